Context: an optimization exercise on an open-source flow, tuned for small area and a short achievable clock period. The choices shown serve that exercise and are no tape-out recipe.
At most, simulation tests tie the RTL to the original design; equivalence was not proved.
The runs stand in the order in which they began. Some may have run side by side, so a run need not build on the results above it, and the first need not be the original design.
Some runs may be left out. An edit can pass the tests and still lose a function that they never use.
The RTL of runs 3, 4, 6, 11, 16 and 22 was laid out without a check of its function.
Power figures rest on the tool's default switching activity, not on a simulated workload. The flow treats the clock pin as an ideal source, which a real chip does not have.

==> flow/design.v <==
`timescale 1ns/1ps
module md4_stream_driver #(
  parameter int unsigned MSG_DEPTH  = 256,
  parameter int unsigned ADDR_W     = 8,
  parameter int unsigned SIZE_W     = 64,
  parameter int unsigned HASH_BYTES = 16
) (
  input  logic                    CLK,
  input  logic                    RESET_N,
  input  logic                    WR_EN,
  input  logic [ADDR_W-1:0]       WR_ADDR,
  input  logic [7:0]              WR_DATA,
  input  logic [SIZE_W-1:0]       MSG_LEN,
  input  logic                    START,
  output logic                    BUSY,
  output logic                    DONE,
  output logic                    ERROR,
  output logic [8*HASH_BYTES-1:0] DIGEST,
  output logic                    HC_START,
  input  logic                    HC_BUSY,
  input  logic                    HC_DONE,
  output logic [SIZE_W-1:0]       HC_SIZE,
  output logic [7:0]              HC_IN_BYTE,
  output logic                    HC_IN_EMPTY,
  input  logic                    HC_IN_READ,
  input  logic [7:0]              HC_OUT_BYTE,
  output logic                    HC_OUT_FULL,
  input  logic                    HC_OUT_WRITE
);
  logic [7:0]  r_buf [256];
  logic        r_busy;
  logic        r_done;
  logic        r_error;
  logic [8:0]  r_len;         
  logic [8:0]  r_rem;         
  logic [7:0]  r_addr;        
  logic [7:0]  r_byte;        
  logic [7:0]  r_next;        
  logic        r_empty;
  logic [4:0]  r_cnt;         
  logic [7:0]  r_dig [16];
  logic w_unused_hc_busy;
  assign w_unused_hc_busy = HC_BUSY;
  wire idle     = !r_busy && !r_done;
  wire len_ok   = (MSG_LEN[63:9] == '0) && (!MSG_LEN[8] || (MSG_LEN[7:0] == '0));
  wire start_ok = idle && START && len_ok;
  wire rd_ok    = r_busy && HC_IN_READ && !r_empty;
  wire wr_ok    = r_busy && HC_OUT_WRITE && !r_cnt[4];
  wire cnt16_n  = r_cnt[4] || (HC_OUT_WRITE && (r_cnt[3:0] == 4'd15));
  assign BUSY        = r_busy;
  assign HC_START    = r_busy;
  assign DONE        = r_done;
  assign ERROR       = r_error;
  assign HC_SIZE     = {55'd0, r_len};
  assign HC_IN_BYTE  = r_byte;
  assign HC_IN_EMPTY = r_empty;
  assign HC_OUT_FULL = !r_busy || r_cnt[4];
  genvar g;
  generate
    for (g = 0; g < 16; g++) begin : g_dig
      assign DIGEST[127-8*g -: 8] = (r_cnt > 5'(g)) ? r_dig[g] : 8'd0;
    end
  endgenerate
  always_ff @(posedge CLK) begin
    if (idle && WR_EN) r_buf[WR_ADDR] <= WR_DATA;
  end
  logic [15:0] w_hi, w_lo;
  logic [7:0]  w_rd;
  always_comb begin
    w_hi = '0;
    w_lo = '0;
    w_hi[r_addr[7:4]] = 1'b1;
    w_lo[r_addr[3:0]] = 1'b1;
    w_rd = '0;
    for (int h = 0; h < 16; h++) begin
      logic [7:0] grp;
      grp = '0;
      for (int l = 0; l < 16; l++) grp = grp | ({8{w_lo[l]}} & r_buf[16*h+l]);
      w_rd = w_rd | ({8{w_hi[h]}} & grp);
    end
  end
  always_ff @(posedge CLK) begin
    if (!r_busy) begin
      r_byte <= r_buf[0];
      r_next <= r_buf[1];
      r_addr <= 8'd2;
      r_rem  <= MSG_LEN[8:0];
    end else if (rd_ok) begin
      r_byte <= r_next;
      r_next <= w_rd;
      r_addr <= r_addr + 8'd1;
      r_rem  <= r_rem - 9'd1;
    end
  end
  always_ff @(posedge CLK) begin
    for (int k = 0; k < 16; k++) begin
      if (wr_ok && r_cnt[3:0] == 4'(k)) r_dig[k] <= HC_OUT_BYTE;
    end
  end
  always_ff @(posedge CLK) begin
    if (!RESET_N) begin
      r_busy  <= 1'b0;
      r_done  <= 1'b0;
      r_error <= 1'b0;
      r_len   <= '0;
      r_empty <= 1'b1;
      r_cnt   <= '0;
    end else begin
      r_done <= r_busy && HC_DONE;
      if (r_busy) begin
        if ((HC_IN_READ && r_empty) || (HC_OUT_WRITE && r_cnt[4]) || (HC_DONE && !cnt16_n))
          r_error <= 1'b1;
        if (wr_ok) r_cnt <= r_cnt + 5'd1;
        if (HC_DONE) begin
          r_busy  <= 1'b0;
          r_empty <= 1'b1;
        end else if (rd_ok) begin
          r_empty <= (r_rem == 9'd1);
        end
      end else if (idle && START) begin
        r_error <= !len_ok;
        if (len_ok) begin
          r_busy  <= 1'b1;
          r_len   <= MSG_LEN[8:0];
          r_empty <= (MSG_LEN[8:0] == 9'd0);
          r_cnt   <= '0;
        end
      end
    end
  end
endmodule
==> flow/run.sh <==
#!/bin/bash
# synth_recipe.tcl (not shown) runs the flow's synth.tcl, then flattens the netlist and writes it again
# the make line also repeats each setting of config.mk as NAME=value (left out here)
make -C /OpenROAD-flow-scripts/flow DESIGN_CONFIG=/design/flow/config.mk WORK_HOME=/design/flow/orfs CLKGATE_MAP_FILE= SYNTH_SCRIPT=/design/flow/synth_recipe.tcl finish
==> flow/config.mk <==
export PLATFORM = sky130hd
export DESIGN_NAME = md4_stream_driver
export DESIGN_NICKNAME = md4_stream_driver
export VERILOG_FILES = /design/flow/design.v
export SDC_FILE = /design/flow/constraint.sdc
export NUM_CORES = 4
export LEC_CHECK = 0
export CAP_MARGIN = 20
export CORE_MARGIN = 2
export CORE_UTILIZATION = 40
export SLEW_MARGIN = 20
==> flow/constraint.sdc <==
create_clock -name core_clock -period 5.5 [get_ports {CLK}]
set_input_delay 1.1000 -clock core_clock [delete_from_list [all_inputs] [get_ports {CLK}]]
set_output_delay 1.1000 -clock core_clock [all_outputs]
set_load 0.01 [all_outputs]
==> results of run 1 <==
[cell usage after synthesis (all sizes together), types with 28 or more instances]
| master | n | area (um^2) |
|---|---|---|
| nand2 | 387 | 1455 |
| a22o | 139 | 1217 |
| nand3 | 148 | 740.7 |
| nor4 | 45 | 281.5 |
| a222oi | 192 | 1922 |
| edfxtp | 2201 | 66090 |
| clkbuf | 295 | 1107 |
| nor2b | 91 | 569.3 |
| inv | 28 | 105.1 |
| a211oi | 40 | 300.3 |
| a2111oi | 50 | 437.9 |
| mux2 | 116 | 1306 |
| nand4 | 111 | 694.4 |
| o2bb2ai | 40 | 350.3 |
| a221oi | 190 | 1664 |
| o22ai | 54 | 337.8 |
| o21ai | 143 | 723.2 |
| a221o | 48 | 480.5 |
| and2 | 96 | 600.6 |
| mux2i | 242 | 2422 |
| buf | 271 | 1439 |
| o211ai | 40 | 300.3 |
| a32oi | 36 | 315.3 |
| nor3 | 50 | 250.2 |
| o2111ai | 32 | 280.3 |
| and3 | 43 | 269.0 |
| nor2 | 403 | 1513 |
| a21oi | 181 | 905.9 |
| a31oi | 61 | 381.6 |
| a22oi | 472 | 3543 |
[flip-flops by register name (all words and copies together) (netlist names), 5 cells and up]
signal  count
r_dig     128
r_rem       9
r_len       9
r_next      8
r_cnt       5
r_byte      8
r_addr      8
r_buf    2048
[layer usage]
| metal | vias to the layer above | global-route usage, % |
|---|---|---|
| met5 | - | 0.5159 |
| met4 | 42 | 26.20 |
| met3 | 1961 | 15.85 |
| met2 | 8136 | 50.28 |
| met1 | 37260 | 44.64 |
| li1 | 28080 | - |
[cells by family (layout without fill, tap and decap cells)]
kind of cell / count (synthesis) / in the layout / synth area share, %
fa+ha+maj: 17 / 17 / 0.2241
buf+inv: 595 / 1354 / 2.797
mux: 358 / 358 / 3.928
flops: 2227 / 2227 / 70.18
xor+xnor: 16 / 16 / 0.1556
compound gates: 1846 / 1846 / 15.08
simple gates: 1484 / 1484 / 7.633
other cells: 1 / 102 / 0.003951
[per-stage QoR]
step | hold WS, ns | area, um^2 | instances | power [mW] | util (%)
after floorplan | 0.5232 | 95120 | 6598 | 19.14 | -
after global placement | 0.5035 | 105100 | 10090 | 19.55 | 44.58
after detailed placement | 0.5090 | 105100 | 10090 | 19.56 | 44.59
after CTS | 0.5304 | 112500 | 10510 | 34.81 | 47.74
after global routing | 0.5684 | 112500 | 10510 | 35.49 | 47.75
final | 0.5217 | 112600 | 10550 | 34.85 | 47.80
[cell type report]
cell class | instances | area (um^2)
sequential | 2227 | 66630
antenna | 47 | 117.6
inverter | 29 | 108.9
multi-input combinational | 3776 | 26310
clock inverter | 149 | 1659
fill | 20300 | 123000
tap | 3150 | 3941
timing repair buffer | 909 | 8100
clock buffer | 267 | 5766
[critical path, cell delays in order, from the launching register on]
cell and delay [ns]:
dfxtp_4 0.68, o21a_2 0.52, buf_4 0.69, nor3_2 0.15
buf_12 0.28, or2_0 0.25, buf_4 0.27, a221oi_1 0.33
a31oi_1 0.47, a2111oi_0 0.91, buf_4 0.26, nand4_1 0.10
o32a_1 0.31
[worst min path at each step]
stage | end | slack, ns
4_1_cts | r_len[4]$_SDFFE_PN0P_ | 0.53
3_3_place_gp | r_len[7]$_SDFFE_PN0P_ | 0.50
2_1_floorplan | r_byte[0]$_DFFE_PP_ | 0.52
6_report | r_len[4]$_SDFFE_PN0P_ | 0.52
5_1_grt | r_len[0]$_SDFFE_PN0P_ | 0.57
3_5_place_dp | r_len[0]$_SDFFE_PN0P_ | 0.51
[power groups by stage]
stage                     combinational (mW)  sequential (mW)  clock [mW]
after detailed placement               0.526             19.0           0
final                                  0.547             18.7        15.6
after CTS                              0.525             18.7        15.6
after global routing                   0.558             18.7        16.3
after global placement                 0.513             19.0           0
after floorplan                        0.106             19.0           0
==> results by group, run 1 <==
Timing
  • Fin crit period: about 5.5 ns
  • Final worst setup slack: -0.003106 ns
  • Max-Slew Margin vs Limit: 11.43%
  • RSZ-0062 raised after global routing: no
  • Slew Viols, Final: 0
  • Setup tns final: -0.003106 ns
  • Final Hold Fails: 0
  • Fmax: 181.7 MHz
  • Endpoints failing setup: 1
  • Fin crit share: 100.1%
  • Clk_skew: 0.08007 ns
  • Worst slew pin tran: 1.326 ns

Worst setup path
  • Worst Reg2Reg Path Length in Cells: 12
  • Worst Setup SP: r_addr[3]$_SDFFE_PN0P_
  • Worst reg2reg setup slack: -0.003 ns
  • Worst Path Arrival: around 6.2 ns
  • CP Launch Type: flop
  • Worst r2r src: r_addr[3]$_SDFFE_PN0P_
  • FF-to-FF End: r_next[7]$_DFFE_PP_
  • Worst EP required: 6.20 ns
  • Largest fanout on the critical path: 28
  • Setup CP Type: flop to flop
  • Worst setup endpoint: r_next[7]$_DFFE_PP_
  • CP Capture Type: flop

Floorplan
  • # IOs: 302
  • Core area: 235600 um^2
  • Row count: 178
  • Die span in x: between 400 and 500 um
  • Die height: ~490 um
  • Total die area: 241200 um^2
  • Initial Util: 40.28%

Cells and area
  • Final #Nets: 7279
  • Most common cell after layout, fill and taps aside: edfxtp_1
  • Share of cells above drive strength 1: roughly 17%
  • Synthesis-to-layout area growth: 18.67%
  • Most frequent cells in the layout: 2201 x edfxtp_1, 613 x buf_4, 472 x a22oi_1, 397 x nor2_1, 386 x nand2_1

Detailed routing
  • Post-DRT Antenna Nets: 0
  • M1 WL: 153000 um
  • Total wire length: 453700 um
  • Drt pass-1 iters: 13
  • Residual DRC: 0
  • Via count: 75480
  • WL/cell: approximately 43 um
  • Top Layer Used: met5
  • Routed vias/inst: 7.152
  • Routed length on met2: 185000 um
  • WL met3: around 77000 um
  • Iteration-0 DRC Markers: 16400

Synthesis
  • Synthesized instance count: 6544
  • Seq/Total Area, Yosys: 70.18%
  • Top FF cell, synth: edfxtp_1
  • Synth Warn #: 2
  • Mapped cell area: 94910 um^2
  • Asr flop ratio synth: 0%
  • Post-synth EDFFs: 2201
  • Yosys reg bits: 2227
  • Synth cell types: 83
  • Avg Synthesized Cell Area: 14.50 um^2

Pwr
  • Cell-internal power: 27.42 mW
  • PD cells: 309.4 nW/um^2
  • Logic pwr share: 1.6%
  • Leakage: 35.47 nW
  • Max IR drop VDD: around 0.00036 V
  • Net Sw Frac: 21.32%
  • Sw power: 7.429 mW
  • Clk pwr share: around 45%
  • Seq pwr share: 53.6%

Outcome
  • Status: complete, but fails checks
  • Layout check failures: negative setup slack

Clock network
  • H-tree levels: 4
  • TritonCTS Buffers: 223
  • Clock sinks: 2227
  • PostCTS Resize Cnt: 0
  • Worst skew pair latency: 0.94 ns
  • Post-CTS Setup Inserts: 0
  • CTS Hold Buffers Added: 0
  • CTS Buffer Depth: 3
  • CTS tree: built
  • Clock transition at path regs: 0.07 ns
  • Root buf cell: clkbuf_16

Min path
  • Hold crit path type: flop to flop
  • Hold Crit Start: r_len[4]$_SDFFE_PN0P_
  • WHS Path Cells: 2

Place
  • Post-detail-place hpwl: 285900 um
  • Port Buf Inserts: roughly 250
  • Place WS: between 0.3 and 0.4 ns
  • GPL Wtd Cong: approximately 1

Global routing
  • GRT overflow: 0
  • First-pass GRT wire length: around 600000 um
  • Antenna violations before repair: 55
  • Largest net degree at the start of global routing: 174
  • GRT Total Usage: 36.22%
  • Vias in the first global route: 69370

Job
  • Max-capacitance violation count: 0
==> run 2, diff against run 1 <==
--- a/flow/design.v
+++ b/flow/design.v
@@ -65,6 +65,8 @@
     if (idle && WR_EN) r_buf[WR_ADDR] <= WR_DATA;
   end
-  logic [15:0] w_hi, w_lo;
-  logic [7:0]  w_rd;
+  logic [15:0]  w_hi, w_lo;
+  logic [255:0] w_sel;
+  logic [7:0]   w_grp_n [86];
+  logic [7:0]   w_rd;
   always_comb begin
     w_hi = '0;
@@ -72,11 +74,20 @@
     w_hi[r_addr[7:4]] = 1'b1;
     w_lo[r_addr[3:0]] = 1'b1;
+    for (int i = 0; i < 256; i++) w_sel[i] = w_hi[i / 16] && w_lo[i % 16];
+  end
+  generate
+    for (g = 0; g < 85; g++) begin : g_rd
+      md4_rd_aoi3 u_aoi (
+        .d0(r_buf[3*g]),   .s0(w_sel[3*g]),
+        .d1(r_buf[3*g+1]), .s1(w_sel[3*g+1]),
+        .d2(r_buf[3*g+2]), .s2(w_sel[3*g+2]),
+        .yn(w_grp_n[g])
+      );
+    end
+  endgenerate
+  assign w_grp_n[85] = ~(r_buf[255] & {8{w_sel[255]}});
+  always_comb begin
     w_rd = '0;
-    for (int h = 0; h < 16; h++) begin
-      logic [7:0] grp;
-      grp = '0;
-      for (int l = 0; l < 16; l++) grp = grp | ({8{w_lo[l]}} & r_buf[16*h+l]);
-      w_rd = w_rd | ({8{w_hi[h]}} & grp);
-    end
+    for (int i = 0; i < 86; i++) w_rd = w_rd | ~w_grp_n[i];
   end
   always_ff @(posedge CLK) begin
@@ -130,2 +141,13 @@
   end
 endmodule
+module md4_rd_aoi3 (
+  input  logic [7:0] d0,
+  input  logic [7:0] d1,
+  input  logic [7:0] d2,
+  input  logic       s0,
+  input  logic       s1,
+  input  logic       s2,
+  output logic [7:0] yn
+);
+  assign yn = ~(({8{s0}} & d0) | ({8{s1}} & d1) | ({8{s2}} & d2));
+endmodule
--- a/flow/config.mk
+++ b/flow/config.mk
@@ -10,2 +10,3 @@
 export CORE_UTILIZATION = 40
 export SLEW_MARGIN = 20
+export SYNTH_HIERARCHICAL = 1
==> run 2 against run 1 <==
The run now finishes clean. Flip-flop and latch count stayed put. Clock skew is 0.032 ns lower. Routed wire length is 50% lower. Final area is 17% lower. Critical path depth is 2 higher. First-iteration DRC count is 50% lower. Worst setup slack better by 0.33 ns. Die area is 14% lower. Global-route usage is 15 points lower. Area after synthesis is 14% lower. Core utilization is 1.5 points lower. Critical path type unchanged. Critical endpoint is now r_next[6]$_DFFE_PP_. Largest cell class unchanged.
==> results by group, run 2 <==
Worst setup path
  • Largest fanout on the critical path: 10
  • Crit path max-delay family: simple AND/OR/NAND/NOR gates
  • Slowest-stage cell, CP: nand2_2
  • Worst Path Arrival: slightly below 6 ns
  • CP Launch Type: flop
  • Worst Reg2Reg Path Length in Cells: 14
  • FF-to-FF End: r_next[6]$_DFFE_PP_
  • Crit path depth: 14
  • Worst EP required: ~6 ns
  • Crit-path cells: inv_1 -> ha_1 -> nand3b_1 -> o41ai_4 -> nand2_2 -> nor2_1 -> a222oi_1 -> nand4_1 -> nor4_1 -> buf_4 -> nand4_1 -> nor4_1 -> buf_4 -> a21oi_1
  • Setup CP Type: flop to flop
  • CP Capture Type: flop
  • Worst r2r src: r_addr[0]$_SDFFE_PN0P_
  • Worst Path Buf+Inv: 3
  • CP max stage delay: 0.63 ns
  • Worst reg2reg setup slack: 0.33 ns

Place
  • GPL Wtd Cong: around 0.87
  • Port Buf Inserts: 245
  • Post-detail-place hpwl: approximately 140000 um
  • Place WS: 0.2847 ns
  • Placed Area: 87240 um^2

Synthesis
  • Synth cell count leaders: 2201 x edfxtp_1, 680 x a222oi_1, 544 x nor2_1
  • Post-synth top area share: 80.80%
  • Top FF cell, synth: edfxtp_1
  • Avg Synthesized Cell Area: 18.14 um^2
  • Seq/Total Area, Yosys: 81.43%
  • Synth Warn #: 11
  • Synth cell types: 62
  • Mapped cell area: 81800 um^2
  • Synthesized instance count: approximately 4500
  • Top cells by area, synth: edfxtp_1 81%, a222oi_1 8.3%, nor2_1 2.5%
  • Cell taking the most area after synthesis: edfxtp_1
  • Yosys reg bits: 2227
  • Post-synth EDFFs: approximately 2200
  • Most frequent cell after synthesis: edfxtp_1
  • Asr flop ratio synth: 0%

Pwr
  • PD cells: 352.4 nW/um^2
  • Max IR drop VDD: 0.0003298 V
  • Leakage: approximately 29 nW

Timing
  • Endpoints failing setup: 0
  • Max-Slew Margin vs Limit: 22.53%
  • Slew Viols, Final: 0
  • Fin crit share: 94.05%
  • RSZ-0062 raised after global routing: no
  • Fin crit period: 5.173 ns
  • Min Hold Slack: approximately 0.46 ns
  • Final worst setup slack: 0.3271 ns
  • Fmax: ~190 MHz
  • Clk_skew: between 0.04 and 0.05 ns
  • Final Hold Fails: 0
  • Setup tns final: 0 ns
  • Worst slew pin tran: 1.159 ns

Global routing
  • Antenna violations before repair: 13
  • GRT overflow: 0
  • First-pass GRT wire length: 320600 um
  • GRT Total Usage: 21.02%
  • Largest net degree at the start of global routing: 145
  • Vias in the first global route: 45080

Detailed routing
  • Total wire length: 226700 um
  • Residual DRC: 0
  • Iteration-0 DRC Markers: around 8000
  • Post-DRT Antenna Nets: 0
  • WL/cell: just under 30 um
  • Drt pass-1 iters: 12
  • Routed vias/inst: 6.104
  • Via count: 46960

Floorplan
  • Die height: 456.2 um
  • Total die area: around 210000 um^2
  • # IOs: 302
  • Core area: 202700 um^2
  • Initial Util: roughly two fifths
  • Die span in x: 456.2 um
  • Row count: around 170

Clock network
  • TritonCTS Buffers: 211
  • Root buf cell: clkbuf_16
  • PostCTS Resize Cnt: 0
  • Worst skew pair latency: 0.86 ns
  • Clock sinks: 2227
  • CTS tree: built
  • CTS Buffer Depth: 3
  • H-tree levels: 4
  • Post-CTS Setup Inserts: 0
  • Clock transition at path regs: 0.06 ns
  • CTS Hold Buffers Added: 0

Job
  • Max-capacitance violation count: 0

Cells and area
  • Biggest regs: r_buf: 2048 flops, r_dig: 128 flops
  • Cell area after layout: 93800 um^2
  • Synthesis-to-layout area growth: 14.67%
  • Area of the multi-input gates: 13610 um^2
  • Core occupancy in the finished layout: 46.27%
  • Final #Nets: 4946
  • Largest Register: r_buf
  • Most frequent cells in the layout: 2201 x edfxtp_1, 680 x a222oi_1, 544 x nor2_1, 237 x clkdlybuf4s50_1, 212 x clkbuf_16
  • Largest register FFs: 2048
  • Fillers: 17130
  • Most common cell after layout, fill and taps aside: edfxtp_1
  • Share of cells above drive strength 1: 9.174%
  • FF/Latch Area: 66620 um^2

Min path
  • Hold crit path type: flop to flop
  • Hold Crit Start: r_len[7]$_SDFFE_PN0P_
  • Endpoint, Worst Hold: r_len[7]$_SDFFE_PN0P_
  • WHS Path Cells: 2

Outcome
  • Status: timing/DRC/antenna clean
## run 2: logic make-up (layout without fill, tap and decap cells)
group / Yosys count / after routing / share of synthesized area [%]
AO/OA/AOI/OAI: 741 / 741 / 8.804
XOR/XNOR: 13 / 13 / 0.1392
adder cells (fa/ha/maj): 17 / 17 / 0.2600
buffers and inverters: 335 / 785 / 2.207
flip-flops: 2227 / 2227 / 81.43
multiplexers: 18 / 18 / 0.2325
other: 1 / 62 / 0.004584
AND/OR/NAND/NOR: 1158 / 1158 / 6.921
## run 2: worst max path at each step
stage                           start                  end  slack (ns)
6_report       r_addr[0]$_SDFFE_PN0P_  r_next[6]$_DFFE_PP_        0.33
3_3_place_gp   r_addr[0]$_SDFFE_PN0P_  r_next[6]$_DFFE_PP_        0.37
5_1_grt        r_addr[0]$_SDFFE_PN0P_  r_next[6]$_DFFE_PP_        0.07
2_1_floorplan  r_addr[4]$_SDFFE_PN0P_  r_next[0]$_DFFE_PP_        2.24
3_5_place_dp   r_addr[0]$_SDFFE_PN0P_  r_next[6]$_DFFE_PP_        0.28
4_1_cts        r_addr[0]$_SDFFE_PN0P_  r_next[6]$_DFFE_PP_        0.27
## run 2: metrics by stage
| step | power [mW] | instances |
|---|---|---|
| after floorplan | 19.16 | 4564 |
| after global placement | 19.56 | 7292 |
| after detailed placement | 19.58 | 7292 |
| after CTS | 33.23 | 7686 |
| after global routing | 33.91 | 7687 |
| final | 33.06 | 7693 |
## run 2: worst min-delay path, stage by stage, from the launching register on
cell	delay [ns]
dfxtp_1	0.31
nand2_1	0.05
mux2i_1	0.05
## run 2: Yosys stat by module, one instance, submodules excluded
| module | flip-flops and latches | cells |
|---|---|---|
| md4_rd_aoi3 | 0 | 10 |
| md4_stream_driver | 2227 | 3660 |
## run 2: final cells by class
type	count	area share, %
sequential	2227	71.02
multi-input combinational	2002	14.51
clock buffer	266	5.904
timing repair buffer	378	3.868
tap	2672	3.564
clock inverter	128	1.070
inverter	13	0.05202
antenna	7	0.01867
## run 2: where the power goes
group	switching [mW]	internal [mW]	leakage (nW)	total, mW
clock network	6.26	7.58	3.20	13.8
registers	0.0118	18.7	20.0	18.7
logic	0.431	0.0983	5.33	0.529
total	6.70	26.4	28.6	33.1
## run 2: metal layers
| layer | global-route usage, % | wire [um] |
|---|---|---|
| met1 | 28.33 | 88590 |
| met2 | 34.30 | 109600 |
| met5 | 0 | 0 |
| met4 | 7.508 | 7740 |
| met3 | 3.756 | 20780 |
==> run 3, diff against run 2 <==
--- a/flow/design.v
+++ b/flow/design.v
@@ -28,16 +28,20 @@
   input  logic                    HC_OUT_WRITE
 );
-  logic [7:0]  r_buf [256];
-  logic        r_busy;
-  logic        r_done;
-  logic        r_error;
-  logic [8:0]  r_len;         
-  logic [8:0]  r_rem;         
-  logic [7:0]  r_addr;        
-  logic [7:0]  r_byte;        
-  logic [7:0]  r_next;        
-  logic        r_empty;
-  logic [4:0]  r_cnt;         
-  logic [7:0]  r_dig [16];
+  logic [7:0]   r_buf [256];
+  logic         r_busy;
+  logic         r_done;
+  logic         r_error;
+  logic [8:0]   r_len;         
+  logic [8:0]   r_rem;         
+  logic [15:0]  r_row;         
+  logic [15:0]  r_col;         
+  logic [7:0]   r_byte;        
+  logic         r_empty;
+  logic         r_full;
+  logic [3:0]   r_cnt;         
+  logic [127:0] r_digest;
+  logic         r_wp_en;       
+  logic [7:0]   r_wp_addr;
+  logic [7:0]   r_wp_data;
   logic w_unused_hc_busy;
   assign w_unused_hc_busy = HC_BUSY;
@@ -46,6 +50,7 @@
   wire start_ok = idle && START && len_ok;
   wire rd_ok    = r_busy && HC_IN_READ && !r_empty;
-  wire wr_ok    = r_busy && HC_OUT_WRITE && !r_cnt[4];
-  wire cnt16_n  = r_cnt[4] || (HC_OUT_WRITE && (r_cnt[3:0] == 4'd15));
+  wire wr_ok    = r_busy && HC_OUT_WRITE && !r_full;
+  wire last_wr  = HC_OUT_WRITE && (r_cnt == 4'd15);
+  wire clr      = !RESET_N || start_ok;
   assign BUSY        = r_busy;
   assign HC_START    = r_busy;
@@ -55,25 +60,19 @@
   assign HC_IN_BYTE  = r_byte;
   assign HC_IN_EMPTY = r_empty;
-  assign HC_OUT_FULL = !r_busy || r_cnt[4];
-  genvar g;
-  generate
-    for (g = 0; g < 16; g++) begin : g_dig
-      assign DIGEST[127-8*g -: 8] = (r_cnt > 5'(g)) ? r_dig[g] : 8'd0;
-    end
-  endgenerate
+  assign HC_OUT_FULL = r_full;
+  assign DIGEST      = r_digest;
   always_ff @(posedge CLK) begin
-    if (idle && WR_EN) r_buf[WR_ADDR] <= WR_DATA;
+    r_wp_en   <= idle && WR_EN;
+    r_wp_addr <= WR_ADDR;
+    r_wp_data <= WR_DATA;
+    if (r_wp_en) r_buf[r_wp_addr] <= r_wp_data;
   end
-  logic [15:0]  w_hi, w_lo;
   logic [255:0] w_sel;
   logic [7:0]   w_grp_n [86];
   logic [7:0]   w_rd;
   always_comb begin
-    w_hi = '0;
-    w_lo = '0;
-    w_hi[r_addr[7:4]] = 1'b1;
-    w_lo[r_addr[3:0]] = 1'b1;
-    for (int i = 0; i < 256; i++) w_sel[i] = w_hi[i / 16] && w_lo[i % 16];
+    for (int i = 0; i < 256; i++) w_sel[i] = r_row[i / 16] && r_col[i % 16];
   end
+  genvar g;
   generate
     for (g = 0; g < 85; g++) begin : g_rd
@@ -93,12 +92,12 @@
   always_ff @(posedge CLK) begin
     if (!r_busy) begin
-      r_byte <= r_buf[0];
-      r_next <= r_buf[1];
-      r_addr <= 8'd2;
+      r_byte <= (r_wp_en && r_wp_addr == 8'd0) ? r_wp_data : r_buf[0];
+      r_row  <= 16'h0001;
+      r_col  <= 16'h0002;
       r_rem  <= MSG_LEN[8:0];
     end else if (rd_ok) begin
-      r_byte <= r_next;
-      r_next <= w_rd;
-      r_addr <= r_addr + 8'd1;
+      r_byte <= w_rd;
+      r_col  <= {r_col[14:0], r_col[15]};
+      if (r_col[15]) r_row <= {r_row[14:0], r_row[15]};
       r_rem  <= r_rem - 9'd1;
     end
@@ -106,6 +105,11 @@
   always_ff @(posedge CLK) begin
     for (int k = 0; k < 16; k++) begin
-      if (wr_ok && r_cnt[3:0] == 4'(k)) r_dig[k] <= HC_OUT_BYTE;
+      if (clr || (wr_ok && r_cnt == 4'(k)))
+        r_digest[127-8*k -: 8] <= clr ? 8'd0 : HC_OUT_BYTE;
     end
+  end
+  always_ff @(posedge CLK) begin
+    if (start_ok) r_cnt <= '0;
+    else if (wr_ok) r_cnt <= r_cnt + 4'd1;
   end
   always_ff @(posedge CLK) begin
@@ -116,16 +120,18 @@
       r_len   <= '0;
       r_empty <= 1'b1;
-      r_cnt   <= '0;
+      r_full  <= 1'b1;
     end else begin
       r_done <= r_busy && HC_DONE;
       if (r_busy) begin
-        if ((HC_IN_READ && r_empty) || (HC_OUT_WRITE && r_cnt[4]) || (HC_DONE && !cnt16_n))
+        if ((HC_IN_READ && r_empty) || (HC_OUT_WRITE && r_full) ||
+            (HC_DONE && !(r_full || last_wr)))
           r_error <= 1'b1;
-        if (wr_ok) r_cnt <= r_cnt + 5'd1;
         if (HC_DONE) begin
           r_busy  <= 1'b0;
           r_empty <= 1'b1;
-        end else if (rd_ok) begin
-          r_empty <= (r_rem == 9'd1);
+          r_full  <= 1'b1;
+        end else begin
+          if (rd_ok) r_empty <= (r_rem == 9'd1);
+          if (wr_ok) r_full  <= (r_cnt == 4'd15);
         end
       end else if (idle && START) begin
@@ -135,5 +141,5 @@
           r_len   <= MSG_LEN[8:0];
           r_empty <= (MSG_LEN[8:0] == 9'd0);
-          r_cnt   <= '0;
+          r_full  <= 1'b0;
         end
       end
--- a/flow/config.mk
+++ b/flow/config.mk
@@ -8,5 +8,6 @@
 export CAP_MARGIN = 20
 export CORE_MARGIN = 2
-export CORE_UTILIZATION = 40
+export CORE_UTILIZATION = 60
+export SETUP_SLACK_MARGIN = 3.0
 export SLEW_MARGIN = 20
 export SYNTH_HIERARCHICAL = 1
==> run 3 against run 2 <==
Cell count decreased by 13%. Non-clock buffer count rose by 22. Area after synthesis fell by 0.13%. First-iteration DRC count grew 3.0%. Synthesized cell count decreased by 2.8%. Clock power hardly changed. Die area decreased by 33%. Global-route usage rose by 12 points. Critical endpoint is now r_byte[3]$_DFFE_PP_.
==> results by group, run 3 <==
Worst setup path
  • Worst reg2reg setup slack: 2.32 ns
  • CP max stage delay: 0.97 ns
  • Worst Path Arrival: 3.75 ns
  • Crit-path cells: and2_4 -> a222oi_1 -> nand4_1 -> a311oi_2 -> and4_4 -> a31oi_1
  • Setup CP Type: flop to flop
  • Worst Reg2Reg Path Length in Cells: 6
  • CP Launch Type: flop
  • CP Capture Type: flop
  • Largest fanout on the critical path: 8
  • Worst EP required: 6.07 ns
  • Slowest-stage cell, CP: a222oi_1

Min path
  • Hold crit path type: flop to flop
  • WHS Path Cells: 2

Clock network
  • CTS tree: built
  • Clock sinks: 2260
  • Clock transition at path regs: ~0.06 ns
  • Worst skew pair latency: roughly 0.84 ns
  • Root buf cell: clkbuf_16
  • CTS Hold Buffers Added: 0
  • H-tree levels: 4
  • TritonCTS Buffers: 213
  • CTS Buffer Depth: 3

Place
  • Port Buf Inserts: roughly 250
  • GPL Wtd Cong: 0.8830
  • Post-detail-place hpwl: 141700 um
  • Place WS: 1.660 ns

Timing
  • Fmax: 314.3 MHz
  • Final Hold Fails: 0
  • Final worst setup slack: roughly 2.3 ns
  • Worst slew pin tran: between 1 and 1.5 ns
  • RSZ-0062 raised after global routing: yes
  • Fin crit share: 57.84%
  • Fin crit period: 3.181 ns
  • Min Hold Slack: 0.4521 ns
  • Endpoints failing setup: 0
  • Clk_skew: approximately 0.032 ns
  • Slew Viols, Final: 0
  • Max-Slew Margin vs Limit: between 20% and 30%
  • Setup tns final: 0 ns

Global routing
  • GRT overflow: 0
  • First-pass GRT wire length: ~320000 um
  • GRT Total Usage: 32.59%
  • Antenna violations before repair: 17
  • Vias in the first global route: 44590
  • Largest net degree at the start of global routing: around 180

Cells and area
  • Final #Nets: 4836
  • Most frequent cells in the layout: 2193 x edfxtp_1, 680 x a222oi_1, 217 x clkbuf_16, 198 x and2_1, 182 x nand4_1
  • Fillers: 8587
  • Synthesis-to-layout area growth: 16.65%
  • Largest Register: r_buf
  • Share of cells above drive strength 1: 22.15%
  • Area of the multi-input gates: 15570 um^2
  • Biggest regs: r_buf: 2048 flops, r_digest: 128 flops
  • FF/Latch Area: roughly 67000 um^2
  • Largest register FFs: 2048
  • Most common cell after layout, fill and taps aside: edfxtp_1

Synthesis
  • Top FF cell, synth: edfxtp_1
  • Post-synth top area share: 80.60%
  • Asr flop ratio synth: 0%
  • Post-synth EDFFs: ~2200
  • Synth Warn #: 9
  • Synthesized instance count: between 4000 and 5000
  • Top cells by area, synth: edfxtp_1 81%, a222oi_1 8.3%, and2_1 2.1%
  • Cell taking the most area after synthesis: edfxtp_1
  • Seq/Total Area, Yosys: 82.24%
  • Most frequent cell after synthesis: edfxtp_1
  • Avg Synthesized Cell Area: approximately 19 um^2
  • Mapped cell area: 81700 um^2
  • Synth cell count leaders: 2193 x edfxtp_1, 680 x a222oi_1, 280 x nor2_1
  • Yosys reg bits: about 2300
  • Synth cell types: 45

Floorplan
  • Total die area: 139100 um^2
  • Initial Util: 60.39%
  • Row count: around 140
  • Core area: between 100000 and 150000 um^2
  • Die span in x: 373.0 um
  • # IOs: 302
  • Die height: roughly 370 um

Detailed routing
  • Routed vias/inst: 6.987
  • Post-DRT Antenna Nets: 0
  • Via count: 46830
  • Drt pass-1 iters: 10
  • Total wire length: ~230000 um
  • Iteration-0 DRC Markers: 8416
  • WL/cell: 34.41 um
  • Residual DRC: 0

Pwr
  • Max IR drop VDD: 0.0002927 V
  • Seq pwr share: 56.4%
  • Sw power: 6.743 mW
  • PD cells: ~360 nW/um^2
  • Leakage: 29.83 nW
  • Net Sw Frac: roughly a fifth
  • Cell-internal power: approximately 27 mW
  • Logic pwr share: under 10%
  • Clk pwr share: 41.6%

Outcome
  • Status: timing/DRC/antenna clean

Job
  • Max-capacitance violation count: 0
-- run 3: through the flow --
step / std cells / cell area (um^2) / power [mW] / utilization [%]
finish: 6703 / 95300 / 33.88 / 70.44
floorplan: 4439 / 81940 / 19.71 / -
detailed placement: 6217 / 85680 / 20.15 / 63.32
global placement: 6216 / 85650 / 20.13 / 63.30
global route: 6691 / 95270 / 34.68 / 70.42
CTS: 6660 / 94240 / 33.97 / 69.65
-- run 3: power groups by stage --
stage | sequential, mW | clock [mW] | combinational, mW
after floorplan | 19.6 | 0 | 0.134
after global placement | 19.5 | 0 | 0.676
after detailed placement | 19.5 | 0 | 0.688
after CTS | 19.1 | 14.2 | 0.666
after global routing | 19.1 | 14.9 | 0.735
final | 19.1 | 14.1 | 0.701
-- run 3: path summary, 6_finish.rpt --
kind,from,to
worst max-delay path,r_col[6]$_SDFFE_PN0P_,r_byte[3]$_DFFE_PP_
worst max register to register,r_col[6]$_SDFFE_PN0P_,r_byte[3]$_DFFE_PP_
worst min register to register,r_len[2]$_SDFFE_PN0P_,r_len[2]$_SDFFE_PN0P_
worst min-delay path,r_len[2]$_SDFFE_PN0P_,r_len[2]$_SDFFE_PN0P_
-- run 3: cell families after synthesis --
family                     synth area share, %
DFF                                      82.24
and+or+nand+nor                          6.617
AOI/OAI and AO/OA                        8.769
buffers and inverters                    2.077
muxes                                   0.1103
xor gates and xnor gates               0.08575
adders and majority gates              0.09188
other                                 0.004590
-- run 3: layout make-up --
class                           count  share of cell area, %
Clock inverter                    114                  1.021
Tap cell                         1781                  2.338
Multi-Input combinational cell   1851                  16.34
Inverter                            8                0.03151
Clock buffer                      274                  5.964
Antenna cell                       15                0.03939
Sequential cell                  2260                  70.63
Timing Repair Buffer              400                  3.642
-- run 3: repair_timing --
item	CTS	global route
gates resized for setup	1254	171
setup endpoints to repair	2492	1727
pin swaps	116	83
cloned	1	3
setup buffers	54	24
-- run 3: critical path, delay by kind of cell, from the launching register on --
family,cells,cell delay (ns)
AO/OA/AOI/OAI,3,1.46
AND/OR/NAND/NOR,3,1.03
flip-flops,1,0.42
-- run 3: metal layers --
layer | routed length (um) | share of wire [%] | global-route usage, % | vias up
met4 | 8255 | 3.6 | 11.97 | 0
met1 | 89290 | 39 | 47.23 | 24110
met5 | 0 | 0 | 0 | -
met2 | 108600 | 47 | 50.12 | 2904
li1 | - | - | - | 19470
met3 | 24470 | 11 | 6.060 | 345
-- run 3: per-module statistics from Yosys (local to each module, per instance) --
module	flip-flops and latches	copies in the design
md4_stream_driver	2260	1
md4_rd_aoi3	0	85
==> run 4, diff against run 3 <==
--- a/flow/design.v
+++ b/flow/design.v
@@ -41,7 +41,4 @@
   logic [3:0]   r_cnt;         
   logic [127:0] r_digest;
-  logic         r_wp_en;       
-  logic [7:0]   r_wp_addr;
-  logic [7:0]   r_wp_data;
   logic w_unused_hc_busy;
   assign w_unused_hc_busy = HC_BUSY;
@@ -63,8 +60,5 @@
   assign DIGEST      = r_digest;
   always_ff @(posedge CLK) begin
-    r_wp_en   <= idle && WR_EN;
-    r_wp_addr <= WR_ADDR;
-    r_wp_data <= WR_DATA;
-    if (r_wp_en) r_buf[r_wp_addr] <= r_wp_data;
+    if (idle && WR_EN) r_buf[WR_ADDR] <= WR_DATA;
   end
   logic [255:0] w_sel;
@@ -92,5 +86,5 @@
   always_ff @(posedge CLK) begin
     if (!r_busy) begin
-      r_byte <= (r_wp_en && r_wp_addr == 8'd0) ? r_wp_data : r_buf[0];
+      r_byte <= r_buf[0];
       r_row  <= 16'h0001;
       r_col  <= 16'h0002;
==> run 4 against run 3 <==
Still clean on timing, DRC and antenna. Non-clock buffer count is 63 higher. Final area grew 0.85%. Sequential power about the same. First-iteration DRC count grew 3.0%. Flip-flop and latch count is 17 lower. Highest routed layer is now met5.
==> results by group, run 4 <==
Timing
  • Clk_skew: around 0.027 ns
  • Slew Viols, Final: 0
  • RSZ-0062 raised after global routing: yes
  • Fin crit period: 3.315 ns
  • Endpoints failing setup: 0
  • Final Hold Fails: 0
  • Setup tns final: 0 ns
  • Fin crit share: 60.28%
  • Max-Slew Margin vs Limit: between 20 and 30%
  • Min Hold Slack: 0.4388 ns
  • Fmax: about 300 MHz
  • Worst slew pin tran: 1.071 ns

Clock network
  • H-tree levels: 4
  • Clock transition at path regs: 0.06 ns
  • TritonCTS Buffers: between 200 and 250
  • Root buf cell: clkbuf_16
  • Clock sinks: about 2200
  • CTS Buffer Depth: 3
  • CTS tree: built
  • CTS Hold Buffers Added: 0
  • Worst skew pair latency: between 0.8 and 0.9 ns

Synthesis
  • Top FF cell, synth: edfxtp_1
  • Multiplexer share of the synthesized area: 0%
  • Post-synthesis xor/xnor area fraction: less than 1%
  • Post-synth EDFFs: 2193
  • Top cells by area, synth: edfxtp_1 81%, a222oi_1 8.4%, and2_1 2.0%
  • Cell taking the most area after synthesis: edfxtp_1
  • Most frequent cell after synthesis: edfxtp_1
  • Synth cell types: 50
  • Avg Synthesized Cell Area: 18.71 um^2
  • Post-synthesis compound-gate area fraction: 9.133%
  • Largest family of logic cells by synthesized area: compound AO/OA/AOI/OAI gates
  • Adder-Cell Fraction of Synth Area: less than 1%
  • Yosys reg bits: 2243
  • Synthesized instance count: 4346
  • Synth Warn #: 9
  • Asr flop ratio synth: 0%
  • Seq/Total Area, Yosys: 82.23%
  • Simple-Gate Fraction of Synth Area: between 6 and 7%
  • Post-synth top area share: 80.99%
  • Synth cell count leaders: 2193 x edfxtp_1, 680 x a222oi_1, 278 x nor2_1
  • Mapped cell area: around 81000 um^2

Floorplan
  • Die height: 372.1 um
  • Core area: 135000 um^2
  • Total die area: 138500 um^2
  • # IOs: roughly 300
  • Row count: 135
  • Die span in x: about 370 um
  • Initial Util: between 60% and 70%

Cells and area
  • Biggest regs: r_buf: 2048 flops, r_digest: 128 flops
  • Fillers: 8325
  • FF/Latch Area: 66960 um^2
  • Largest Register: r_buf
  • Area of the multi-input gates: 15980 um^2
  • Share of cells above drive strength 1: between 20% and 30%
  • Synthesis-to-layout area growth: 18.21%
  • Most frequent cells in the layout: 2193 x edfxtp_1, 680 x a222oi_1, 247 x nor2_4, 220 x clkbuf_16, 192 x nand4_1
  • Largest register FFs: 2048
  • Most common cell after layout, fill and taps aside: edfxtp_1
  • Final #Nets: 4855

Pwr
  • Cell-internal power: between 20 and 30 mW
  • Sw power: 6.755 mW
  • Net Sw Frac: 19.96%
  • Design Power: 33.85 mW
  • Seq pwr share: around 56%
  • Logic pwr share: 2.3%
  • Leakage: 30.12 nW
  • Clk pwr share: between 40% and 50%
  • Max IR drop VDD: 0.0003557 V
  • PD cells: 352.2 nW/um^2

Detailed routing
  • Residual DRC: 0
  • Post-DRT Antenna Nets: 0
  • Routed vias/inst: about 7
  • Drt pass-1 iters: 10
  • Via count: 46860
  • WL/cell: between 30 and 40 um
  • Total wire length: 228800 um
  • Iteration-0 DRC Markers: 8665

Place
  • Port Buf Inserts: approximately 250
  • GPL Wtd Cong: 0.8678
  • Post-detail-place hpwl: 138800 um

Worst setup path
  • Cell mode on critical path: nand4_1
  • Setup CP Type: flop to flop
  • Crit path max-delay family: simple AND/OR/NAND/NOR gates
  • Slowest-stage cell, CP: nor4_4
  • CP max stage delay: 0.59 ns
  • Worst EP required: 6.06 ns
  • CP Launch Type: flop
  • Worst Path Buf+Inv: 0
  • CP Capture Type: flop
  • Largest fanout on the critical path: 18
  • Worst Path Arrival: 3.88 ns
  • Crit-path cells: and2_1 -> a222oi_1 -> nand4_1 -> nor4_4 -> nand4_1 -> o22a_2

Global routing
  • Antenna violations before repair: 16
  • Largest net degree at the start of global routing: approximately 150
  • GRT Total Usage: 32.49%
  • Vias in the first global route: 44150
  • GRT overflow: 0
  • First-pass GRT wire length: 317800 um

Min path
  • Hold crit path type: flop to flop

Job
  • Max-capacitance violation count: 0

Outcome
  • Status: timing/DRC/antenna clean
[run 4: cell types whose count changed after synthesis, moves of 8 or more]
cell / before / now
nand2_1: 144 / 106
dfxtp_1: 67 / 50
a21o_1: 0 / 16
and2_1: 273 / 258
a21boi_0: 0 / 14
a31oi_1: 12 / 2
nand4_1: 182 / 192
o21ai_0: 2 / 12
a21oi_1: 11 / 20
mux2i_1: 9 / 0
a211oi_1: 8 / 0
and3_1: 3 / 11
o22a_1: 0 / 8
[run 4: tightest hold or removal path, delay by kind of cell, from the launching register on]
kind | cells | cell delay (ns)
buffers and inverters | 1 | 0.04
AOI/OAI and AO/OA | 1 | 0.05
DFF | 1 | 0.30
[run 4: per-module statistics from Yosys, one instance, submodules excluded]
module,copies in the design,cells inside
md4_rd_aoi3,85,10
md4_stream_driver,1,3496
[run 4: what timing repair did]
item | CTS | global route
gates cloned | 4 | 4
resized for setup | 1024 | 144
pin swaps | 120 | 116
setup buffers | 80 | 35
hold endpoints to repair | 0 | 0
setup endpoints to repair | 2505 | 2048
[run 4: stage by stage]
| step | setup WS [ns] | util, % | std cells | instance area, um^2 |
|---|---|---|---|---|
| after floorplan | 2.743 | - | 4400 | 83140 |
| after global placement | 1.135 | 64.38 | 6197 | 86890 |
| after detailed placement | 1.087 | 64.39 | 6197 | 86900 |
| after CTS | 2.329 | 70.58 | 6675 | 95260 |
| after global routing | 2.211 | 71.20 | 6716 | 96090 |
| final | 2.185 | 71.21 | 6723 | 96110 |
[run 4: final timing paths]
check	depth (start not counted)	slack [ns]	endpoint	start
max	6	2.18	r_byte[4]$_DFFE_PP_	r_row[10]$_SDFFE_PN0P_
max reg2reg	6	2.18	r_byte[4]$_DFFE_PP_	r_row[10]$_SDFFE_PN0P_
min reg2reg	2	0.44	r_error$_SDFFE_PN0P_	r_error$_SDFFE_PN0P_
min	2	0.44	r_error$_SDFFE_PN0P_	r_error$_SDFFE_PN0P_
[run 4: area by class of cell]
| class | count | share of cell area [%] |
|---|---|---|
| clock inverter | 115 | 1.099 |
| antenna | 9 | 0.02343 |
| sequential | 2243 | 69.67 |
| clock buffer | 279 | 5.870 |
| tap | 1781 | 2.319 |
| multi-input combinational | 1825 | 16.63 |
| inverter | 8 | 0.03124 |
| timing repair buffer | 463 | 4.361 |
[run 4: cells by family after synthesis]
logic type	Yosys count
adders and majority gates	6
xor gates and xnor gates	9
other	1
DFF	2243
and+or+nand+nor	986
AOI/OAI and AO/OA	769
buffers and inverters	332
[run 4: power by group through the flow]
| stage | clock, mW | combinational [mW] | sequential, mW |
|---|---|---|---|
| after CTS | 14.3 | 0.777 | 18.9 |
| after floorplan | 0 | 0.178 | 19.3 |
| after global routing | 15.0 | 0.832 | 18.9 |
| after global placement | 0 | 0.785 | 19.3 |
| after detailed placement | 0 | 0.799 | 19.3 |
| final | 14.2 | 0.791 | 18.9 |
[run 4: per-layer routing]
metal  vias to the layer above  wire [um]  GRT usage, %
met5                         -         66        0.5594
met4                         8       7378         10.81
met3                       370      25740         6.868
met2                      2888     107600         50.23
met1                     24060      87970         46.69
li1                      19540          -             -
==> run 5, diff against run 4 <==
--- a/flow/design.v
+++ b/flow/design.v
@@ -45,5 +45,5 @@
   wire idle     = !r_busy && !r_done;
   wire len_ok   = (MSG_LEN[63:9] == '0) && (!MSG_LEN[8] || (MSG_LEN[7:0] == '0));
-  wire start_ok = idle && START && len_ok;
+  wire start_ok = RESET_N && idle && START && len_ok;
   wire rd_ok    = r_busy && HC_IN_READ && !r_empty;
   wire wr_ok    = r_busy && HC_OUT_WRITE && !r_full;
@@ -64,5 +64,6 @@
   logic [255:0] w_sel;
   logic [7:0]   w_grp_n [86];
-  logic [7:0]   w_rd;
+  logic [7:0][7:0] w_part_n;
+  logic [7:0][7:0] r_part_n;
   always_comb begin
     for (int i = 0; i < 256; i++) w_sel[i] = r_row[i / 16] && r_col[i % 16];
@@ -81,18 +82,25 @@
   assign w_grp_n[85] = ~(r_buf[255] & {8{w_sel[255]}});
   always_comb begin
-    w_rd = '0;
-    for (int i = 0; i < 86; i++) w_rd = w_rd | ~w_grp_n[i];
+    for (int j = 0; j < 8; j++) begin
+      logic [7:0] acc;
+      acc = '1;
+      for (int i = 11*j; i < 11*j + 11 && i < 86; i++) acc = acc & w_grp_n[i];
+      w_part_n[j] = acc;
+    end
   end
+  wire [7:0] w_rd = ~(r_part_n[0] & r_part_n[1] & r_part_n[2] & r_part_n[3] &
+                      r_part_n[4] & r_part_n[5] & r_part_n[6] & r_part_n[7]);
   always_ff @(posedge CLK) begin
-    if (!r_busy) begin
-      r_byte <= r_buf[0];
-      r_row  <= 16'h0001;
-      r_col  <= 16'h0002;
-      r_rem  <= MSG_LEN[8:0];
+    if (!r_busy || rd_ok) r_part_n <= w_part_n;
+    if (!r_busy) r_byte <= r_buf[0];
+    else if (rd_ok) r_byte <= w_rd;
+    if (!r_busy || !RESET_N) begin
+      r_row <= 16'h0001;
+      r_col <= start_ok ? 16'h0004 : 16'h0002;
+      r_rem <= MSG_LEN[8:0];
     end else if (rd_ok) begin
-      r_byte <= w_rd;
-      r_col  <= {r_col[14:0], r_col[15]};
+      r_col <= {r_col[14:0], r_col[15]};
       if (r_col[15]) r_row <= {r_row[14:0], r_row[15]};
-      r_rem  <= r_rem - 9'd1;
+      r_rem <= r_rem - 9'd1;
     end
   end
==> run 5 against run 4 <==
Cell count increased by 0.59%. Critical path depth decreased by 5. Fmax is 26% higher. Via count increased by 0.32%. Sequential power is 3% higher. Worst setup slack better by 0.67 ns. Count of clock-buffer cells in the layout shrank 21. Global-route usage fell by 0.42 points. Final area up 2.0%. Non-clock buffer count shrank 42. Clock skew about the same. Worst hold slack improved by 0.049 ns. Critical endpoint is now HC_IN_BYTE[7].
==> results by group, run 5 <==
Cells and area
  • Biggest regs: r_buf: 2048 flops, r_digest: 128 flops, r_part_n: 64 flops
  • Largest register FFs: 2048
  • Most frequent cells in the layout: 2273 x edfxtp_1, 680 x a222oi_1, 249 x nor2_4, 246 x and2_1, 220 x clkbuf_16
  • Share of cells above drive strength 1: a little over a fifth
  • Largest Register: r_buf
  • Synthesis-to-layout area growth: 17.93%
  • Final #Nets: 4873
  • Most common cell after layout, fill and taps aside: edfxtp_1

Pwr
  • Net Sw Frac: 20.14%
  • PD cells: between 300 and 400 nW/um^2
  • Leakage: 30.95 nW
  • Design Power: between 30 and 40 mW
  • Clk pwr share: 42.1%
  • Cell-internal power: 27.93 mW
  • Seq pwr share: a little under three fifths
  • Logic pwr share: 2.3%
  • Max IR drop VDD: 0.0003806 V
  • Sw power: 7.045 mW

Timing
  • Worst slew pin tran: 1.215 ns
  • Min Hold Slack: 0.4881 ns
  • Final worst setup slack: approximately 2.9 ns
  • Slew Viols, Final: 0
  • Fin crit share: about half
  • Clk_skew: roughly 0.027 ns
  • Fmax: 378.7 MHz
  • Final Hold Fails: 0
  • Setup tns final: 0 ns
  • RSZ-0062 raised after global routing: yes
  • Endpoints failing setup: 0
  • Max-Slew Margin vs Limit: around a fifth
  • Fin crit period: 2.641 ns

Detailed routing
  • Residual DRC: 0
  • Post-DRT Antenna Nets: 0
  • Iteration-0 DRC Markers: 8094
  • Drt pass-1 iters: 10
  • Via count: 47010
  • WL/cell: 33.99 um
  • Total wire length: about 230000 um
  • Routed vias/inst: 6.951

Synthesis
  • Post-synthesis xor/xnor area fraction: 0.09479%
  • Asr flop ratio synth: 0%
  • Largest family of logic cells by synthesized area: compound AO/OA/AOI/OAI gates
  • Multiplexer share of the synthesized area: 0.01204%
  • Avg Synthesized Cell Area: 18.95 um^2
  • Synth Warn #: 9
  • Most frequent cell after synthesis: edfxtp_1
  • Mapped cell area: a little over 80000 um^2
  • Yosys reg bits: approximately 2300
  • Top cells by area, synth: edfxtp_1 82%, a222oi_1 8.2%, and2_1 1.9%
  • Post-synth top area share: between 80 and 90%
  • Post-synth EDFFs: approximately 2300
  • Post-synthesis compound-gate area fraction: 8.869%
  • Adder-Cell Fraction of Synth Area: less than 1%
  • Top FF cell, synth: edfxtp_1
  • Seq/Total Area, Yosys: 82.89%
  • Synth cell types: 41
  • Synth cell count leaders: 2273 x edfxtp_1, 680 x a222oi_1, 282 x nor2_1
  • Simple-Gate Fraction of Synth Area: 6.059%
  • Cell taking the most area after synthesis: edfxtp_1
  • Synthesized instance count: 4388

Clock network
  • CTS Hold Buffers Added: 0
  • TritonCTS Buffers: 218
  • H-tree levels: 4
  • CTS Buffer Depth: 3
  • CTS tree: built
  • Worst skew pair latency: slightly above 0.8 ns
  • Clock transition at path regs: 0.06 ns
  • Clock sinks: around 2300
  • Root buf cell: clkbuf_16

Global routing
  • Antenna violations before repair: 30
  • GRT Total Usage: 32.07%
  • Largest net degree at the start of global routing: 150
  • First-pass GRT wire length: approximately 320000 um
  • Vias in the first global route: 44540
  • GRT overflow: 0

Place
  • Port Buf Inserts: 245
  • Place WS: 1.065 ns
  • GPL Wtd Cong: ~0.84
  • Post-detail-place hpwl: between 100000 and 150000 um

Worst setup path
  • Worst Path Buf+Inv: 1
  • Worst Reg2Reg Path Length in Cells: 5
  • Crit path max-delay family: flip-flops
  • Crit path depth: 1
  • Worst r2r src: r_col[8]$_SDFFCE_PN0P_
  • Worst EP required: between 4 and 5 ns
  • Largest fanout on the critical path: 1
  • Worst Setup SP: r_byte[7]$_DFFE_PP_
  • Slowest-stage cell, CP: edfxtp_1
  • Crit-path cells: buf_2
  • Setup CP Type: flop to output port
  • Worst Path Arrival: 1.54 ns
  • CP max stage delay: 0.51 ns
  • CP Launch Type: flop
  • CP Capture Type: output port

Floorplan
  • # IOs: 302
  • Initial Util: 60.48%
  • Core area: 137500 um^2
  • Die span in x: approximately 380 um
  • Row count: ~140
  • Die height: roughly 380 um
  • Total die area: 141600 um^2

Min path
  • Hold crit path type: flop to flop
  • WHS Path Cells: 2
  • Hold Crit Start: r_len[8]$_SDFFE_PN0P_

Outcome
  • Status: timing/DRC/antenna clean

Job
  • Max-capacitance violation count: 0
run 5: power groups by stage:
stage	Sequential (mW)	Combinational (mW)	Clock, mW
floorplan	19.9	0.185	0
finish	19.4	0.811	14.7
global placement	19.8	0.786	0
CTS	19.4	0.797	14.8
global route	19.4	0.852	15.5
detailed placement	19.8	0.802	0
run 5: cell type report:
| cell class | instances | area, um^2 |
|---|---|---|
| Antenna cell | 15 | 37.54 |
| Clock buffer | 258 | 5688 |
| Clock inverter | 145 | 1318 |
| Fill cell | 8457 | 39420 |
| Inverter | 5 | 18.77 |
| Multi-Input combinational cell | 1818 | 15840 |
| Sequential cell | 2307 | 68960 |
| Tap cell | 1794 | 2245 |
| Timing Repair Buffer | 421 | 3971 |
run 5: modules after synthesis, one instance, submodules excluded:
module             flip-flops and latches  copies in the design  cells  cell area [um^2]
md4_stream_driver                    2307                     1   3538             75500
md4_rd_aoi3                             0                    85     10             90.09
run 5: what timing repair did:
item	4_1_cts	5_1_grt
gates cloned	6	4
pin swaps	70	70
setup endpoints to repair	2572	1542
setup buffers	91	13
gates resized for setup	870	107
run 5: per-layer routing:
metal	GRT usage, %	vias to the layer above	share of wire, %
met1	46.90	24080	39
li1	-	19640	-
met2	49.23	2910	47
met3	6.868	375	11
met4	9.743	10	3.0
met5	0	-	0.027
run 5: worst paths after layout:
check                                              end  slack (ns)
worst max-delay path                     HC_IN_BYTE[7]        2.86
worst max register to register  r_part_n[28]$_DFFE_PP_        2.91
worst min register to register   r_len[8]$_SDFFE_PN0P_        0.49
worst min-delay path             r_len[8]$_SDFFE_PN0P_        0.49
run 5: metrics by stage:
step                cell area, um^2  instances  util [%]
finish                        98070       6763     71.33
global route                  98050       6754     71.31
CTS                           97560       6731     70.96
detailed placement            89040       6231     64.76
global placement              89030       6231     64.76
floorplan                     85530       4442         -
run 5: cells by family after synthesis:
kind of cell	count (synthesis)
xor+xnor	9
other cells	1
flops	2307
mux	1
simple gates	970
compound gates	773
buf+inv	321
fa+ha+maj	6
==> run 6, diff against run 5 <==
--- a/flow/design.v
+++ b/flow/design.v
@@ -44,10 +44,11 @@
   assign w_unused_hc_busy = HC_BUSY;
   wire idle     = !r_busy && !r_done;
-  wire len_ok   = (MSG_LEN[63:9] == '0) && (!MSG_LEN[8] || (MSG_LEN[7:0] == '0));
+  logic w_len_hi_zero;
+  md4_zero55 u_len_hi (.a(MSG_LEN[63:9]), .z(w_len_hi_zero));
+  wire len_ok   = w_len_hi_zero && (!MSG_LEN[8] || (MSG_LEN[7:0] == '0));
   wire start_ok = RESET_N && idle && START && len_ok;
   wire rd_ok    = r_busy && HC_IN_READ && !r_empty;
   wire wr_ok    = r_busy && HC_OUT_WRITE && !r_full;
   wire last_wr  = HC_OUT_WRITE && (r_cnt == 4'd15);
-  wire clr      = !RESET_N || start_ok;
   assign BUSY        = r_busy;
   assign HC_START    = r_busy;
@@ -93,5 +94,6 @@
   always_ff @(posedge CLK) begin
     if (!r_busy || rd_ok) r_part_n <= w_part_n;
-    if (!r_busy) r_byte <= r_buf[0];
+    if (!RESET_N) r_byte <= '0;
+    else if (!r_busy) r_byte <= r_buf[0];
     else if (rd_ok) r_byte <= w_rd;
     if (!r_busy || !RESET_N) begin
@@ -106,7 +108,10 @@
   end
   always_ff @(posedge CLK) begin
-    for (int k = 0; k < 16; k++) begin
-      if (clr || (wr_ok && r_cnt == 4'(k)))
-        r_digest[127-8*k -: 8] <= clr ? 8'd0 : HC_OUT_BYTE;
+    if (!RESET_N || start_ok) begin
+      r_digest <= '0;
+    end else begin
+      for (int k = 0; k < 16; k++) begin
+        if (wr_ok && r_cnt == 4'(k)) r_digest[127-8*k -: 8] <= HC_OUT_BYTE;
+      end
     end
   end
@@ -160,2 +165,8 @@
   assign yn = ~(({8{s0}} & d0) | ({8{s1}} & d1) | ({8{s2}} & d2));
 endmodule
+module md4_zero55 (
+  input  logic [54:0] a,
+  output logic        z
+);
+  assign z = ~|a;
+endmodule
==> flow/flow/run.sh (new file) <==
#!/bin/bash
# Standard ORFS layout (standard.sh) with two changes:
#  - ports are buffered with buf_2 instead of the default delay buffer;
#  - clock tree synthesis clusters up to 30 sinks per leaf buffer within
#    80 um and inserts no dummy loads.
set -euo pipefail
export BUFFER_PORTS_ARGS="-buffer_cell sky130_fd_sc_hd__buf_2"
export CTS_ARGS="-sink_clustering_enable -repair_clock_nets -dont_use_dummy_load -sink_clustering_size 30 -sink_clustering_max_diameter 80"
bash standard.sh > standard_flow.log 2>&1
==> flow/standard.sh (new file) <==
#!/bin/bash
# synth_recipe.tcl (not shown) runs the flow's synth.tcl, then flattens the netlist and writes it again
# the make line also repeats each setting of config.mk as NAME=value (left out here)
make -C /OpenROAD-flow-scripts/flow DESIGN_CONFIG=/design/flow/config.mk WORK_HOME=/design/flow/orfs CLKGATE_MAP_FILE= SYNTH_SCRIPT=/design/flow/synth_recipe.tcl "${@:-finish}"
removed: flow/run.sh
==> run 6 against run 5 <==
Still clean on timing, DRC and antenna. First-iteration DRC count rose by 10%. Die area is 0.74% higher. Sequential power about the same. Critical endpoint is now r_part_n[12]$_DFFE_PP_. Largest power group unchanged. Highest routed layer unchanged.
==> results by group, run 6 <==
Synthesis
  • Avg Synthesized Cell Area: 17.54 um^2
  • Adder-Cell Fraction of Synth Area: less than 1%
  • Largest family of logic cells by synthesized area: compound AO/OA/AOI/OAI gates
  • Seq/Total Area, Yosys: 80.65%
  • Top FF cell, synth: edfxtp_1
  • Multiplexer share of the synthesized area: less than 1%
  • Post-synth top area share: 76.59%
  • Synthesized instance count: 4776
  • Simple-Gate Fraction of Synth Area: 6.716%
  • Mapped cell area: roughly 84000 um^2
  • Cell taking the most area after synthesis: edfxtp_1
  • Post-synth EDFFs: around 2100
  • Most frequent cell after synthesis: edfxtp_1
  • Top cells by area, synth: edfxtp_1 77%, a222oi_1 8.1%, dfxtp_1 4.1%
  • Yosys reg bits: 2307
  • Synth cell count leaders: 2137 x edfxtp_1, 680 x a222oi_1, 310 x nor2_1
  • Post-synthesis compound-gate area fraction: 9.783%
  • Synth Warn #: 9
  • Synth cell types: 52
  • Asr flop ratio synth: 0%
  • Post-synthesis xor/xnor area fraction: less than 1%

Cells and area
  • Core occupancy in the finished layout: 66.73%
  • Largest Register: r_buf
  • Biggest regs: r_buf: 2048 flops, r_digest: 128 flops, r_part_n: 64 flops
  • Most common cell after layout, fill and taps aside: edfxtp_1
  • Largest register FFs: 2048
  • Cell area after layout: slightly above 90000 um^2
  • Share of cells above drive strength 1: 17.74%
  • Final non-filler cell total: 6881
  • Synthesis-to-layout area growth: 10.72%
  • Most frequent cells in the layout: 2137 x edfxtp_1, 680 x a222oi_1, 249 x and2_1, 233 x buf_2, 201 x nor2_4
  • Fillers: ~9500
  • Final #Nets: roughly 5100

Worst setup path
  • Largest fanout on the critical path: 13
  • Worst EP required: 6.04 ns
  • CP Capture Type: flop
  • Crit-path cells: buf_4 -> and2_2 -> a222oi_1 -> nand3_1 -> nor3_4
  • Setup CP Type: flop to flop
  • CP max stage delay: 0.65 ns
  • CP Launch Type: flop
  • Slowest-stage cell, CP: a222oi_1
  • Worst Path Arrival: 3.15 ns

Pwr
  • Logic pwr share: 2.2%
  • Max IR drop VDD: around 0.00032 V
  • Design Power: 28.10 mW
  • Clk pwr share: about 30%
  • Sw power: 5.531 mW
  • Leakage: approximately 29 nW
  • Seq pwr share: just under 70%
  • Net Sw Frac: between 10% and 20%
  • PD cells: 302.9 nW/um^2
  • Cell-internal power: 22.56 mW

Timing
  • Worst slew pin tran: 1.180 ns
  • Fmax: between 300 and 400 MHz
  • Endpoints failing setup: 0
  • Fin crit share: 47.50%
  • Slew Viols, Final: 0
  • Min Hold Slack: 0.4593 ns
  • Final worst setup slack: around 2.9 ns
  • Clk_skew: approximately 0.082 ns
  • Final Hold Fails: 0
  • Setup tns final: 0 ns
  • Max-Slew Margin vs Limit: between 20% and 30%
  • RSZ-0062 raised after global routing: yes
  • Fin crit period: 2.612 ns

Detailed routing
  • Total wire length: 233000 um
  • Residual DRC: 0
  • WL/cell: 33.87 um
  • Post-DRT Antenna Nets: 0
  • Routed vias/inst: 7.033
  • Iteration-0 DRC Markers: 8929
  • Drt pass-1 iters: 9
  • Via count: 48400

Global routing
  • GRT Total Usage: 32.12%
  • Vias in the first global route: 44900
  • First-pass GRT wire length: 326000 um
  • Largest net degree at the start of global routing: ~150
  • Antenna violations before repair: 26
  • GRT overflow: 0

Floorplan
  • Initial Util: 60.27%
  • # IOs: around 300
  • Total die area: 142600 um^2
  • Row count: approximately 140
  • Core area: approximately 140000 um^2
  • Die height: 377.7 um
  • Die span in x: 377.7 um

Place
  • Place WS: 1.337 ns
  • DP Cell Count: 6679
  • GPL Wtd Cong: 0.8662
  • Placed Area: 87820 um^2
  • Port Buf Inserts: approximately 250
  • Post-detail-place hpwl: 142200 um

Clock network
  • CTS tree: built
  • Clock sinks: 2307
  • Worst skew pair latency: 0.76 ns
  • TritonCTS Buffers: 102
  • H-tree levels: 3
  • CTS Hold Buffers Added: 0
  • Root buf cell: clkbuf_16
  • Clock transition at path regs: about 0.11 ns
  • CTS Buffer Depth: 3

Outcome
  • Status: timing/DRC/antenna clean

Min path
  • Hold crit path type: flop to flop

Job
  • Max-capacitance violation count: 0
run 6: critical path: cells and delay by family (launching register included):
kind / cells / cell delay [ns]
buffers and inverters: 1 / 0.31
flip-flops: 1 / 0.42
AO/OA/AOI/OAI: 1 / 0.65
AND/OR/NAND/NOR: 3 / 1.00
run 6: logic make-up (layout without fill, tap and decap cells):
family,Yosys count,count (layout)
adder cells (fa/ha/maj),6,6
other,1,70
AND/OR/NAND/NOR,1108,1108
AO/OA/AOI/OAI,942,942
multiplexers,41,41
flip-flops,2307,2307
buffers and inverters,362,522
XOR/XNOR,9,9
run 6: metal layers:
layer / routed length (um) / track usage (%) / part of all wire (%)
met3: 25110 / 4.703 / 11
met2: 108400 / 49.44 / 46
met4: 8150 / 9.713 / 3.5
met5: 31 / 0 / 0.013
met1: 91380 / 48.19 / 39
run 6: power groups by stage:
| stage | logic (mW) | registers [mW] | clock network [mW] |
|---|---|---|---|
| 2_1_floorplan | 0.158 | 19.6 | 0 |
| 3_3_place_gp | 0.537 | 19.6 | 0 |
| 3_5_place_dp | 0.551 | 19.6 | 0 |
| 4_1_cts | 0.596 | 19.2 | 8.40 |
| 5_1_grt | 0.643 | 19.2 | 8.91 |
| 6_report | 0.610 | 19.2 | 8.33 |
run 6: worst paths after layout:
| check | from | to | slack (ns) | cells past startpoint |
|---|---|---|---|---|
| max | r_col[6]$_SDFFCE_PN0P_ | r_part_n[12]$_DFFE_PP_ | 2.89 | 5 |
| min | r_len[4]$_SDFFE_PN0P_ | r_len[4]$_SDFFE_PN0P_ | 0.46 | 2 |
| max reg2reg | r_col[6]$_SDFFCE_PN0P_ | r_part_n[12]$_DFFE_PP_ | 2.89 | 5 |
| min reg2reg | r_len[4]$_SDFFE_PN0P_ | r_len[4]$_SDFFE_PN0P_ | 0.46 | 2 |
run 6: per-module statistics from Yosys (local to each module, per instance):
| module | cell area, um^2 | flip-flops and latches | cells inside | copies in the design |
|---|---|---|---|---|
| md4_zero55 | 127.6 | 0 | 19 | 1 |
| md4_stream_driver | 76000 | 2307 | 3907 | 1 |
| md4_rd_aoi3 | 90.09 | 0 | 10 | 85 |
run 6: area by class of cell:
class	instances	area (um^2)	share of cell area, %
multi-input combinational	2161	16920	18.24
inverter	6	22.52	0.02428
timing repair buffer	414	3296	3.553
sequential	2307	67590	72.86
clock buffer	102	2552	2.752
tap	1876	2347	2.530
antenna	15	37.54	0.04046
run 6: repair_timing:
| item | in CTS | in global routing |
|---|---|---|
| endpoints found under the setup margin | 2180 | 906 |
| cloned | 5 | 1 |
| endpoints found under the hold margin | 0 | 0 |
| setup buffers | 46 | 33 |
| resized for setup | 265 | 61 |
| pin swaps | 60 | 47 |
==> run 7, diff against run 6 <==
--- a/flow/design.v
+++ b/flow/design.v
@@ -34,6 +34,6 @@
   logic [8:0]   r_len;         
   logic [8:0]   r_rem;         
-  logic [15:0]  r_row;         
-  logic [15:0]  r_col;         
+  logic [15:0]  r_row_n;       
+  logic [15:0]  r_col_n;       
   logic [7:0]   r_byte;        
   logic         r_empty;
@@ -68,5 +68,5 @@
   logic [7:0][7:0] r_part_n;
   always_comb begin
-    for (int i = 0; i < 256; i++) w_sel[i] = r_row[i / 16] && r_col[i % 16];
+    for (int i = 0; i < 256; i++) w_sel[i] = !(r_row_n[i / 16] || r_col_n[i % 16]);
   end
   genvar g;
@@ -98,10 +98,10 @@
     else if (rd_ok) r_byte <= w_rd;
     if (!r_busy || !RESET_N) begin
-      r_row <= 16'h0001;
-      r_col <= start_ok ? 16'h0004 : 16'h0002;
+      r_row_n <= 16'hfffe;
+      r_col_n <= start_ok ? 16'hfffb : 16'hfffd;
       r_rem <= MSG_LEN[8:0];
     end else if (rd_ok) begin
-      r_col <= {r_col[14:0], r_col[15]};
-      if (r_col[15]) r_row <= {r_row[14:0], r_row[15]};
+      r_col_n <= {r_col_n[14:0], r_col_n[15]};
+      if (!r_col_n[15]) r_row_n <= {r_row_n[14:0], r_row_n[15]};
       r_rem <= r_rem - 9'd1;
     end
==> run 7 against run 6 <==
Flip-flop and latch count is the same. Worst setup slack gained 0.021 ns. Register-to-register slack gained 0.02 ns. Non-clock buffer count shrank 44. Combinational power grew 1%. Core utilization shrank 0.27 points. Die area shrank 0.53%. Total power shrank 0.57%. Critical path type unchanged. Via count shrank 0.85%. Clock power shrank 2%. Critical path depth is the same.
==> results by group, run 7 <==
Clock network
  • Root buf cell: clkbuf_16
  • CTS Buffer Depth: 3
  • H-tree levels: 3
  • TritonCTS Buffers: 99
  • Clock sinks: 2307
  • Worst skew pair latency: 0.77 ns
  • Clock transition at path regs: 0.11 ns
  • CTS Hold Buffers Added: 0
  • CTS tree: built

Pwr
  • PD cells: 305.4 nW/um^2
  • Logic pwr share: around 2.2%
  • Seq pwr share: roughly two thirds
  • Design Power: 27.94 mW
  • Sw power: 5.465 mW
  • Clk pwr share: 29.3%
  • Net Sw Frac: between 10% and 20%
  • Cell-internal power: 22.47 mW
  • Max IR drop VDD: 0.0003708 V
  • Leakage: 27.92 nW

Cells and area
  • Largest register FFs: 2048
  • Most frequent cells in the layout: 2137 x edfxtp_1, 680 x a222oi_1, 306 x nor2_1, 231 x buf_2, 161 x nand2_1
  • Area of the multi-input gates: 16200 um^2
  • Final #Nets: 5040
  • Share of cells above drive strength 1: 19.21%
  • Most common cell after layout, fill and taps aside: edfxtp_1
  • Fillers: 9438
  • Biggest regs: r_buf: 2048 flops, r_digest: 128 flops, r_part_n: 64 flops
  • FF/Latch Area: about 68000 um^2
  • Largest Register: r_buf
  • Synthesis-to-layout area growth: 9.782%

Place
  • GPL Wtd Cong: 0.8693
  • Post-detail-place hpwl: 139500 um
  • Port Buf Inserts: 245

Synthesis
  • Top cells by area, synth: edfxtp_1 77%, a222oi_1 8.2%, dfxtp_1 4.1%
  • Synth cell types: 54
  • Mapped cell area: 83330 um^2
  • Cell taking the most area after synthesis: edfxtp_1
  • Post-synth top area share: between 70 and 80%
  • Top FF cell, synth: edfxtp_1
  • Synthesized instance count: 4796
  • Post-synth EDFFs: 2137
  • Avg Synthesized Cell Area: around 17 um^2
  • Asr flop ratio synth: 0%
  • Yosys reg bits: roughly 2300
  • Synth Warn #: 9
  • Seq/Total Area, Yosys: 81.09%
  • Synth cell count leaders: 2137 x edfxtp_1, 680 x a222oi_1, 571 x nor2_1
  • Most frequent cell after synthesis: edfxtp_1

Detailed routing
  • Post-DRT Antenna Nets: 0
  • Total wire length: 229200 um
  • Iteration-0 DRC Markers: a little under 9000
  • Drt pass-1 iters: 13
  • Routed vias/inst: 7.129
  • Via count: 47980
  • Residual DRC: 0
  • WL/cell: around 34 um

Floorplan
  • Die height: about 380 um
  • # IOs: 302
  • Die span in x: ~380 um
  • Row count: 136
  • Total die area: 141900 um^2
  • Initial Util: 60.53%
  • Core area: between 100000 and 150000 um^2

Outcome
  • Status: timing/DRC/antenna clean

Min path
  • Endpoint, Worst Hold: r_len[8]$_SDFFE_PN0P_
  • WHS Path Cells: 2
  • Hold Crit Start: r_len[8]$_SDFFE_PN0P_
  • Hold crit path type: flop to flop

Global routing
  • Vias in the first global route: 44860
  • First-pass GRT wire length: 319200 um
  • Largest net degree at the start of global routing: 152
  • GRT overflow: 0
  • GRT Total Usage: 31.52%
  • Antenna violations before repair: 4

Worst setup path
  • Worst Path Arrival: just over 3 ns
  • Worst EP required: 5.97 ns
  • Worst Reg2Reg Path Length in Cells: 5
  • Worst Setup SP: r_col_n[2]$_DFFE_PP_
  • Worst reg2reg setup slack: 2.91 ns
  • Worst r2r src: r_col_n[2]$_DFFE_PP_
  • CP Capture Type: flop
  • FF-to-FF End: r_part_n[20]$_DFFE_PP_
  • Largest fanout on the critical path: 12
  • CP Launch Type: flop
  • Setup CP Type: flop to flop

Timing
  • Worst slew pin tran: 1.047 ns
  • Setup tns final: 0 ns
  • RSZ-0062 raised after global routing: yes
  • Slew Viols, Final: 0
  • Fmax: 385.9 MHz
  • Max-Slew Margin vs Limit: 30.19%
  • Final Hold Fails: 0
  • Clk_skew: 0.07022 ns
  • Fin crit share: 47.12%
  • Endpoints failing setup: 0
  • Fin crit period: 2.591 ns

Job
  • Max-capacitance violation count: 0
run 7: changes by cell type in the layout (fill, tap and decap cells not counted), moves of 17 or more:
cell and change:
a21oi_1 -109, and2_1 -248, nor2_2 +89, buf_12 -17, buf_4 -36, nor2_4 -77, o21ai_0 -20, nor2_1 +251
a21oi_2 +96
run 7: worst max-delay path by stage:
stage | end | slack (ns) | cells past startpoint
final | r_part_n[20]$_DFFE_PP_ | 2.91 | 5
after global routing | r_digest[29]$_SDFFE_PP0P_ | 2.90 | 10
after CTS | r_buf[146][3]$_DFFE_PP_ | 2.66 | 4
after detailed placement | r_buf[101][5]$_DFFE_PP_ | 1.50 | 5
after global placement | r_buf[31][7]$_DFFE_PP_ | 1.51 | 4
after floorplan | r_buf[117][0]$_DFFE_PP_ | 2.77 | 5
run 7: cell families (layout without fill, tap and decap cells):
kind of cell             count (synthesis)  after routing  share of synthesized area, %
adder cells (fa/ha/maj)                  6              6                       0.09009
XOR/XNOR                                 8              8                       0.08408
flip-flops                            2307           2307                         81.09
AND/OR/NAND/NOR                       1125           1125                         6.155
other                                    1             56                      0.004500
buffers and inverters                  389            475                         2.381
multiplexers                            41             41                        0.4925
AO/OA/AOI/OAI                          919            919                         9.700
run 7: area by class of cell:
type                       count  area share (%)
antenna                        1        0.002735
clock buffer                  99           2.708
inverter                       6         0.02462
multi-input combinational   2154           17.71
sequential                  2307           73.91
tap                         1794           2.454
timing repair buffer         370           3.198
run 7: routing by layer:
layer | track usage, % | vias to the layer above | routed length (um) | share of wire [%]
met4 | 9.713 | 6 | 7096 | 3.1
met3 | 5.174 | 324 | 23370 | 10
met1 | 46.50 | 24720 | 91050 | 40
met5 | 0 | - | 46 | 0.020
met2 | 48.94 | 2806 | 107600 | 47
li1 | - | 20130 | - | -
run 7: worst max-delay path, cell delays in order (launching register included):
cell and delay, ns:
edfxtp_1 0.38, buf_4 0.42, nor2_1 0.27, a222oi_1 0.54, nand4_1 0.28, nor3_2 0.44
run 7: through the flow:
stage	utilization, %	hold WS [ns]	worst slack [ns]	cells	area, um^2
5_1_grt	66.45	0.4793	2.902	6731	91480
3_5_place_dp	62.85	0.4468	1.496	6580	86510
3_3_place_gp	62.80	0.4415	1.510	6577	86450
6_report	66.45	0.4590	2.909	6731	91480
2_1_floorplan	-	0.4790	2.772	4850	84240
4_1_cts	65.78	0.4608	2.658	6714	90550
run 7: power groups by stage:
| stage | Combinational [mW] | Sequential (mW) | Clock, mW |
|---|---|---|---|
| floorplan | 0.149 | 19.5 | 0 |
| global placement | 0.515 | 19.5 | 0 |
| detailed placement | 0.529 | 19.5 | 0 |
| CTS | 0.570 | 19.1 | 8.25 |
| global route | 0.651 | 19.1 | 8.81 |
| finish | 0.619 | 19.1 | 8.17 |
run 7: modules after synthesis (local to each module, per instance):
module	flops+latches	times used
md4_zero55	0	1
md4_stream_driver	2307	1
md4_rd_aoi3	0	85
run 7: repair_timing:
action	CTS	global route
gates resized for setup	337	143
setup buffers	31	2
pin swaps	19	23
endpoints found under the setup margin	2122	1733
gates cloned	4	14
hold endpoints to repair	0	0
==> run 8, diff against run 7 <==
--- a/flow/config.mk
+++ b/flow/config.mk
@@ -8,5 +8,5 @@
 export CAP_MARGIN = 20
 export CORE_MARGIN = 2
-export CORE_UTILIZATION = 60
+export CORE_UTILIZATION = 72
 export SETUP_SLACK_MARGIN = 3.0
 export SLEW_MARGIN = 20
==> run 8 against run 7 <==
Cell count shrank 3.9%. Combinational power is essentially flat. Via count grew 2.0%. Area after synthesis is the same. Sequential share of layout area grew 0.17 points. Die area shrank 16%. Fmax shrank 3.6%. Synthesized cell count is the same. Final area shrank 0.25%. Critical path depth shrank 1. Worst setup slack lost 0.097 ns.
==> results by group, run 8 <==
Detailed routing
  • Routed vias/inst: approximately 7.6
  • WL/cell: 33.69 um
  • Post-DRT Antenna Nets: 0
  • Drt pass-1 iters: 14
  • Via count: 48940
  • Total wire length: around 220000 um
  • Iteration-0 DRC Markers: 10130
  • Residual DRC: 0

Floorplan
  • # IOs: 302
  • Initial Util: between 70% and 80%
  • Core area: between 100000 and 150000 um^2
  • Die height: 344.2 um
  • Total die area: 118500 um^2
  • Die span in x: approximately 340 um
  • Row count: 124

Synthesis
  • Top FF cell, synth: edfxtp_1
  • Synth Warn #: 9
  • Seq/Total Area, Yosys: 81.09%
  • Synth cell count leaders: 2137 x edfxtp_1, 680 x a222oi_1, 571 x nor2_1
  • Top cells by area, synth: edfxtp_1 77%, a222oi_1 8.2%, dfxtp_1 4.1%
  • Post-synth EDFFs: 2137
  • Yosys reg bits: 2307
  • Most frequent cell after synthesis: edfxtp_1
  • Mapped cell area: 83330 um^2
  • Asr flop ratio synth: 0%
  • Synth cell types: 54
  • Post-synth top area share: roughly 77%
  • Synthesized instance count: 4796
  • Cell taking the most area after synthesis: edfxtp_1
  • Avg Synthesized Cell Area: between 15 and 20 um^2

Global routing
  • Met1 GRT Util: 51.13%
  • First-pass GRT wire length: just over 300000 um
  • GRT Total Usage: 36.25%
  • Grt peak-use layer: met2
  • Antenna violations before repair: 13
  • Met2 Usage GRT: ~57%
  • Largest net degree at the start of global routing: about 140
  • Met3 Track Usage GR: 7.755%
  • GRT overflow: 0
  • Vias in the first global route: 45420

Worst setup path
  • Setup CP Type: input port to flop
  • CP max stage delay: 0.59 ns
  • Worst r2r src: r_busy$_SDFF_PN0_
  • Slowest-stage cell, CP: nor2_2
  • Worst Reg2Reg Path Length in Cells: 6
  • FF-to-FF End: r_buf[21][0]$_DFFE_PP_
  • Worst reg2reg setup slack: 2.82 ns
  • CP Launch Type: input port
  • Worst EP required: 5.87 ns
  • Worst Setup SP: WR_ADDR[1]
  • Largest fanout on the critical path: 16
  • CP Capture Type: flop
  • Worst Path Arrival: 3.05 ns
  • Crit-path cells: buf_2 -> nor2b_4 -> nand2_4 -> nor2_2

Pwr
  • Clk pwr share: between 20% and 30%
  • Logic pwr share: 2.3%
  • Leakage: 27.86 nW
  • Design Power: 27.55 mW
  • Net Sw Frac: 19.37%
  • Max IR drop VDD: 0.0003098 V
  • Cell-internal power: 22.21 mW
  • Seq pwr share: 69.5%
  • Sw power: about 5.3 mW
  • PD cells: 301.9 nW/um^2

Cells and area
  • Most common cell after layout, fill and taps aside: edfxtp_1
  • Biggest regs: r_buf: 2048 flops, r_digest: 128 flops, r_part_n: 64 flops
  • Area of the multi-input gates: 16410 um^2
  • Final #Nets: 5049
  • Synthesis-to-layout area growth: 9.510%
  • Largest Register: r_buf
  • FF/Latch Area: approximately 68000 um^2
  • Largest register FFs: around 2000
  • Core occupancy in the finished layout: 79.70%
  • Share of cells above drive strength 1: a little under a fifth
  • Most frequent cells in the layout: 2137 x edfxtp_1, 680 x a222oi_1, 316 x nor2_1, 229 x buf_2, 184 x nor2_4
  • Fillers: roughly 6000

Min path
  • Endpoint, Worst Hold: r_len[7]$_SDFFE_PN0P_
  • Hold Crit Start: r_len[7]$_SDFFE_PN0P_
  • Hold crit path type: flop to flop
  • WHS Path Cells: 2

Timing
  • Setup tns final: 0 ns
  • Clk_skew: 0.05359 ns
  • Slew Viols, Final: 0
  • Final Hold Fails: 0
  • RSZ-0062 raised after global routing: yes
  • Fin crit share: 48.88%
  • Endpoints failing setup: 0
  • Fmax: 372.0 MHz
  • Fin crit period: roughly 2.7 ns
  • Min Hold Slack: ~0.47 ns
  • Worst slew pin tran: 1.069 ns
  • Max-Slew Margin vs Limit: 28.71%

Place
  • Port Buf Inserts: 245
  • Post-detail-place hpwl: 132100 um
  • GPL Wtd Cong: 0.9101

Clock network
  • Worst skew pair latency: 0.74 ns
  • Clock transition at path regs: approximately 0.10 ns
  • Root buf cell: clkbuf_16
  • CTS Hold Buffers Added: 0
  • Clock sinks: 2307
  • TritonCTS Buffers: 90
  • CTS Buffer Depth: 3
  • H-tree levels: 3
  • CTS tree: built

Job
  • Max-capacitance violation count: 0

Outcome
  • Status: timing/DRC/antenna clean
==> run 8: changes by cell type in the layout (fill, tap and decap cells not counted), moves of 13 or more <==
cell | previous run | this run
buf_4 | 70 | 86
nor2_4 | 124 | 184
clkbuf_16 | 109 | 92
buf_6 | 14 | 27
nor2_2 | 144 | 74
==> run 8: stage by stage <==
stage / setup WS, ns / std cells / cell area, um^2
2_1_floorplan: 2.772 / 4850 / 84240
3_3_place_gp: 1.615 / 6288 / 86010
3_5_place_dp: 1.537 / 6290 / 86040
4_1_cts: 2.827 / 6446 / 90670
5_1_grt: 2.763 / 6460 / 91240
6_report: 2.812 / 6466 / 91260
==> run 8: worst max-delay path by stage <==
| stage | endpoint |
|---|---|
| after CTS | r_buf[193][0]$_DFFE_PP_ |
| after floorplan | r_buf[117][0]$_DFFE_PP_ |
| final | r_buf[6][1]$_DFFE_PP_ |
| after detailed placement | r_buf[215][2]$_DFFE_PP_ |
| after global placement | r_buf[215][2]$_DFFE_PP_ |
| after global routing | r_buf[6][3]$_DFFE_PP_ |
==> run 8: final cells by class <==
| type | instances | share of cell area, % |
|---|---|---|
| diodes | 9 | 0.02468 |
| clock buffers | 90 | 2.468 |
| inverters | 6 | 0.02468 |
| multi-input cells | 2154 | 17.99 |
| flip-flops and latches | 2307 | 74.08 |
| well taps | 1512 | 2.073 |
| repair buffers | 388 | 3.344 |
==> run 8: logic make-up (layout without fill, tap and decap cells) <==
group                      Yosys count  in the layout  synth area share, %
DFF                               2307           2307                81.09
xor gates and xnor gates             8              8              0.08408
buffers and inverters              389            484                2.381
other                                1             64             0.004500
adders and majority gates            6              6              0.09009
muxes                               41             41               0.4925
AOI/OAI and AO/OA                  919            919                9.700
and+or+nand+nor                   1125           1125                6.155
==> run 8: power groups by stage <==
stage	Clock (mW)	Sequential, mW	Combinational (mW)
3_5_place_dp	0	19.5	0.502
6_report	7.78	19.1	0.622
3_3_place_gp	0	19.5	0.485
2_1_floorplan	0	19.5	0.149
5_1_grt	8.28	19.1	0.649
4_1_cts	7.77	19.1	0.588
==> run 8: per-layer routing <==
metal,vias to the layer above,wire (um)
li1,20150,-
met1,24400,76370
met2,3893,103600
met3,491,28290
met4,12,9477
met5,-,92
==> run 8: critical path: cells and delay by family <==
family	cells	cell delay, ns
buf+inv	1	0.33
simple gates	3	1.60
==> run 8: per-module statistics from Yosys (local to each module, per instance) <==
module,flip-flops and latches,cell area [um^2]
md4_zero55,0,127.6
md4_rd_aoi3,0,90.09
md4_stream_driver,2307,75540
==> run 8: repair_timing <==
item,in CTS,in global routing
setup endpoints to repair,2195,1186
gates resized for setup,436,88
pin swaps,23,24
setup buffers,56,9
cloned,10,2
==> run 9, diff against run 8 <==
--- a/flow/config.mk
+++ b/flow/config.mk
@@ -8,6 +8,7 @@
 export CAP_MARGIN = 20
 export CORE_MARGIN = 2
-export CORE_UTILIZATION = 72
+export CORE_UTILIZATION = 60
 export SETUP_SLACK_MARGIN = 3.0
 export SLEW_MARGIN = 20
 export SYNTH_HIERARCHICAL = 1
+export TNS_END_PERCENT = 5
==> run 9 against run 8 <==
Critical path depth unchanged. Worst hold slack worse by 0.013 ns. Total power rose by 1.4%. Largest power group unchanged.
==> results by group, run 9 <==
Pwr
  • PD cells: 307.4 nW/um^2
  • Max IR drop VDD: 0.0002852 V
  • Leakage: 27.93 nW

Place
  • GPL Wtd Cong: ~0.86
  • Port Buf Inserts: 245
  • Place WS: between 1 and 1.5 ns
  • Post-detail-place hpwl: between 100000 and 150000 um

Synthesis
  • Simple-Gate Fraction of Synth Area: under 10%
  • Adder-Cell Fraction of Synth Area: 0.09009%
  • Post-synth top area share: 77.01%
  • Synth cell count leaders: 2137 x edfxtp_1, 680 x a222oi_1, 571 x nor2_1
  • Avg Synthesized Cell Area: 17.37 um^2
  • Synth Warn #: 9
  • Multiplexer share of the synthesized area: 0.4925%
  • Asr flop ratio synth: 0%
  • Post-synthesis compound-gate area fraction: 9.700%
  • Synthesized instance count: about 4800
  • Mapped cell area: 83330 um^2
  • Top cells by area, synth: edfxtp_1 77%, a222oi_1 8.2%, dfxtp_1 4.1%
  • Largest family of logic cells by synthesized area: compound AO/OA/AOI/OAI gates
  • Top FF cell, synth: edfxtp_1
  • Post-synth EDFFs: 2137
  • Yosys reg bits: 2307
  • Cell taking the most area after synthesis: edfxtp_1
  • Synth cell types: between 50 and 60
  • Most frequent cell after synthesis: edfxtp_1
  • Seq/Total Area, Yosys: 81.09%
  • Post-synthesis xor/xnor area fraction: less than 1%

Floorplan
  • Row count: 136
  • Initial Util: 60.53%
  • Die span in x: about 380 um
  • Total die area: 141900 um^2
  • Core area: approximately 140000 um^2
  • Die height: 376.7 um
  • # IOs: 302

Detailed routing
  • Drt pass-1 iters: 11
  • Routed vias/inst: ~7.1
  • Iteration-0 DRC Markers: 8310
  • WL/cell: 33.60 um
  • Post-DRT Antenna Nets: 0
  • Total wire length: between 200000 and 250000 um
  • Via count: ~48000
  • Residual DRC: 0

Global routing
  • Largest net degree at the start of global routing: 146
  • GRT overflow: 0
  • Met1 GRT Util: 46.25%
  • Vias in the first global route: roughly 45000
  • First-pass GRT wire length: 320800 um
  • Met2 Usage GRT: 50.38%
  • Antenna violations before repair: 5
  • Grt peak-use layer: met2
  • Met3 Track Usage GR: 4.700%
  • GRT Total Usage: a little under a third

Clock network
  • Clock sinks: 2307
  • Root buf cell: clkbuf_16
  • CTS tree: built
  • CTS Buffer Depth: 3
  • Worst skew pair latency: ~0.76 ns
  • TritonCTS Buffers: 100
  • H-tree levels: 3
  • Clock transition at path regs: 0.09 ns

Worst setup path
  • Largest fanout on the critical path: 16
  • Worst Path Arrival: 3.12 ns
  • Crit-path cells: buf_2 -> nor2b_2 -> nand2_2 -> nor2_2
  • Setup CP Type: input port to flop
  • CP max stage delay: about 0.61 ns
  • CP Capture Type: flop
  • Worst EP required: between 5 and 6 ns
  • CP Launch Type: input port
  • Slowest-stage cell, CP: nand2_2

Timing
  • Final worst setup slack: approximately 2.7 ns
  • Endpoints failing setup: 0
  • Slew Viols, Final: 0
  • Fin crit share: 50.20%
  • Fmax: 362.2 MHz
  • Worst slew pin tran: 1.117 ns
  • Clk_skew: 0.07059 ns
  • Final Hold Fails: 0
  • RSZ-0062 raised after global routing: yes
  • Fin crit period: between 2 and 3 ns
  • Setup tns final: 0 ns
  • Max-Slew Margin vs Limit: 25.53%

Cells and area
  • FF/Latch Area: 67590 um^2
  • Share of cells above drive strength 1: approximately 17%
  • Biggest regs: r_buf: 2048 flops, r_digest: 128 flops, r_part_n: 64 flops
  • Synthesis-to-layout area growth: 9.017%
  • Fillers: 9546
  • Area of the multi-input gates: 15560 um^2
  • Final #Nets: 5075
  • Largest register FFs: just over 2000
  • Most common cell after layout, fill and taps aside: edfxtp_1
  • Most frequent cells in the layout: 2137 x edfxtp_1, 680 x a222oi_1, 334 x nor2_1, 237 x buf_2, 162 x nand2_1
  • Largest Register: r_buf

Outcome
  • Status: timing/DRC/antenna clean

Min path
  • Hold crit path type: flop to flop

Job
  • Max-capacitance violation count: 0
[run 9: cell type report]
cell class / count / area share [%]
flip-flops and latches: 2307 / 74.40
diodes: 3 / 0.008264
repair buffers: 403 / 3.212
multi-input cells: 2155 / 17.13
inverters: 6 / 0.02479
well taps: 1794 / 2.471
clock buffers: 100 / 2.755
[run 9: logic make-up (layout without fill, tap and decap cells)]
family                   count (synthesis)  count (layout)
flip-flops                            2307            2307
other                                    1              58
XOR/XNOR                                 8               8
multiplexers                            41              41
buffers and inverters                  389             509
AO/OA/AOI/OAI                          919             920
adder cells (fa/ha/maj)                  6               6
AND/OR/NAND/NOR                       1125            1125
[run 9: worst max-delay path: cells and delay by family]
| kind | cells | cell delay, ns |
|---|---|---|
| simple gates | 3 | 1.78 |
| buf+inv | 1 | 0.20 |
[run 9: final timing paths]
| check | from | end | slack, ns | cells after the start |
|---|---|---|---|---|
| hold reg to reg | r_len[4]$_SDFFE_PN0P_ | r_len[4]$_SDFFE_PN0P_ | 0.45 | 2 |
| setup / recovery | WR_ADDR[4] | r_buf[80][0]$_DFFE_PP_ | 2.74 | 4 |
| hold / removal | r_len[4]$_SDFFE_PN0P_ | r_len[4]$_SDFFE_PN0P_ | 0.45 | 2 |
| setup reg to reg | r_row_n[10]$_SDFFE_PN1P_ | r_part_n[33]$_DFFE_PP_ | 2.75 | 4 |
[run 9: report_power, final]
group          switching (mW)  total [mW]  internal, mW
combinational           0.485       0.569        0.0835
clock                    4.96        8.22          3.26
sequential             0.0100        19.1          19.1
total                    5.46        27.9          22.5
[run 9: per-module statistics from Yosys (local to each module, per instance)]
module             copies in the design  cell area, um^2
md4_stream_driver                     1            75540
md4_zero55                            1            127.6
md4_rd_aoi3                          85            90.09
[run 9: metrics by stage]
step	area [um^2]	utilization, %	power, mW	std cells	hold WS [ns]
floorplan	83540	-	19.67	4850	0.4790
global placement	85950	62.44	20.05	6598	0.4412
detailed placement	85950	62.44	20.06	6598	0.4478
CTS	90550	65.78	28.01	6758	0.4551
global route	90840	65.98	28.56	6765	0.4726
finish	90840	65.99	27.93	6768	0.4541
[run 9: metal layers]
metal | part of all wire [%] | routed length, um
met2 | 48 | 108200
met5 | 0.0035 | 8
met3 | 10 | 23180
met4 | 3.0 | 6924
met1 | 39 | 89100
[run 9: timing repair]
item | 4_1_cts | 5_1_grt
pin swaps | 16 | 10
setup endpoints to repair | 2250 | 1829
cloned | 1 | 0
gates resized for setup | 413 | 48
hold buffers | 0 | 0
setup buffers | 59 | 7
==> run 10, diff against run 9 <==
--- a/flow/config.mk
+++ b/flow/config.mk
@@ -9,6 +9,5 @@
 export CORE_MARGIN = 2
 export CORE_UTILIZATION = 60
-export SETUP_SLACK_MARGIN = 3.0
+export SETUP_SLACK_MARGIN = 2.9
 export SLEW_MARGIN = 20
 export SYNTH_HIERARCHICAL = 1
-export TNS_END_PERCENT = 5
==> run 10 against run 9 <==
Global-route usage is 0.17 points higher. Critical path depth stayed put. Fmax is 1.3% lower. Largest cell class unchanged. Largest power group unchanged. Highest routed layer unchanged. Critical endpoint is now r_buf[124][6]$_DFFE_PP_. Flip-flop and latch count stayed put.
==> results by group, run 10 <==
Outcome
  • Status: timing/DRC/antenna clean

Global routing
  • Vias in the first global route: 44580
  • Largest net degree at the start of global routing: 170
  • Antenna violations before repair: 10
  • First-pass GRT wire length: ~320000 um
  • GRT overflow: 0
  • GRT Total Usage: between 30% and 40%

Cells and area
  • Largest register FFs: just over 2000
  • Synthesis-to-layout area growth: 8.272%
  • Share of cells above drive strength 1: 16.31%
  • Most frequent cells in the layout: 2137 x edfxtp_1, 680 x a222oi_1, 338 x nor2_1, 237 x buf_2, 178 x nor2_2
  • Area of the multi-input gates: between 15000 and 20000 um^2
  • Core occupancy in the finished layout: 65.54%
  • Fillers: 9473
  • Final #Nets: 5035
  • Largest Register: r_buf
  • Most common cell after layout, fill and taps aside: edfxtp_1
  • Biggest regs: r_buf: 2048 flops, r_digest: 128 flops, r_part_n: 64 flops
  • FF/Latch Area: 67610 um^2
  • Cell area after layout: about 90000 um^2

Clock network
  • CTS Buffer Depth: 3
  • Worst skew pair latency: 0.77 ns
  • CTS tree: built
  • Root buf cell: clkbuf_16
  • H-tree levels: 3
  • TritonCTS Buffers: 101
  • Clock sinks: 2307
  • CTS Hold Buffers Added: 0
  • Clock transition at path regs: 0.07 ns

Floorplan
  • Die height: approximately 380 um
  • Total die area: about 140000 um^2
  • Core area: roughly 140000 um^2
  • Row count: 136
  • Initial Util: between 60% and 70%
  • Die span in x: between 300 and 400 um
  • # IOs: 302

Job
  • Max-capacitance violation count: 0

Timing
  • Clk_skew: 0.08960 ns
  • Fin crit share: roughly 51%
  • RSZ-0062 raised after global routing: yes
  • Fin crit period: 2.797 ns
  • Worst slew pin tran: approximately 1.2 ns
  • Endpoints failing setup: 0
  • Final Hold Fails: 0
  • Max-Slew Margin vs Limit: around a fifth
  • Setup tns final: 0 ns
  • Final worst setup slack: 2.703 ns
  • Slew Viols, Final: 0
  • Fmax: ~360 MHz

Worst setup path
  • Worst setup endpoint: r_buf[124][6]$_DFFE_PP_
  • Worst r2r src: r_col_n[14]$_SDFFCE_PN1P_
  • FF-to-FF End: r_part_n[5]$_DFFE_PP_
  • Slowest-stage cell, CP: nor2_2
  • Crit-path cells: buf_2 -> nor2b_1 -> nand3_2 -> nor2_2
  • Worst Path Arrival: roughly 3.2 ns
  • Worst reg2reg setup slack: about 2.8 ns
  • Largest fanout on the critical path: 16
  • Worst Reg2Reg Path Length in Cells: 5
  • Worst EP required: 5.86 ns
  • CP Capture Type: flop
  • CP Launch Type: input port
  • Worst Setup SP: WR_ADDR[6]
  • CP max stage delay: about 0.65 ns
  • Setup CP Type: input port to flop

Min path
  • Hold crit path type: flop to flop

Synthesis
  • Top FF cell, synth: edfxtp_1
  • Synthesized instance count: 4796
  • Synth cell count leaders: 2137 x edfxtp_1, 680 x a222oi_1, 571 x nor2_1
  • Cell taking the most area after synthesis: edfxtp_1
  • Mapped cell area: 83330 um^2
  • Post-synth EDFFs: 2137
  • Synth cell types: 54
  • Seq/Total Area, Yosys: about four fifths
  • Avg Synthesized Cell Area: 17.37 um^2
  • Post-synth top area share: a little under 80%
  • Most frequent cell after synthesis: edfxtp_1
  • Synth Warn #: 9
  • Asr flop ratio synth: 0%
  • Top cells by area, synth: edfxtp_1 77%, a222oi_1 8.2%, dfxtp_1 4.1%
  • Yosys reg bits: 2307

Place
  • GPL Wtd Cong: between 0.8 and 0.9
  • Placed Area: 86090 um^2
  • Post-detail-place hpwl: 141000 um
  • Port Buf Inserts: 245
  • Place WS: 1.436 ns

Detailed routing
  • Post-DRT Antenna Nets: 0
  • Drt pass-1 iters: 13
  • Residual DRC: 0
  • Iteration-0 DRC Markers: 8941
  • Via count: about 48000
  • Total wire length: 230100 um
  • WL/cell: 34.18 um
  • Routed vias/inst: 7.099

Pwr
  • Leakage: 27.67 nW
  • Max IR drop VDD: 0.0003479 V
  • PD cells: 309.9 nW/um^2
-- run 10: cell counts after synthesis --
Identical to the previous run, type by type.
-- run 10: metal layers --
layer	global-route usage [%]	vias up	part of all wire (%)
li1	-	20090	-
met1	47.42	24510	40
met2	49.30	2860	47
met3	5.547	304	11
met4	8.453	4	2.8
met5	0	-	0.010
-- run 10: repair_timing --
item                                    in CTS  in global routing
resized for setup                          255                 78
cloned                                       3                  1
endpoints found under the setup margin    2116               1327
pin swaps                                   14                  8
endpoints found under the hold margin        0                  0
setup buffers                               29                  1
-- run 10: metrics by stage --
stage	instances	total power, mW	hold WS, ns
finish	6730	27.96	0.4553
global route	6726	28.60	0.4768
CTS	6722	28.03	0.4591
detailed placement	6589	20.06	0.4462
global placement	6588	20.05	0.4405
floorplan	4850	19.68	0.4790
-- run 10: cell families after synthesis --
kind of cell	count (synthesis)	share of synthesized area [%]
fa+ha+maj	6	0.09009
other cells	1	0.004500
mux	41	0.4925
simple gates	1125	6.155
xor+xnor	8	0.08408
buf+inv	389	2.381
compound gates	919	9.700
flops	2307	81.09
-- run 10: per-module statistics from Yosys, one instance, submodules excluded --
module | flops+latches | cells inside
md4_rd_aoi3 | 0 | 10
md4_stream_driver | 2307 | 3927
md4_zero55 | 0 | 19
-- run 10: worst min-delay path by stage --
stage | from | end | slack [ns] | depth (start not counted)
final | r_len[0]$_SDFFE_PN0P_ | r_len[0]$_SDFFE_PN0P_ | 0.46 | 2
after global routing | r_len[8]$_SDFFE_PN0P_ | r_len[8]$_SDFFE_PN0P_ | 0.48 | 2
after CTS | r_len[0]$_SDFFE_PN0P_ | r_len[0]$_SDFFE_PN0P_ | 0.46 | 2
after detailed placement | r_len[3]$_SDFFE_PN0P_ | r_len[3]$_SDFFE_PN0P_ | 0.45 | 2
after floorplan | r_len[0]$_SDFFE_PN0P_ | r_len[0]$_SDFFE_PN0P_ | 0.48 | 2
after global placement | r_len[3]$_SDFFE_PN0P_ | r_len[3]$_SDFFE_PN0P_ | 0.44 | 2
-- run 10: critical path: cells and delay by family --
kind / cells / cell delay (ns)
buf+inv: 1 / 0.25
simple gates: 3 / 1.80
-- run 10: where the power goes --
group          switching, mW  internal [mW]  leakage (nW)
Combinational          0.477         0.0807          5.90
Sequential           0.00975           19.1          20.5
Clock                   4.97           3.28          1.24
-- run 10: area by class of cell --
| type | count | area share [%] |
|---|---|---|
| sequential | 2307 | 74.94 |
| clock buffer | 101 | 2.801 |
| inverter | 6 | 0.02496 |
| tap | 1794 | 2.488 |
| antenna | 5 | 0.01387 |
| timing repair buffer | 362 | 2.792 |
| multi-input combinational | 2155 | 16.95 |
==> run 11, diff against run 10 <==
--- a/flow/design.v
+++ b/flow/design.v
@@ -41,4 +41,8 @@
   logic [3:0]   r_cnt;         
   logic [127:0] r_digest;
+  logic [15:0]  r_dvalid;      
+  logic [15:0]  r_wp_hi_n;     
+  logic [15:0]  r_wp_lo_n;     
+  logic [7:0]   r_wp_data;
   logic w_unused_hc_busy;
   assign w_unused_hc_busy = HC_BUSY;
@@ -59,8 +63,26 @@
   assign HC_IN_EMPTY = r_empty;
   assign HC_OUT_FULL = r_full;
-  assign DIGEST      = r_digest;
-  always_ff @(posedge CLK) begin
-    if (idle && WR_EN) r_buf[WR_ADDR] <= WR_DATA;
-  end
+  always_comb begin
+    for (int k = 0; k < 16; k++)
+      DIGEST[127-8*k -: 8] = r_digest[127-8*k -: 8] & {8{r_dvalid[k]}};
+  end
+  always_ff @(posedge CLK) begin
+    for (int i = 0; i < 16; i++) begin
+      r_wp_hi_n[i] <= !(WR_ADDR[7:4] == 4'(i));
+      r_wp_lo_n[i] <= !(idle && WR_EN && WR_ADDR[3:0] == 4'(i));
+    end
+    r_wp_data <= WR_DATA;
+  end
+  logic [255:0] w_we;
+  always_comb begin
+    for (int i = 0; i < 256; i++) w_we[i] = !(r_wp_hi_n[i / 16] || r_wp_lo_n[i % 16]);
+  end
+  always_ff @(posedge CLK) begin
+    for (int i = 0; i < 256; i++) begin
+      if (w_we[i]) r_buf[i] <= r_wp_data;
+    end
+  end
+  wire byp0 = !r_busy && w_we[0];
+  wire byp1 = !r_busy && w_we[1];
   logic [255:0] w_sel;
   logic [7:0]   w_grp_n [86];
@@ -69,4 +91,5 @@
   always_comb begin
     for (int i = 0; i < 256; i++) w_sel[i] = !(r_row_n[i / 16] || r_col_n[i % 16]);
+    w_sel[1] = w_sel[1] && !byp1;
   end
   genvar g;
@@ -87,4 +110,5 @@
       acc = '1;
       for (int i = 11*j; i < 11*j + 11 && i < 86; i++) acc = acc & w_grp_n[i];
+      if (j == 0) acc = acc & ~(r_wp_data & {8{byp1}});
       w_part_n[j] = acc;
     end
@@ -95,22 +119,34 @@
     if (!r_busy || rd_ok) r_part_n <= w_part_n;
     if (!RESET_N) r_byte <= '0;
-    else if (!r_busy) r_byte <= r_buf[0];
+    else if (!r_busy) r_byte <= byp0 ? r_wp_data : r_buf[0];
     else if (rd_ok) r_byte <= w_rd;
-    if (!r_busy || !RESET_N) begin
+    if (!RESET_N) begin
+      r_row_n <= 16'hfffe;
+      r_col_n <= 16'hfffd;
+    end else if (!r_busy) begin
       r_row_n <= 16'hfffe;
       r_col_n <= start_ok ? 16'hfffb : 16'hfffd;
-      r_rem <= MSG_LEN[8:0];
     end else if (rd_ok) begin
       r_col_n <= {r_col_n[14:0], r_col_n[15]};
       if (!r_col_n[15]) r_row_n <= {r_row_n[14:0], r_row_n[15]};
-      r_rem <= r_rem - 9'd1;
-    end
-  end
-  always_ff @(posedge CLK) begin
-    if (!RESET_N || start_ok) begin
+    end
+    if (!r_busy) r_rem <= MSG_LEN[8:0];
+    else if (rd_ok) r_rem <= r_rem - 9'd1;
+  end
+  always_ff @(posedge CLK) begin
+    if (!RESET_N) begin
       r_digest <= '0;
     end else begin
       for (int k = 0; k < 16; k++) begin
         if (wr_ok && r_cnt == 4'(k)) r_digest[127-8*k -: 8] <= HC_OUT_BYTE;
+      end
+    end
+  end
+  always_ff @(posedge CLK) begin
+    if (!RESET_N || start_ok) begin
+      r_dvalid <= '0;
+    end else begin
+      for (int k = 0; k < 16; k++) begin
+        if (wr_ok && r_cnt == 4'(k)) r_dvalid[k] <= 1'b1;
       end
     end
--- a/flow/config.mk
+++ b/flow/config.mk
@@ -9,5 +9,5 @@
 export CORE_MARGIN = 2
 export CORE_UTILIZATION = 60
-export SETUP_SLACK_MARGIN = 2.9
+export SETUP_SLACK_MARGIN = 3.0
 export SLEW_MARGIN = 20
 export SYNTH_HIERARCHICAL = 1
==> run 11 against run 10 <==
Still clean on timing, DRC and antenna. Die area is 2.5% higher. Critical path depth increased by 1. Via count is 4.1% higher. Final area up 1.7%. Flip-flop and latch count rose by 56. Synthesized cell count up 6.0%. Largest power group unchanged.
==> results by group, run 11 <==
Detailed routing
  • Residual DRC: 0
  • WL/cell: 33.24 um
  • Routed length on met2: 111000 um
  • Post-DRT Antenna Nets: 0
  • Via count: 49730
  • Top Layer Used: met4
  • WL met3: around 23000 um
  • M1 WL: 93880 um
  • Iteration-0 DRC Markers: 8933
  • Drt pass-1 iters: 20
  • Routed vias/inst: 7.014
  • Total wire length: between 200000 and 250000 um

Job
  • Max-capacitance violation count: 0

Floorplan
  • Total die area: between 100000 and 150000 um^2
  • Die span in x: 381.3 um
  • Die height: 381.3 um
  • Row count: 138
  • # IOs: 302
  • Initial Util: about 60%
  • Core area: around 140000 um^2

Synthesis
  • Avg Synthesized Cell Area: 16.80 um^2
  • Mapped cell area: 85420 um^2
  • Post-synthesis compound-gate area fraction: 9.729%
  • Synthesized instance count: between 5000 and 6000
  • Post-synthesis xor/xnor area fraction: less than 1%
  • Yosys reg bits: 2363
  • Synth cell count leaders: 2121 x edfxtp_1, 680 x a222oi_1, 574 x nor2_1
  • Simple-Gate Fraction of Synth Area: 6.842%
  • Seq/Total Area, Yosys: between 80% and 90%
  • Largest family of logic cells by synthesized area: compound AO/OA/AOI/OAI gates
  • Synth cell types: 49
  • Cell taking the most area after synthesis: edfxtp_1
  • Most frequent cell after synthesis: edfxtp_1
  • Top cells by area, synth: edfxtp_1 75%, a222oi_1 8.0%, dfxtp_1 5.7%
  • Synth Warn #: 11
  • Top FF cell, synth: edfxtp_1
  • Post-synth EDFFs: 2121
  • Asr flop ratio synth: 0%
  • Post-synth top area share: 74.56%
  • Multiplexer share of the synthesized area: less than 1%
  • Adder-Cell Fraction of Synth Area: less than 1%

Global routing
  • Antenna violations before repair: 9
  • First-pass GRT wire length: 333200 um
  • GRT Total Usage: about a third
  • Vias in the first global route: roughly 47000
  • GRT overflow: 0
  • Largest net degree at the start of global routing: 151

Pwr
  • Max IR drop VDD: 0.0003034 V
  • Design Power: 28.61 mW
  • PD cells: about 310 nW/um^2
  • Leakage: 28.69 nW

Worst setup path
  • CP Capture Type: flop
  • Worst EP required: 6.00 ns
  • CP Launch Type: flop
  • Worst Path Arrival: 3.10 ns
  • Setup CP Type: flop to flop
  • Largest fanout on the critical path: 13

Place
  • Place WS: 2.240 ns
  • Post-detail-place hpwl: 144400 um
  • DP Cell Count: 6918
  • GPL Wtd Cong: around 0.84
  • Port Buf Inserts: 245
  • Placed Area: 87930 um^2

Timing
  • Fmax: 383.7 MHz
  • Min Hold Slack: 0.4535 ns
  • RSZ-0062 raised after global routing: yes
  • Setup tns final: 0 ns
  • Fin crit share: 47.39%
  • Slew Viols, Final: 0
  • Final worst setup slack: approximately 2.9 ns
  • Endpoints failing setup: 0
  • Max-Slew Margin vs Limit: 15.31%
  • Final Hold Fails: 0
  • Fin crit period: 2.606 ns
  • Clk_skew: 0.07686 ns
  • Worst slew pin tran: 1.270 ns

Clock network
  • CTS tree: built
  • CTS Buffer Depth: 3
  • H-tree levels: 3
  • Root buf cell: clkbuf_16
  • TritonCTS Buffers: 106
  • Clock sinks: around 2400
  • Clock transition at path regs: 0.11 ns
  • Worst skew pair latency: about 0.75 ns

Cells and area
  • Biggest regs: r_buf: 2048 flops, r_digest: 128 flops, r_part_n: 64 flops
  • Most common cell after layout, fill and taps aside: edfxtp_1
  • Most frequent cells in the layout: 2121 x edfxtp_1, 680 x a222oi_1, 573 x nor2_1, 224 x buf_2, 205 x nand2_1
  • Largest register FFs: 2048
  • Largest Register: r_buf
  • Core occupancy in the finished layout: 64.91%
  • Final #Nets: between 5000 and 6000
  • Final non-filler cell total: 7090
  • Share of cells above drive strength 1: 11.93%
  • Cell area after layout: 91800 um^2
  • Synthesis-to-layout area growth: 7.464%

Outcome
  • Status: timing/DRC/antenna clean

Min path
  • Hold crit path type: input port to flop
run 11: where the power goes:
| part | internal, mW | switching (mW) | total (mW) | leakage (nW) |
|---|---|---|---|---|
| Sequential | 19.5 | 0.112 | 19.6 | 21.0 |
| Clock | 3.44 | 5.14 | 8.58 | 1.31 |
| Combinational | 0.0652 | 0.345 | 0.410 | 6.39 |
run 11: cell type report:
type,count,area (um^2)
fillers,9876,49620
well taps,1890,2365
flip-flops and latches,2363,68760
multi-input cells,2341,15280
clock buffers,106,2653
diodes,4,10.01
repair buffers,375,2686
inverters,11,43.79
run 11: metal layers:
layer / vias up / track usage (%)
li1: 20910 / -
met1: 25650 / 47.23
met2: 2837 / 49.87
met3: 325 / 4.438
met4: 0 / 9.193
met5: - / 0
run 11: logic make-up after synthesis:
group | after synthesis
and+or+nand+nor | 1272
adders and majority gates | 6
AOI/OAI and AO/OA | 953
other | 1
buffers and inverters | 436
xor gates and xnor gates | 8
muxes | 47
DFF | 2363
run 11: final timing paths:
check	from	end	slack [ns]	depth (start not counted)
max	r_col_n[8]$_SDFFE_PN1P_	r_part_n[38]$_DFFE_PP_	2.89	5
min	WR_DATA[6]	r_wp_data[6]$_DFF_P_	0.45	1
max reg2reg	r_col_n[8]$_SDFFE_PN1P_	r_part_n[38]$_DFFE_PP_	2.89	5
min reg2reg	r_digest[54]$_SDFFE_PN0P_	r_digest[54]$_SDFFE_PN0P_	0.47	2
run 11: worst max-delay path, stage by stage, from the launching register on:
cell,delay [ns]
dfxtp_4,0.48
buf_8,0.29
nor2_1,0.23
a222oi_1,0.54
nand4_1,0.33
nor3_1,0.45
run 11: modules after synthesis (local to each module, per instance):
| module | flip-flops and latches | cells inside | cell area, um^2 |
|---|---|---|---|
| md4_stream_driver | 2363 | 4217 | 77630 |
| md4_zero55 | 0 | 19 | 127.6 |
| md4_rd_aoi3 | 0 | 10 | 90.09 |
run 11: timing repair:
action                                  CTS  global route
hold buffers                              0             0
pin swaps                                13             4
gates resized for setup                 142            21
setup buffers                            58             2
gates cloned                              2             0
endpoints found under the setup margin  231           163
==> run 12, diff against run 11 <==
--- a/flow/design.v
+++ b/flow/design.v
@@ -41,5 +41,4 @@
   logic [3:0]   r_cnt;         
   logic [127:0] r_digest;
-  logic [15:0]  r_dvalid;      
   logic [15:0]  r_wp_hi_n;     
   logic [15:0]  r_wp_lo_n;     
@@ -63,8 +62,5 @@
   assign HC_IN_EMPTY = r_empty;
   assign HC_OUT_FULL = r_full;
-  always_comb begin
-    for (int k = 0; k < 16; k++)
-      DIGEST[127-8*k -: 8] = r_digest[127-8*k -: 8] & {8{r_dvalid[k]}};
-  end
+  assign DIGEST      = r_digest;
   always_ff @(posedge CLK) begin
     for (int i = 0; i < 16; i++) begin
@@ -87,6 +83,6 @@
   logic [255:0] w_sel;
   logic [7:0]   w_grp_n [86];
-  logic [7:0][7:0] w_part_n;
-  logic [7:0][7:0] r_part_n;
+  logic [10:0][7:0] w_part_n;
+  logic [10:0][7:0] r_part_n;
   always_comb begin
     for (int i = 0; i < 256; i++) w_sel[i] = !(r_row_n[i / 16] || r_col_n[i % 16]);
@@ -106,8 +102,8 @@
   assign w_grp_n[85] = ~(r_buf[255] & {8{w_sel[255]}});
   always_comb begin
-    for (int j = 0; j < 8; j++) begin
+    for (int j = 0; j < 11; j++) begin
       logic [7:0] acc;
       acc = '1;
-      for (int i = 11*j; i < 11*j + 11 && i < 86; i++) acc = acc & w_grp_n[i];
+      for (int i = 8*j; i < 8*j + 8 && i < 86; i++) acc = acc & w_grp_n[i];
       if (j == 0) acc = acc & ~(r_wp_data & {8{byp1}});
       w_part_n[j] = acc;
@@ -115,5 +111,6 @@
   end
   wire [7:0] w_rd = ~(r_part_n[0] & r_part_n[1] & r_part_n[2] & r_part_n[3] &
-                      r_part_n[4] & r_part_n[5] & r_part_n[6] & r_part_n[7]);
+                      r_part_n[4] & r_part_n[5] & r_part_n[6] & r_part_n[7] &
+                      r_part_n[8] & r_part_n[9] & r_part_n[10]);
   always_ff @(posedge CLK) begin
     if (!r_busy || rd_ok) r_part_n <= w_part_n;
@@ -135,18 +132,9 @@
   end
   always_ff @(posedge CLK) begin
-    if (!RESET_N) begin
+    if (!RESET_N || start_ok) begin
       r_digest <= '0;
     end else begin
       for (int k = 0; k < 16; k++) begin
         if (wr_ok && r_cnt == 4'(k)) r_digest[127-8*k -: 8] <= HC_OUT_BYTE;
-      end
-    end
-  end
-  always_ff @(posedge CLK) begin
-    if (!RESET_N || start_ok) begin
-      r_dvalid <= '0;
-    end else begin
-      for (int k = 0; k < 16; k++) begin
-        if (wr_ok && r_cnt == 4'(k)) r_dvalid[k] <= 1'b1;
       end
     end
==> run 12 against run 11 <==
Still clean. Routed wire length decreased by 1.9%. Die area shrank 0.34%. First-iteration DRC count fell by 1.5%. Non-clock buffer count is 32 lower. Fmax up 2.7%. Final area fell by 0.91%. Clock skew up 0.00090 ns. Sequential share of layout area grew 1.0 points. Global-route usage down 0.55 points. Sequential power hardly changed. Cell count is 2.1% lower. Critical path type unchanged. Largest power group unchanged.
==> results by group, run 12 <==
Outcome
  • Status: timing/DRC/antenna clean

Pwr
  • Leakage: 28.11 nW
  • Design Power: 28.57 mW
  • PD cells: 314.1 nW/um^2
  • Max IR drop VDD: 0.0003336 V

Timing
  • Final worst setup slack: 2.963 ns
  • RSZ-0062 raised after global routing: yes
  • Setup tns final: 0 ns
  • Max-Slew Margin vs Limit: 17.12%
  • Clk_skew: 0.07777 ns
  • Final Hold Fails: 0
  • Slew Viols, Final: 0
  • Fin crit share: a little under half
  • Worst slew pin tran: 1.243 ns
  • Fmax: approximately 400 MHz
  • Fin crit period: between 2 and 3 ns
  • Endpoints failing setup: 0

Place
  • DP Cell Count: 6793
  • Post-detail-place hpwl: around 140000 um
  • Port Buf Inserts: 245
  • Place WS: 1.433 ns
  • Placed Area: 87610 um^2
  • GPL Wtd Cong: about 0.85

Synthesis
  • Adder-Cell Fraction of Synth Area: less than 1%
  • Synthesized instance count: 4962
  • Yosys reg bits: 2371
  • Post-synthesis xor/xnor area fraction: 0.08231%
  • Avg Synthesized Cell Area: 17.16 um^2
  • Most frequent cell after synthesis: edfxtp_1
  • Asr flop ratio synth: 0%
  • Post-synthesis compound-gate area fraction: 9.686%
  • Largest family of logic cells by synthesized area: compound AO/OA/AOI/OAI gates
  • Cell taking the most area after synthesis: edfxtp_1
  • Seq/Total Area, Yosys: 80.98%
  • Simple-Gate Fraction of Synth Area: 6.179%
  • Top FF cell, synth: edfxtp_1
  • Post-synth EDFFs: 2145
  • Synth cell count leaders: 2145 x edfxtp_1, 680 x a222oi_1, 639 x nor2_1
  • Mapped cell area: 85130 um^2
  • Top cells by area, synth: edfxtp_1 76%, a222oi_1 8.0%, dfxtp_1 5.3%
  • Post-synth top area share: approximately 76%
  • Multiplexer share of the synthesized area: less than 1%
  • Synth cell types: 56
  • Synth Warn #: 11

Clock network
  • CTS tree: built
  • CTS Hold Buffers Added: 0
  • Clock transition at path regs: between 0.1 and 0.15 ns
  • Worst skew pair latency: between 0.7 and 0.8 ns
  • Root buf cell: clkbuf_16
  • H-tree levels: 3
  • Clock sinks: 2371
  • CTS Buffer Depth: 3
  • TritonCTS Buffers: 102

Cells and area
  • Largest register FFs: 2048
  • Largest Register: r_buf
  • Synthesis-to-layout area growth: 6.860%
  • Biggest regs: r_buf: 2048 flops, r_digest: 128 flops, r_part_n: 88 flops
  • Fillers: between 9000 and 10000
  • Share of cells above drive strength 1: between 10% and 20%
  • Final non-filler cell total: 6942
  • Final #Nets: 5148
  • Most frequent cells in the layout: 2145 x edfxtp_1, 680 x a222oi_1, 638 x nor2_1, 242 x buf_2, 214 x nand2_1
  • Cell area after layout: 90960 um^2
  • Most common cell after layout, fill and taps aside: edfxtp_1

Global routing
  • Antenna violations before repair: 7
  • Largest net degree at the start of global routing: 202
  • First-pass GRT wire length: 327600 um
  • GRT Total Usage: a little under a third
  • Vias in the first global route: 45750
  • GRT overflow: 0

Worst setup path
  • Worst reg2reg setup slack: a little under 3 ns
  • Worst r2r src: r_col_n[1]$_SDFFE_PN0P_
  • Worst EP required: 6.05 ns
  • Worst Path Arrival: 3.08 ns
  • CP Capture Type: flop
  • Setup CP Type: flop to flop
  • Worst Setup SP: r_col_n[1]$_SDFFE_PN0P_
  • CP Launch Type: flop
  • Worst Reg2Reg Path Length in Cells: 5
  • Largest fanout on the critical path: 10
  • FF-to-FF End: r_part_n[17]$_DFFE_PP_

Detailed routing
  • Residual DRC: 0
  • Via count: 48760
  • Drt pass-1 iters: 10
  • Post-DRT Antenna Nets: 0
  • WL/cell: ~33 um
  • Routed vias/inst: 7.024
  • Total wire length: 231200 um
  • Iteration-0 DRC Markers: 8800

Floorplan
  • Row count: approximately 140
  • Core area: 141200 um^2
  • Die span in x: 380.7 um
  • Die height: between 300 and 400 um
  • Initial Util: 60.27%
  • # IOs: 302
  • Total die area: ~140000 um^2

Min path
  • Hold crit path type: input port to flop
  • Hold Crit Start: WR_DATA[1]
  • Endpoint, Worst Hold: r_wp_data[1]$_DFF_P_
  • WHS Path Cells: 1

Job
  • Max-capacitance violation count: 0
## run 12: cell types whose count changed after synthesis, sizes merged, moves of 9 or more
cell    delta
and2     -129
nor2      +77
nor3      -57
nand3     -42
nand4     +35
edfxtp    +24
clkbuf    -19
dfxtp     -16
buf       +11
nand2      +9
o21a       -9
## run 12: cells by family after synthesis
family	after synthesis
and+or+nand+nor	1163
DFF	2371
adders and majority gates	6
xor gates and xnor gates	8
buffers and inverters	424
other	1
muxes	46
AOI/OAI and AO/OA	943
## run 12: worst max-delay path: stages (launching register included)
cell	delay, ns
dfxtp_4	0.62
buf_6	0.31
nor2_1	0.20
a222oi_1	0.51
nand4_1	0.33
nor2_1	0.33
## run 12: repair_timing
action                                  in CTS  in global routing
gates resized for setup                     59                 17
cloned                                       4                  3
pin swaps                                   13                  9
endpoints found under the setup margin     257                158
setup buffers                               15                 16
## run 12: cell type report
| class | count | area [um^2] | share of cell area, % |
|---|---|---|---|
| Timing Repair Buffer | 343 | 2387 | 2.624 |
| Sequential cell | 2371 | 69090 | 75.95 |
| Multi-Input combinational cell | 2221 | 14530 | 15.97 |
| Clock buffer | 102 | 2552 | 2.806 |
| Antenna cell | 8 | 20.02 | 0.02201 |
| Inverter | 7 | 26.28 | 0.02889 |
| Tap cell | 1890 | 2365 | 2.600 |
## run 12: stage by stage
step                      hold WS (ns)  util, %
final                           0.4424    64.40
after global routing            0.3973    64.39
after CTS                       0.3934    64.17
after detailed placement        0.4559    62.03
after global placement          0.4524    62.02
after floorplan                 0.4887        -
## run 12: metal layers
metal	track usage [%]	share of wire, %
met2	48.48	47
met1	46.84	40
met3	4.835	9.7
met5	0	0
met4	8.557	2.9
## run 12: worst max path at each step
stage                     cells past startpoint                    endpoint  slack, ns
after CTS                                     2                    HC_START       3.00
after floorplan                               7       r_len[7]$_SDFFE_PN0P_       2.93
after detailed placement                      8  r_digest[113]$_SDFFE_PP0P_       1.43
after global routing                          9   r_digest[28]$_SDFFE_PP0P_       2.98
final                                         5      r_part_n[17]$_DFFE_PP_       2.96
after global placement                        8  r_digest[124]$_SDFFE_PP0P_       1.42
## run 12: modules after synthesis, one instance, submodules excluded
| module | flops+latches | times used |
|---|---|---|
| md4_rd_aoi3 | 0 | 85 |
| md4_zero55 | 0 | 1 |
| md4_stream_driver | 2371 | 1 |
## run 12: report_power, final
group	total, mW	switching (mW)	internal [mW]
sequential	19.7	0.102	19.6
combinational	0.444	0.366	0.0777
clock	8.42	5.10	3.32
==> run 13, diff against run 12 <==
--- a/flow/design.v
+++ b/flow/design.v
@@ -83,6 +83,6 @@
   logic [255:0] w_sel;
   logic [7:0]   w_grp_n [86];
-  logic [10:0][7:0] w_part_n;
-  logic [10:0][7:0] r_part_n;
+  logic [7:0][7:0] w_part_n;
+  logic [7:0][7:0] r_part_n;
   always_comb begin
     for (int i = 0; i < 256; i++) w_sel[i] = !(r_row_n[i / 16] || r_col_n[i % 16]);
@@ -102,8 +102,8 @@
   assign w_grp_n[85] = ~(r_buf[255] & {8{w_sel[255]}});
   always_comb begin
-    for (int j = 0; j < 11; j++) begin
+    for (int j = 0; j < 8; j++) begin
       logic [7:0] acc;
       acc = '1;
-      for (int i = 8*j; i < 8*j + 8 && i < 86; i++) acc = acc & w_grp_n[i];
+      for (int i = 11*j; i < 11*j + 11 && i < 86; i++) acc = acc & w_grp_n[i];
       if (j == 0) acc = acc & ~(r_wp_data & {8{byp1}});
       w_part_n[j] = acc;
@@ -111,6 +111,5 @@
   end
   wire [7:0] w_rd = ~(r_part_n[0] & r_part_n[1] & r_part_n[2] & r_part_n[3] &
-                      r_part_n[4] & r_part_n[5] & r_part_n[6] & r_part_n[7] &
-                      r_part_n[8] & r_part_n[9] & r_part_n[10]);
+                      r_part_n[4] & r_part_n[5] & r_part_n[6] & r_part_n[7]);
   always_ff @(posedge CLK) begin
     if (!r_busy || rd_ok) r_part_n <= w_part_n;
==> run 13 against run 12 <==
Still clean on timing, DRC and antenna. Sequential power is essentially flat. Cell count shrank 0.73%. Area after synthesis shrank 0.96%. Count of clock-buffer cells in the layout shrank 1. Flip-flop and latch count shrank 24. Via count shrank 1.1%. Critical path depth is the same. Highest routed layer is now met5.
==> results by group, run 13 <==
Outcome
  • Status: timing/DRC/antenna clean

Place
  • Place WS: about 1.7 ns
  • Port Buf Inserts: 245
  • Placed Area: about 87000 um^2
  • Post-detail-place hpwl: about 140000 um
  • GPL Wtd Cong: 0.8598

Timing
  • Clk_skew: between 0.04 and 0.05 ns
  • Fin crit period: 2.568 ns
  • Min Hold Slack: about 0.45 ns
  • Setup tns final: 0 ns
  • Fin crit share: 46.69%
  • Endpoints failing setup: 0
  • Fmax: 389.4 MHz
  • Final worst setup slack: slightly below 3 ns
  • Final Hold Fails: 0
  • Slew Viols, Final: 0
  • Max-Slew Margin vs Limit: 18.83%
  • Worst slew pin tran: 1.218 ns
  • RSZ-0062 raised after global routing: yes

Synthesis
  • Largest family of logic cells by synthesized area: compound AO/OA/AOI/OAI gates
  • Synthesized instance count: 4915
  • Multiplexer share of the synthesized area: 0.5373%
  • Synth cell types: between 50 and 60
  • Avg Synthesized Cell Area: 17.15 um^2
  • Adder-Cell Fraction of Synth Area: 0.08905%
  • Most frequent cell after synthesis: edfxtp_1
  • Simple-Gate Fraction of Synth Area: 6.131%
  • Synth cell count leaders: 2121 x edfxtp_1, 680 x a222oi_1, 571 x nor2_1
  • Asr flop ratio synth: 0%
  • Synth Warn #: 11
  • Post-synthesis xor/xnor area fraction: less than 1%
  • Top FF cell, synth: edfxtp_1
  • Post-synthesis compound-gate area fraction: 9.714%
  • Post-synth EDFFs: 2121
  • Yosys reg bits: 2347
  • Seq/Total Area, Yosys: 80.91%
  • Cell taking the most area after synthesis: edfxtp_1
  • Post-synth top area share: 75.55%
  • Mapped cell area: roughly 84000 um^2
  • Top cells by area, synth: edfxtp_1 76%, a222oi_1 8.1%, dfxtp_1 5.4%

Global routing
  • GRT overflow: 0
  • GRT Total Usage: a little under a third
  • First-pass GRT wire length: 324100 um
  • Vias in the first global route: 45310
  • Antenna violations before repair: 21
  • Largest net degree at the start of global routing: 180

Floorplan
  • # IOs: 302
  • Total die area: 143500 um^2
  • Core area: 139500 um^2
  • Die span in x: 378.8 um
  • Initial Util: 60.42%
  • Row count: 137
  • Die height: 378.8 um

Clock network
  • H-tree levels: 3
  • CTS Hold Buffers Added: 0
  • Worst skew pair latency: 0.75 ns
  • Root buf cell: clkbuf_16
  • Clock transition at path regs: roughly 0.11 ns
  • TritonCTS Buffers: 101
  • CTS Buffer Depth: 3
  • CTS tree: built
  • Clock sinks: 2347

Pwr
  • Sw power: 5.489 mW
  • Seq pwr share: slightly below 70%
  • Net Sw Frac: 19.43%
  • Leakage: 28.07 nW
  • Cell-internal power: 22.76 mW
  • Design Power: 28.25 mW
  • Logic pwr share: 1.5%
  • PD cells: 312.5 nW/um^2
  • Max IR drop VDD: about 0.00032 V
  • Clk pwr share: 29.4%

Min path
  • WHS Path Cells: 1
  • Hold crit path type: input port to flop

Cells and area
  • Biggest regs: r_buf: 2048 flops, r_digest: 128 flops, r_part_n: 64 flops
  • Share of cells above drive strength 1: approximately 12%
  • Largest register FFs: 2048
  • Most common cell after layout, fill and taps aside: edfxtp_1
  • Final #Nets: 5116
  • Most frequent cells in the layout: 2121 x edfxtp_1, 680 x a222oi_1, 557 x nor2_1, 243 x buf_2, 203 x nand2_1
  • Synthesis-to-layout area growth: 7.259%
  • Largest Register: r_buf
  • Cell area after layout: around 90000 um^2

Worst setup path
  • Worst Path Arrival: 3.07 ns
  • CP Capture Type: flop
  • CP Launch Type: flop
  • CP max stage delay: 0.66 ns
  • Worst EP required: 6.00 ns
  • Crit-path cells: buf_4 -> nor2_1 -> a222oi_1 -> nand4_1 -> nor3_1
  • Slowest-stage cell, CP: a222oi_1
  • Setup CP Type: flop to flop
  • Worst Reg2Reg Path Length in Cells: 5
  • Largest fanout on the critical path: 15

Detailed routing
  • WL/cell: 33.50 um
  • Via count: 48240
  • Routed vias/inst: 7.000
  • Post-DRT Antenna Nets: 0
  • Iteration-0 DRC Markers: 8472
  • Drt pass-1 iters: 15
  • Total wire length: 230800 um
  • Residual DRC: 0

Job
  • Max-capacitance violation count: 0
==> run 13: changes by cell type after synthesis, moves of 8 or more <==
cell | previous run | this run
buf_6 | 3 | 13
buf_2 | 21 | 12
nor2b_1 | 6 | 15
clkbuf_1 | 135 | 148
nor3_1 | 5 | 67
nor2_2 | 10 | 2
nand3_1 | 55 | 100
a2111oi_0 | 0 | 8
nand4_1 | 184 | 149
nor2_1 | 639 | 571
nand2_1 | 215 | 204
buf_1 | 29 | 16
edfxtp_1 | 2145 | 2121
==> run 13: metal layers <==
| layer | up-vias | track usage (%) | wire (um) |
|---|---|---|---|
| met2 | 2765 | 50.43 | 109700 |
| met3 | 341 | 5.374 | 23570 |
| met5 | - | 0 | 12 |
| met4 | 2 | 8.925 | 7247 |
| li1 | 20370 | - | - |
| met1 | 24760 | 46.00 | 90280 |
==> run 13: per-stage QoR <==
step | std cells | utilization (%)
6_report | 6891 | 64.81
5_1_grt | 6888 | 64.80
4_1_cts | 6880 | 64.60
3_5_place_dp | 6740 | 62.13
3_3_place_gp | 6740 | 62.13
2_1_floorplan | 4969 | -
==> run 13: layout make-up <==
type	count	area (um^2)
Multi-Input combinational cell	2200	14590
Timing Repair Buffer	358	2567
Fill cell	9887	49110
Inverter	6	22.52
Sequential cell	2347	68370
Tap cell	1876	2347
Antenna cell	3	7.507
Clock buffer	101	2527
==> run 13: cells by family (layout without fill, tap and decap cells) <==
| family | count (synthesis) | in the layout |
|---|---|---|
| flip-flops | 2347 | 2347 |
| AND/OR/NAND/NOR | 1151 | 1152 |
| AO/OA/AOI/OAI | 934 | 934 |
| buffers and inverters | 423 | 465 |
| multiplexers | 45 | 45 |
| XOR/XNOR | 8 | 8 |
| adder cells (fa/ha/maj) | 6 | 6 |
| other | 1 | 58 |
==> run 13: critical path: cells and delay by family (launching register included) <==
family	cells	cell delay, ns
flip-flops	1	0.35
AO/OA/AOI/OAI	1	0.66
buffers and inverters	1	0.28
AND/OR/NAND/NOR	3	1.02
==> run 13: path summary, 6_finish.rpt <==
check | start | endpoint | slack (ns)
setup / recovery | r_row_n[2]$_SDFFE_PN1P_ | r_part_n[13]$_DFFE_PP_ | 2.93
hold / removal | WR_DATA[1] | r_wp_data[1]$_DFF_P_ | 0.45
setup reg to reg | r_row_n[2]$_SDFFE_PN1P_ | r_part_n[13]$_DFFE_PP_ | 2.93
hold reg to reg | r_len[4]$_SDFFE_PN0P_ | r_len[4]$_SDFFE_PN0P_ | 0.47
==> run 13: per-module statistics from Yosys (local to each module, per instance) <==
module | flops+latches | cells inside
md4_rd_aoi3 | 0 | 10
md4_stream_driver | 2347 | 4046
md4_zero55 | 0 | 19
==> run 13: timing repair <==
item	CTS	global route
resized for setup	98	35
gates cloned	3	2
setup buffers	36	5
setup endpoints to repair	299	173
pin swaps	15	19
==> run 13: power by group through the flow <==
stage	Combinational, mW	Clock [mW]	Sequential, mW
2_1_floorplan	0.132	0	20.0
3_5_place_dp	0.401	0	19.9
4_1_cts	0.409	8.41	19.5
3_3_place_gp	0.391	0	19.9
5_1_grt	0.457	8.96	19.5
6_report	0.426	8.32	19.5
==> run 14, diff against run 13 <==
--- a/flow/design.v
+++ b/flow/design.v
@@ -83,6 +83,6 @@
   logic [255:0] w_sel;
   logic [7:0]   w_grp_n [86];
-  logic [7:0][7:0] w_part_n;
-  logic [7:0][7:0] r_part_n;
+  logic [10:0][7:0] w_part_n;
+  logic [10:0][7:0] r_part_n;
   always_comb begin
     for (int i = 0; i < 256; i++) w_sel[i] = !(r_row_n[i / 16] || r_col_n[i % 16]);
@@ -102,8 +102,8 @@
   assign w_grp_n[85] = ~(r_buf[255] & {8{w_sel[255]}});
   always_comb begin
-    for (int j = 0; j < 8; j++) begin
+    for (int j = 0; j < 11; j++) begin
       logic [7:0] acc;
       acc = '1;
-      for (int i = 11*j; i < 11*j + 11 && i < 86; i++) acc = acc & w_grp_n[i];
+      for (int i = 8*j; i < 8*j + 8 && i < 86; i++) acc = acc & w_grp_n[i];
       if (j == 0) acc = acc & ~(r_wp_data & {8{byp1}});
       w_part_n[j] = acc;
@@ -111,5 +111,6 @@
   end
   wire [7:0] w_rd = ~(r_part_n[0] & r_part_n[1] & r_part_n[2] & r_part_n[3] &
-                      r_part_n[4] & r_part_n[5] & r_part_n[6] & r_part_n[7]);
+                      r_part_n[4] & r_part_n[5] & r_part_n[6] & r_part_n[7] &
+                      r_part_n[8] & r_part_n[9] & r_part_n[10]);
   always_ff @(posedge CLK) begin
     if (!r_busy || rd_ok) r_part_n <= w_part_n;
--- a/flow/config.mk
+++ b/flow/config.mk
@@ -9,5 +9,5 @@
 export CORE_MARGIN = 2
 export CORE_UTILIZATION = 60
-export SETUP_SLACK_MARGIN = 3.0
+export SETUP_SLACK_MARGIN = 3.2
 export SLEW_MARGIN = 20
 export SYNTH_HIERARCHICAL = 1
==> run 14 against run 13 <==
Still clean. Clock skew increased by 0.022 ns. Count of clock-buffer cells in the layout is 3 higher. Area after synthesis grew 0.97%. Register-to-register slack better by 0.20 ns. Critical endpoint is now r_digest[86]$_SDFFE_PP0P_. Largest cell class unchanged.
==> results by group, run 14 <==
Clock network
  • Clock transition at path regs: 0.10 ns
  • CTS tree: built
  • Root buf cell: clkbuf_16
  • CTS Buffer Depth: 3
  • CTS Hold Buffers Added: 0
  • Worst skew pair latency: 0.76 ns
  • Clock sinks: between 2000 and 2500
  • H-tree levels: 3
  • TritonCTS Buffers: 104

Synthesis
  • Synth cell types: 56
  • Top cells by area, synth: edfxtp_1 76%, a222oi_1 8.0%, dfxtp_1 5.3%
  • Synth cell count leaders: 2145 x edfxtp_1, 680 x a222oi_1, 639 x nor2_1
  • Top FF cell, synth: edfxtp_1
  • Most frequent cell after synthesis: edfxtp_1
  • Asr flop ratio synth: 0%
  • Synth Warn #: 11
  • Cell taking the most area after synthesis: edfxtp_1
  • Post-synth top area share: 75.67%
  • Yosys reg bits: approximately 2400
  • Synthesized instance count: 4962
  • Post-synth EDFFs: 2145
  • Avg Synthesized Cell Area: 17.16 um^2
  • Seq/Total Area, Yosys: 80.98%
  • Mapped cell area: ~85000 um^2

Detailed routing
  • WL/cell: 34.04 um
  • Total wire length: 238400 um
  • Residual DRC: 0
  • Routed vias/inst: 7.076
  • Via count: about 50000
  • Drt pass-1 iters: 10
  • Post-DRT Antenna Nets: 0
  • Iteration-0 DRC Markers: about 9000

Global routing
  • First-pass GRT wire length: 332100 um
  • Met3 Track Usage GR: 5.788%
  • Met2 Usage GRT: 50.07%
  • Antenna violations before repair: 11
  • Largest net degree at the start of global routing: 127
  • Met1 GRT Util: 46.47%
  • Vias in the first global route: between 40000 and 50000
  • Grt peak-use layer: met2
  • GRT overflow: 0
  • GRT Total Usage: 31.91%

Floorplan
  • Total die area: 144900 um^2
  • Core area: between 100000 and 150000 um^2
  • Initial Util: about 60%
  • Row count: 138
  • # IOs: around 300
  • Die span in x: about 380 um
  • Die height: 380.7 um

Timing
  • Max-Slew Margin vs Limit: 18.72%
  • Final Hold Fails: 0
  • Slew Viols, Final: 0
  • Endpoints failing setup: 0
  • RSZ-0062 raised after global routing: yes
  • Worst slew pin tran: 1.219 ns
  • Fin crit share: between 40% and 50%
  • Setup tns final: 0 ns
  • Fmax: 384.7 MHz
  • Final worst setup slack: 2.900 ns
  • Min Hold Slack: 0.4354 ns
  • Fin crit period: around 2.6 ns
  • Clk_skew: 0.07114 ns

Outcome
  • Status: timing/DRC/antenna clean

Place
  • Port Buf Inserts: 245
  • Post-detail-place hpwl: around 140000 um
  • Place WS: 1.340 ns
  • GPL Wtd Cong: about 0.85

Worst setup path
  • Setup CP Type: input port to flop
  • Worst Path Arrival: 3.18 ns
  • Worst reg2reg setup slack: 3.13 ns
  • CP Capture Type: flop
  • CP Launch Type: input port
  • Largest fanout on the critical path: 7
  • Worst EP required: 6.08 ns

Cells and area
  • Most frequent cells in the layout: 2145 x edfxtp_1, 680 x a222oi_1, 597 x nor2_1, 214 x nand2_1, 184 x nand4_1
  • Core occupancy in the finished layout: 66.15%
  • Final #Nets: approximately 5200
  • Most common cell after layout, fill and taps aside: edfxtp_1
  • Biggest regs: r_buf: 2048 flops, r_digest: 128 flops, r_part_n: 88 flops
  • Largest register FFs: slightly above 2000
  • Largest Register: r_buf
  • Synthesis-to-layout area growth: 9.758%
  • Share of cells above drive strength 1: between 10% and 20%

Pwr
  • Design Power: 28.70 mW
  • Leakage: 28.76 nW
  • PD cells: 307.2 nW/um^2
  • Max IR drop VDD: 0.0003582 V

Job
  • Max-capacitance violation count: 0

Min path
  • Hold crit path type: input port to flop
-- run 14: layer usage --
| layer | vias to the layer above | part of all wire, % | wire (um) |
|---|---|---|---|
| met3 | 335 | 11 | 26100 |
| met2 | 3005 | 47 | 112800 |
| met5 | - | 0.022 | 53 |
| met1 | 25590 | 39 | 92440 |
| met4 | 8 | 3.0 | 7043 |
| li1 | 20630 | - | - |
-- run 14: through the flow --
stage          instance area [um^2]  std cells
4_1_cts                       92700       6979
6_report                      93430       7004
5_1_grt                       93430       7003
3_5_place_dp                  87740       6804
3_3_place_gp                  87720       6803
2_1_floorplan                 85500       5016
-- run 14: report_power, final --
part	leakage [nW]	internal [mW]	switching, mW
Sequential	21.1	19.6	0.110
Clock	1.28	3.38	5.11
Combinational	6.36	0.119	0.388
-- run 14: area by class of cell --
type / instances / area [um^2]
diodes: 3 / 7.507
clock buffers: 104 / 2603
fillers: 9727 / 47810
inverters: 7 / 26.28
multi-input cells: 2223 / 14980
flip-flops and latches: 2371 / 69280
well taps: 1890 / 2365
repair buffers: 406 / 4174
-- run 14: cell families after synthesis --
logic type	after synthesis	synth area share [%]
adder cells (fa/ha/maj)	6	0.08819
multiplexers	46	0.5438
flip-flops	2371	80.98
AO/OA/AOI/OAI	943	9.686
AND/OR/NAND/NOR	1163	6.179
XOR/XNOR	8	0.08230
other	1	0.004405
buffers and inverters	424	2.434
-- run 14: what timing repair did --
action | CTS | global route
cloned | 10 | 4
setup endpoints to repair | 419 | 350
gates resized for setup | 444 | 121
pin swaps | 31 | 50
setup buffers | 61 | 18
-- run 14: path summary, 6_finish.rpt --
check	start	to	cells after the start
hold reg to reg	r_digest[68]$_SDFFE_PP0P_	r_digest[68]$_SDFFE_PP0P_	2
setup reg to reg	r_busy$_SDFF_PN0_	r_part_n[3]$_DFFE_PP_	7
setup / recovery	MSG_LEN[61]	r_digest[86]$_SDFFE_PP0P_	10
hold / removal	WR_DATA[2]	r_wp_data[2]$_DFF_P_	1
-- run 14: Yosys stat by module, one instance, submodules excluded --
module,copies in the design,cells inside,flip-flops and latches
md4_rd_aoi3,85,10,0
md4_stream_driver,1,4093,2371
md4_zero55,1,19,0
-- run 14: critical path: stages --
cell	delay (ns)
buf_6	0.10
nor4_4	0.26
nand4_1	0.18
nor4_4	0.59
nand3_4	0.18
o21ai_4	0.30
buf_6	0.18
buf_12	0.12
buf_12	0.12
a21oi_1	0.04
==> run 15, diff against run 14 <==
==> flow/flow/run.sh (replaced) <==
#!/bin/bash
# Standard ORFS layout (standard.sh) with two changes:
#  - ports are buffered with buf_1 instead of the default delay buffer;
#  - clock tree synthesis clusters up to 30 sinks per leaf buffer within
#    80 um and inserts no dummy loads.
set -euo pipefail
export BUFFER_PORTS_ARGS="-buffer_cell sky130_fd_sc_hd__buf_1"
export CTS_ARGS="-sink_clustering_enable -repair_clock_nets -dont_use_dummy_load -sink_clustering_size 30 -sink_clustering_max_diameter 80"
bash standard.sh > standard_flow.log 2>&1
--- a/flow/config.mk
+++ b/flow/config.mk
@@ -8,6 +8,6 @@
 export CAP_MARGIN = 20
 export CORE_MARGIN = 2
-export CORE_UTILIZATION = 60
-export SETUP_SLACK_MARGIN = 3.2
+export CORE_UTILIZATION = 50
+export SETUP_SLACK_MARGIN = 3.0
 export SLEW_MARGIN = 20
 export SYNTH_HIERARCHICAL = 1
==> run 15 against run 14 <==
Still clean. Area after synthesis is the same. Final area shrank 2.4%. Routed wire length shrank 1.7%. Clock skew grew 0.033 ns. Cell count grew 3.8%. Die area grew 20%. Sequential power is essentially flat. Critical path type is now flop to flop. Largest cell class unchanged. Largest power group unchanged. Highest routed layer unchanged.
==> results by group, run 15 <==
Synthesis
  • Seq/Total Area, Yosys: 80.98%
  • Top FF cell, synth: edfxtp_1
  • Top cells by area, synth: edfxtp_1 76%, a222oi_1 8.0%, dfxtp_1 5.3%
  • Synth cell types: between 50 and 60
  • Asr flop ratio synth: 0%
  • Avg Synthesized Cell Area: 17.16 um^2
  • Synthesized instance count: ~5000
  • Synth cell count leaders: 2145 x edfxtp_1, 680 x a222oi_1, 639 x nor2_1
  • Yosys reg bits: 2371
  • Mapped cell area: 85130 um^2
  • Synth Warn #: 11
  • Most frequent cell after synthesis: edfxtp_1
  • Cell taking the most area after synthesis: edfxtp_1
  • Post-synth EDFFs: 2145
  • Post-synth top area share: 75.67%

Pwr
  • Logic pwr share: 1.5%
  • Seq pwr share: 67.8%
  • Net Sw Frac: around a fifth
  • Max IR drop VDD: 0.0003027 V
  • Cell-internal power: ~23 mW
  • Sw power: between 5 and 6 mW
  • PD cells: 318.5 nW/um^2
  • Clk pwr share: 30.7%
  • Leakage: 27.29 nW

Timing
  • Max-Slew Margin vs Limit: 20.92%
  • Final Hold Fails: 0
  • Fin crit share: 46.05%
  • Fin crit period: about 2.5 ns
  • Worst slew pin tran: 1.186 ns
  • Slew Viols, Final: 0
  • Setup tns final: 0 ns
  • Fmax: approximately 400 MHz
  • Endpoints failing setup: 0
  • RSZ-0062 raised after global routing: yes
  • Clk_skew: 0.1040 ns

Global routing
  • GRT overflow: 0
  • Antenna violations before repair: 6
  • Vias in the first global route: roughly 46000
  • First-pass GRT wire length: 329400 um
  • GRT Total Usage: approximately a quarter
  • Largest net degree at the start of global routing: 141

Worst setup path
  • Worst Path Arrival: 3.09 ns
  • Crit path max-delay family: simple AND/OR/NAND/NOR gates
  • Setup CP Type: flop to flop
  • Cell mode on critical path: nor2_1
  • CP Launch Type: flop
  • Worst Path Buf+Inv: 1
  • Worst EP required: 6.06 ns
  • CP max stage delay: 0.61 ns
  • Slowest-stage cell, CP: a222oi_1
  • Crit-path cells: buf_6 -> nor2_1 -> a222oi_1 -> nand4_1 -> nor2_1
  • CP Capture Type: flop
  • Largest fanout on the critical path: 12

Place
  • Post-detail-place hpwl: 141500 um
  • DP Cell Count: 7128
  • GPL Wtd Cong: 0.8277
  • Port Buf Inserts: 245

Clock network
  • Clock sinks: 2371
  • H-tree levels: 3
  • CTS Buffer Depth: 3
  • Root buf cell: clkbuf_16
  • CTS tree: built
  • Worst skew pair latency: 0.80 ns
  • TritonCTS Buffers: 114
  • Clock transition at path regs: 0.09 ns
  • CTS Hold Buffers Added: 0

Cells and area
  • Synthesis-to-layout area growth: 7.088%
  • Final #Nets: ~5200
  • Core occupancy in the finished layout: 53.85%
  • Largest Register: r_buf
  • Final non-filler cell total: 7271
  • Biggest regs: r_buf: 2048 flops, r_digest: 128 flops, r_part_n: 88 flops
  • Largest register FFs: just over 2000
  • Most common cell after layout, fill and taps aside: edfxtp_1
  • Share of cells above drive strength 1: 6.758%
  • Most frequent cells in the layout: 2145 x edfxtp_1, 680 x a222oi_1, 635 x nor2_1, 230 x buf_1, 214 x nand2_1

Job
  • Max-capacitance violation count: 0

Detailed routing
  • WL/cell: approximately 32 um
  • Via count: 48630
  • Residual DRC: 0
  • Total wire length: 234300 um
  • Routed vias/inst: 6.688
  • Iteration-0 DRC Markers: 9018
  • Post-DRT Antenna Nets: 0
  • Drt pass-1 iters: 10

Floorplan
  • # IOs: 302
  • Row count: 151
  • Total die area: 173600 um^2
  • Die span in x: roughly 420 um
  • Core area: about 170000 um^2
  • Die height: around 420 um
  • Initial Util: roughly half

Min path
  • Hold crit path type: flop to flop

Outcome
  • Status: timing/DRC/antenna clean
run 15: logic make-up (layout without fill, tap and decap cells):
group	Yosys count	in the layout	synth area share [%]
AOI/OAI and AO/OA	943	943	9.686
xor gates and xnor gates	8	8	0.08230
adders and majority gates	6	6	0.08819
buffers and inverters	424	454	2.434
DFF	2371	2371	80.98
muxes	46	46	0.5438
other	1	62	0.004405
and+or+nand+nor	1163	1163	6.179
run 15: repair_timing:
item,4_1_cts,5_1_grt
resized for setup,67,22
endpoints found under the hold margin,0,0
pin swaps,4,3
setup endpoints to repair,105,140
cloned,2,1
setup buffers,12,6
run 15: worst min-delay path: cells and delay by family (launching register included):
kind             cells  cell delay, ns
flip-flops           1            0.31
multiplexers         1            0.05
AND/OR/NAND/NOR      1            0.06
run 15: stage by stage:
stage / setup slack (ns) / hold slack (ns) / instance area (um^2) / power [mW]
2_1_floorplan: 2.926 / 0.4887 / 85490 / 20.29
3_3_place_gp: 2.258 / 0.4543 / 87760 / 20.53
3_5_place_dp: 2.265 / 0.4554 / 87760 / 20.55
4_1_cts: 2.921 / 0.4328 / 90960 / 29.14
5_1_grt: 2.978 / 0.4491 / 91140 / 29.75
6_report: 2.967 / 0.4663 / 91160 / 29.03
run 15: path summary, 6_finish.rpt:
check / startpoint / end / slack (ns) / cells past startpoint
max reg2reg: r_col_n[9]$_SDFFE_PN1P_ / r_part_n[48]$_DFFE_PP_ / 2.97 / 5
max: r_col_n[9]$_SDFFE_PN1P_ / r_part_n[48]$_DFFE_PP_ / 2.97 / 5
min reg2reg: r_len[3]$_SDFFE_PN0P_ / r_len[3]$_SDFFE_PN0P_ / 0.47 / 2
min: r_len[3]$_SDFFE_PN0P_ / r_len[3]$_SDFFE_PN0P_ / 0.47 / 2
run 15: area by class of cell:
| cell class | count | area [um^2] |
|---|---|---|
| Fill cell | 13360 | 78120 |
| Timing Repair Buffer | 333 | 1901 |
| Sequential cell | 2371 | 69100 |
| Clock buffer | 114 | 2853 |
| Antenna cell | 7 | 17.52 |
| Multi-Input combinational cell | 2221 | 14490 |
| Inverter | 7 | 26.28 |
| Tap cell | 2218 | 2775 |
run 15: per-module statistics from Yosys (local to each module, per instance):
module,cells inside,copies in the design
md4_zero55,19,1
md4_rd_aoi3,10,85
md4_stream_driver,4093,1
run 15: per-layer routing:
| layer | track usage [%] | share of wire (%) |
|---|---|---|
| met3 | 4.321 | 10 |
| met4 | 6.896 | 2.6 |
| met5 | 0 | 0.0030 |
| met2 | 41.21 | 47 |
| met1 | 38.34 | 40 |
run 15: power by group through the flow:
stage	logic, mW	registers [mW]	clock network [mW]
after floorplan	0.133	20.2	0
after global placement	0.418	20.1	0
after detailed placement	0.435	20.1	0
after CTS	0.434	19.7	9.02
after global routing	0.465	19.7	9.58
final	0.438	19.7	8.90
==> run 16, diff against run 15 <==
--- a/flow/design.v
+++ b/flow/design.v
@@ -35,5 +35,6 @@
   logic [8:0]   r_rem;         
   logic [15:0]  r_row_n;       
-  logic [15:0]  r_col_n;       
+  logic [15:0]  r_cola_n;      
+  logic [15:0]  r_colb_n;      
   logic [7:0]   r_byte;        
   logic         r_empty;
@@ -86,5 +87,6 @@
   logic [10:0][7:0] r_part_n;
   always_comb begin
-    for (int i = 0; i < 256; i++) w_sel[i] = !(r_row_n[i / 16] || r_col_n[i % 16]);
+    for (int i = 0; i < 256; i++)
+      w_sel[i] = !(r_row_n[i / 16] || (i < 128 ? r_cola_n[i % 16] : r_colb_n[i % 16]));
     w_sel[1] = w_sel[1] && !byp1;
   end
@@ -113,4 +115,5 @@
                       r_part_n[4] & r_part_n[5] & r_part_n[6] & r_part_n[7] &
                       r_part_n[8] & r_part_n[9] & r_part_n[10]);
+  wire w_row_lo = !(&r_row_n[7:0]);
   always_ff @(posedge CLK) begin
     if (!r_busy || rd_ok) r_part_n <= w_part_n;
@@ -119,12 +122,16 @@
     else if (rd_ok) r_byte <= w_rd;
     if (!RESET_N) begin
-      r_row_n <= 16'hfffe;
-      r_col_n <= 16'hfffd;
+      r_row_n  <= 16'hfffe;
+      r_cola_n <= 16'hfffd;
+      r_colb_n <= 16'hfffe;
     end else if (!r_busy) begin
-      r_row_n <= 16'hfffe;
-      r_col_n <= start_ok ? 16'hfffb : 16'hfffd;
+      r_row_n  <= 16'hfffe;
+      r_cola_n <= start_ok ? 16'hfffb : 16'hfffd;
+      r_colb_n <= 16'hfffe;
     end else if (rd_ok) begin
-      r_col_n <= {r_col_n[14:0], r_col_n[15]};
-      if (!r_col_n[15]) r_row_n <= {r_row_n[14:0], r_row_n[15]};
+      if (w_row_lo) r_cola_n <= {r_cola_n[14:0], r_cola_n[15]};
+      else          r_colb_n <= {r_colb_n[14:0], r_colb_n[15]};
+      if (w_row_lo ? !r_cola_n[15] : !r_colb_n[15])
+        r_row_n <= {r_row_n[14:0], r_row_n[15]};
     end
     if (!r_busy) r_rem <= MSG_LEN[8:0];
--- a/flow/config.mk
+++ b/flow/config.mk
@@ -8,5 +8,5 @@
 export CAP_MARGIN = 20
 export CORE_MARGIN = 2
-export CORE_UTILIZATION = 50
+export CORE_UTILIZATION = 60
 export SETUP_SLACK_MARGIN = 3.0
 export SLEW_MARGIN = 20
==> run 16 against run 15 <==
Total power fell by 1.1%. Non-clock buffer count increased by 8. Area after synthesis up 0.48%. First-iteration DRC count is 10% lower. Worst hold slack got worse by 0.045 ns. Routed wire length decreased by 2.1%. Fmax decreased by 1.9%. Worst setup slack worse by 0.049 ns. Largest power group unchanged. Sequential power hardly changed. Via count is 0.47% higher. Critical endpoint is now r_part_n[6]$_DFFE_PP_. Cell count is 4.1% lower. Count of clock-buffer cells in the layout fell by 10.
==> results by group, run 16 <==
Timing
  • Worst slew pin tran: 1.227 ns
  • Fin crit share: 46.94%
  • RSZ-0062 raised after global routing: yes
  • Final Hold Fails: 0
  • Slew Viols, Final: 0
  • Fin crit period: 2.582 ns
  • Fmax: between 300 and 400 MHz
  • Max-Slew Margin vs Limit: 18.20%
  • Clk_skew: 0.06586 ns
  • Setup tns final: 0 ns
  • Endpoints failing setup: 0

Clock network
  • CTS Buffer Depth: 3
  • Root buf cell: clkbuf_16
  • Clock sinks: 2387
  • TritonCTS Buffers: ~100
  • Clock transition at path regs: 0.11 ns
  • CTS tree: built
  • H-tree levels: 3
  • Worst skew pair latency: roughly 0.77 ns
  • CTS Hold Buffers Added: 0

Worst setup path
  • Slowest-stage cell, CP: a222oi_1
  • Setup CP Type: flop to flop
  • Worst Reg2Reg Path Length in Cells: 5
  • Crit path depth: 5
  • CP max stage delay: 0.53 ns
  • Worst Path Buf+Inv: 1
  • Worst Path Arrival: 3.06 ns
  • Crit path max-delay family: compound AO/OA/AOI/OAI gates
  • Largest fanout on the critical path: 8
  • CP Capture Type: flop
  • Crit-path cells: buf_4 -> nor2_1 -> a222oi_1 -> nand4_1 -> a211oi_1
  • CP Launch Type: flop
  • Worst EP required: slightly below 6 ns

Synthesis
  • Mapped cell area: 85530 um^2
  • Post-synth EDFFs: 2145
  • Cell taking the most area after synthesis: edfxtp_1
  • Multiplexer share of the synthesized area: less than 1%
  • Asr flop ratio synth: 0%
  • Post-synthesis compound-gate area fraction: 9.671%
  • Synth cell types: 60
  • Largest family of logic cells by synthesized area: compound AO/OA/AOI/OAI gates
  • Yosys reg bits: ~2400
  • Most frequent cell after synthesis: edfxtp_1
  • Seq/Total Area, Yosys: 80.97%
  • Synthesized instance count: 5001
  • Avg Synthesized Cell Area: 17.10 um^2
  • Post-synthesis xor/xnor area fraction: 0.08192%
  • Post-synth top area share: 75.31%
  • Simple-Gate Fraction of Synth Area: 6.059%
  • Synth Warn #: 11
  • Top FF cell, synth: edfxtp_1
  • Top cells by area, synth: edfxtp_1 75%, a222oi_1 8.0%, dfxtp_1 5.7%
  • Synth cell count leaders: 2145 x edfxtp_1, 680 x a222oi_1, 671 x nor2_1
  • Adder-Cell Fraction of Synth Area: less than 1%

Cells and area
  • Area of the multi-input gates: 14480 um^2
  • Biggest regs: r_buf: 2048 flops, r_digest: 128 flops, r_part_n: 88 flops
  • Largest Register: r_buf
  • Fillers: roughly 10000
  • Largest register FFs: 2048
  • FF/Latch Area: ~69000 um^2
  • Synthesis-to-layout area growth: 6.050%
  • Most frequent cells in the layout: 2145 x edfxtp_1, 680 x a222oi_1, 669 x nor2_1, 243 x buf_1, 192 x nand2_1
  • Final #Nets: slightly above 5000
  • Most common cell after layout, fill and taps aside: edfxtp_1
  • Share of cells above drive strength 1: 5.863%

Global routing
  • GRT Total Usage: 30.78%
  • Antenna violations before repair: 10
  • Largest net degree at the start of global routing: 170
  • Vias in the first global route: 45760
  • First-pass GRT wire length: 322500 um
  • GRT overflow: 0

Place
  • Post-detail-place hpwl: 143600 um
  • GPL Wtd Cong: 0.8596
  • Port Buf Inserts: ~250

Outcome
  • Status: timing/DRC/antenna clean

Detailed routing
  • Total wire length: 229400 um
  • Via count: 48860
  • Drt pass-1 iters: 10
  • Iteration-0 DRC Markers: slightly above 8000
  • Routed vias/inst: 7.005
  • Residual DRC: 0
  • Post-DRT Antenna Nets: 0
  • WL/cell: 32.89 um

Floorplan
  • Die span in x: between 300 and 400 um
  • Total die area: 145600 um^2
  • Core area: 141600 um^2
  • Row count: approximately 140
  • Die height: 381.6 um
  • Initial Util: 60.41%
  • # IOs: between 300 and 400

Pwr
  • Leakage: 27.22 nW
  • Design Power: 28.72 mW
  • Max IR drop VDD: 0.0002792 V
  • PD cells: 316.6 nW/um^2

Job
  • Max-capacitance violation count: 0

Min path
  • WHS Path Cells: 1
  • Hold crit path type: input port to flop
[run 16: cells by family after synthesis]
group | Yosys count
buffers and inverters | 427
XOR/XNOR | 8
flip-flops | 2387
multiplexers | 58
adder cells (fa/ha/maj) | 6
AO/OA/AOI/OAI | 940
AND/OR/NAND/NOR | 1174
other | 1
[run 16: worst paths after layout]
path / slack (ns) / endpoint / from
setup / recovery: 2.92 / r_part_n[6]$_DFFE_PP_ / r_cola_n[5]$_SDFFE_PN1P_
setup reg to reg: 2.92 / r_part_n[6]$_DFFE_PP_ / r_cola_n[5]$_SDFFE_PN1P_
hold / removal: 0.42 / r_wp_data[2]$_DFF_P_ / WR_DATA[2]
hold reg to reg: 0.47 / r_len[2]$_SDFFE_PN0P_ / r_len[2]$_SDFFE_PN0P_
[run 16: layout make-up]
cell class	instances	share of cell area [%]
diodes	2	0.005518
clock buffers	104	2.869
inverters	10	0.04966
multi-input cells	2241	15.96
flip-flops and latches	2387	76.47
well taps	1890	2.607
repair buffers	341	2.035
[run 16: where the power goes]
part           internal, mW  total [mW]  switching (mW)
registers              19.7        19.8          0.0940
clock network          3.38        8.48            5.10
logic                0.0582       0.416           0.358
[run 16: metrics by stage]
| step | setup WS (ns) | std cells | util (%) | hold WS [ns] | area [um^2] |
|---|---|---|---|---|---|
| floorplan | 2.221 | 5055 | - | 0.4983 | 85770 |
| finish | 2.918 | 6975 | 64.06 | 0.4209 | 90710 |
| global route | 2.927 | 6973 | 64.06 | 0.4045 | 90700 |
| CTS | 2.978 | 6967 | 64.00 | 0.3773 | 90610 |
| detailed placement | 1.738 | 6856 | 62.01 | 0.4602 | 87790 |
| global placement | 1.808 | 6856 | 62.01 | 0.4564 | 87790 |
[run 16: timing repair]
item / in CTS / in global routing
endpoints found under the setup margin: 268 / 166
setup buffers: 5 / 6
gates resized for setup: 52 / 9
gates cloned: 2 / 0
pin swaps: 2 / 5
[run 16: routing by layer]
metal / GRT usage, % / share of wire, %
met1: 45.35 / 40
met2: 48.30 / 47
met3: 4.943 / 10
met4: 8.734 / 2.8
met5: 0 / 0.0092
[run 16: Yosys stat by module, one instance, submodules excluded]
module,flip-flops and latches,times used
md4_stream_driver,2387,1
md4_zero55,0,1
md4_rd_aoi3,0,85
==> run 17, diff against run 16 <==
--- a/flow/design.v
+++ b/flow/design.v
@@ -35,6 +35,5 @@
   logic [8:0]   r_rem;         
   logic [15:0]  r_row_n;       
-  logic [15:0]  r_cola_n;      
-  logic [15:0]  r_colb_n;      
+  logic [15:0]  r_col_n;       
   logic [7:0]   r_byte;        
   logic         r_empty;
@@ -87,6 +86,5 @@
   logic [10:0][7:0] r_part_n;
   always_comb begin
-    for (int i = 0; i < 256; i++)
-      w_sel[i] = !(r_row_n[i / 16] || (i < 128 ? r_cola_n[i % 16] : r_colb_n[i % 16]));
+    for (int i = 0; i < 256; i++) w_sel[i] = !(r_row_n[i / 16] || r_col_n[i % 16]);
     w_sel[1] = w_sel[1] && !byp1;
   end
@@ -115,5 +113,4 @@
                       r_part_n[4] & r_part_n[5] & r_part_n[6] & r_part_n[7] &
                       r_part_n[8] & r_part_n[9] & r_part_n[10]);
-  wire w_row_lo = !(&r_row_n[7:0]);
   always_ff @(posedge CLK) begin
     if (!r_busy || rd_ok) r_part_n <= w_part_n;
@@ -122,16 +119,12 @@
     else if (rd_ok) r_byte <= w_rd;
     if (!RESET_N) begin
-      r_row_n  <= 16'hfffe;
-      r_cola_n <= 16'hfffd;
-      r_colb_n <= 16'hfffe;
+      r_row_n <= 16'hfffe;
+      r_col_n <= 16'hfffd;
     end else if (!r_busy) begin
-      r_row_n  <= 16'hfffe;
-      r_cola_n <= start_ok ? 16'hfffb : 16'hfffd;
-      r_colb_n <= 16'hfffe;
+      r_row_n <= 16'hfffe;
+      r_col_n <= start_ok ? 16'hfffb : 16'hfffd;
     end else if (rd_ok) begin
-      if (w_row_lo) r_cola_n <= {r_cola_n[14:0], r_cola_n[15]};
-      else          r_colb_n <= {r_colb_n[14:0], r_colb_n[15]};
-      if (w_row_lo ? !r_cola_n[15] : !r_colb_n[15])
-        r_row_n <= {r_row_n[14:0], r_row_n[15]};
+      r_col_n <= {r_col_n[14:0], r_col_n[15]};
+      if (!r_col_n[15]) r_row_n <= {r_row_n[14:0], r_row_n[15]};
     end
     if (!r_busy) r_rem <= MSG_LEN[8:0];
==> run 17 against run 16 <==
Total power shrank 0.22%. Critical path depth is the same. Flip-flop and latch count shrank 16. Final area grew 0.32%. Non-clock buffer count grew 18. Clock skew grew 0.0025 ns. Count of clock-buffer cells in the layout is the same. Core utilization grew 0.36 points. Fmax grew 1.2%. Routed wire length grew 1.1%. First-iteration DRC count grew 8.1%. Critical endpoint is now r_part_n[5]$_DFFE_PP_.
==> results by group, run 17 <==
Floorplan
  • # IOs: 302
  • Die height: 380.7 um
  • Die span in x: 380.7 um
  • Total die area: 144900 um^2
  • Initial Util: 60.27%
  • Row count: 138
  • Core area: 141200 um^2

Detailed routing
  • Iteration-0 DRC Markers: 8749
  • Via count: about 49000
  • Drt pass-1 iters: 10
  • WL/cell: 33.34 um
  • Routed vias/inst: approximately 7.0
  • Post-DRT Antenna Nets: 0
  • Residual DRC: 0
  • Total wire length: 232000 um

Cells and area
  • Largest register FFs: 2048
  • Area of the multi-input gates: 14590 um^2
  • Core occupancy in the finished layout: 64.43%
  • Fillers: between 10000 and 15000
  • Most frequent cells in the layout: 2145 x edfxtp_1, 680 x a222oi_1, 638 x nor2_1, 234 x buf_1, 213 x nand2_1
  • Final #Nets: 5167
  • Synthesis-to-layout area growth: 6.895%
  • Final non-filler cell total: 6957
  • FF/Latch Area: 69070 um^2
  • Largest Register: r_buf
  • Biggest regs: r_buf: 2048 flops, r_digest: 128 flops, r_part_n: 88 flops
  • Cell area after layout: 90990 um^2
  • Most common cell after layout, fill and taps aside: edfxtp_1
  • Share of cells above drive strength 1: 7.150%

Place
  • Port Buf Inserts: 245
  • Post-detail-place hpwl: 141200 um
  • DP Cell Count: a little under 7000
  • GPL Wtd Cong: 0.8380
  • Placed Area: 87390 um^2

Timing
  • Fin crit share: 46.39%
  • Setup tns final: 0 ns
  • Max-Slew Margin vs Limit: 18.27%
  • Final Hold Fails: 0
  • Worst slew pin tran: 1.226 ns
  • Fin crit period: 2.551 ns
  • Slew Viols, Final: 0
  • Clk_skew: 0.06835 ns
  • Fmax: 392.0 MHz
  • Endpoints failing setup: 0
  • RSZ-0062 raised after global routing: yes

Min path
  • WHS Path Cells: 1
  • Hold crit path type: input port to flop
  • Hold Crit Start: WR_DATA[4]
  • Endpoint, Worst Hold: r_wp_data[4]$_DFF_P_

Clock network
  • TritonCTS Buffers: 104
  • Clock transition at path regs: 0.11 ns
  • H-tree levels: 3
  • CTS tree: built
  • CTS Buffer Depth: 3
  • Clock sinks: 2371
  • Worst skew pair latency: approximately 0.77 ns
  • Root buf cell: clkbuf_16

Pwr
  • Seq pwr share: a little under 70%
  • Leakage: 27.36 nW
  • Net Sw Frac: 19.52%
  • Sw power: 5.593 mW
  • Clk pwr share: 29.7%
  • Cell-internal power: ~23 mW
  • Logic pwr share: 1.5%
  • PD cells: 314.9 nW/um^2
  • Max IR drop VDD: 0.0003060 V

Synthesis
  • Synthesized instance count: ~5000
  • Yosys reg bits: 2371
  • Post-synth top area share: about three quarters
  • Synth cell types: 56
  • Top cells by area, synth: edfxtp_1 76%, a222oi_1 8.0%, dfxtp_1 5.3%
  • Synth cell count leaders: 2145 x edfxtp_1, 680 x a222oi_1, 639 x nor2_1
  • Synth Warn #: 11
  • Top FF cell, synth: edfxtp_1
  • Most frequent cell after synthesis: edfxtp_1
  • Avg Synthesized Cell Area: 17.16 um^2
  • Mapped cell area: 85130 um^2
  • Asr flop ratio synth: 0%
  • Seq/Total Area, Yosys: 80.98%
  • Post-synth EDFFs: ~2100
  • Cell taking the most area after synthesis: edfxtp_1

Worst setup path
  • Worst r2r src: r_col_n[1]$_SDFFE_PN0P_
  • Crit-path cells: buf_6 -> nor3_1 -> a222oi_1 -> nand4_1 -> a211oi_1
  • Worst Reg2Reg Path Length in Cells: 5
  • Slowest-stage cell, CP: dfxtp_4
  • Worst Path Arrival: 3.05 ns
  • Largest fanout on the critical path: 10
  • CP Launch Type: flop
  • Setup CP Type: flop to flop
  • FF-to-FF End: r_part_n[5]$_DFFE_PP_
  • CP Capture Type: flop
  • Worst EP required: approximately 6 ns
  • CP max stage delay: 0.59 ns
  • Worst reg2reg setup slack: 2.95 ns

Global routing
  • Met3 Track Usage GR: 5.008%
  • Grt peak-use layer: met2
  • First-pass GRT wire length: 326900 um
  • Met2 Usage GRT: 49.23%
  • Antenna violations before repair: 14
  • Vias in the first global route: 45820
  • Largest net degree at the start of global routing: around 160
  • Met1 GRT Util: 46.09%
  • GRT overflow: 0
  • GRT Total Usage: 31.28%

Outcome
  • Status: timing/DRC/antenna clean

Job
  • Max-capacitance violation count: 0
## run 17: logic make-up after synthesis
group	synth area share, %
XOR/XNOR	0.08230
multiplexers	0.5438
AO/OA/AOI/OAI	9.686
buffers and inverters	2.434
adder cells (fa/ha/maj)	0.08819
flip-flops	80.98
other	0.004405
AND/OR/NAND/NOR	6.179
## run 17: cell type report
cell class / instances / share of cell area [%]
flip-flops and latches: 2371 / 75.90
multi-input cells: 2222 / 16.04
clock buffers: 104 / 2.860
well taps: 1890 / 2.599
repair buffers: 359 / 2.563
inverters: 7 / 0.02888
diodes: 4 / 0.01100
## run 17: how the worst max path moves through the flow
stage | slack, ns | cells past startpoint | end | from
floorplan | 2.93 | 7 | r_len[7]$_SDFFE_PN0P_ | MSG_LEN[46]
global placement | 1.50 | 8 | r_digest[17]$_SDFFE_PP0P_ | MSG_LEN[36]
detailed placement | 1.47 | 8 | r_digest[17]$_SDFFE_PP0P_ | MSG_LEN[36]
CTS | 2.99 | 2 | HC_START | r_busy$_SDFF_PN0_
global route | 2.95 | 10 | r_digest[76]$_SDFFE_PP0P_ | MSG_LEN[42]
finish | 2.95 | 5 | r_part_n[5]$_DFFE_PP_ | r_col_n[1]$_SDFFE_PN0P_
## run 17: through the flow
stage	power, mW	hold WS, ns	setup slack [ns]
4_1_cts	28.72	0.3719	2.989
5_1_grt	29.34	0.3962	2.950
2_1_floorplan	20.29	0.4887	2.926
3_3_place_gp	20.53	0.4546	1.502
6_report	28.66	0.4149	2.949
3_5_place_dp	20.54	0.4594	1.470
## run 17: modules after synthesis (local to each module, per instance)
module	cell area [um^2]	flops+latches
md4_stream_driver	77340	2371
md4_rd_aoi3	90.09	0
md4_zero55	127.6	0
## run 17: worst max-delay path, delay by kind of cell, from the launching register on
kind                   cells  cell delay [ns]
flip-flops                 1             0.59
buffers and inverters      1             0.34
AO/OA/AOI/OAI              2             0.97
AND/OR/NAND/NOR            2             0.37
## run 17: per-layer routing
layer	share of wire, %	wire length [um]
met2	48	110300
met5	0.034	79
met1	39	91430
met3	10	23680
met4	2.8	6478
## run 17: power by group through the flow
| stage | logic (mW) | registers [mW] | clock network, mW |
|---|---|---|---|
| after floorplan | 0.133 | 20.2 | 0 |
| after global placement | 0.400 | 20.1 | 0 |
| after detailed placement | 0.411 | 20.1 | 0 |
| after CTS | 0.422 | 19.7 | 8.58 |
| after global routing | 0.471 | 19.7 | 9.15 |
| final | 0.443 | 19.7 | 8.50 |
## run 17: repair_timing
item                       CTS  global route
hold endpoints to repair     0             0
gates cloned                 3             7
hold buffers                 0             0
pin swaps                   10            10
setup buffers               26            11
setup endpoints to repair  243           159
resized for setup           61            41
==> run 18, diff against run 17 <==
--- a/flow/design.v
+++ b/flow/design.v
@@ -83,6 +83,6 @@
   logic [255:0] w_sel;
   logic [7:0]   w_grp_n [86];
-  logic [10:0][7:0] w_part_n;
-  logic [10:0][7:0] r_part_n;
+  logic [7:0][7:0] w_part_n;
+  logic [7:0][7:0] r_part_n;
   always_comb begin
     for (int i = 0; i < 256; i++) w_sel[i] = !(r_row_n[i / 16] || r_col_n[i % 16]);
@@ -102,8 +102,8 @@
   assign w_grp_n[85] = ~(r_buf[255] & {8{w_sel[255]}});
   always_comb begin
-    for (int j = 0; j < 11; j++) begin
+    for (int j = 0; j < 8; j++) begin
       logic [7:0] acc;
       acc = '1;
-      for (int i = 8*j; i < 8*j + 8 && i < 86; i++) acc = acc & w_grp_n[i];
+      for (int i = 11*j; i < 11*j + 11 && i < 86; i++) acc = acc & w_grp_n[i];
       if (j == 0) acc = acc & ~(r_wp_data & {8{byp1}});
       w_part_n[j] = acc;
@@ -111,6 +111,5 @@
   end
   wire [7:0] w_rd = ~(r_part_n[0] & r_part_n[1] & r_part_n[2] & r_part_n[3] &
-                      r_part_n[4] & r_part_n[5] & r_part_n[6] & r_part_n[7] &
-                      r_part_n[8] & r_part_n[9] & r_part_n[10]);
+                      r_part_n[4] & r_part_n[5] & r_part_n[6] & r_part_n[7]);
   always_ff @(posedge CLK) begin
     if (!r_busy || rd_ok) r_part_n <= w_part_n;
==> run 18 against run 17 <==
Still clean on timing, DRC and antenna. Die area is 0.95% lower. Fmax is 0.87% lower. Flip-flop and latch count is 24 lower. Sequential share of layout area is 0.053 points lower. Global-route usage is 0.35 points higher. Critical path depth stayed put. Via count is 0.84% lower. Count of clock-buffer cells in the layout is 1 lower. Highest routed layer is now met4.
==> results by group, run 18 <==
Outcome
  • Status: timing/DRC/antenna clean

Global routing
  • GRT Total Usage: between 30% and 40%
  • GRT overflow: 0
  • First-pass GRT wire length: ~320000 um
  • Vias in the first global route: around 45000
  • Antenna violations before repair: 15
  • Largest net degree at the start of global routing: ~140

Clock network
  • TritonCTS Buffers: around 100
  • CTS tree: built
  • Worst skew pair latency: 0.77 ns
  • Clock transition at path regs: 0.12 ns
  • CTS Buffer Depth: 3
  • Clock sinks: approximately 2300
  • H-tree levels: 3
  • Root buf cell: clkbuf_16

Timing
  • Setup tns final: 0 ns
  • Worst slew pin tran: between 1 and 1.5 ns
  • Clk_skew: a little over 0.07 ns
  • RSZ-0062 raised after global routing: yes
  • Fmax: 388.6 MHz
  • Fin crit period: around 2.6 ns
  • Final Hold Fails: 0
  • Endpoints failing setup: 0
  • Fin crit share: a little under half
  • Max-Slew Margin vs Limit: 20.01%
  • Slew Viols, Final: 0

Detailed routing
  • Via count: 48480
  • WL met3: roughly 24000 um
  • Routed length on met2: between 100000 and 150000 um
  • Drt pass-1 iters: 13
  • Top Layer Used: met4
  • Total wire length: 229600 um
  • Routed vias/inst: 7.019
  • Residual DRC: 0
  • WL/cell: 33.24 um
  • Iteration-0 DRC Markers: 8306
  • Post-DRT Antenna Nets: 0
  • M1 WL: 90290 um

Min path
  • Hold crit path type: input port to flop

Floorplan
  • Die span in x: 378.8 um
  • Initial Util: 60.42%
  • Row count: around 140
  • Die height: about 380 um
  • # IOs: between 300 and 400
  • Total die area: 143500 um^2
  • Core area: 139500 um^2

Place
  • DP Cell Count: 6740
  • Post-detail-place hpwl: 140900 um
  • Placed Area: 86410 um^2
  • GPL Wtd Cong: 0.8499
  • Port Buf Inserts: around 250

Synthesis
  • Synth Warn #: 11
  • Post-synthesis compound-gate area fraction: 9.714%
  • Seq/Total Area, Yosys: between 80% and 90%
  • Largest family of logic cells by synthesized area: compound AO/OA/AOI/OAI gates
  • Cell taking the most area after synthesis: edfxtp_1
  • Synthesized instance count: 4915
  • Multiplexer share of the synthesized area: 0.5373%
  • Mapped cell area: roughly 84000 um^2
  • Synth cell types: 54
  • Adder-Cell Fraction of Synth Area: 0.08905%
  • Post-synthesis xor/xnor area fraction: 0.08311%
  • Avg Synthesized Cell Area: 17.15 um^2
  • Asr flop ratio synth: 0%
  • Post-synth EDFFs: 2121
  • Post-synth top area share: about 76%
  • Simple-Gate Fraction of Synth Area: 6.131%
  • Top cells by area, synth: edfxtp_1 76%, a222oi_1 8.1%, dfxtp_1 5.4%
  • Top FF cell, synth: edfxtp_1
  • Yosys reg bits: 2347
  • Most frequent cell after synthesis: edfxtp_1
  • Synth cell count leaders: 2121 x edfxtp_1, 680 x a222oi_1, 571 x nor2_1

Pwr
  • Clk pwr share: 29.7%
  • PD cells: 314.4 nW/um^2
  • Leakage: 27.21 nW
  • Seq pwr share: between 60 and 70%
  • Sw power: 5.525 mW
  • Logic pwr share: 1.5%
  • Cell-internal power: ~23 mW
  • Net Sw Frac: 19.50%
  • Max IR drop VDD: 0.0002873 V
  • Design Power: 28.34 mW

Cells and area
  • Synthesis-to-layout area growth: 6.922%
  • Most common cell after layout, fill and taps aside: edfxtp_1
  • Core occupancy in the finished layout: 64.60%
  • Final non-filler cell total: approximately 6900
  • Most frequent cells in the layout: 2121 x edfxtp_1, 680 x a222oi_1, 568 x nor2_1, 237 x buf_1, 203 x nand2_1
  • Biggest regs: r_buf: 2048 flops, r_digest: 128 flops, r_part_n: 64 flops
  • Largest register FFs: between 2000 and 2500
  • Final #Nets: between 5000 and 6000
  • Cell area after layout: 90140 um^2
  • Largest Register: r_buf
  • Share of cells above drive strength 1: 7.404%

Worst setup path
  • Largest fanout on the critical path: 8
  • Setup CP Type: flop to flop
  • Worst Path Arrival: 3.08 ns
  • CP Launch Type: flop
  • Worst EP required: 6.01 ns
  • CP Capture Type: flop

Job
  • Max-capacitance violation count: 0
## run 18: cell count changes after synthesis, sizes merged, moves of 9 or more
cell / before / now
nor2b: 6 / 15
nand4: 184 / 149
nand2: 215 / 204
nand3: 60 / 104
nor2: 651 / 574
buf: 111 / 99
clkbuf: 306 / 318
edfxtp: 2145 / 2121
nor3: 6 / 67
## run 18: modules after synthesis, one instance, submodules excluded
module	copies in the design	cell area, um^2
md4_rd_aoi3	85	90.09
md4_stream_driver	1	76520
md4_zero55	1	127.6
## run 18: through the flow
stage | hold WS, ns | setup WS [ns]
2_1_floorplan | 0.4887 | 2.881
3_3_place_gp | 0.4554 | 1.580
3_5_place_dp | 0.4574 | 1.524
4_1_cts | 0.4058 | 3.000
5_1_grt | 0.4325 | 2.985
6_report | 0.4469 | 2.926
## run 18: metal layers
metal  track usage [%]  up-vias
met5                 0        -
met2             49.73     2770
met4             8.588        0
li1                  -    20400
met1             47.00    25040
met3             4.572      272
## run 18: cell families after synthesis
logic type               after synthesis
flip-flops                          2347
AND/OR/NAND/NOR                     1151
AO/OA/AOI/OAI                        934
buffers and inverters                423
multiplexers                          45
XOR/XNOR                               8
adder cells (fa/ha/maj)                6
other                                  1
## run 18: final cells by class
type | count | area [um^2]
sequential | 2347 | 68370
inverter | 6 | 22.52
antenna | 7 | 17.52
fill | 9843 | 49390
clock buffer | 103 | 2577
multi-input combinational | 2200 | 14530
timing repair buffer | 368 | 2278
tap | 1876 | 2347
## run 18: what timing repair did
action / 4_1_cts / 5_1_grt
cloned: 3 / 0
endpoints found under the setup margin: 245 / 134
pin swaps: 13 / 13
setup buffers: 50 / 3
hold buffers: 0 / 0
gates resized for setup: 102 / 24
## run 18: worst max-delay path, cell delays in order, from the launching register on
cell      delay, ns
dfxtp_4        0.53
buf_4          0.27
nor2_1         0.19
a222oi_1       0.54
nand4_1        0.31
a211oi_2       0.47
## run 18: power groups by stage
stage	clock network [mW]	registers (mW)	logic [mW]
floorplan	0	20.0	0.132
global placement	0	19.9	0.395
detailed placement	0	19.9	0.405
CTS	8.51	19.5	0.410
global route	9.06	19.5	0.445
finish	8.42	19.5	0.414
## run 18: final timing paths
kind,start,endpoint,slack (ns),cells past startpoint
max reg2reg,r_col_n[13]$_SDFFE_PN1P_,r_part_n[63]$_DFFE_PP_,2.93,5
max,r_col_n[13]$_SDFFE_PN1P_,r_part_n[63]$_DFFE_PP_,2.93,5
min reg2reg,r_len[7]$_SDFFE_PN0P_,r_len[7]$_SDFFE_PN0P_,0.48,2
min,WR_DATA[7],r_wp_data[7]$_DFF_P_,0.45,1
==> run 19, diff against run 18 <==
--- a/flow/config.mk
+++ b/flow/config.mk
@@ -8,5 +8,5 @@
 export CAP_MARGIN = 20
 export CORE_MARGIN = 2
-export CORE_UTILIZATION = 60
+export CORE_UTILIZATION = 55
 export SETUP_SLACK_MARGIN = 3.0
 export SLEW_MARGIN = 20
==> run 19 against run 18 <==
Still clean on timing, DRC and antenna. Die area increased by 9.0%. Count of clock-buffer cells in the layout increased by 2. Sequential share of layout area decreased by 0.13 points. First-iteration DRC count decreased by 0.83%. Cell count increased by 2.1%. Final area increased by 0.18%. Total power increased by 0.35%. Global-route usage decreased by 2.4 points. Fmax decreased by 0.51%. Core utilization decreased by 5.2 points. Area after synthesis unchanged. Highest routed layer unchanged.
==> results by group, run 19 <==
Detailed routing
  • WL/cell: 33.12 um
  • Iteration-0 DRC Markers: 8237
  • Via count: 48400
  • Residual DRC: 0
  • Drt pass-1 iters: 11
  • Routed vias/inst: 6.865
  • Post-DRT Antenna Nets: 0
  • Total wire length: ~230000 um

Floorplan
  • Core area: ~150000 um^2
  • Total die area: approximately 160000 um^2
  • # IOs: 302
  • Initial Util: 55.43%
  • Die span in x: 395.5 um
  • Row count: roughly 140
  • Die height: just under 400 um

Clock network
  • Worst skew pair latency: 0.77 ns
  • H-tree levels: 3
  • TritonCTS Buffers: 105
  • CTS Buffer Depth: 3
  • Clock sinks: 2347
  • CTS tree: built
  • Clock transition at path regs: 0.10 ns
  • Root buf cell: clkbuf_16

Timing
  • Slew Viols, Final: 0
  • Min Hold Slack: 0.4674 ns
  • Fin crit share: 47.03%
  • RSZ-0062 raised after global routing: yes
  • Worst slew pin tran: 1.200 ns
  • Clk_skew: between 0.06 and 0.07 ns
  • Max-Slew Margin vs Limit: between 20 and 25%
  • Final Hold Fails: 0
  • Endpoints failing setup: 0
  • Setup tns final: 0 ns
  • Fmax: ~390 MHz
  • Fin crit period: 2.587 ns

Global routing
  • Vias in the first global route: 45340
  • GRT Total Usage: 29.22%
  • Largest net degree at the start of global routing: 146
  • Antenna violations before repair: 12
  • GRT overflow: 0
  • First-pass GRT wire length: about 330000 um

Worst setup path
  • CP Capture Type: flop
  • Worst Path Arrival: 3.14 ns
  • Largest fanout on the critical path: 10
  • Setup CP Type: flop to flop
  • Slowest-stage cell, CP: a222oi_1
  • Crit-path cells: buf_6 -> nor2_1 -> a222oi_1 -> nand4_1 -> nor3_2
  • CP Launch Type: flop
  • Worst EP required: 6.06 ns
  • CP max stage delay: approximately 0.63 ns

Cells and area
  • Largest Register: r_buf
  • Largest register FFs: 2048
  • Final #Nets: 5120
  • Share of cells above drive strength 1: 7.277%
  • Biggest regs: r_buf: 2048 flops, r_digest: 128 flops, r_part_n: 64 flops
  • Cell area after layout: 90300 um^2
  • Most common cell after layout, fill and taps aside: edfxtp_1
  • Most frequent cells in the layout: 2121 x edfxtp_1, 680 x a222oi_1, 563 x nor2_1, 238 x buf_1, 203 x nand2_1
  • Synthesis-to-layout area growth: 7.110%

Synthesis
  • Avg Synthesized Cell Area: 17.15 um^2
  • Yosys reg bits: 2347
  • Adder-Cell Fraction of Synth Area: less than 1%
  • Mapped cell area: 84310 um^2
  • Most frequent cell after synthesis: edfxtp_1
  • Simple-Gate Fraction of Synth Area: 6.131%
  • Synthesized instance count: a little under 5000
  • Synth Warn #: 11
  • Asr flop ratio synth: 0%
  • Synth cell types: 54
  • Top cells by area, synth: edfxtp_1 76%, a222oi_1 8.1%, dfxtp_1 5.4%
  • Post-synth top area share: 75.55%
  • Post-synth EDFFs: 2121
  • Multiplexer share of the synthesized area: 0.5373%
  • Top FF cell, synth: edfxtp_1
  • Post-synthesis xor/xnor area fraction: less than 1%
  • Post-synthesis compound-gate area fraction: under 10%
  • Synth cell count leaders: 2121 x edfxtp_1, 680 x a222oi_1, 571 x nor2_1
  • Seq/Total Area, Yosys: 80.91%
  • Largest family of logic cells by synthesized area: compound AO/OA/AOI/OAI gates
  • Cell taking the most area after synthesis: edfxtp_1

Place
  • Placed Area: 86620 um^2
  • Port Buf Inserts: 245
  • Post-detail-place hpwl: 141200 um
  • GPL Wtd Cong: 0.8518

Min path
  • Hold crit path type: flop to flop

Pwr
  • Design Power: 28.44 mW
  • PD cells: 314.9 nW/um^2
  • Max IR drop VDD: 0.0002893 V
  • Leakage: 27.18 nW

Outcome
  • Status: timing/DRC/antenna clean

Job
  • Max-capacitance violation count: 0
## run 19: layer usage
metal / share of wire [%] / GRT usage (%)
met1: 40 / 42.60
met2: 48 / 46.77
met3: 9.7 / 4.041
met4: 2.7 / 7.774
met5: 0 / 0
## run 19: power breakdown
part	internal, mW	total [mW]	switching (mW)	leakage (nW)
clock	3.41	8.50	5.09	1.29
combinational	0.0627	0.421	0.358	5.04
sequential	19.4	19.5	0.108	20.9
## run 19: metrics by stage
step / std cells / utilization, % / setup WS (ns)
after detailed placement: 6896 / 56.96 / 1.666
final: 7051 / 59.38 / 2.913
after floorplan: 4969 / - / 2.881
after global routing: 7051 / 59.38 / 2.897
after global placement: 6895 / 56.95 / 1.692
after CTS: 7033 / 59.19 / 2.980
## run 19: final timing paths
path / from / endpoint / slack (ns) / cells after the start
worst max-delay path: r_col_n[6]$_SDFFE_PN1P_ / r_part_n[55]$_DFFE_PP_ / 2.91 / 5
worst min-delay path: r_len[4]$_SDFFE_PN0P_ / r_len[4]$_SDFFE_PN0P_ / 0.47 / 2
worst max register to register: r_col_n[6]$_SDFFE_PN1P_ / r_part_n[55]$_DFFE_PP_ / 2.91 / 5
worst min register to register: r_len[4]$_SDFFE_PN0P_ / r_len[4]$_SDFFE_PN0P_ / 0.47 / 2
## run 19: kinds of logic (layout without fill, tap and decap cells)
group | after synthesis | after routing
AO/OA/AOI/OAI | 934 | 935
XOR/XNOR | 8 | 8
adder cells (fa/ha/maj) | 6 | 6
buffers and inverters | 423 | 469
flip-flops | 2347 | 2347
multiplexers | 45 | 45
other | 1 | 60
AND/OR/NAND/NOR | 1151 | 1151
## run 19: repair_timing
item                       4_1_cts  5_1_grt
setup endpoints to repair      259      148
gates cloned                     4        0
setup buffers                   28       12
pin swaps                       12       14
resized for setup              102       28
hold buffers                     0        0
## run 19: cell type report
type / instances / area, um^2
clock buffer: 105 / 2628
multi-input combinational: 2200 / 14520
timing repair buffer: 358 / 2201
inverter: 6 / 22.52
tap: 2030 / 2540
antenna: 5 / 12.51
fill: 11360 / 61780
sequential: 2347 / 68370
## run 19: Yosys stat by module (local to each module, per instance)
module	cells	cell area, um^2	copies in the design
md4_stream_driver	4046	76520	1
md4_zero55	19	127.6	1
md4_rd_aoi3	10	90.09	85
## run 19: critical path, delay by kind of cell (launching register included)
family                 cells  cell delay (ns)
AND/OR/NAND/NOR            3             0.81
AO/OA/AOI/OAI              1             0.63
flip-flops                 1             0.61
buffers and inverters      1             0.32
==> run 20, diff against run 19 <==
==> flow/flow/run.sh (replaced) <==
#!/bin/bash
# Standard ORFS layout (standard.sh) with two changes:
#  - ports are buffered with buf_1 instead of the default delay buffer;
#  - clock tree synthesis clusters up to 24 sinks per leaf buffer within
#    70 um and inserts no dummy loads.
set -euo pipefail
export BUFFER_PORTS_ARGS="-buffer_cell sky130_fd_sc_hd__buf_1"
export CTS_ARGS="-sink_clustering_enable -repair_clock_nets -dont_use_dummy_load -sink_clustering_size 24 -sink_clustering_max_diameter 70"
bash standard.sh > standard_flow.log 2>&1
--- a/flow/config.mk
+++ b/flow/config.mk
@@ -8,5 +8,5 @@
 export CAP_MARGIN = 20
 export CORE_MARGIN = 2
-export CORE_UTILIZATION = 55
+export CORE_UTILIZATION = 60
 export SETUP_SLACK_MARGIN = 3.0
 export SLEW_MARGIN = 20
==> run 20 against run 19 <==
Global-route usage up 2.5 points. Critical endpoint is now r_part_n[13]$_DFFE_PP_. Register-to-register slack about the same. Still clean. Critical path type unchanged. Routed wire length down 1.5%.
==> results by group, run 20 <==
Timing
  • Setup tns final: 0 ns
  • Fmax: 387.8 MHz
  • Final Hold Fails: 0
  • Slew Viols, Final: 0
  • Worst slew pin tran: 1.227 ns
  • Fin crit share: a little under half
  • Max-Slew Margin vs Limit: 18.20%
  • Clk_skew: 0.05673 ns
  • Fin crit period: about 2.6 ns
  • RSZ-0062 raised after global routing: no
  • Endpoints failing setup: 0

Outcome
  • Status: timing/DRC/antenna clean

Floorplan
  • Row count: 137
  • Die span in x: 378.8 um
  • Total die area: 143500 um^2
  • Initial Util: 60.42%
  • Die height: around 380 um
  • Core area: 139500 um^2
  • # IOs: 302

Cells and area
  • Biggest regs: r_buf: 2048 flops, r_digest: 128 flops, r_part_n: 64 flops
  • Largest register FFs: 2048
  • Final #Nets: 5165
  • Largest Register: r_buf
  • Synthesis-to-layout area growth: 8.016%
  • Final non-filler cell total: 6945
  • Share of cells above drive strength 1: approximately 8.1%
  • Most common cell after layout, fill and taps aside: edfxtp_1
  • Most frequent cells in the layout: 2121 x edfxtp_1, 680 x a222oi_1, 569 x nor2_1, 235 x buf_1, 203 x nand2_1

Synthesis
  • Post-synth top area share: between 70% and 80%
  • Synth cell types: 54
  • Asr flop ratio synth: 0%
  • Synth cell count leaders: 2121 x edfxtp_1, 680 x a222oi_1, 571 x nor2_1
  • Mapped cell area: ~84000 um^2
  • Avg Synthesized Cell Area: 17.15 um^2
  • Top cells by area, synth: edfxtp_1 76%, a222oi_1 8.1%, dfxtp_1 5.4%
  • Post-synth EDFFs: 2121
  • Cell taking the most area after synthesis: edfxtp_1
  • Top FF cell, synth: edfxtp_1
  • Synth Warn #: 11
  • Synthesized instance count: around 5000
  • Most frequent cell after synthesis: edfxtp_1
  • Yosys reg bits: 2347
  • Seq/Total Area, Yosys: 80.91%

Clock network
  • Clock transition at path regs: 0.09 ns
  • Root buf cell: clkbuf_16
  • H-tree levels: 4
  • TritonCTS Buffers: 140
  • CTS tree: built
  • Clock sinks: 2347
  • CTS Buffer Depth: 3
  • Worst skew pair latency: ~0.79 ns

Place
  • DP Cell Count: 6740
  • Post-detail-place hpwl: 140900 um
  • GPL Wtd Cong: 0.8499
  • Port Buf Inserts: 245

Detailed routing
  • Drt pass-1 iters: 10
  • Routed vias/inst: ~7.0
  • WL/cell: 33.13 um
  • Iteration-0 DRC Markers: 8121
  • Post-DRT Antenna Nets: 0
  • Total wire length: 230100 um
  • Via count: 48670
  • Residual DRC: 0

Worst setup path
  • Worst Path Arrival: 3.09 ns
  • CP Capture Type: flop
  • Largest fanout on the critical path: 10
  • Setup CP Type: flop to flop
  • Worst EP required: 6.01 ns
  • CP Launch Type: flop

Global routing
  • Antenna violations before repair: 16
  • GRT overflow: 0
  • First-pass GRT wire length: approximately 320000 um
  • GRT Total Usage: 31.76%
  • Vias in the first global route: around 45000
  • Largest net degree at the start of global routing: around 140

Pwr
  • Net Sw Frac: between 15 and 20%
  • Clk pwr share: 33.0%
  • Cell-internal power: approximately 24 mW
  • Leakage: 27.67 nW
  • Sw power: around 5.8 mW
  • Logic pwr share: 1.4%
  • PD cells: 326.6 nW/um^2
  • Seq pwr share: about 66%
  • Max IR drop VDD: 0.0003008 V

Job
  • Max-capacitance violation count: 0

Min path
  • Hold crit path type: input port to flop
## run 20: cell counts after synthesis
No cell type changed its count.
## run 20: worst paths after layout
check / start / endpoint / slack, ns / depth (start not counted)
setup / recovery: r_col_n[7]$_SDFFE_PN1P_ / r_part_n[13]$_DFFE_PP_ / 2.92 / 5
hold reg to reg: r_len[7]$_SDFFE_PN0P_ / r_len[7]$_SDFFE_PN0P_ / 0.47 / 2
setup reg to reg: r_col_n[7]$_SDFFE_PN1P_ / r_part_n[13]$_DFFE_PP_ / 2.92 / 5
hold / removal: WR_DATA[1] / r_wp_data[1]$_DFF_P_ / 0.40 / 1
## run 20: power by group through the flow
stage / clock (mW) / sequential, mW / combinational, mW
2_1_floorplan: 0 / 20.0 / 0.132
5_1_grt: 10.5 / 19.5 / 0.443
6_report: 9.82 / 19.5 / 0.412
3_5_place_dp: 0 / 19.9 / 0.405
3_3_place_gp: 0 / 19.9 / 0.395
4_1_cts: 9.92 / 19.5 / 0.410
## run 20: cell families (layout without fill, tap and decap cells)
family	count (synthesis)	after routing	synth area share, %
AOI/OAI and AO/OA	934	935	9.714
buffers and inverters	423	514	2.527
xor gates and xnor gates	8	8	0.08310
other	1	63	0.004448
DFF	2347	2347	80.91
muxes	45	45	0.5372
adders and majority gates	6	6	0.08904
and+or+nand+nor	1151	1151	6.131
## run 20: metal layers
layer	global-route usage, %	vias up	routed length, um	part of all wire, %
li1	-	20470	-	-
met1	46.56	25130	91010	40
met2	49.49	2740	108500	47
met3	5.614	326	23960	10
met4	9.344	2	6568	2.9
met5	0	-	13	0.0057
## run 20: cell type report
type | count | area [um^2]
diodes | 8 | 20.02
clock buffers | 140 | 3503
fillers | 9741 | 48470
inverters | 6 | 22.52
multi-input cells | 2200 | 14540
flip-flops and latches | 2347 | 68380
well taps | 1876 | 2347
repair buffers | 368 | 2253
## run 20: repair_timing
item | in CTS | in global routing
setup buffers | 47 | 6
hold endpoints to repair | 0 | 0
endpoints found under the setup margin | 234 | 161
gates resized for setup | 112 | 17
pin swaps | 19 | 9
hold buffers | 0 | 0
cloned | 3 | 0
## run 20: metrics by stage
| step | util, % | power [mW] | worst slack, ns | cell area [um^2] | hold WS [ns] |
|---|---|---|---|---|---|
| 6_report | 65.26 | 29.74 | 2.921 | 91060 | 0.4036 |
| 5_1_grt | 65.26 | 30.45 | 2.999 | 91050 | 0.3702 |
| 4_1_cts | 65.13 | 29.84 | 3.003 | 90880 | 0.3557 |
| 3_5_place_dp | 61.93 | 20.33 | 1.524 | 86410 | 0.4574 |
| 3_3_place_gp | 61.93 | 20.32 | 1.580 | 86410 | 0.4554 |
| 2_1_floorplan | - | 20.09 | 2.881 | 84580 | 0.4887 |
## run 20: worst max-delay path: stages (launching register included)
cell	delay, ns
dfxtp_2	0.46
buf_6	0.33
nor2_1	0.24
a222oi_1	0.50
nand4_1	0.24
nor3_1	0.53
## run 20: per-module statistics from Yosys (local to each module, per instance)
module / flip-flops and latches / copies in the design / cells inside
md4_stream_driver: 2347 / 1 / 4046
md4_rd_aoi3: 0 / 85 / 10
md4_zero55: 0 / 1 / 19
==> run 21, diff against run 20 <==
==> flow/flow/run.sh (replaced) <==
#!/bin/bash
# Standard ORFS layout (standard.sh) with two changes:
#  - ports are buffered with buf_1 instead of the default delay buffer;
#  - clock tree synthesis clusters up to 30 sinks per leaf buffer within
#    80 um and inserts no dummy loads.
set -euo pipefail
export BUFFER_PORTS_ARGS="-buffer_cell sky130_fd_sc_hd__buf_1"
export CTS_ARGS="-sink_clustering_enable -repair_clock_nets -dont_use_dummy_load -sink_clustering_size 30 -sink_clustering_max_diameter 80"
bash standard.sh > standard_flow.log 2>&1
--- a/flow/config.mk
+++ b/flow/config.mk
@@ -9,5 +9,5 @@
 export CORE_MARGIN = 2
 export CORE_UTILIZATION = 60
-export SETUP_SLACK_MARGIN = 3.0
+export SETUP_SLACK_MARGIN = 3.1
 export SLEW_MARGIN = 20
 export SYNTH_HIERARCHICAL = 1
==> run 21 against run 20 <==
Fmax rose by 4.6%. Global-route usage fell by 0.24 points. Still clean. Via count fell by 0.30%. Highest routed layer unchanged. Worst setup slack improved by 0.11 ns. Clock skew rose by 0.029 ns. Sequential share of layout area rose by 0.49 points. Sequential power barely moved. Clock power fell by 16%.
==> results by group, run 21 <==
Floorplan
  • Initial Util: 60.42%
  • Die span in x: 378.8 um
  • # IOs: 302
  • Die height: 378.8 um
  • Row count: 137
  • Core area: ~140000 um^2
  • Total die area: 143500 um^2

Cells and area
  • Area of the multi-input gates: 14560 um^2
  • FF/Latch Area: 68400 um^2
  • Final #Nets: roughly 5100
  • Biggest regs: r_buf: 2048 flops, r_digest: 128 flops, r_part_n: 64 flops
  • Fillers: around 10000
  • Largest register FFs: about 2000
  • Synthesis-to-layout area growth: 7.352%
  • Most common cell after layout, fill and taps aside: edfxtp_1
  • Share of cells above drive strength 1: 8.656%
  • Core occupancy in the finished layout: 64.86%
  • Largest Register: r_buf
  • Most frequent cells in the layout: 2121 x edfxtp_1, 680 x a222oi_1, 561 x nor2_1, 202 x nand2_1, 180 x buf_1

Detailed routing
  • Iteration-0 DRC Markers: about 8400
  • Total wire length: 229800 um
  • Post-DRT Antenna Nets: 0
  • Via count: between 40000 and 50000
  • Drt pass-1 iters: 10
  • Residual DRC: 0
  • WL/cell: 33.22 um
  • Routed vias/inst: 7.014

Timing
  • Final worst setup slack: 3.035 ns
  • Slew Viols, Final: 0
  • Worst slew pin tran: ~1.2 ns
  • Endpoints failing setup: 0
  • Clk_skew: around 0.086 ns
  • Fin crit period: 2.465 ns
  • Fmax: approximately 400 MHz
  • Fin crit share: 44.82%
  • Setup tns final: 0 ns
  • Max-Slew Margin vs Limit: 19.48%
  • RSZ-0062 raised after global routing: yes
  • Min Hold Slack: 0.4245 ns
  • Final Hold Fails: 0

Worst setup path
  • Largest fanout on the critical path: 12
  • CP Capture Type: flop
  • CP Launch Type: flop
  • Worst EP required: 5.97 ns
  • Setup CP Type: flop to flop
  • Worst Path Arrival: 2.94 ns

Job
  • Max-capacitance violation count: 0

Synthesis
  • Mapped cell area: 84310 um^2
  • Post-synth top area share: 75.55%
  • Synth Warn #: 11
  • Top FF cell, synth: edfxtp_1
  • Post-synthesis xor/xnor area fraction: 0.08311%
  • Avg Synthesized Cell Area: 17.15 um^2
  • Synth cell count leaders: 2121 x edfxtp_1, 680 x a222oi_1, 571 x nor2_1
  • Synthesized instance count: ~4900
  • Cell taking the most area after synthesis: edfxtp_1
  • Top cells by area, synth: edfxtp_1 76%, a222oi_1 8.1%, dfxtp_1 5.4%
  • Most frequent cell after synthesis: edfxtp_1
  • Simple-Gate Fraction of Synth Area: 6.131%
  • Seq/Total Area, Yosys: 80.91%
  • Yosys reg bits: between 2000 and 2500
  • Post-synthesis compound-gate area fraction: approximately 9.7%
  • Largest family of logic cells by synthesized area: compound AO/OA/AOI/OAI gates
  • Multiplexer share of the synthesized area: less than 1%
  • Synth cell types: 54
  • Adder-Cell Fraction of Synth Area: 0.08905%
  • Asr flop ratio synth: 0%
  • Post-synth EDFFs: 2121

Place
  • Post-detail-place hpwl: 143200 um
  • Port Buf Inserts: 245
  • Place WS: 1.859 ns
  • GPL Wtd Cong: between 0.8 and 0.9

Pwr
  • Leakage: ~28 nW
  • PD cells: 311.3 nW/um^2
  • Design Power: 28.18 mW
  • Max IR drop VDD: ~0.00027 V

Outcome
  • Status: timing/DRC/antenna clean

Global routing
  • Largest net degree at the start of global routing: between 100 and 150
  • Antenna violations before repair: 13
  • GRT Total Usage: a little under a third
  • GRT overflow: 0
  • First-pass GRT wire length: 322800 um
  • Vias in the first global route: 45410

Min path
  • Hold crit path type: input port to flop

Clock network
  • Clock transition at path regs: 0.12 ns
  • TritonCTS Buffers: 100
  • Clock sinks: approximately 2300
  • CTS Buffer Depth: 3
  • Root buf cell: clkbuf_16
  • CTS tree: built
  • H-tree levels: 3
  • Worst skew pair latency: 0.76 ns
[run 21: cell counts after synthesis]
No cell type changed its count.
[run 21: worst max-delay path, stage by stage (launching register included)]
cell	delay (ns)
dfxtp_4	0.53
buf_8	0.28
nor2_1	0.20
a222oi_1	0.59
nand3_1	0.19
nor3_1	0.40
[run 21: cell type report]
| cell class | instances | share of cell area (%) |
|---|---|---|
| Timing Repair Buffer | 385 | 2.939 |
| Tap cell | 1876 | 2.594 |
| Sequential cell | 2347 | 75.58 |
| Clock buffer | 100 | 2.765 |
| Antenna cell | 5 | 0.01382 |
| Inverter | 6 | 0.02488 |
| Multi-Input combinational cell | 2199 | 16.08 |
[run 21: where the power goes]
| part | leakage, nW | internal (mW) | switching, mW | total, mW |
|---|---|---|---|---|
| Combinational | 5.51 | 0.0611 | 0.342 | 0.403 |
| Sequential | 20.9 | 19.4 | 0.120 | 19.5 |
| Clock | 1.23 | 3.26 | 4.99 | 8.25 |
| Total | 27.6 | 22.7 | 5.46 | 28.2 |
[run 21: metrics by stage]
step | cells | instance area (um^2)
4_1_cts | 6903 | 90180
3_5_place_dp | 6745 | 86380
3_3_place_gp | 6745 | 86380
2_1_floorplan | 4969 | 84580
5_1_grt | 6916 | 90500
6_report | 6918 | 90500
[run 21: cells by family after synthesis]
group	Yosys count
xor gates and xnor gates	8
adders and majority gates	6
muxes	45
buffers and inverters	423
other	1
and+or+nand+nor	1151
DFF	2347
AOI/OAI and AO/OA	934
[run 21: per-layer routing]
layer  part of all wire [%]  global-route usage (%)
met5                 0.0091                       0
met2                     47                   49.50
met1                     39                   46.05
met3                     11                   5.478
met4                    3.1                   8.955
[run 21: what timing repair did]
action,4_1_cts,5_1_grt
gates resized for setup,173,40
hold buffers,0,0
setup buffers,56,7
setup endpoints to repair,358,205
cloned,2,3
pin swaps,16,20
[run 21: worst paths after layout]
| kind | startpoint | to | slack [ns] | depth (start not counted) |
|---|---|---|---|---|
| worst max-delay path | r_col_n[11]$_SDFFE_PN1P_ | r_part_n[31]$_DFFE_PP_ | 3.03 | 5 |
| worst max register to register | r_col_n[11]$_SDFFE_PN1P_ | r_part_n[31]$_DFFE_PP_ | 3.03 | 5 |
| worst min-delay path | WR_DATA[5] | r_wp_data[5]$_DFF_P_ | 0.42 | 1 |
| worst min register to register | r_len[7]$_SDFFE_PN0P_ | r_len[7]$_SDFFE_PN0P_ | 0.48 | 2 |
[run 21: per-module statistics from Yosys (local to each module, per instance)]
module	cells	times used
md4_zero55	19	1
md4_rd_aoi3	10	85
md4_stream_driver	4046	1
==> run 22, diff against run 21 <==
--- a/flow/design.v
+++ b/flow/design.v
@@ -35,5 +35,6 @@
   logic [8:0]   r_rem;         
   logic [15:0]  r_row_n;       
-  logic [15:0]  r_col_n;       
+  logic [15:0]  r_cola_n;      
+  logic [15:0]  r_colb_n;      
   logic [7:0]   r_byte;        
   logic         r_empty;
@@ -86,5 +87,6 @@
   logic [7:0][7:0] r_part_n;
   always_comb begin
-    for (int i = 0; i < 256; i++) w_sel[i] = !(r_row_n[i / 16] || r_col_n[i % 16]);
+    for (int i = 0; i < 256; i++)
+      w_sel[i] = !(r_row_n[i / 16] || (i < 128 ? r_cola_n[i % 16] : r_colb_n[i % 16]));
     w_sel[1] = w_sel[1] && !byp1;
   end
@@ -112,4 +114,5 @@
   wire [7:0] w_rd = ~(r_part_n[0] & r_part_n[1] & r_part_n[2] & r_part_n[3] &
                       r_part_n[4] & r_part_n[5] & r_part_n[6] & r_part_n[7]);
+  wire w_row_lo = !(&r_row_n[7:0]);
   always_ff @(posedge CLK) begin
     if (!r_busy || rd_ok) r_part_n <= w_part_n;
@@ -118,12 +121,16 @@
     else if (rd_ok) r_byte <= w_rd;
     if (!RESET_N) begin
-      r_row_n <= 16'hfffe;
-      r_col_n <= 16'hfffd;
+      r_row_n  <= 16'hfffe;
+      r_cola_n <= 16'hfffd;
+      r_colb_n <= 16'hfffe;
     end else if (!r_busy) begin
-      r_row_n <= 16'hfffe;
-      r_col_n <= start_ok ? 16'hfffb : 16'hfffd;
+      r_row_n  <= 16'hfffe;
+      r_cola_n <= start_ok ? 16'hfffb : 16'hfffd;
+      r_colb_n <= 16'hfffe;
     end else if (rd_ok) begin
-      r_col_n <= {r_col_n[14:0], r_col_n[15]};
-      if (!r_col_n[15]) r_row_n <= {r_row_n[14:0], r_row_n[15]};
+      if (w_row_lo) r_cola_n <= {r_cola_n[14:0], r_cola_n[15]};
+      else          r_colb_n <= {r_colb_n[14:0], r_colb_n[15]};
+      if (w_row_lo ? !r_cola_n[15] : !r_colb_n[15])
+        r_row_n <= {r_row_n[14:0], r_row_n[15]};
     end
     if (!r_busy) r_rem <= MSG_LEN[8:0];
==> run 22 against run 21 <==
Register-to-register slack about the same. Count of clock-buffer cells in the layout down 1. Final area up 0.25%. First-iteration DRC count up 1.1%. Clock power about the same. Worst hold slack better by 0.029 ns. Sequential power about the same. Core utilization about the same. Total power up 0.49%. Clock skew down 0.018 ns.
==> results by group, run 22 <==
Timing
  • Fin crit share: between 40 and 50%
  • Worst slew pin tran: 1.234 ns
  • RSZ-0062 raised after global routing: yes
  • Fmax: 397.3 MHz
  • Slew Viols, Final: 0
  • Fin crit period: 2.517 ns
  • Min Hold Slack: 0.4531 ns
  • Endpoints failing setup: 0
  • Setup tns final: 0 ns
  • Clk_skew: 0.06780 ns
  • Max-Slew Margin vs Limit: between 10% and 20%
  • Final Hold Fails: 0

Synthesis
  • Yosys reg bits: roughly 2400
  • Synthesized instance count: roughly 5000
  • Asr flop ratio synth: 0%
  • Synth cell types: 59
  • Synth cell count leaders: 2121 x edfxtp_1, 680 x a222oi_1, 592 x nor2_1
  • Seq/Total Area, Yosys: around four fifths
  • Post-synth EDFFs: 2121
  • Cell taking the most area after synthesis: edfxtp_1
  • Avg Synthesized Cell Area: 17.09 um^2
  • Top cells by area, synth: edfxtp_1 75%, a222oi_1 8.0%, dfxtp_1 5.7%
  • Mapped cell area: 84750 um^2
  • Top FF cell, synth: edfxtp_1
  • Most frequent cell after synthesis: edfxtp_1
  • Synth Warn #: 11
  • Post-synth top area share: 75.15%

Pwr
  • Design Power: 28.31 mW
  • Max IR drop VDD: 0.0002558 V
  • PD cells: 312.1 nW/um^2
  • Leakage: ~28 nW

Worst setup path
  • Crit path max-delay family: simple AND/OR/NAND/NOR gates
  • Crit-path cells: buf_1 -> nor4_4 -> nand4_1 -> nor4_4 -> and4bb_2 -> inv_4 -> o21ai_4 -> buf_12 -> buf_12 -> buf_16 -> a21oi_1
  • CP Capture Type: flop
  • Worst Path Arrival: 3.12 ns
  • Largest fanout on the critical path: 11
  • Worst EP required: 6.11 ns
  • Worst Path Buf+Inv: 5
  • Setup CP Type: input port to flop
  • CP Launch Type: input port
  • Slowest-stage cell, CP: nor4_4
  • CP max stage delay: 0.39 ns

Clock network
  • H-tree levels: 3
  • CTS tree: built
  • Clock sinks: 2363
  • CTS Hold Buffers Added: 0
  • Clock transition at path regs: 0.11 ns
  • Root buf cell: clkbuf_16
  • TritonCTS Buffers: 99
  • CTS Buffer Depth: 3
  • Worst skew pair latency: 0.75 ns

Global routing
  • First-pass GRT wire length: 323100 um
  • GRT Total Usage: between 30% and 40%
  • GRT overflow: 0
  • Largest net degree at the start of global routing: 166
  • Vias in the first global route: roughly 46000
  • Antenna violations before repair: 12

Floorplan
  • Total die area: 144300 um^2
  • Initial Util: between 60% and 70%
  • Core area: 139900 um^2
  • Die height: roughly 380 um
  • # IOs: 302
  • Row count: 137
  • Die span in x: 379.8 um

Place
  • Post-detail-place hpwl: 141100 um
  • Port Buf Inserts: 245
  • GPL Wtd Cong: 0.8332

Cells and area
  • Most common cell after layout, fill and taps aside: edfxtp_1
  • Largest Register: r_buf
  • Largest register FFs: 2048
  • Final #Nets: roughly 5200
  • Share of cells above drive strength 1: 9.010%
  • Biggest regs: r_buf: 2048 flops, r_digest: 128 flops, r_part_n: 64 flops
  • Synthesis-to-layout area growth: 7.054%
  • Most frequent cells in the layout: 2121 x edfxtp_1, 680 x a222oi_1, 586 x nor2_1, 189 x nand2_1, 171 x dfxtp_1
  • Core occupancy in the finished layout: 64.87%
  • Fillers: 9843

Min path
  • Hold crit path type: input port to flop

Job
  • Max-capacitance violation count: 0

Detailed routing
  • Routed vias/inst: 7.026
  • Residual DRC: 0
  • Drt pass-1 iters: 12
  • Post-DRT Antenna Nets: 0
  • Total wire length: 229200 um
  • WL/cell: 33.01 um
  • Via count: just under 50000
  • Iteration-0 DRC Markers: 8538

Outcome
  • Status: timing/DRC/antenna clean
[run 22: cell count changes in the layout (fill, tap and decap cells not counted), sizes merged, moves of 9 or more]
cell	change
dfxtp	+16
buf	-27
a31oi	+9
nor2	+19
nand2	-12
[run 22: per-module statistics from Yosys (local to each module, per instance)]
module             flip-flops and latches  cells  copies in the design
md4_rd_aoi3                             0     10                    85
md4_stream_driver                    2363   4091                     1
md4_zero55                              0     19                     1
[run 22: layer usage]
layer	wire (um)	share of wire (%)	GRT usage, %	vias up
li1	-	-	-	20550
met1	89260	39	44.62	24970
met2	106500	46	47.48	2915
met3	26390	12	7.487	327
met4	6947	3.0	8.855	10
met5	53	0.023	0	-
[run 22: area by class of cell]
| cell class | count | area, um^2 | area share [%] |
|---|---|---|---|
| Antenna cell | 5 | 12.51 | 0.01379 |
| Clock buffer | 99 | 2477 | 2.730 |
| Inverter | 10 | 43.79 | 0.04827 |
| Multi-Input combinational cell | 2224 | 14800 | 16.31 |
| Sequential cell | 2363 | 68730 | 75.75 |
| Tap cell | 1876 | 2347 | 2.587 |
| Timing Repair Buffer | 365 | 2317 | 2.554 |
[run 22: worst reg2reg max path, delay by kind of cell (launching register included)]
kind,cells,cell delay [ns]
compound gates,1,0.65
buf+inv,1,0.32
flops,1,0.49
simple gates,3,0.83
[run 22: worst paths after layout]
check / start / to / slack [ns] / cells after the start
worst max-delay path: MSG_LEN[14] / r_digest[0]$_SDFFE_PP0P_ / 2.98 / 11
worst min-delay path: WR_DATA[2] / r_wp_data[2]$_DFF_P_ / 0.45 / 1
worst max register to register: r_cola_n[11]$_SDFFE_PN1P_ / r_part_n[29]$_DFFE_PP_ / 3.02 / 5
worst min register to register: r_digest[74]$_SDFFE_PP0P_ / r_digest[74]$_SDFFE_PP0P_ / 0.48 / 2
[run 22: metrics by stage]
| stage | instance area [um^2] | setup WS [ns] | instances |
|---|---|---|---|
| global placement | 87020 | 1.514 | 6793 |
| finish | 90730 | 2.983 | 6942 |
| CTS | 90210 | 3.000 | 6909 |
| detailed placement | 87030 | 1.475 | 6794 |
| global route | 90720 | 2.882 | 6939 |
| floorplan | 85100 | 2.822 | 5014 |
[run 22: repair_timing]
| action | in CTS | in global routing |
|---|---|---|
| setup buffers | 12 | 25 |
| setup endpoints to repair | 297 | 205 |
| gates resized for setup | 184 | 68 |
| endpoints found under the hold margin | 0 | 0 |
| pin swaps | 26 | 38 |
| cloned | 4 | 3 |
[run 22: cell families (layout without fill, tap and decap cells)]
kind of cell | after synthesis | in the layout | share of synthesized area [%]
DFF | 2363 | 2363 | 80.87
and+or+nand+nor | 1142 | 1142 | 5.972
AOI/OAI and AO/OA | 952 | 954 | 9.804
buffers and inverters | 429 | 474 | 2.473
muxes | 59 | 59 | 0.7101
xor gates and xnor gates | 8 | 8 | 0.08266
adders and majority gates | 6 | 6 | 0.08858
other | 1 | 60 | 0.004425
[run 22: power breakdown]
group / total, mW / switching, mW / leakage [nW] / internal [mW]
clock network: 8.26 / 5.04 / 1.22 / 3.23
logic: 0.454 / 0.377 / 5.37 / 0.0774
registers: 19.6 / 0.0829 / 21.0 / 19.5
==> run 23, diff against run 22 <==
==> flow/design.v: back to that of run 12 <==
==> run 23 against run 22 <==
Worst setup slack got worse by 0.051 ns. Area after synthesis increased by 0.44%. Non-clock buffer count up 16. Clock skew up 0.027 ns. Sequential power hardly changed. Critical path type unchanged. Largest power group unchanged. Highest routed layer unchanged.
==> results by group, run 23 <==
Worst setup path
  • CP max stage delay: 0.57 ns
  • Largest fanout on the critical path: 7
  • Setup CP Type: input port to flop
  • CP Capture Type: flop
  • Worst Path Arrival: ~3.2 ns
  • Slowest-stage cell, CP: nor4_4
  • Worst EP required: 6.11 ns
  • Crit-path cells: buf_1 -> nor4_4 -> nand4_1 -> nor4_4 -> nand3_4 -> o21ai_4 -> buf_12 -> buf_8 -> buf_12 -> buf_16 -> nor2_2
  • CP Launch Type: input port

Pwr
  • PD cells: 313.7 nW/um^2
  • Leakage: roughly 28 nW
  • Max IR drop VDD: between 0.0003 and 0.0004 V

Global routing
  • Antenna violations before repair: 13
  • GRT overflow: 0
  • Largest net degree at the start of global routing: 139
  • Vias in the first global route: roughly 46000
  • First-pass GRT wire length: ~330000 um
  • GRT Total Usage: 32.09%

Cells and area
  • Fillers: 9969
  • Final #Nets: 5190
  • Biggest regs: r_buf: 2048 flops, r_digest: 128 flops, r_part_n: 88 flops
  • Synthesis-to-layout area growth: 7.603%
  • Final non-filler cell total: 6981
  • Share of cells above drive strength 1: 9.595%
  • Largest register FFs: 2048
  • Largest Register: r_buf
  • Most frequent cells in the layout: 2145 x edfxtp_1, 680 x a222oi_1, 624 x nor2_1, 214 x nand2_1, 184 x nand4_1
  • Most common cell after layout, fill and taps aside: edfxtp_1

Synthesis
  • Mapped cell area: 85130 um^2
  • Top FF cell, synth: edfxtp_1
  • Yosys reg bits: about 2400
  • Asr flop ratio synth: 0%
  • Seq/Total Area, Yosys: 80.98%
  • Cell taking the most area after synthesis: edfxtp_1
  • Post-synth EDFFs: roughly 2100
  • Most frequent cell after synthesis: edfxtp_1
  • Top cells by area, synth: edfxtp_1 76%, a222oi_1 8.0%, dfxtp_1 5.3%
  • Avg Synthesized Cell Area: 17.16 um^2
  • Synthesized instance count: 4962
  • Synth cell types: 56
  • Synth cell count leaders: 2145 x edfxtp_1, 680 x a222oi_1, 639 x nor2_1
  • Synth Warn #: 11
  • Post-synth top area share: 75.67%

Clock network
  • CTS Buffer Depth: 3
  • CTS Hold Buffers Added: 0
  • CTS tree: built
  • H-tree levels: 3
  • Worst skew pair latency: between 0.7 and 0.8 ns
  • Clock sinks: approximately 2400
  • Clock transition at path regs: 0.11 ns
  • Root buf cell: clkbuf_16
  • TritonCTS Buffers: 105

Detailed routing
  • Routed vias/inst: 7.028
  • Iteration-0 DRC Markers: 9005
  • Drt pass-1 iters: 9
  • Via count: 49060
  • WL/cell: 33.92 um
  • Residual DRC: 0
  • Total wire length: 236800 um
  • Post-DRT Antenna Nets: 0

Job
  • Max-capacitance violation count: 0

Place
  • Post-detail-place hpwl: between 100000 and 150000 um
  • DP Cell Count: 6806
  • GPL Wtd Cong: between 0.8 and 0.9
  • Port Buf Inserts: around 250

Floorplan
  • Row count: 138
  • Initial Util: 60.27%
  • Total die area: 144900 um^2
  • Die span in x: 380.7 um
  • Core area: between 100000 and 150000 um^2
  • # IOs: approximately 300
  • Die height: 380.7 um

Min path
  • Hold crit path type: input port to flop

Outcome
  • Status: timing/DRC/antenna clean

Timing
  • Max-Slew Margin vs Limit: 17.97%
  • RSZ-0062 raised after global routing: yes
  • Clk_skew: approximately 0.095 ns
  • Fin crit share: 46.70%
  • Final Hold Fails: 0
  • Fmax: between 300 and 400 MHz
  • Slew Viols, Final: 0
  • Setup tns final: 0 ns
  • Worst slew pin tran: 1.230 ns
  • Endpoints failing setup: 0
  • Fin crit period: 2.568 ns
[run 23: changes by cell type after synthesis, sizes merged, moves of 10 or more]
cell,previous run,this run
dfxtp,242,226
buf,93,111
nor3,59,6
a31oi,12,2
nor2,593,651
edfxtp,2121,2145
clkbuf,326,306
nand3,101,60
nand2,192,215
nand4,152,184
[run 23: layer usage]
metal	GRT usage [%]	share of wire (%)
met1	47.29	39
met2	49.77	47
met3	6.024	11
met4	9.018	3.1
met5	0	0.027
[run 23: timing repair]
item	in CTS	in global routing
hold endpoints to repair	0	0
resized for setup	167	78
endpoints found under the setup margin	288	196
gates cloned	11	3
setup buffers	39	11
pin swaps	18	16
[run 23: worst max-delay path: cells and delay by family]
kind | cells | cell delay (ns)
AOI/OAI and AO/OA | 1 | 0.18
buffers and inverters | 5 | 0.67
and+or+nand+nor | 5 | 1.22
[run 23: logic make-up (layout without fill, tap and decap cells)]
logic type	Yosys count	in the layout	synth area share (%)
simple gates	1163	1163	6.179
fa+ha+maj	6	6	0.08819
buf+inv	424	493	2.434
other cells	1	60	0.004405
compound gates	943	944	9.686
mux	46	46	0.5438
xor+xnor	8	8	0.08230
flops	2371	2371	80.98
[run 23: cell type report]
class / instances / area [um^2] / area share (%)
diodes: 5 / 12.51 / 0.01366
clock buffers: 105 / 2628 / 2.869
inverters: 7 / 26.28 / 0.02869
multi-input cells: 2222 / 14690 / 16.04
flip-flops and latches: 2371 / 69100 / 75.43
well taps: 1890 / 2365 / 2.582
repair buffers: 381 / 2780 / 3.035
[run 23: stage by stage]
| stage | utilization [%] | setup WS [ns] | total power, mW | cell area [um^2] | hold slack (ns) |
|---|---|---|---|---|---|
| 2_1_floorplan | - | 2.927 | 20.29 | 85500 | 0.4887 |
| 3_3_place_gp | 61.87 | 1.572 | 20.54 | 87390 | 0.4529 |
| 3_5_place_dp | 61.87 | 1.584 | 20.55 | 87390 | 0.4580 |
| 4_1_cts | 64.55 | 2.991 | 28.78 | 91170 | 0.3828 |
| 5_1_grt | 64.84 | 2.922 | 29.38 | 91590 | 0.3964 |
| 6_report | 64.85 | 2.932 | 28.73 | 91600 | 0.4306 |
[run 23: final timing paths]
path / startpoint / endpoint / slack [ns] / cells after the start
worst min register to register: r_len[0]$_SDFFE_PN0P_ / r_len[0]$_SDFFE_PN0P_ / 0.47 / 2
worst max-delay path: MSG_LEN[39] / r_digest[123]$_SDFFE_PP0P_ / 2.93 / 11
worst min-delay path: WR_DATA[3] / r_wp_data[3]$_DFF_P_ / 0.43 / 1
worst max register to register: r_col_n[4]$_SDFFE_PN1P_ / r_part_n[71]$_DFFE_PP_ / 3.03 / 5
[run 23: Yosys stat by module (local to each module, per instance)]
module / area, um^2 / copies in the design
md4_rd_aoi3: 90.09 / 85
md4_stream_driver: 77340 / 1
md4_zero55: 127.6 / 1
[run 23: report_power, final]
group	leakage [nW]	switching, mW	internal, mW	total (mW)
Combinational	5.50	0.398	0.0990	0.497
Clock	1.29	5.13	3.41	8.54
Sequential	21.0	0.0923	19.6	19.7
==> run 24, diff against run 23 <==
--- a/flow/design.v
+++ b/flow/design.v
@@ -83,6 +83,6 @@
   logic [255:0] w_sel;
   logic [7:0]   w_grp_n [86];
-  logic [10:0][7:0] w_part_n;
-  logic [10:0][7:0] r_part_n;
+  logic [7:0][7:0] w_part_n;
+  logic [7:0][7:0] r_part_n;
   always_comb begin
     for (int i = 0; i < 256; i++) w_sel[i] = !(r_row_n[i / 16] || r_col_n[i % 16]);
@@ -102,8 +102,8 @@
   assign w_grp_n[85] = ~(r_buf[255] & {8{w_sel[255]}});
   always_comb begin
-    for (int j = 0; j < 11; j++) begin
+    for (int j = 0; j < 8; j++) begin
       logic [7:0] acc;
       acc = '1;
-      for (int i = 8*j; i < 8*j + 8 && i < 86; i++) acc = acc & w_grp_n[i];
+      for (int i = 11*j; i < 11*j + 11 && i < 86; i++) acc = acc & w_grp_n[i];
       if (j == 0) acc = acc & ~(r_wp_data & {8{byp1}});
       w_part_n[j] = acc;
@@ -111,6 +111,5 @@
   end
   wire [7:0] w_rd = ~(r_part_n[0] & r_part_n[1] & r_part_n[2] & r_part_n[3] &
-                      r_part_n[4] & r_part_n[5] & r_part_n[6] & r_part_n[7] &
-                      r_part_n[8] & r_part_n[9] & r_part_n[10]);
+                      r_part_n[4] & r_part_n[5] & r_part_n[6] & r_part_n[7]);
   always_ff @(posedge CLK) begin
     if (!r_busy || rd_ok) r_part_n <= w_part_n;
--- a/flow/config.mk
+++ b/flow/config.mk
@@ -8,5 +8,5 @@
 export CAP_MARGIN = 20
 export CORE_MARGIN = 2
-export CORE_UTILIZATION = 60
+export CORE_UTILIZATION = 65
 export SETUP_SLACK_MARGIN = 3.1
 export SLEW_MARGIN = 20
==> run 24 against run 23 <==
Critical path type is now flop to flop. Core utilization is 4.9 points higher. Cell count is 3.1% lower. Still clean. Highest routed layer unchanged. Final area is 1.6% lower. Global-route usage is 1.5 points higher. Via count is 0.55% lower. Flip-flop and latch count is 24 lower. Fmax is 3.8% higher.
==> results by group, run 24 <==
Floorplan
  • Row count: 132
  • Die height: 364.1 um
  • Die span in x: 364.1 um
  • Core area: 129200 um^2
  • Total die area: roughly 130000 um^2
  • # IOs: a little over 300
  • Initial Util: 65.28%

Synthesis
  • Avg Synthesized Cell Area: 17.15 um^2
  • Top FF cell, synth: edfxtp_1
  • Post-synth EDFFs: 2121
  • Seq/Total Area, Yosys: between 80% and 90%
  • Asr flop ratio synth: 0%
  • Post-synth top area share: 75.55%
  • Synth cell types: 54
  • Most frequent cell after synthesis: edfxtp_1
  • Synth cell count leaders: 2121 x edfxtp_1, 680 x a222oi_1, 571 x nor2_1
  • Synthesized instance count: between 4000 and 5000
  • Yosys reg bits: approximately 2300
  • Top cells by area, synth: edfxtp_1 76%, a222oi_1 8.1%, dfxtp_1 5.4%
  • Synth Warn #: 11
  • Cell taking the most area after synthesis: edfxtp_1
  • Mapped cell area: 84310 um^2

Place
  • Place WS: between 1.5 and 2 ns
  • Placed Area: roughly 86000 um^2
  • Post-detail-place hpwl: 136700 um
  • Port Buf Inserts: ~250
  • GPL Wtd Cong: about 0.87

Global routing
  • Largest net degree at the start of global routing: 184
  • First-pass GRT wire length: about 320000 um
  • Antenna violations before repair: 16
  • GRT Total Usage: 33.57%
  • GRT overflow: 0
  • Vias in the first global route: 45250

Pwr
  • Design Power: around 28 mW
  • Leakage: 27.51 nW
  • Max IR drop VDD: 0.0003994 V
  • PD cells: 311.1 nW/um^2

Timing
  • Worst slew pin tran: 1.264 ns
  • Endpoints failing setup: 0
  • Fin crit period: 2.474 ns
  • Fin crit share: 44.99%
  • Clk_skew: 0.06622 ns
  • Setup tns final: 0 ns
  • Max-Slew Margin vs Limit: 15.63%
  • RSZ-0062 raised after global routing: yes
  • Final worst setup slack: ~3.0 ns
  • Fmax: roughly 400 MHz
  • Slew Viols, Final: 0
  • Final Hold Fails: 0

Cells and area
  • Largest Register: r_buf
  • Largest register FFs: 2048
  • Final #Nets: 5117
  • Cell area after layout: ~90000 um^2
  • Fillers: between 8000 and 9000
  • Area of the multi-input gates: 14650 um^2
  • Synthesis-to-layout area growth: 6.907%
  • FF/Latch Area: 68400 um^2
  • Biggest regs: r_buf: 2048 flops, r_digest: 128 flops, r_part_n: 64 flops
  • Most frequent cells in the layout: 2121 x edfxtp_1, 680 x a222oi_1, 561 x nor2_1, 203 x nand2_1, 166 x buf_1
  • Share of cells above drive strength 1: 8.977%
  • Most common cell after layout, fill and taps aside: edfxtp_1

Detailed routing
  • Via count: 48790
  • Routed vias/inst: approximately 7.2
  • Total wire length: approximately 230000 um
  • WL/cell: 33.39 um
  • Iteration-0 DRC Markers: 9497
  • Post-DRT Antenna Nets: 0
  • Residual DRC: 0
  • Drt pass-1 iters: 10

Worst setup path
  • Worst EP required: 6.03 ns
  • Crit path max-delay family: compound AO/OA/AOI/OAI gates
  • Crit-path cells: nor2_1 -> a222oi_1 -> nand4_1 -> a2111oi_4
  • CP max stage delay: 0.65 ns
  • Worst reg2reg setup slack: approximately 3 ns
  • Worst Path Buf+Inv: 0
  • Worst Path Arrival: 3.00 ns
  • CP Launch Type: flop
  • Slowest-stage cell, CP: a222oi_1
  • CP Capture Type: flop
  • Largest fanout on the critical path: 18
  • Setup CP Type: flop to flop

Clock network
  • Clock sinks: ~2300
  • Root buf cell: clkbuf_16
  • TritonCTS Buffers: 97
  • CTS tree: built
  • CTS Hold Buffers Added: 0
  • CTS Buffer Depth: 3
  • Clock transition at path regs: 0.11 ns
  • Worst skew pair latency: between 0.7 and 0.8 ns
  • H-tree levels: 3

Job
  • Max-capacitance violation count: 0

Outcome
  • Status: timing/DRC/antenna clean

Min path
  • Hold crit path type: input port to flop
## run 24: final cells by class
cell class	count	area share (%)
sequential	2347	75.89
multi-input combinational	2200	16.25
tap	1742	2.418
clock buffer	97	2.693
inverter	6	0.02499
antenna	7	0.01944
timing repair buffer	363	2.703
## run 24: timing repair
item | CTS | global route
endpoints found under the setup margin | 327 | 188
pin swaps | 18 | 27
resized for setup | 184 | 67
setup buffers | 45 | 5
gates cloned | 5 | 4
## run 24: per-module statistics from Yosys, one instance, submodules excluded
module             cell area [um^2]  flip-flops and latches  copies in the design
md4_rd_aoi3                   90.09                       0                    85
md4_stream_driver             76520                    2347                     1
md4_zero55                    127.6                       0                     1
## run 24: cell families (layout without fill, tap and decap cells)
group           Yosys count  in the layout  share of synthesized area (%)
flops                  2347           2347                          80.91
simple gates           1151           1151                          6.131
compound gates          934            935                          9.714
buf+inv                 423            466                          2.527
mux                      45             45                         0.5372
xor+xnor                  8              8                        0.08310
fa+ha+maj                 6              6                        0.08904
other cells               1             62                       0.004448
## run 24: where the power goes
part	leakage [nW]	internal [mW]	total (mW)	switching, mW
Combinational	5.46	0.0679	0.415	0.347
Sequential	20.9	19.4	19.5	0.110
Clock	1.20	3.17	8.11	4.94
Total	27.5	22.6	28.0	5.40
## run 24: per-stage QoR
| step | utilization [%] | cells | hold WS [ns] |
|---|---|---|---|
| after detailed placement | 66.73 | 6599 | 0.4610 |
| after global placement | 66.73 | 6599 | 0.4546 |
| final | 69.78 | 6762 | 0.4502 |
| after global routing | 69.78 | 6758 | 0.4168 |
| after CTS | 69.48 | 6746 | 0.4019 |
| after floorplan | - | 4969 | 0.4887 |
## run 24: metal layers
| layer | vias to the layer above | GRT usage, % | share of wire, % | routed length [um] |
|---|---|---|---|---|
| li1 | 20380 | - | - | - |
| met1 | 24900 | 48.93 | 38 | 84900 |
| met2 | 3111 | 52.39 | 47 | 106300 |
| met3 | 398 | 5.746 | 11 | 25840 |
| met4 | 8 | 11.33 | 3.9 | 8721 |
| met5 | - | 0 | 0.024 | 54 |
## run 24: path summary, 6_finish.rpt
check / start / endpoint / cells after the start
setup / recovery: r_row_n[0]$_SDFFE_PN0P_ / r_part_n[0]$_DFFE_PP_ / 4
hold / removal: WR_DATA[4] / r_wp_data[4]$_DFF_P_ / 1
setup reg to reg: r_row_n[0]$_SDFFE_PN0P_ / r_part_n[0]$_DFFE_PP_ / 4
hold reg to reg: r_len[7]$_SDFFE_PN0P_ / r_len[7]$_SDFFE_PN0P_ / 2

## what the ideal ports hide
Ports are ideal in the flow. The routed layouts listed here were re-timed in OpenROAD.
Step 1 assumes that a clkbuf_16 drives the clock port and a buf_2 every other input.
Step 2 adds t to the input delays and takes it off the output delays; t is the mean of the earliest and latest rising clock arrival at the registers after step 1. Input paths then give back, and output paths get back, about the clock's delay inside the block.
a / b / c = no drivers / after step 1 / after step 2; a / b = the first two.
| run | shift t [ns] | slack for setup (ns) | worst setup path at the end | latest minus earliest clock arrival (ns) |
|---|---|---|---|---|
| run 1 | 1.000 | -0.003 / -0.003 / -0.003 | register to register | 0.097 / 0.097 |
| run 2 | 0.923 | 0.327 / 0.327 / 0.327 | register to register | 0.056 / 0.057 |
| run 3 | 0.911 | 2.319 / 2.319 / 2.224 | input to register | 0.037 / 0.037 |
| run 4 | 0.919 | 2.185 / 2.185 / 2.102 | input to register | 0.031 / 0.031 |
| run 5 | 0.904 | 2.859 / 2.778 / 2.076 | input to register | 0.035 / 0.036 |
| run 6 | 0.797 | 2.888 / 2.869 / 2.072 | input to register | 0.096 / 0.096 |
| run 7 | 0.813 | 2.909 / 2.909 / 2.165 | input to register | 0.086 / 0.086 |
| run 8 | 0.787 | 2.812 / 2.732 / 1.944 | input to register | 0.072 / 0.073 |
| run 9 | 0.808 | 2.739 / 2.746 / 1.938 | input to register | 0.073 / 0.072 |
| run 10 | 0.806 | 2.703 / 2.754 / 1.948 | input to register | 0.090 / 0.090 |
| run 11 | 0.806 | 2.894 / 2.861 / 2.409 | input to register | 0.089 / 0.089 |
| run 12 | 0.803 | 2.963 / 2.963 / 2.284 | input to register | 0.084 / 0.085 |
| run 13 | 0.794 | 2.932 / 2.932 / 2.371 | input to register | 0.070 / 0.070 |
| run 14 | 0.810 | 2.900 / 2.950 / 2.140 | input to register | 0.073 / 0.073 |
| run 15 | 0.820 | 2.967 / 2.967 / 2.319 | input to register | 0.104 / 0.104 |
| run 16 | 0.821 | 2.918 / 2.918 / 2.369 | input to register | 0.083 / 0.083 |
| run 17 | 0.821 | 2.949 / 2.934 / 2.302 | input to register | 0.074 / 0.074 |
| run 18 | 0.821 | 2.926 / 2.926 / 2.301 | input to register | 0.073 / 0.074 |
| run 19 | 0.820 | 2.913 / 2.913 / 2.322 | input to register | 0.071 / 0.072 |
| run 20 | 0.842 | 2.921 / 2.921 / 2.304 | input to register | 0.057 / 0.056 |
| run 21 | 0.797 | 3.035 / 2.984 / 2.404 | input to register | 0.090 / 0.090 |
| run 22 | 0.797 | 2.983 / 2.984 / 2.241 | input to register | 0.079 / 0.080 |
| run 23 | 0.804 | 2.932 / 2.986 / 2.187 | input to register | 0.104 / 0.104 |
| run 24 | 0.804 | 3.026 / 3.023 / 2.323 | input to register | 0.077 / 0.077 |
For run 8, which loses most, drivers alone change the setup slack by -0.080 ns; drivers and shift together by -0.868 ns.
